From an optimization exercise on the open Yosys and OpenROAD flow, aimed at small area; shortcuts taken in it are not production practice. Where RTL was checked, it was by simulation tests only, not by an equivalence proof against the original. The runs stand in the order in which they began. Some may have run side by side, so a run need not build on the results above it, and the first need not be the original design. The series may have gaps, and a smaller design here may also do less where the tests do not look. No functional check of the RTL was part of runs 3 to 6.

==> flow/design.v <==
package udp_tx_pkg;
    localparam int PREAMBLE_LEN = 8;
    localparam int MAC_HDR_LEN  = 14;
    localparam int IP_HDR_LEN   = 20;
    localparam int UDP_HDR_LEN  = 8;
    localparam int HDR_LEN      = MAC_HDR_LEN + IP_HDR_LEN + UDP_HDR_LEN;
    localparam int FCS_LEN      = 4;
    localparam int MIN_PAYLOAD  = 46 - IP_HDR_LEN - UDP_HDR_LEN;
    localparam int LEN_W        = 16;
    localparam int MAX_PAYLOAD  = 1472;
    localparam logic [7:0]  PREAMBLE_BYTE = 8'h55;
    localparam logic [7:0]  SFD_BYTE      = 8'hD5;
    localparam logic [15:0] ETH_TYPE_IPV4 = 16'h0800;
    localparam logic [7:0]  IP_VER_IHL    = 8'h45;
    localparam logic [7:0]  IP_TTL        = 8'd64;
    localparam logic [7:0]  IP_PROTO_UDP  = 8'd17;
    localparam logic [31:0] CRC_POLY_REFL = 32'hEDB8_8320;
    localparam logic [31:0] CRC_INIT      = 32'hFFFF_FFFF;
    typedef enum logic [2:0] {
        PH_IDLE,
        PH_PREAMBLE,
        PH_HEADER,
        PH_PAYLOAD,
        PH_PAD,
        PH_FCS
    } tx_phase_t;
endpackage
`timescale 1ns/1ps
module crc32_d8 (
    input  logic        clk,
    input  logic        rst_n,
    input  logic        i_init,
    input  logic        i_en,
    input  logic [7:0]  i_data,
    output logic [31:0] o_crc
);
    logic [31:0] crc_q;
    function automatic logic [31:0] crc_step(input logic [31:0] crc, input logic [7:0] data);
        logic [31:0] c;
        c = crc ^ {24'h0, data};
        for (int i = 0; i < 8; i++) begin
            if (c[0]) begin
                c = (c >> 1) ^ udp_tx_pkg::CRC_POLY_REFL;
            end else begin
                c = c >> 1;
            end
        end
        crc_step = c;
    endfunction
    always_ff @(posedge clk or negedge rst_n) begin
        if (!rst_n) begin
            crc_q <= udp_tx_pkg::CRC_INIT;
        end else if (i_init) begin
            crc_q <= udp_tx_pkg::CRC_INIT;
        end else if (i_en) begin
            crc_q <= crc_step(crc_q, i_data);
        end
    end
    assign o_crc = ~crc_q;
endmodule
`timescale 1ns/1ps
module ip_checksum (
    input  logic        clk,
    input  logic        rst_n,
    input  logic        i_start_accept,
    input  logic [15:0] i_ip_total_len,
    input  logic [31:0] i_ip_src,
    input  logic [31:0] i_ip_dst,
    output logic [15:0] o_checksum
);
    logic        active;
    logic [3:0]  word_cnt;
    logic [19:0] sum;
    logic [15:0] word;
    logic [16:0] fold1;
    logic [15:0] fold2;
    always_comb begin
        case (word_cnt)
            4'd0:    word = {udp_tx_pkg::IP_VER_IHL, 8'h00};
            4'd1:    word = i_ip_total_len;
            4'd4:    word = {udp_tx_pkg::IP_TTL, udp_tx_pkg::IP_PROTO_UDP};
            4'd6:    word = i_ip_src[31:16];
            4'd7:    word = i_ip_src[15:0];
            4'd8:    word = i_ip_dst[31:16];
            4'd9:    word = i_ip_dst[15:0];
            default: word = 16'h0000;
        endcase
    end
    always_ff @(posedge clk or negedge rst_n) begin
        if (!rst_n) begin
            active   <= 1'b0;
            word_cnt <= '0;
            sum      <= '0;
        end else if (i_start_accept) begin
            active   <= 1'b1;
            word_cnt <= '0;
            sum      <= '0;
        end else if (active) begin
            sum      <= sum + {4'h0, word};
            word_cnt <= word_cnt + 1'b1;
            if (word_cnt == udp_tx_pkg::IP_HDR_LEN / 2 - 1) begin
                active <= 1'b0;
            end
        end
    end
    assign fold1      = {1'b0, sum[15:0]} + {13'h0, sum[19:16]};
    assign fold2      = fold1[15:0] + {15'h0, fold1[16]};
    assign o_checksum = ~fold2;
endmodule
`timescale 1ns/1ps
module header_gen (
    input  logic                            clk,
    input  logic                            rst_n,
    input  logic                            i_start_accept,
    input  logic [47:0]                     i_mac_dst,
    input  logic [47:0]                     i_mac_src,
    input  logic [31:0]                     i_ip_src,
    input  logic [31:0]                     i_ip_dst,
    input  logic [15:0]                     i_udp_src_port,
    input  logic [15:0]                     i_udp_dst_port,
    input  logic [udp_tx_pkg::LEN_W-1:0]    i_payload_len,
    input  logic [udp_tx_pkg::LEN_W-1:0]    i_index,
    input  logic [15:0]                     i_checksum,
    output logic [7:0]                      o_hdr_byte,
    output logic [15:0]                     o_ip_total_len,
    output logic [31:0]                     o_ip_src,
    output logic [31:0]                     o_ip_dst
);
    logic [47:0] mac_dst_q;
    logic [47:0] mac_src_q;
    logic [15:0] src_port_q;
    logic [15:0] dst_port_q;
    logic [15:0] udp_len_q;
    logic [8*udp_tx_pkg::HDR_LEN-1:0] hdr_flat;
    always_ff @(posedge clk or negedge rst_n) begin
        if (!rst_n) begin
            mac_dst_q      <= '0;
            mac_src_q      <= '0;
            o_ip_src       <= '0;
            o_ip_dst       <= '0;
            src_port_q     <= '0;
            dst_port_q     <= '0;
            o_ip_total_len <= '0;
            udp_len_q      <= '0;
        end else if (i_start_accept) begin
            mac_dst_q      <= i_mac_dst;
            mac_src_q      <= i_mac_src;
            o_ip_src       <= i_ip_src;
            o_ip_dst       <= i_ip_dst;
            src_port_q     <= i_udp_src_port;
            dst_port_q     <= i_udp_dst_port;
            o_ip_total_len <= i_payload_len +
                              16'(udp_tx_pkg::IP_HDR_LEN + udp_tx_pkg::UDP_HDR_LEN);
            udp_len_q      <= i_payload_len + 16'(udp_tx_pkg::UDP_HDR_LEN);
        end
    end
    assign hdr_flat = {
        mac_dst_q, mac_src_q, udp_tx_pkg::ETH_TYPE_IPV4,
        udp_tx_pkg::IP_VER_IHL, 8'h00, o_ip_total_len,
        16'h0000, 16'h0000,
        udp_tx_pkg::IP_TTL, udp_tx_pkg::IP_PROTO_UDP, i_checksum,
        o_ip_src, o_ip_dst,
        src_port_q, dst_port_q, udp_len_q, 16'h0000
    };
    always_comb begin
        if (i_index < udp_tx_pkg::HDR_LEN) begin
            o_hdr_byte = hdr_flat[8*(udp_tx_pkg::HDR_LEN - 1 - i_index) +: 8];
        end else begin
            o_hdr_byte = 8'h00;
        end
    end
endmodule
`timescale 1ns/1ps
module frame_ctrl (
    input  logic                            clk,
    input  logic                            rst_n,
    input  logic                            i_start,
    input  logic [udp_tx_pkg::LEN_W-1:0]    i_payload_len,
    output udp_tx_pkg::tx_phase_t           o_phase,
    output logic [udp_tx_pkg::LEN_W-1:0]    o_index,
    output logic                            o_start_accept,
    output logic                            o_payload_req,
    output logic                            o_tx_done,
    output logic                            o_busy
);
    logic [udp_tx_pkg::LEN_W-1:0] len_q;
    logic [udp_tx_pkg::LEN_W-1:0] index_d;
    udp_tx_pkg::tx_phase_t        phase_d;
    logic                         last_byte;
    assign o_start_accept = i_start && !o_busy;
    always_comb begin
        case (o_phase)
            udp_tx_pkg::PH_PREAMBLE: last_byte = (o_index == udp_tx_pkg::PREAMBLE_LEN - 1);
            udp_tx_pkg::PH_HEADER:   last_byte = (o_index == udp_tx_pkg::HDR_LEN - 1);
            udp_tx_pkg::PH_PAYLOAD:  last_byte = (o_index == len_q - 1'b1);
            udp_tx_pkg::PH_PAD:      last_byte = (o_index + len_q == udp_tx_pkg::MIN_PAYLOAD - 1);
            udp_tx_pkg::PH_FCS:      last_byte = (o_index == udp_tx_pkg::FCS_LEN - 1);
            default:                 last_byte = 1'b0;
        endcase
    end
    always_comb begin
        phase_d = o_phase;
        index_d = o_index + 1'b1;
        if (o_phase == udp_tx_pkg::PH_IDLE) begin
            index_d = '0;
            if (o_start_accept) begin
                phase_d = udp_tx_pkg::PH_PREAMBLE;
            end
        end else if (last_byte) begin
            index_d = '0;
            case (o_phase)
                udp_tx_pkg::PH_PREAMBLE: phase_d = udp_tx_pkg::PH_HEADER;
                udp_tx_pkg::PH_HEADER: begin
                    if (len_q == '0) begin
                        phase_d = udp_tx_pkg::PH_PAD;
                    end else begin
                        phase_d = udp_tx_pkg::PH_PAYLOAD;
                    end
                end
                udp_tx_pkg::PH_PAYLOAD: begin
                    if (len_q < udp_tx_pkg::MIN_PAYLOAD) begin
                        phase_d = udp_tx_pkg::PH_PAD;
                    end else begin
                        phase_d = udp_tx_pkg::PH_FCS;
                    end
                end
                udp_tx_pkg::PH_PAD: phase_d = udp_tx_pkg::PH_FCS;
                default:            phase_d = udp_tx_pkg::PH_IDLE;
            endcase
        end
    end
    assign o_payload_req = (o_phase == udp_tx_pkg::PH_HEADER && last_byte && len_q != '0) ||
                           (o_phase == udp_tx_pkg::PH_PAYLOAD && !last_byte);
    always_ff @(posedge clk or negedge rst_n) begin
        if (!rst_n) begin
            o_phase   <= udp_tx_pkg::PH_IDLE;
            o_index   <= '0;
            o_tx_done <= 1'b0;
            o_busy    <= 1'b0;
        end else begin
            o_phase   <= phase_d;
            o_index   <= index_d;
            o_tx_done <= (o_phase == udp_tx_pkg::PH_FCS) && last_byte;
            if (o_start_accept) begin
                o_busy <= 1'b1;
            end else if (o_tx_done) begin
                o_busy <= 1'b0;
            end
        end
    end
    always_ff @(posedge clk) begin
        if (o_start_accept) begin
            len_q <= i_payload_len;
        end
    end
endmodule
`timescale 1ns/1ps
module gmii_tx_stage (
    input  logic                            clk,
    input  logic                            rst_n,
    input  udp_tx_pkg::tx_phase_t           i_phase,
    input  logic [udp_tx_pkg::LEN_W-1:0]    i_index,
    input  logic [7:0]                      i_hdr_byte,
    input  logic [7:0]                      i_payload,
    input  logic [31:0]                     i_crc,
    output logic                            o_crc_init,
    output logic                            o_crc_en,
    output logic [7:0]                      o_crc_data,
    output logic [7:0]                      o_gmii_txd,
    output logic                            o_gmii_tx_en
);
    logic [7:0] payload_q;
    logic [7:0] tx_byte;
    always_ff @(posedge clk) begin
        payload_q <= i_payload;
    end
    always_comb begin
        case (i_phase)
            udp_tx_pkg::PH_PREAMBLE: begin
                if (i_index == udp_tx_pkg::PREAMBLE_LEN - 1) begin
                    tx_byte = udp_tx_pkg::SFD_BYTE;
                end else begin
                    tx_byte = udp_tx_pkg::PREAMBLE_BYTE;
                end
            end
            udp_tx_pkg::PH_HEADER:  tx_byte = i_hdr_byte;
            udp_tx_pkg::PH_PAYLOAD: tx_byte = payload_q;
            udp_tx_pkg::PH_FCS:     tx_byte = i_crc[8*i_index[1:0] +: 8];
            default:                tx_byte = 8'h00;
        endcase
    end
    assign o_crc_init = (i_phase == udp_tx_pkg::PH_PREAMBLE);
    assign o_crc_en   = (i_phase == udp_tx_pkg::PH_HEADER) ||
                        (i_phase == udp_tx_pkg::PH_PAYLOAD) ||
                        (i_phase == udp_tx_pkg::PH_PAD);
    assign o_crc_data = tx_byte;
    always_ff @(posedge clk or negedge rst_n) begin
        if (!rst_n) begin
            o_gmii_txd   <= 8'h00;
            o_gmii_tx_en <= 1'b0;
        end else begin
            o_gmii_txd   <= tx_byte;
            o_gmii_tx_en <= (i_phase != udp_tx_pkg::PH_IDLE);
        end
    end
endmodule
`timescale 1ns/1ps
module udp_tx_top (
    input  logic                            clk,
    input  logic                            rst_n,
    input  logic                            i_start,
    input  logic [47:0]                     i_mac_dst,
    input  logic [47:0]                     i_mac_src,
    input  logic [31:0]                     i_ip_src,
    input  logic [31:0]                     i_ip_dst,
    input  logic [15:0]                     i_udp_src_port,
    input  logic [15:0]                     i_udp_dst_port,
    input  logic [udp_tx_pkg::LEN_W-1:0]    i_payload_len,
    input  logic [7:0]                      i_payload,
    output logic                            o_payload_req,
    output logic                            o_tx_done,
    output logic                            o_busy,
    output logic                            o_gmii_tx_en,
    output logic [7:0]                      o_gmii_txd
);
    udp_tx_pkg::tx_phase_t          phase;
    logic [udp_tx_pkg::LEN_W-1:0]   index;
    logic                           start_accept;
    logic [7:0]                     hdr_byte;
    logic [15:0]                    ip_total_len;
    logic [31:0]                    ip_src;
    logic [31:0]                    ip_dst;
    logic [15:0]                    checksum;
    logic                           crc_init;
    logic                           crc_en;
    logic [7:0]                     crc_data;
    logic [31:0]                    crc;
    frame_ctrl u_frame_ctrl (
        .clk            (clk),
        .rst_n          (rst_n),
        .i_start        (i_start),
        .i_payload_len  (i_payload_len),
        .o_phase        (phase),
        .o_index        (index),
        .o_start_accept (start_accept),
        .o_payload_req  (o_payload_req),
        .o_tx_done      (o_tx_done),
        .o_busy         (o_busy)
    );
    header_gen u_header_gen (
        .clk            (clk),
        .rst_n          (rst_n),
        .i_start_accept (start_accept),
        .i_mac_dst      (i_mac_dst),
        .i_mac_src      (i_mac_src),
        .i_ip_src       (i_ip_src),
        .i_ip_dst       (i_ip_dst),
        .i_udp_src_port (i_udp_src_port),
        .i_udp_dst_port (i_udp_dst_port),
        .i_payload_len  (i_payload_len),
        .i_index        (index),
        .i_checksum     (checksum),
        .o_hdr_byte     (hdr_byte),
        .o_ip_total_len (ip_total_len),
        .o_ip_src       (ip_src),
        .o_ip_dst       (ip_dst)
    );
    ip_checksum u_ip_checksum (
        .clk            (clk),
        .rst_n          (rst_n),
        .i_start_accept (start_accept),
        .i_ip_total_len (ip_total_len),
        .i_ip_src       (ip_src),
        .i_ip_dst       (ip_dst),
        .o_checksum     (checksum)
    );
    gmii_tx_stage u_gmii_tx_stage (
        .clk            (clk),
        .rst_n          (rst_n),
        .i_phase        (phase),
        .i_index        (index),
        .i_hdr_byte     (hdr_byte),
        .i_payload      (i_payload),
        .i_crc          (crc),
        .o_crc_init     (crc_init),
        .o_crc_en       (crc_en),
        .o_crc_data     (crc_data),
        .o_gmii_txd     (o_gmii_txd),
        .o_gmii_tx_en   (o_gmii_tx_en)
    );
    crc32_d8 u_crc32_d8 (
        .clk            (clk),
        .rst_n          (rst_n),
        .i_init         (crc_init),
        .i_en           (crc_en),
        .i_data         (crc_data),
        .o_crc          (crc)
    );
endmodule
==> flow/run.sh <==
#!/bin/bash
# synth_recipe.tcl (not shown) runs the flow's synth.tcl, then flattens the netlist and writes it again
# the make line also repeats each setting of config.mk as NAME=value (left out here)
make -C /OpenROAD-flow-scripts/flow DESIGN_CONFIG=/design/flow/config.mk WORK_HOME=/design/flow/orfs CLKGATE_MAP_FILE= SYNTH_SCRIPT=/design/flow/synth_recipe.tcl finish
==> flow/config.mk <==
export PLATFORM = sky130hd
export DESIGN_NAME = udp_tx_top
export DESIGN_NICKNAME = udp_tx_top
export VERILOG_FILES = /design/flow/design.v
export SDC_FILE = /design/flow/constraint.sdc
export NUM_CORES = 4
export LEC_CHECK = 0
export CAP_MARGIN = 20
export CORE_MARGIN = 2
export CORE_UTILIZATION = 40
export SLEW_MARGIN = 20
==> flow/constraint.sdc <==
create_clock -name core_clock -period 6.0 [get_ports {clk}]
set_input_delay 1.2000 -clock core_clock [delete_from_list [all_inputs] [get_ports {clk}]]
set_output_delay 1.2000 -clock core_clock [all_outputs]
set_load 0.01 [all_outputs]
==> run_results.csv, run 1 <==
group,metric,value,unit
grt,grt_overflow,0,
sta,hold_violations,0,
final_layout,multi_input_area,10480,um2
sta,tns,0,ps
logic_synthesis,synth-edff-count,16,
clocking,htree_levels,2,
clocking,clkSinkCount,333,
route,finalWirelength,63230,um
route,wl_per_cell,21.05,um
sta,max_freq,182.8,MHz
die,row_count,80,
final_layout,final_cell_mix,"nand2_1 (696), dfrtp_1 (275), clkdlybuf4s50_1 (228), nor2_1 (151), xnor2_1 (97)",
die,dieWidth,224.7,um
grt,grt_use_total,25.31,%
sta,finalSetupViolCount,0,
route,via_per_inst,5.533,
die,initial_utilization,40.64,%
place,numPortBuffers,230,
critical_path,crit_type,"flip-flop to output port",
logic_synthesis,synth_area,19480,um2
place,gp_congestion,0.9173,
grt,grt_pass1_vias,16750,
die,die_y,224.7,um
final_layout,regArea,8418,um2
logic_synthesis,synthCells,2179,
grt,antenna_found_initial,0,
route,final_antenna_net_count,0,
die,ioPinCount,231,
route,drcViolationCount,0,
place,hpwlAfterDp,46260,um
final_layout,drive_gt1_share,9.000,%
final_layout,layout_commonest_cell,"nand2_1",
logic_synthesis,synth_area_per_cell,8.942,um2
critical_path,cp-end-kind,"output port",
grt,grt_pass1_wl,98580,um
hold_path,hold_path.class,"flip-flop to flip-flop",
route,vias,16620,
logic_synthesis,synth-main-ff-cell,"dfrtp_1",
final_layout,layout.filler_cells,4564,
clocking,cts_buffers,39,
status,status,"complete, no violations",
sta,tightest_slew,1028,ps
route,first_pass_iters,6,
final_layout,nets,2634,
clocking,cts.clk_slew.worst_paths,60,ps
logic_synthesis,yosysUniqueCellTypes,97,
sta,max_slew_margin,31.45,%
clocking,root_buffer,"clkbuf_16",
critical_path,critPathArrivalTime,4270,ps
grt,grt_max_degree,111,
sta,finalClockSkew,24.59,ps
die,core-area,47950,um2
sta,finalCritPeriodShare,91.18,%
logic_synthesis,synthArstFlopShare,92.79,%
logic_synthesis,synth_nets,2451,
sta,drv_slew,0,
logic_synthesis,synth_warnings,5,
logic_synthesis,ys_seq_elements,333,
sta,period_needed,5471,ps
sta,rsz0062_at_grt,"no",
clocking,cts_tree,"built",
critical_path,crit_fanout,4,
die,dieArea,50490,um2
clocking,insertion_delay,570,ps
route,drtIter0Drc,1643,
final_layout,antenna_cells,0,
logic_synthesis,ys_seq_area_share,43.18,%
final_layout,synthToLayoutAreaGrowth,21.04,%
clocking,ctsLongestPathBuffers,3,
run,drv_cap,0,
critical_path,critPathRequiredTime,4800,ps
critical_path,crit_path_start_kind,"flip-flop",
==> cell type report <==
class / count / share of cell area (%)
Multi-Input combinational cell: 1693 / 44.43
Sequential cell: 333 / 35.70
Clock buffer: 51 / 4.632
Timing Repair Buffer: 261 / 10.94
Inverter: 34 / 0.5624
Tap cell: 615 / 3.263
Clock inverter: 17 / 0.4775
==> cell families after synthesis <==
group           synth area share [%]
simple gates                   22.57
compound gates                 11.62
flops                          43.18
xor+xnor                       7.950
buf+inv                        3.204
mux                            7.957
fa+ha+maj                      3.519
==> through the flow <==
stage	setup WS, ps	util (%)	cells	hold WS (ps)	instance area [um2]
after floorplan	1309	-	2179	437.9	19480
final	529.3	49.19	3004	467.3	23580
after global routing	186.9	49.19	3004	490.1	23580
after global placement	501.8	46.62	2935	452.7	22350
after detailed placement	521.5	46.62	2935	456.6	22350
after CTS	28.22	49.16	3004	472.1	23570
==> worst paths after layout <==
kind | startpoint | end | slack (ps) | depth (start not counted)
worst max-delay path | u_frame_ctrl.len_q[7]$_DFFE_PP_ | o_payload_req | 530 | 13
worst min-delay path | u_header_gen.mac_dst_q[13]$_DFFE_PN0P_ | u_header_gen.mac_dst_q[13]$_DFFE_PN0P_ | 470 | 2
worst max register to register | u_ip_checksum.word_cnt[0]$_DFFE_PN0P_ | u_ip_checksum.sum[19]$_DFFE_PN0P_ | 640 | 19
worst min register to register | u_header_gen.mac_dst_q[13]$_DFFE_PN0P_ | u_header_gen.mac_dst_q[13]$_DFFE_PN0P_ | 470 | 2
max in group asynchronous | rst_n | u_header_gen.mac_src_q[9]$_DFFE_PN0P_ | 4040 | 2
min in group asynchronous | rst_n | u_header_gen.o_ip_total_len[14]$_DFFE_PN0P_ | 640 | 1
==> synthesized netlist by cell type (11+ instances only) <==
master      n  area, um2
a21oi_1    85      425.4
a222oi_1   11      110.1
a22oi_1    25      187.7
buf_2      12      60.06
clkbuf_1   90      337.8
dfrtp_1   277       6932
dfstp_2    32      840.8
edfxtp_1   16      480.5
ha_1       50      625.6
inv_1      29      108.9
mux2_2     16      180.2
mux2i_1    48      480.5
mux4_2     39      878.3
nand2_1   697       2616
nand3_1    30      150.1
nand4_1    16      100.1
nor2_1    151      566.8
nor2b_1    11      68.82
nor3_1     27      135.1
nor4_1     16      100.1
o211ai_1   15      112.6
o21ai_0    66      330.3
o22ai_1    18      112.6
o31ai_1    11      82.58
or3_1      11      68.82
xnor2_1    98      858.3
xor2_1     55      481.7
==> per-layer routing <==
layer | track usage (%) | up-vias | part of all wire, %
li1 | - | 7852 | -
met1 | 36.24 | 8127 | 46
met2 | 39.66 | 550 | 45
met3 | 3.736 | 91 | 6.1
met4 | 7.883 | 0 | 2.8
met5 | 0 | - | 0
==> worst max-delay path, cell delays in order, from the launching register on <==
cell and delay, ps:
edfxtp_1 440, or4_1 590, or3_4 430, nor3_2 130, xnor2_1 190, xnor2_1 90, or3b_2 440, a21oi_1 160
o21ai_1 120, or4b_1 570, o2111ai_2 150, a21oi_1 120, nor2_1 120, dlymetal6s2s_1 170
==> state kept, by name, indices dropped and copies added, names as in the netlist, 20 cells and up <==
name	flops
u_crc32_d8.crc_q	32
u_header_gen.mac_dst_q	48
u_header_gen.mac_src_q	48
u_header_gen.o_ip_dst	32
u_header_gen.o_ip_src	32
u_ip_checksum.sum	20
==> repair_timing <==
item | 4_1_cts | 5_1_grt
setup buffers | 1 | 0
gates resized for setup | 1 | 3
hold buffers | 0 | 0
hold endpoints to repair | 0 | 0
setup endpoints to repair | 1 | 1
Power of run 1 is not shown: the default activity estimate is doubtful for this run.
==> run 2: changes to the inputs <==
==> flow/design.v (replaced) <==
package udp_tx_pkg;
    localparam int PREAMBLE_LEN = 8;
    localparam int MAC_HDR_LEN  = 14;
    localparam int IP_HDR_LEN   = 20;
    localparam int UDP_HDR_LEN  = 8;
    localparam int HDR_LEN      = MAC_HDR_LEN + IP_HDR_LEN + UDP_HDR_LEN;
    localparam int FCS_LEN      = 4;
    localparam int MIN_PAYLOAD  = 46 - IP_HDR_LEN - UDP_HDR_LEN;
    localparam int LEN_W        = 16;
    localparam int MAX_PAYLOAD  = 1472;
    localparam logic [7:0]  PREAMBLE_BYTE = 8'h55;
    localparam logic [7:0]  SFD_BYTE      = 8'hD5;
    localparam logic [15:0] ETH_TYPE_IPV4 = 16'h0800;
    localparam logic [7:0]  IP_VER_IHL    = 8'h45;
    localparam logic [7:0]  IP_TTL        = 8'd64;
    localparam logic [7:0]  IP_PROTO_UDP  = 8'd17;
    localparam logic [31:0] CRC_POLY_REFL = 32'hEDB8_8320;
    localparam logic [31:0] CRC_INIT      = 32'hFFFF_FFFF;
    typedef enum logic [2:0] {
        PH_IDLE,
        PH_PREAMBLE,
        PH_HEADER,
        PH_PAYLOAD,
        PH_PAD,
        PH_FCS
    } tx_phase_t;
endpackage
`timescale 1ns/1ps
module udp_tx_top (
    input  logic        clk,
    input  logic        rst_n,
    input  logic        i_start,
    input  logic [47:0] i_mac_dst,
    input  logic [47:0] i_mac_src,
    input  logic [31:0] i_ip_src,
    input  logic [31:0] i_ip_dst,
    input  logic [15:0] i_udp_src_port,
    input  logic [15:0] i_udp_dst_port,
    input  logic [15:0] i_payload_len,
    input  logic [7:0]  i_payload,
    output logic        o_payload_req,
    output logic        o_tx_done,
    output logic        o_busy,
    output logic        o_gmii_tx_en,
    output logic [7:0]  o_gmii_txd
);
    localparam logic [31:0] CRC_IDLE = 32'h26B6_A4C8;
    localparam logic [7:0]  CSUM_HI  = 8'h04;
    localparam logic [7:0]  CSUM_LO  = 8'h2D;
    logic        busy;       
    logic        idle;       
    logic        tl;         
    logic        req_q;
    logic        txen_q;
    logic [7:0]  txd_q;
    logic [7:0]  payload_q;
    logic [10:0] q;          
    logic [10:0] len_q;
    logic [95:0] ring_a;     
    logic [95:0] ring_b;
    logic [7:0]  acc_x;
    logic [7:0]  acc_y;
    logic        acc_c;
    logic [31:0] crc_n;      
    logic        hdr;
    logic [5:0]  p;
    logic        lt;
    logic        ge18;
    logic        last;
    logic        fcs;
    logic        req;
    logic        done;
    logic [7:0]  t;
    logic [7:0]  b;
    logic [10:0] tot_len;
    logic [10:0] udp_len;
    logic [31:0] crc;
    logic [31:0] crc_d;
    logic [7:0]  w;
    logic [95:0] mac_all;
    logic [95:0] ipp_all;
    logic [7:0]  tap_a;
    logic [7:0]  tap_b;
    assign tap_a = ring_a[7:0] ^ {8{q[0]}};
    assign tap_b = ring_b[7:0] ^ {8{q[0]}};
    logic [95:0] mac_ring;
    logic [95:0] ipp_ring;
    assign mac_all = {i_mac_dst, i_mac_src};
    assign ipp_all = {i_ip_src, i_ip_dst, i_udp_src_port, i_udp_dst_port};
    always_comb begin
        for (int s = 0; s < 12; s++) begin
            mac_ring[8*s +: 8] = mac_all[95 - 8*((s + 4) % 12) -: 8];
            ipp_ring[8*s +: 8] = ipp_all[95 - 8*((s + 2) % 12) -: 8];
        end
    end
    function automatic logic [31:0] crc_step(input logic [31:0] c);
        logic [31:0] x;
        x = c;
        for (int i = 0; i < 8; i++) begin
            if (x[0]) x = (x >> 1) ^ 32'hEDB8_8320;
            else      x = x >> 1;
        end
        crc_step = x;
    endfunction
    assign hdr  = &q[10:6];
    assign p    = q[5:0];
    assign lt   = q < len_q;
    assign ge18 = q >= 11'd18;
    assign last = busy && !tl && !hdr && !lt && ge18;
    assign fcs  = busy && tl && !q[2];
    assign done = busy && tl && q[2];
    assign req  = busy && !tl && lt;
    assign tot_len = len_q + 11'd28;
    assign udp_len = len_q + 11'd8;
    always_comb begin
        t = 8'h00;
        if (busy) begin
            if (tl) begin
                if (!q[2]) t = crc_n[7:0];
            end else if (req_q) begin
                t = payload_q;
            end else if (hdr) begin
                case (p)
                    6'd15, 6'd16, 6'd17, 6'd18, 6'd19, 6'd20, 6'd21: t = 8'h55;
                    6'd22: t = 8'hD5;
                    6'd23, 6'd24, 6'd25, 6'd26, 6'd27, 6'd28,
                    6'd29, 6'd30, 6'd31, 6'd32, 6'd33, 6'd34: t = tap_a;
                    6'd35: t = 8'h08;
                    6'd37: t = 8'h45;
                    6'd39: t = {5'd0, tot_len[10:8]};
                    6'd40: t = tot_len[7:0];
                    6'd45: t = 8'd64;
                    6'd46: t = 8'd17;
                    6'd47, 6'd48: t = ~acc_x;
                    6'd49, 6'd50, 6'd51, 6'd52, 6'd53, 6'd54,
                    6'd55, 6'd56, 6'd57, 6'd58, 6'd59, 6'd60: t = tap_b;
                    6'd61: t = {5'd0, udp_len[10:8]};
                    6'd62: t = udp_len[7:0];
                    default: t = 8'h00;
                endcase
            end
        end
    end
    always_comb begin
        case (p)
            6'd15, 6'd16, 6'd17, 6'd18, 6'd19, 6'd20, 6'd25, 6'd26: b = tap_b;
            6'd21:   b = CSUM_HI;
            6'd22:   b = CSUM_LO;
            default: b = 8'h00;
        endcase
    end
    assign crc   = ~crc_n;
    assign w     = fcs ? 8'h00 : (crc[7:0] ^ t);
    assign crc_d = busy ? crc_step({crc[31:8], w}) : CRC_IDLE;
    always_ff @(posedge clk or negedge rst_n) begin
        if (!rst_n) begin
            busy   <= 1'b0;
            idle   <= 1'b1;
            req_q  <= 1'b0;
            txen_q <= 1'b0;
            txd_q  <= 8'h00;
        end else begin
            busy   <= busy ? !done : i_start;
            idle   <= busy ? done : !i_start;
            req_q  <= req;
            txen_q <= busy && !done;
            txd_q  <= t;
        end
    end
    always_ff @(posedge clk) begin
        payload_q <= i_payload;
        crc_n     <= ~crc_d;
        if (!busy) begin
            q      <= 11'd1999;
            tl     <= 1'b0;
            len_q  <= i_payload_len[10:0];
            acc_x  <= {5'b10000, i_payload_len[10:8]};
            acc_y  <= i_payload_len[7:0];
            acc_c  <= 1'b1;
        end else begin
            q      <= last ? 11'd0 : q + 11'd1;
            tl     <= tl | last;
            acc_x  <= acc_y;
            {acc_c, acc_y} <= {1'b0, acc_x} + {1'b0, b} + {8'd0, acc_c};
        end
        ring_a <= ~(({ring_a[7:0], ring_a[95:8]} | {96{idle}}) & (mac_ring | {96{busy}}));
        ring_b <= ~(({ring_b[7:0], ring_b[95:8]} | {96{idle}}) & (ipp_ring | {96{busy}}));
    end
    assign o_busy        = busy;
    assign o_payload_req = req;
    assign o_tx_done     = done;
    assign o_gmii_tx_en  = txen_q;
    assign o_gmii_txd    = txd_q;
endmodule
==> run_results.csv, run 2 <==
group,metric,value,unit
status,status,"complete, no violations",
logic_synthesis,synth_warnings,1,
critical_path,crit_type,"flip-flop to output port",
grt,grt_pass1_vias,8164,
grt,grt_overflow,0,
critical_path,crit_fanout,24,
die,dieArea,28450,um2
place,numPortBuffers,225,
sta,hold_violations,0,
die,ioPinCount,231,
critical_path,critPathArrivalTime,4060,ps
run,drv_cap,0,
sta,max_slew_margin,41.22,%
place,gp_congestion,0.8668,
clocking,insertion_delay,560,ps
final_layout,nets,1461,
sta,tns,0,ps
clocking,root_buffer,"clkbuf_16",
die,dieWidth,168.7,um
logic_synthesis,synthArstFlopShare,4.225,%
sta,rsz0062_at_grt,"no",
hold_path,hold_path.class,"flip-flop to flip-flop",
logic_synthesis,yosys.area.top_type,"dfxtp_1",
clocking,cts_buffers,31,
final_layout,layout_commonest_cell,"dfxtp_1",
logic_synthesis,synth_nets,1264,
logic_synthesis,yosys-top-cells-count,"dfxtp_1 (261), o22ai_1 (195), xnor2_1 (52)",
clocking,cts.clk_slew.worst_paths,60,ps
logic_synthesis,synth_area_per_cell,10.67,um2
clocking,cts_hold_repair.buffers,0,
grt,grt_max_degree,243,
route,finalWirelength,30300,um
logic_synthesis,synth_area,10850,um2
clocking,cts-resized-gates,0,
die,core-area,26800,um2
sta,finalClockSkew,14.22,ps
clocking,clkSinkCount,284,
clocking,cts_tree,"built",
logic_synthesis,yosysUniqueCellTypes,84,
clocking,ctsLongestPathBuffers,3,
sta,finalCritPeriodShare,87.60,%
sta,drv_slew,0,
sta,max_freq,190.3,MHz
die,die_y,168.7,um
clocking,htree_levels,1,
critical_path,cp-end-kind,"output port",
logic_synthesis,synth_top_area_share,48.17,%
route,via_per_inst,5.245,
sta,tightest_slew,880.4,ps
route,drtIter0Drc,509,
final_layout,top_regs,"ring_a x96, ring_b x96, crc_n x32",
die,row_count,60,
sta,finalSetupViolCount,0,
logic_synthesis,synth.most_common_cell,"dfxtp_1",
route,drcViolationCount,0,
route,wl_per_cell,19.17,um
final_layout,final_cell_mix,"dfxtp_1 (261), clkdlybuf4s50_1 (225), o22ai_1 (195), xnor2_1 (52)",
logic_synthesis,ys_seq_area_share,53.99,%
critical_path,crit_path_start_kind,"flip-flop",
route,vias,8293,
logic_synthesis,synth-edff-count,11,
logic_synthesis,yosys-top-cells-area,"dfxtp_1 (48%), o22ai_1 (11%), xnor2_1 (4.2%)",
critical_path,critPathRequiredTime,4800,ps
logic_synthesis,synthCells,1017,
sta,period_needed,5256,ps
final_layout,synthToLayoutAreaGrowth,33.13,%
final_layout,drive_gt1_share,8.481,%
logic_synthesis,ys_seq_elements,284,
grt,grt_pass1_wl,46790,um
place,hpwlAfterDp,21550,um
grt,grt_use_total,20.99,%
grt,antenna_found_initial,4,
die,initial_utilization,40.48,%
logic_synthesis,synth-main-ff-cell,"dfxtp_1",
route,final_antenna_net_count,0,
clocking,post_cts_buffers,0,
route,first_pass_iters,5,
## run 2: cell types whose count changed in the layout (fill, tap and decap cells not counted), sizes merged, moves of 24 or more
cell   before  now
a21oi      86   20
nor2      151   47
o21ai      73   32
xnor2     102   55
mux4       39    0
dfstp      32    1
dfrtp     277   11
ha         50   26
mux2i      48    1
dfxtp       8  261
nand2     697   45
o22ai      18  195
nor3       27    2
## run 2: worst paths after layout
check                                    from           endpoint  slack [ps]  depth (start not counted)
setup / recovery              q[2]$_SDFF_PN1_      o_payload_req         740                         11
hold / removal             ring_b[13]$_DFF_P_  ring_b[5]$_DFF_P_         410                          1
setup reg to reg              q[3]$_SDFF_PN1_  crc_n[22]$_DFF_P_        1100                         12
hold reg to reg            ring_b[13]$_DFF_P_  ring_b[5]$_DFF_P_         410                          1
max in group asynchronous               rst_n     busy$_DFF_PN0_        4410                          1
min in group asynchronous               rst_n    req_q$_DFF_PN0_        1070                          1
## run 2: metrics by stage
step	instance area (um2)	utilization (%)	instances	setup WS [ps]	hold slack (ps)
CTS	14410	53.76	1578	703.1	401.2
detailed placement	13310	49.67	1521	1232	396.9
finish	14440	53.88	1581	743.9	407.5
global route	14440	53.88	1581	492.9	416.2
floorplan	10850	-	1017	1195	386.3
global placement	13310	49.67	1521	1249	392.1
## run 2: metal layers
layer / track usage (%) / wire length (um)
met4: 5.922 / 636
met3: 6.173 / 2278
met5: 0 / 25
met2: 33.05 / 13550
met1: 28.10 / 13810
## run 2: cells by family (layout without fill, tap and decap cells)
logic type	count (synthesis)	count (layout)	synth area share (%)
compound gates	319	319	19.95
xor+xnor	98	98	9.100
buf+inv	92	313	3.506
flops	284	284	53.99
fa+ha+maj	28	28	3.368
simple gates	183	183	8.708
other cells	0	2	0
mux	13	13	1.373
## run 2: final cells by class
class | instances | area, um2
Fill cell | 2437 | 12360
Sequential cell | 284 | 5864
Multi-Input combinational cell | 641 | 4613
Timing Repair Buffer | 234 | 2352
Clock buffer | 41 | 903.4
Tap cell | 341 | 426.7
Clock inverter | 16 | 193.9
Inverter | 22 | 82.58
Antenna cell | 2 | 5.005
## run 2: critical path: stages, from the launching register on
cell             delay [ps]
dfxtp_1                 880
ha_1                    380
a21o_1                  160
a21o_1                  160
a21o_1                  170
a21o_1                  160
a21o_1                  170
a21o_1                  170
a21oi_1                 240
o21bai_1                100
a211oi_1                320
clkdlybuf4s50_1         600
Power of run 2 is not shown: the default activity estimate is doubtful for this run.
==> run 3: changes to the inputs <==
--- a/flow/design.v
+++ b/flow/design.v
@@ -72,8 +72,7 @@
     logic        done;
     logic [7:0]  t;
     logic [7:0]  b;
-    logic [10:0] tot_len;
-    logic [10:0] udp_len;
+    logic [10:0] len_v;
     logic [31:0] crc;
     logic [31:0] crc_d;
     logic [7:0]  w;
@@ -110,8 +109,7 @@
     assign fcs  = busy && tl && !q[2];
     assign done = busy && tl && q[2];
     assign req  = busy && !tl && lt;
-    assign tot_len = len_q + 11'd28;
-    assign udp_len = len_q + 11'd8;
+    assign len_v = len_q + {6'd0, !p[4], 1'b1, !p[4], 2'd0};
     always_comb begin
         t = 8'h00;
         if (busy) begin
@@ -127,15 +125,13 @@
                     6'd29, 6'd30, 6'd31, 6'd32, 6'd33, 6'd34: t = tap_a;
                     6'd35: t = 8'h08;
                     6'd37: t = 8'h45;
-                    6'd39: t = {5'd0, tot_len[10:8]};
-                    6'd40: t = tot_len[7:0];
+                    6'd39, 6'd61: t = {5'd0, len_v[10:8]};
+                    6'd40, 6'd62: t = len_v[7:0];
                     6'd45: t = 8'd64;
                     6'd46: t = 8'd17;
                     6'd47, 6'd48: t = ~acc_x;
                     6'd49, 6'd50, 6'd51, 6'd52, 6'd53, 6'd54,
                     6'd55, 6'd56, 6'd57, 6'd58, 6'd59, 6'd60: t = tap_b;
-                    6'd61: t = {5'd0, udp_len[10:8]};
-                    6'd62: t = udp_len[7:0];
                     default: t = 8'h00;
                 endcase
             end
@@ -151,7 +147,80 @@
     end
     assign crc   = ~crc_n;
     assign w     = fcs ? 8'h00 : (crc[7:0] ^ t);
-    assign crc_d = busy ? crc_step({crc[31:8], w}) : CRC_IDLE;
+    logic [31:0] tw;
+    logic s8, s9, s10, s11, s12, s13, s14, s15, s16, s17, s18, s19, s20, s21, s22, s23, s24, s25, s26, s27, s28, s29, s30, s31, s32, s33, s34, s35, s36, s37, s38, s39, s40, s41, s42, s43, s44, s45, s46;
+    assign s8 = w[0] ^ w[1];
+    assign s9 = w[2] ^ w[3];
+    assign s10 = w[4] ^ w[5];
+    assign s11 = w[6] ^ w[7];
+    assign s12 = w[0] ^ w[6];
+    assign s13 = w[1] ^ w[7];
+    assign s14 = w[2] ^ s10;
+    assign s15 = w[3] ^ w[4];
+    assign s16 = w[5] ^ s8;
+    assign s17 = w[0] ^ w[4];
+    assign s18 = w[1] ^ w[2];
+    assign s19 = w[1] ^ s11;
+    assign s20 = w[3] ^ s10;
+    assign s21 = w[4] ^ s8;
+    assign s22 = w[5] ^ s9;
+    assign s23 = w[7] ^ s14;
+    assign s24 = s11 ^ s15;
+    assign s25 = w[0] ^ w[3];
+    assign s26 = w[0] ^ s23;
+    assign s27 = w[5] ^ s12;
+    assign s28 = w[5] ^ s18;
+    assign s29 = w[6] ^ s8;
+    assign s30 = w[6] ^ s9;
+    assign s31 = w[6] ^ s18;
+    assign s32 = w[6] ^ s22;
+    assign s33 = w[7] ^ s9;
+    assign s34 = s8 ^ s11;
+    assign s35 = s8 ^ s20;
+    assign s36 = s9 ^ s11;
+    assign s37 = s9 ^ s12;
+    assign s38 = s9 ^ s17;
+    assign s39 = s10 ^ s12;
+    assign s40 = s11 ^ s16;
+    assign s41 = s13 ^ s15;
+    assign s42 = s13 ^ s20;
+    assign s43 = s14 ^ s29;
+    assign s44 = s16 ^ s30;
+    assign s45 = s19 ^ s22;
+    assign s46 = s21 ^ s36;
+    assign tw[0] = crc[8] ^ w[2];
+    assign tw[1] = crc[9] ^ s25;
+    assign tw[2] = crc[10] ^ s21;
+    assign tw[3] = crc[11] ^ s28;
+    assign tw[4] = crc[12] ^ s37;
+    assign tw[5] = crc[13] ^ s41;
+    assign tw[6] = crc[14] ^ s10;
+    assign tw[7] = crc[15] ^ s27;
+    assign tw[8] = crc[16] ^ s19;
+    assign tw[9] = crc[17] ^ w[7];
+    assign tw[10] = crc[18] ^ w[2];
+    assign tw[11] = crc[19] ^ w[3];
+    assign tw[12] = crc[20] ^ s17;
+    assign tw[13] = crc[21] ^ s16;
+    assign tw[14] = crc[22] ^ s31;
+    assign tw[15] = crc[23] ^ s33;
+    assign tw[16] = crc[24] ^ s38;
+    assign tw[17] = crc[25] ^ s35;
+    assign tw[18] = crc[26] ^ s43;
+    assign tw[19] = crc[27] ^ s45;
+    assign tw[20] = crc[28] ^ s24;
+    assign tw[21] = crc[29] ^ s23;
+    assign tw[22] = crc[30] ^ s32;
+    assign tw[23] = crc[31] ^ s24;
+    assign tw[24] = s26;
+    assign tw[25] = s44;
+    assign tw[26] = s46;
+    assign tw[27] = s42;
+    assign tw[28] = s39;
+    assign tw[29] = s40;
+    assign tw[30] = s34;
+    assign tw[31] = s13;
+    assign crc_d = busy ? tw : CRC_IDLE;
     always_ff @(posedge clk or negedge rst_n) begin
         if (!rst_n) begin
             busy   <= 1'b0;
==> flow/flow/run.sh (new file) <==
#!/bin/bash
# The standard flow with small port buffers
bash standard.sh finish "BUFFER_PORTS_ARGS=-buffer_cell sky130_fd_sc_hd__buf_1" > standard.log 2>&1
==> flow/standard.sh (new file) <==
#!/bin/bash
# synth_recipe.tcl (not shown) runs the flow's synth.tcl, then flattens the netlist and writes it again
# the make line also repeats each setting of config.mk as NAME=value (left out here)
make -C /OpenROAD-flow-scripts/flow DESIGN_CONFIG=/design/flow/config.mk WORK_HOME=/design/flow/orfs CLKGATE_MAP_FILE= SYNTH_SCRIPT=/design/flow/synth_recipe.tcl "${@:-finish}"
--- a/flow/config.mk
+++ b/flow/config.mk
@@ -8,4 +8,5 @@
 export CAP_MARGIN = 20
 export CORE_MARGIN = 2
 export CORE_UTILIZATION = 40
+export CTS_BUF_LIST = sky130_fd_sc_hd__clkbuf_4
 export SLEW_MARGIN = 20
removed: flow/run.sh
==> run_results.csv, run 3 <==
group,metric,value,unit
logic_synthesis,yosysUniqueCellTypes,80,
sta,tightest_slew,1014,ps
clocking,insertion_delay,710,ps
grt,antenna_found_initial,1,
die,row_count,60,
logic_synthesis,synth_top_area_share,48.37,%
place,numPlacedInstances,1524,
logic_synthesis,synth_area_per_cell,10.58,um2
grt,grt_use_total,19.87,%
critical_path,crit_path_start_kind,"flip-flop",
logic_synthesis,ys_seq_area_share,54.22,%
run,drv_cap,0,
final_layout,top_regs,"ring_a x96, ring_b x96, crc_n x32",
final_layout,stdcell_count,1655,
critical_path,critPathArrivalTime,3780,ps
die,die_y,168.3,um
route,vias,8477,
logic_synthesis,synth_area,10800,um2
logic_synthesis,synth_warnings,1,
clocking,post_cts_buffers,0,
critical_path,cp-end-kind,"output port",
critical_path,crit_top_cell,"a21o_1",
sta,finalClockSkew,53.26,ps
grt,grt_pass1_vias,8337,
sta,max_freq,200.8,MHz
sta,tns,0,ps
logic_synthesis,synth_nets,1267,
critical_path,r2r_slack,1480,ps
clocking,cts_hold_repair.buffers,0,
critical_path,critical_path.top_delay_family,"compound AO/OA/AOI/OAI gates",
place,pre_cts_slack,1572,ps
route,drcViolationCount,0,
hold_path,hold-path-cell-count,1,
grt,grt_overflow,0,
critical_path,worstReg2RegStart,"q[0]$_SDFF_PN1_",
sta,drv_slew,0,
final_layout,synthToLayoutAreaGrowth,18.47,%
die,dieWidth,168.3,um
hold_path,hold_path.class,"flip-flop to flip-flop",
place,gp_congestion,0.8810,
die,core-area,26730,um2
logic_synthesis,yosys-top-cells-count,"dfxtp_1 (261), o22ai_1 (195), xnor2_1 (62)",
logic_synthesis,synthCells,1021,
route,first_pass_iters,5,
logic_synthesis,synthArstFlopShare,4.225,%
place,numPortBuffers,225,
logic_synthesis,synth-main-ff-cell,"dfxtp_1",
sta,period_needed,4979,ps
final_layout,layout.filler_cells,2594,
final_layout,layout_commonest_cell,"dfxtp_1",
critical_path,max_stage_delay,990,ps
critical_path,r2r_cells,14,
clocking,ctsLongestPathBuffers,3,
grt,grt_pass1_wl,44070,um
sta,rsz0062_at_grt,"no",
logic_synthesis,yosys-top-cells-area,"dfxtp_1 (48%), o22ai_1 (11%), xnor2_1 (5.0%)",
critical_path,critPathRequiredTime,4800,ps
critical_path,crit_type,"flip-flop to output port",
sta,hold_violations,0,
route,final_antenna_net_count,0,
die,ioPinCount,231,
sta,finalSetupViolCount,0,
final_layout,final_cell_mix,"dfxtp_1 (261), buf_1 (225), o22ai_1 (195), clkbuf_4 (105), xnor2_1 (62)",
critical_path,worst_path_max_delay_cell,"dfxtp_1",
final_layout,nets,1505,
route,finalWirelength,28590,um
critical_path,crit_fanout,31,
clocking,htree_levels,3,
route,via_per_inst,5.122,
place,hpwlAfterDp,20130,um
die,initial_utilization,40.42,%
route,drtIter0Drc,635,
clocking,cts.clk_slew.worst_paths,80,ps
critical_path,path_buf_inv,1,
grt,grt_max_degree,82,
sta,max_slew_margin,32.34,%
sta,finalCritPeriodShare,82.98,%
hold_path,worstHoldEndpoint,"ring_b[8]$_DFF_P_",
final_layout,fin_util,47.89,%
die,dieArea,28340,um2
route,wl_per_cell,17.28,um
clocking,cts_buffers,74,
critical_path,worstReg2RegEnd,"crc_n[17]$_DFF_P_",
logic_synthesis,ys_seq_elements,284,
clocking,cts-resized-gates,0,
logic_synthesis,synth-edff-count,11,
final_layout,drive_gt1_share,12.72,%
sta,worst_slack,1021,ps
logic_synthesis,yosys.area.top_type,"dfxtp_1",
clocking,root_buffer,"clkbuf_4",
hold_path,hold_start,"ring_b[16]$_DFF_P_",
clocking,clkSinkCount,284,
clocking,cts_tree,"built",
status,status,"complete, no violations",
critical_path,crit_path_cell_trace,"ha_1 > a21o_1 > a21o_1 > a21o_1 > a21o_1 > a21o_1 > a21o_1 > a21oi_1 > o21ai_0 > nor2_1 > buf_1",
logic_synthesis,synth.most_common_cell,"dfxtp_1",
## run 3: changes by cell type after synthesis, sizes merged, moves of 5 or more
cell / delta
xor2: -12
a21oi: +11
xnor2: +10
nand3: -8
nor3: +8
and2: -7
mux2i: +7
buf: -6
clkbuf: +6
o2111ai: +5
o31ai: +5
## run 3: per-layer routing
metal  up-vias  track usage [%]  share of wire, %  wire length [um]
met4         0            6.784               1.9               530
met3        49            6.747               7.5              2154
li1       4247                -                 -                 -
met1      3906            25.88                45             12790
met5         -                0                 0                 0
met2       275            30.94                46             13120
## run 3: how the worst max path moves through the flow
stage	start	to	slack, ps	cells after the start
global placement	q[0]$_SDFF_PN1_	crc_n[17]$_DFF_P_	1550	14
global route	q[2]$_SDFF_PN1_	o_payload_req	790	11
CTS	q[2]$_SDFF_PN1_	o_payload_req	1050	11
finish	q[2]$_SDFF_PN1_	o_payload_req	1020	11
detailed placement	q[0]$_SDFF_PN1_	crc_n[17]$_DFF_P_	1570	14
floorplan	q[0]$_SDFF_PN1_	acc_y[6]$_DFF_P_	1980	18
## run 3: kinds of logic (layout without fill, tap and decap cells)
| group | count (synthesis) | in the layout | synth area share, % |
|---|---|---|---|
| AO/OA/AOI/OAI | 324 | 324 | 20.04 |
| flip-flops | 284 | 284 | 54.22 |
| AND/OR/NAND/NOR | 177 | 177 | 8.374 |
| buffers and inverters | 96 | 388 | 3.590 |
| multiplexers | 20 | 20 | 2.258 |
| other | 0 | 1 | 0 |
| adder cells (fa/ha/maj) | 27 | 27 | 3.266 |
| XOR/XNOR | 93 | 93 | 8.258 |
## run 3: stage by stage
| step | cell area, um2 | hold slack [ps] |
|---|---|---|
| floorplan | 10800 | 386.3 |
| global placement | 11840 | 391.8 |
| detailed placement | 11840 | 393.2 |
| CTS | 12790 | 402.1 |
| global route | 12800 | 414.3 |
| finish | 12800 | 404.0 |
## run 3: final cells by class
cell class,count,area [um2],share of cell area (%)
inverters,26,97.59,0.7625
multi-input cells,641,4562,35.64
diodes,1,2.502,0.01955
clock inverters,25,160.2,1.251
well taps,341,426.7,3.334
repair buffers,232,897.1,7.009
clock buffers,105,788.3,6.159
flip-flops and latches,284,5864,45.82
## run 3: worst reg2reg max path, stage by stage (launching register included)
cell,delay [ps]
dfxtp_1,300
buf_4,310
inv_1,170
ha_1,370
a21oi_1,180
o22ai_1,100
o21ai_1,800
o2111ai_1,350
o2111ai_1,280
a21oi_2,140
xnor2_2,390
xnor3_1,440
xnor2_1,150
or3_1,310
a21oi_1,150
Power of run 3 is not shown: the default activity estimate is doubtful for this run.
==> run 4: changes to the inputs <==
==> flow/flow/run.sh (replaced) <==
#!/bin/bash
# The standard flow; port buffers of the smallest buffer, cells shrunk to their smallest
# variant after floorplan, a clock tree of clkbuf_8 without dummy loads
bash standard.sh finish "BUFFER_PORTS_ARGS=-buffer_cell sky130_fd_sc_hd__buf_1" \
  "POST_FLOORPLAN_TCL=$PWD/flow/downsize.tcl" \
  "CTS_ARGS=-sink_clustering_enable -repair_clock_nets -dont_use_dummy_load -buf_list sky130_fd_sc_hd__clkbuf_8 -sink_clustering_size 20 -sink_clustering_max_diameter 60" > standard.log 2>&1
==> flow/flow/downsize.tcl (new file) <==
# after floorplan: give every standard cell the smallest-area variant of its function;
# the placement and clock-tree repair steps then size up what timing and slew need
set db [ord::get_db]
set dont_use {}
if { [info exists ::env(DONT_USE_CELLS)] } { set dont_use $::env(DONT_USE_CELLS) }
array set best {}
foreach lib [$db getLibs] {
  foreach m [$lib getMasters] {
    set n [$m getName]
    if { ![regexp {^(sky130_fd_sc_hd__[a-z0-9]+)_([0-9]+)$} $n -> base sz] } { continue }
    set skip 0
    foreach p $dont_use { if { [string match $p $n] } { set skip 1 } }
    if { $skip } { continue }
    set a [expr { [$m getWidth] * [$m getHeight] }]
    if { ![info exists best($base)] || $a < [lindex $best($base) 0] || ($a == [lindex $best($base) 0] && $sz > [lindex $best($base) 1]) } {
      set best($base) [list $a $sz $m]
    }
  }
}
set n_swapped 0
foreach inst [[ord::get_db_block] getInsts] {
  set m [$inst getMaster]
  if { ![regexp {^(sky130_fd_sc_hd__[a-z0-9]+)_([0-9]+)$} [$m getName] -> base sz] } { continue }
  if { ![info exists best($base)] } { continue }
  set nm [lindex $best($base) 2]
  if { [$nm getName] ne [$m getName] } {
    $inst swapMaster $nm
    incr n_swapped
  }
}
puts "downsize: $n_swapped instances swapped to their smallest variant"
--- a/flow/config.mk
+++ b/flow/config.mk
@@ -8,5 +8,4 @@
 export CAP_MARGIN = 20
 export CORE_MARGIN = 2
 export CORE_UTILIZATION = 40
-export CTS_BUF_LIST = sky130_fd_sc_hd__clkbuf_4
 export SLEW_MARGIN = 20
==> run_results.csv, run 4 <==
group,metric,value,unit
die,row_count,60,
run,drv_cap,0,
sta,finalSetupViolCount,0,
clocking,post_cts_buffers,0,
status,status,"complete, no violations",
sta,hold_violations,0,
logic_synthesis,yosys.area.top_type,"dfxtp_1",
logic_synthesis,synthCells,1021,
route,vias,8191,
logic_synthesis,synth-compound-area-share,20.04,%
route,via_per_inst,5.285,
die,die_y,168.3,um
grt,grt_max_degree,99,
final_layout,synthToLayoutAreaGrowth,10.92,%
logic_synthesis,synth_top_area_share,48.37,%
critical_path,crit_fanout,12,
route,drtIter0Drc,529,
critical_path,r2r_cells,14,
sta,period_needed,4965,ps
logic_synthesis,ys_seq_elements,284,
sta,tns,0,ps
place,hpwlAfterDp,20690,um
clocking,cts.clk_slew.worst_paths,120,ps
clocking,root_buffer,"clkbuf_8",
route,first_pass_iters,5,
place,gp_congestion,0.8778,
logic_synthesis,synthArstFlopShare,4.225,%
sta,rsz0062_at_grt,"no",
sta,finalClockSkew,118.4,ps
clocking,ctsLongestPathBuffers,3,
logic_synthesis,synth.most_common_cell,"dfxtp_1",
logic_synthesis,yosys.area_share.adder,3.266,%
critical_path,crit_path_start_kind,"flip-flop",
clocking,insertion_delay,600,ps
logic_synthesis,yosysUniqueCellTypes,80,
hold_path,hold_path.class,"flip-flop to flip-flop",
logic_synthesis,synth-main-ff-cell,"dfxtp_1",
grt,grt_use_total,19.60,%
sta,drv_slew,0,
grt,grt_pass1_wl,44020,um
grt,antenna_found_initial,3,
grt,grt_overflow,0,
die,dieWidth,168.3,um
route,final_antenna_net_count,0,
route,finalWirelength,28590,um
logic_synthesis,synth-edff-count,11,
critical_path,r2r_slack,1040,ps
die,core-area,26730,um2
grt,grt_pass1_vias,7894,
logic_synthesis,synth_warnings,1,
critical_path,crit_type,"flip-flop to flip-flop",
logic_synthesis,synth_mux_area_share,2.259,%
die,ioPinCount,231,
sta,max_slew_margin,35.10,%
logic_synthesis,synth_nets,1267,
sta,finalCritPeriodShare,82.75,%
critical_path,worstReg2RegEnd,"crc_n[26]$_DFF_P_",
final_layout,top_regs,"ring_a x96, ring_b x96, crc_n x32",
hold_path,hold-path-cell-count,1,
logic_synthesis,synth_area_per_cell,10.58,um2
die,dieArea,28340,um2
logic_synthesis,synth_area,10800,um2
final_layout,drive_gt1_share,6.705,%
final_layout,layout_commonest_cell,"dfxtp_1",
clocking,htree_levels,1,
die,initial_utilization,40.42,%
final_layout,regArea,5864,um2
critical_path,cp-end-kind,"flip-flop",
critical_path,critPathArrivalTime,5360,ps
clocking,cts_tree,"built",
critical_path,worstReg2RegStart,"q[0]$_SDFF_PN1_",
clocking,clkSinkCount,284,
hold_path,hold_start,"ring_a[92]$_DFF_P_",
route,drcViolationCount,0,
logic_synthesis,synth-xor-area-share,8.258,%
clocking,cts_buffers,24,
clocking,cts-resized-gates,0,
hold_path,worstHoldEndpoint,"ring_a[84]$_DFF_P_",
route,wl_per_cell,18.44,um
clocking,cts_hold_repair.buffers,0,
final_layout,nets,1456,
final_layout,final_cell_mix,"dfxtp_1 (261), buf_1 (225), o22ai_1 (195), xnor2_1 (65), nand2_1 (48)",
logic_synthesis,synth-simple-area-share,8.374,%
place,numPortBuffers,225,
final_layout,multi_input_area,4357,um2
logic_synthesis,yosys-top-cells-count,"dfxtp_1 (261), o22ai_1 (195), xnor2_1 (62)",
logic_synthesis,synth_comb_area_leader,"compound AO/OA/AOI/OAI gates",
logic_synthesis,ys_seq_area_share,54.22,%
critical_path,critPathRequiredTime,6400,ps
sta,tightest_slew,972.2,ps
sta,max_freq,201.4,MHz
final_layout,layout.filler_cells,2645,
logic_synthesis,yosys-top-cells-area,"dfxtp_1 (48%), o22ai_1 (11%), xnor2_1 (5.0%)",
-- run 4: cell count changes in the layout (fill, tap and decap cells not counted), sizes merged --
cell / previous run / this run
buf: 232 / 233
bufinv: 1 / 0
clkbuf: 105 / 24
inv: 27 / 25
clkinv: 22 / 1
clkinvlp: 1 / 0
-- run 4: cell type report --
type,count,share of cell area [%]
Sequential cell,284,48.94
Tap cell,341,3.561
Clock buffer,24,2.757
Inverter,26,0.8145
Multi-Input combinational cell,641,36.36
Antenna cell,1,0.02088
Timing Repair Buffer,233,7.549
-- run 4: how the worst max path moves through the flow --
stage | start | end | slack, ps
final | q[0]$_SDFF_PN1_ | crc_n[26]$_DFF_P_ | 1040
after global routing | q[0]$_SDFF_PN1_ | crc_n[22]$_DFF_P_ | 670
after CTS | q[0]$_SDFF_PN1_ | crc_n[26]$_DFF_P_ | 1140
after detailed placement | q[0]$_SDFF_PN1_ | crc_n[26]$_DFF_P_ | 1210
after global placement | q[0]$_SDFF_PN1_ | crc_n[2]$_DFF_P_ | 1180
after floorplan | q[0]$_SDFF_PN1_ | acc_y[6]$_DFF_P_ | 1980
-- run 4: metrics by stage --
step	area, um2	setup WS [ps]	std cells	hold slack (ps)	util (%)
finish	11980	1035	1550	356.0	44.84
CTS	11980	1138	1549	364.8	44.81
detailed placement	11650	1206	1525	401.7	43.58
floorplan	10800	1975	1021	386.3	-
global placement	11650	1176	1525	389.6	43.58
global route	11980	668.3	1549	370.1	44.83
-- run 4: critical path: stages, from the launching register on --
cell,delay (ps)
dfxtp_1,680
inv_2,140
ha_1,330
o31ai_1,260
a2111oi_0,130
buf_4,200
nor2_1,440
nand4_1,290
o21ai_1,560
nor2_1,110
a311o_1,500
xnor2_1,530
mux2i_1,410
xnor2_1,160
nor2_1,60
-- run 4: kinds of logic (layout without fill, tap and decap cells) --
kind of cell / after synthesis / after routing
XOR/XNOR: 93 / 93
adder cells (fa/ha/maj): 27 / 27
flip-flops: 284 / 284
other: 0 / 1
multiplexers: 20 / 20
AO/OA/AOI/OAI: 324 / 324
buffers and inverters: 96 / 283
AND/OR/NAND/NOR: 177 / 177
-- run 4: layer usage --
metal,routed length [um],share of wire [%],global-route usage [%],vias to the layer above
met5,13,0.045,0,-
met4,532,1.9,4.123,2
met3,2080,7.3,5.454,41
met2,12800,45,31.15,254
met1,13160,46,26.77,3824
li1,-,-,-,4070
Power of run 4 is not shown: the default activity estimate is doubtful for this run.
==> run 5: changes to the inputs <==
==> flow/flow/run.sh (replaced) <==
#!/bin/bash
# The standard flow; port buffers of the smallest buffer, cells shrunk to their smallest
# variant after floorplan, a clock tree of clkbuf_4 without dummy loads
bash standard.sh finish "BUFFER_PORTS_ARGS=-buffer_cell sky130_fd_sc_hd__buf_1" \
  "POST_FLOORPLAN_TCL=$PWD/flow/downsize.tcl" \
  "CTS_ARGS=-sink_clustering_enable -repair_clock_nets -dont_use_dummy_load -buf_list sky130_fd_sc_hd__clkbuf_4 -sink_clustering_size 10 -sink_clustering_max_diameter 40" > standard.log 2>&1
==> run_results.csv, run 5 <==
group,metric,value,unit
critical_path,crit_fanout,12,
final_layout,nets,1474,
run,drv_cap,0,
place,numPortBuffers,225,
logic_synthesis,ys_seq_elements,284,
sta,drv_slew,0,
sta,max_freq,201.7,MHz
clocking,post_cts_buffers,0,
clocking,ctsLongestPathBuffers,3,
final_layout,synthToLayoutAreaGrowth,10.81,%
clocking,cts_tree,"built",
final_layout,layout.filler_cells,2660,
critical_path,cp-end-kind,"flip-flop",
place,pre_cts_slack,1206,ps
clocking,insertion_delay,700,ps
status,status,"complete, no violations",
critical_path,critPathArrivalTime,5430,ps
logic_synthesis,synth-xor-area-share,8.258,%
place,hpwlAfterDp,20690,um
logic_synthesis,synth.most_common_cell,"dfxtp_1",
grt,grt_overflow,0,
sta,finalCritPeriodShare,82.64,%
critical_path,worstReg2RegStart,"q[0]$_SDFF_PN1_",
sta,finalSetupViolCount,0,
critical_path,crit_path_start_kind,"flip-flop",
clocking,root_buffer,"clkbuf_4",
critical_path,critPathRequiredTime,6470,ps
critical_path,worstSetupStartpoint,"q[0]$_SDFF_PN1_",
logic_synthesis,synth_nets,1267,
logic_synthesis,yosys.area.top_type,"dfxtp_1",
grt,grt_max_degree,99,
clocking,cts_hold_repair.buffers,0,
grt,grt_pass1_wl,44520,um
logic_synthesis,yosysUniqueCellTypes,80,
final_layout,layout_commonest_cell,"dfxtp_1",
route,final_antenna_net_count,0,
logic_synthesis,synth_comb_area_leader,"compound AO/OA/AOI/OAI gates",
place,gp_congestion,0.8778,
die,ioPinCount,231,
hold_path,hold_start,"ring_a[79]$_DFF_P_",
route,vias,8299,
logic_synthesis,synth_top_area_share,48.37,%
sta,tns,0,ps
sta,rsz0062_at_grt,"no",
die,die_y,168.3,um
die,dieArea,28340,um2
logic_synthesis,synth-main-ff-cell,"dfxtp_1",
logic_synthesis,synth-simple-area-share,8.374,%
logic_synthesis,synth_area,10800,um2
clocking,cts.clk_slew.worst_paths,100,ps
die,dieWidth,168.3,um
route,first_pass_iters,7,
hold_path,hold_path.class,"flip-flop to flip-flop",
final_layout,top_regs,"ring_a x96, ring_b x96, crc_n x32",
logic_synthesis,synth_warnings,1,
grt,grt_use_total,19.89,%
die,core-area,26730,um2
clocking,clkSinkCount,284,
logic_synthesis,yosys-top-cells-count,"dfxtp_1 (261), o22ai_1 (195), xnor2_1 (62)",
logic_synthesis,synth-compound-area-share,20.04,%
route,wl_per_cell,18.31,um
route,drcViolationCount,0,
sta,hold-worst-slack,381.7,ps
sta,max_slew_margin,34.85,%
sta,tightest_slew,976.0,ps
logic_synthesis,synth_mux_area_share,2.259,%
die,initial_utilization,40.42,%
logic_synthesis,synthArstFlopShare,4.225,%
sta,hold_violations,0,
logic_synthesis,synth-edff-count,11,
logic_synthesis,ys_seq_area_share,54.22,%
logic_synthesis,yosys-top-cells-area,"dfxtp_1 (48%), o22ai_1 (11%), xnor2_1 (5.0%)",
sta,worst_slack,1042,ps
clocking,htree_levels,2,
route,drtIter0Drc,608,
final_layout,fin_area,11970,um2
route,finalWirelength,28730,um
logic_synthesis,synthCells,1021,
grt,antenna_found_initial,4,
die,row_count,60,
logic_synthesis,yosys.area_share.adder,3.266,%
grt,grt_pass1_vias,8110,
place,placed_cell_area,11650,um2
clocking,cts_buffers,42,
critical_path,crit_type,"flip-flop to flip-flop",
critical_path,r2r_cells,14,
final_layout,drive_gt1_share,8.075,%
logic_synthesis,synth_area_per_cell,10.58,um2
sta,finalClockSkew,153.0,ps
clocking,cts-resized-gates,0,
hold_path,hold-path-cell-count,1,
final_layout,final_cell_mix,"dfxtp_1 (261), buf_1 (225), o22ai_1 (195), xnor2_1 (65), nand2_1 (48)",
sta,period_needed,4958,ps
route,via_per_inst,5.289,
[run 5: cell counts after synthesis]
No cell type changed its count.
[run 5: path summary, 6_finish.rpt]
path / end / slack [ps]
worst max-delay path: crc_n[26]$_DFF_P_ / 1040
worst min-delay path: ring_a[71]$_DFF_P_ / 380
worst max register to register: crc_n[26]$_DFF_P_ / 1040
worst min register to register: ring_a[71]$_DFF_P_ / 380
max in group asynchronous: busy$_DFF_PN0_ / 4930
min in group asynchronous: busy$_DFF_PN0_ / 560
[run 5: critical path: stages, from the launching register on]
cell       delay, ps
dfxtp_1          680
inv_2            140
ha_1             330
o31ai_1          260
a2111oi_0        130
buf_4            200
nor2_1           470
nand4_1          290
o21ai_1          560
nor2_1           110
a311o_1          490
xnor2_1          520
mux2i_1          420
xnor2_1          160
nor2_1            60
[run 5: kinds of logic after synthesis]
| kind of cell | count (synthesis) |
|---|---|
| compound gates | 324 |
| flops | 284 |
| simple gates | 177 |
| buf+inv | 96 |
| xor+xnor | 93 |
| fa+ha+maj | 27 |
| mux | 20 |
[run 5: layout make-up]
| cell class | count | area (um2) | area share (%) |
|---|---|---|---|
| Sequential cell | 284 | 5864 | 48.99 |
| Multi-Input combinational cell | 641 | 4357 | 36.40 |
| Timing Repair Buffer | 233 | 904.6 | 7.557 |
| Tap cell | 341 | 426.7 | 3.564 |
| Clock buffer | 42 | 315.3 | 2.634 |
| Inverter | 26 | 97.59 | 0.8153 |
| Antenna cell | 2 | 5.005 | 0.04181 |
[run 5: metal layers]
| layer | track usage (%) | routed length [um] | vias to the layer above |
|---|---|---|---|
| met5 | 0 | 13 | - |
| met4 | 5.847 | 648 | 2 |
| met3 | 5.830 | 2244 | 58 |
| met2 | 31.11 | 12820 | 267 |
| met1 | 26.71 | 13000 | 3844 |
| li1 | - | - | 4128 |
[run 5: per-stage QoR]
stage / util, % / std cells
CTS: 44.76 / 1567
global placement: 43.58 / 1525
floorplan: - / 1021
finish: 44.79 / 1569
detailed placement: 43.58 / 1525
global route: 44.78 / 1568
Power of run 5 is not shown: the default activity estimate is doubtful for this run.
==> run 6: changes to the inputs <==
--- a/flow/design.v
+++ b/flow/design.v
@@ -44,16 +44,16 @@
     output logic        o_gmii_tx_en,
     output logic [7:0]  o_gmii_txd
 );
-    localparam logic [31:0] CRC_IDLE = 32'h26B6_A4C8;
-    localparam logic [7:0]  CSUM_HI  = 8'h04;
+    localparam logic [31:0] CRC_IDLE = 32'h6F94_6430;
+    localparam logic [7:0]  CSUM_HI  = 8'h05;
     localparam logic [7:0]  CSUM_LO  = 8'h2D;
     logic        busy;       
     logic        idle;       
     logic        tl;         
-    logic        req_q;
-    logic        txen_q;
-    logic [7:0]  txd_q;
-    logic [7:0]  payload_q;
+    logic        req_q1;
+    logic        req_q2;
+    logic [7:0]  pay_q1;
+    logic [7:0]  pay_q2;
     logic [10:0] q;          
     logic [10:0] len_q;
     logic [95:0] ring_a;     
@@ -70,6 +70,8 @@
     logic        fcs;
     logic        req;
     logic        done;
+    logic        sel_a;
+    logic [7:0]  rt;
     logic [7:0]  t;
     logic [7:0]  b;
     logic [10:0] len_v;
@@ -78,60 +80,41 @@
     logic [7:0]  w;
     logic [95:0] mac_all;
     logic [95:0] ipp_all;
-    logic [7:0]  tap_a;
-    logic [7:0]  tap_b;
-    assign tap_a = ring_a[7:0] ^ {8{q[0]}};
-    assign tap_b = ring_b[7:0] ^ {8{q[0]}};
     logic [95:0] mac_ring;
     logic [95:0] ipp_ring;
-    assign mac_all = {i_mac_dst, i_mac_src};
-    assign ipp_all = {i_ip_src, i_ip_dst, i_udp_src_port, i_udp_dst_port};
-    always_comb begin
-        for (int s = 0; s < 12; s++) begin
-            mac_ring[8*s +: 8] = mac_all[95 - 8*((s + 4) % 12) -: 8];
-            ipp_ring[8*s +: 8] = ipp_all[95 - 8*((s + 2) % 12) -: 8];
-        end
-    end
-    function automatic logic [31:0] crc_step(input logic [31:0] c);
-        logic [31:0] x;
-        x = c;
-        for (int i = 0; i < 8; i++) begin
-            if (x[0]) x = (x >> 1) ^ 32'hEDB8_8320;
-            else      x = x >> 1;
-        end
-        crc_step = x;
-    endfunction
-    assign hdr  = &q[10:6];
+    assign hdr  = &q[10:6];      
     assign p    = q[5:0];
     assign lt   = q < len_q;
     assign ge18 = q >= 11'd18;
     assign last = busy && !tl && !hdr && !lt && ge18;
-    assign fcs  = busy && tl && !q[2];
+    assign fcs  = busy && tl && (q[2:0] != 3'd0);
     assign done = busy && tl && q[2];
     assign req  = busy && !tl && lt;
+    assign sel_a = (p >= 6'd24) && (p <= 6'd35);
+    assign rt    = (sel_a ? ring_a[7:0] : ring_b[7:0]) ^ {8{q[0]}};
     assign len_v = len_q + {6'd0, !p[4], 1'b1, !p[4], 2'd0};
     always_comb begin
         t = 8'h00;
         if (busy) begin
-            if (tl) begin
-                if (!q[2]) t = crc_n[7:0];
-            end else if (req_q) begin
-                t = payload_q;
+            if (fcs) begin
+                t = crc_n[7:0];
+            end else if (req_q2) begin
+                t = pay_q2;
             end else if (hdr) begin
                 case (p)
-                    6'd15, 6'd16, 6'd17, 6'd18, 6'd19, 6'd20, 6'd21: t = 8'h55;
-                    6'd22: t = 8'hD5;
-                    6'd23, 6'd24, 6'd25, 6'd26, 6'd27, 6'd28,
-                    6'd29, 6'd30, 6'd31, 6'd32, 6'd33, 6'd34: t = tap_a;
-                    6'd35: t = 8'h08;
-                    6'd37: t = 8'h45;
-                    6'd39, 6'd61: t = {5'd0, len_v[10:8]};
-                    6'd40, 6'd62: t = len_v[7:0];
-                    6'd45: t = 8'd64;
-                    6'd46: t = 8'd17;
-                    6'd47, 6'd48: t = ~acc_x;
-                    6'd49, 6'd50, 6'd51, 6'd52, 6'd53, 6'd54,
-                    6'd55, 6'd56, 6'd57, 6'd58, 6'd59, 6'd60: t = tap_b;
+                    6'd16, 6'd17, 6'd18, 6'd19, 6'd20, 6'd21, 6'd22: t = 8'h55;
+                    6'd23: t = 8'hD5;
+                    6'd24, 6'd25, 6'd26, 6'd27, 6'd28, 6'd29,
+                    6'd30, 6'd31, 6'd32, 6'd33, 6'd34, 6'd35: t = rt;
+                    6'd36: t = 8'h08;
+                    6'd38: t = 8'h45;
+                    6'd40, 6'd62: t = {5'd0, len_v[10:8]};
+                    6'd41, 6'd63: t = len_v[7:0];
+                    6'd46: t = 8'd64;
+                    6'd47: t = 8'd17;
+                    6'd48, 6'd49: t = ~acc_x;
+                    6'd50, 6'd51, 6'd52, 6'd53, 6'd54, 6'd55,
+                    6'd56, 6'd57, 6'd58, 6'd59, 6'd60, 6'd61: t = rt;
                     default: t = 8'h00;
                 endcase
             end
@@ -139,14 +122,14 @@
     end
     always_comb begin
         case (p)
-            6'd15, 6'd16, 6'd17, 6'd18, 6'd19, 6'd20, 6'd25, 6'd26: b = tap_b;
-            6'd21:   b = CSUM_HI;
-            6'd22:   b = CSUM_LO;
+            6'd15, 6'd16, 6'd17, 6'd18, 6'd19, 6'd20, 6'd21, 6'd38: b = rt;
+            6'd22:   b = CSUM_HI;
+            6'd23:   b = CSUM_LO;
             default: b = 8'h00;
         endcase
     end
-    assign crc   = ~crc_n;
-    assign w     = fcs ? 8'h00 : (crc[7:0] ^ t);
+    assign crc = ~crc_n;
+    assign w   = fcs ? 8'h00 : (crc[7:0] ^ t);
     logic [31:0] tw;
     logic s8, s9, s10, s11, s12, s13, s14, s15, s16, s17, s18, s19, s20, s21, s22, s23, s24, s25, s26, s27, s28, s29, s30, s31, s32, s33, s34, s35, s36, s37, s38, s39, s40, s41, s42, s43, s44, s45, s46;
     assign s8 = w[0] ^ w[1];
@@ -221,43 +204,50 @@
     assign tw[30] = s34;
     assign tw[31] = s13;
     assign crc_d = busy ? tw : CRC_IDLE;
+    assign mac_all = {i_mac_dst, i_mac_src};
+    assign ipp_all = {i_ip_src, i_ip_dst, i_udp_src_port, i_udp_dst_port};
+    always_comb begin
+        for (int s = 0; s < 12; s++) begin
+            mac_ring[8*s +: 8] = mac_all[95 - 8*((s + 3) % 12) -: 8];
+            ipp_ring[8*s +: 8] = ipp_all[95 - 8*((s + 1) % 12) -: 8];
+        end
+    end
     always_ff @(posedge clk or negedge rst_n) begin
         if (!rst_n) begin
             busy   <= 1'b0;
             idle   <= 1'b1;
-            req_q  <= 1'b0;
-            txen_q <= 1'b0;
-            txd_q  <= 8'h00;
+            req_q1 <= 1'b0;
+            req_q2 <= 1'b0;
         end else begin
             busy   <= busy ? !done : i_start;
             idle   <= busy ? done : !i_start;
-            req_q  <= req;
-            txen_q <= busy && !done;
-            txd_q  <= t;
+            req_q1 <= req;
+            req_q2 <= req_q1;
         end
     end
     always_ff @(posedge clk) begin
-        payload_q <= i_payload;
-        crc_n     <= ~crc_d;
-        if (!busy) begin
-            q      <= 11'd1999;
-            tl     <= 1'b0;
-            len_q  <= i_payload_len[10:0];
-            acc_x  <= {5'b10000, i_payload_len[10:8]};
-            acc_y  <= i_payload_len[7:0];
-            acc_c  <= 1'b1;
-        end else begin
-            q      <= last ? 11'd0 : q + 11'd1;
-            tl     <= tl | last;
-            acc_x  <= acc_y;
-            {acc_c, acc_y} <= {1'b0, acc_x} + {1'b0, b} + {8'd0, acc_c};
-        end
+        pay_q1 <= i_payload;
+        pay_q2 <= pay_q1;
+        crc_n  <= ~crc_d;
+        len_q  <= (len_q & {11{busy}}) | (i_payload_len[10:0] & {11{idle}});
         ring_a <= ~(({ring_a[7:0], ring_a[95:8]} | {96{idle}}) & (mac_ring | {96{busy}}));
         ring_b <= ~(({ring_b[7:0], ring_b[95:8]} | {96{idle}}) & (ipp_ring | {96{busy}}));
+        if (!busy) begin
+            q     <= 11'd1999;
+            tl    <= 1'b0;
+            acc_x <= i_payload_len[7:0];
+            acc_y <= {5'b10000, i_payload_len[10:8]};
+            acc_c <= 1'b0;
+        end else begin
+            q     <= last ? 11'd0 : q + 11'd1;
+            tl    <= tl | last;
+            acc_x <= acc_y;
+            {acc_c, acc_y} <= {1'b0, acc_x} + {1'b0, b} + {8'd0, acc_c};
+        end
     end
     assign o_busy        = busy;
     assign o_payload_req = req;
     assign o_tx_done     = done;
-    assign o_gmii_tx_en  = txen_q;
-    assign o_gmii_txd    = txd_q;
+    assign o_gmii_tx_en  = busy && !(hdr && p == 6'd15);
+    assign o_gmii_txd    = t;
 endmodule
==> flow/flow/run.sh (replaced) <==
#!/bin/bash
# The standard flow; port buffers of the smallest buffer, cells shrunk to their smallest
# variant after floorplan, a clock tree of clkbuf_8 without dummy loads
bash standard.sh finish "BUFFER_PORTS_ARGS=-buffer_cell sky130_fd_sc_hd__buf_1" \
  "POST_FLOORPLAN_TCL=$PWD/flow/downsize.tcl" \
  "CTS_ARGS=-sink_clustering_enable -repair_clock_nets -dont_use_dummy_load -buf_list sky130_fd_sc_hd__clkbuf_8 -sink_clustering_size 20 -sink_clustering_max_diameter 60" > standard.log 2>&1
==> run_results.csv, run 6 <==
group,metric,value,unit
run,drv_cap,0,
final_layout,nets,1474,
logic_synthesis,synth_area,10830,um2
sta,finalCritPeriodShare,86.75,%
final_layout,synthToLayoutAreaGrowth,10.83,%
clocking,cts_tree,"built",
logic_synthesis,yosys-top-cells-area,"dfxtp_1 (52%), o22ai_1 (11%), xnor2_1 (3.8%)",
logic_synthesis,synthCells,1039,
final_layout,top_regs,"ring_a x96, ring_b x96, crc_n x32",
logic_synthesis,yosys.area.top_type,"dfxtp_1",
logic_synthesis,ys_seq_elements,284,
clocking,insertion_delay,600,ps
sta,max_freq,192.1,MHz
grt,grt_pass1_vias,8109,
logic_synthesis,synth_nets,1285,
die,dieArea,28400,um2
sta,hold_violations,0,
route,via_per_inst,5.291,
final_layout,layout_commonest_cell,"dfxtp_1",
logic_synthesis,synth_area_per_cell,10.42,um2
die,core-area,26730,um2
logic_synthesis,synth-simple-area-share,9.986,%
sta,max_slew_margin,37.37,%
place,gp_congestion,0.8905,
critical_path,worst_path_max_delay_cell,"a2111oi_0",
die,dieWidth,168.5,um
logic_synthesis,synth_top_area_share,51.78,%
die,die_y,168.5,um
status,status,"complete, no violations",
route,finalWirelength,27900,um
route,final_antenna_net_count,0,
critical_path,crit_type,"flip-flop to output port",
grt,grt_pass1_wl,43380,um
logic_synthesis,synth-xor-area-share,7.074,%
logic_synthesis,synth-main-ff-cell,"dfxtp_1",
critical_path,crit_fanout,17,
logic_synthesis,synth_warnings,1,
logic_synthesis,yosysUniqueCellTypes,91,
route,first_pass_iters,6,
critical_path,crit_path_start_kind,"flip-flop",
logic_synthesis,synth-edff-count,0,
critical_path,critPathRequiredTime,4800,ps
sta,finalClockSkew,85.67,ps
clocking,cts.clk_slew.worst_paths,110,ps
grt,grt_overflow,0,
place,hpwlAfterDp,20010,um
logic_synthesis,synth-compound-area-share,20.62,%
clocking,clkSinkCount,284,
clocking,cts_buffers,25,
route,drcViolationCount,0,
critical_path,critPathArrivalTime,4010,ps
die,row_count,60,
grt,grt_max_degree,114,
clocking,post_cts_buffers,0,
critical_path,max_stage_delay,740,ps
logic_synthesis,ys_seq_area_share,52.72,%
route,drtIter0Drc,476,
logic_synthesis,synth.most_common_cell,"dfxtp_1",
sta,drv_slew,0,
logic_synthesis,synth_comb_area_leader,"compound AO/OA/AOI/OAI gates",
place,numPortBuffers,225,
route,wl_per_cell,17.79,um
logic_synthesis,synth_mux_area_share,2.554,%
clocking,ctsLongestPathBuffers,3,
hold_path,hold_path.class,"flip-flop to flip-flop",
sta,tightest_slew,939.4,ps
clocking,htree_levels,1,
final_layout,drive_gt1_share,7.341,%
route,vias,8297,
logic_synthesis,yosys-top-cells-count,"dfxtp_1 (280), o22ai_1 (193), nand2_1 (56)",
clocking,cts_hold_repair.buffers,0,
clocking,cts-resized-gates,0,
logic_synthesis,yosys.area_share.adder,3.259,%
critical_path,cp-end-kind,"output port",
grt,grt_use_total,19.09,%
grt,antenna_found_initial,2,
final_layout,layout.filler_cells,2610,
die,initial_utilization,40.51,%
clocking,root_buffer,"clkbuf_8",
sta,finalSetupViolCount,0,
final_layout,final_cell_mix,"dfxtp_1 (280), buf_1 (225), o22ai_1 (194), nand2_1 (56), xnor2_1 (50)",
critical_path,crit_path_cell_trace,"inv_2 > ha_1 > o21bai_1 > a2111oi_0 > or3_1 > o41a_1 > o21ai_1 > a31o_2 > a21oi_1 > buf_1",
logic_synthesis,synthArstFlopShare,1.408,%
sta,rsz0062_at_grt,"no",
die,ioPinCount,231,
sta,period_needed,5205,ps
sta,tns,0,ps
-- run 6: metal layers --
metal  up-vias  track usage [%]  share of wire [%]
met4         2            5.547                2.6
met3        50            5.027                7.1
met1      3844            26.14                 46
met2       250            29.77                 44
met5         -                0              0.039
li1       4151                -                  -
-- run 6: final timing paths --
path	from	to	slack, ps	cells past startpoint
setup / recovery	q[0]$_SDFF_PN1_	o_gmii_txd[2]	790	10
hold / removal	pay_q1[2]$_DFF_P_	pay_q2[2]$_DFF_P_	330	0
setup reg to reg	q[0]$_SDFF_PN1_	crc_n[21]$_DFF_P_	1220	11
hold reg to reg	pay_q1[2]$_DFF_P_	pay_q2[2]$_DFF_P_	330	0
max in group asynchronous	rst_n	idle$_DFF_PN1_	5300	1
min in group asynchronous	rst_n	busy$_DFF_PN0_	460	1
-- run 6: cell type report --
cell class / instances / area, um2 / share of cell area [%]
diodes: 1 / 2.502 / 0.02086
clock buffers: 25 / 344.1 / 2.868
inverters: 25 / 93.84 / 0.7821
well taps: 341 / 426.7 / 3.556
repair buffers: 235 / 923.4 / 7.696
flip-flops and latches: 284 / 5714 / 47.63
multi-input cells: 657 / 4493 / 37.45
-- run 6: worst max-delay path, delay by kind of cell (launching register included) --
kind            cells  cell delay [ps]
compound gates      6             1820
flops               1              490
buf+inv             2              430
fa+ha+maj           1              410
simple gates        1              290
-- run 6: logic make-up (layout without fill, tap and decap cells) --
| kind of cell | Yosys count | count (layout) |
|---|---|---|
| adder cells (fa/ha/maj) | 27 | 27 |
| AO/OA/AOI/OAI | 334 | 334 |
| buffers and inverters | 98 | 285 |
| XOR/XNOR | 72 | 72 |
| flip-flops | 284 | 284 |
| multiplexers | 24 | 24 |
| AND/OR/NAND/NOR | 200 | 200 |
| other | 0 | 1 |
-- run 6: metrics by stage --
step                      instance area, um2  instances  util, %  hold slack, ps  worst slack [ps]
after global placement                 11640       1542    43.56           312.8              1378
after floorplan                        10830       1039        -           309.6              2053
final                                  12000       1568    44.89           327.8             794.9
after global routing                   12000       1567    44.88           325.7             305.1
after CTS                              11990       1567    44.85           325.5             815.8
after detailed placement               11640       1542    43.56           312.1              1189
Power of run 6 is not shown: the default activity estimate is doubtful for this run.
==> run 7: changes to the inputs <==
--- a/flow/design.v
+++ b/flow/design.v
@@ -84,7 +84,25 @@
     logic [95:0] ipp_ring;
     assign hdr  = &q[10:6];      
     assign p    = q[5:0];
-    assign lt   = q < len_q;
+    logic [11:0] lt_c;
+    logic [10:0] q_inc;
+    logic [10:0] inc_c;
+    logic [10:0] len_k;
+    logic [11:0] len_c;
+    always_comb begin
+        lt_c[0]  = 1'b0;
+        inc_c[0] = 1'b1;
+        len_c[0] = 1'b0;
+        len_k    = {6'd0, !p[4], 1'b1, !p[4], 2'd0};
+        for (int i = 0; i < 11; i++) begin
+            lt_c[i+1] = (!q[i] & len_q[i]) | (!(q[i] ^ len_q[i]) & lt_c[i]);
+            q_inc[i]  = q[i] ^ inc_c[i];
+            if (i < 10) inc_c[i+1] = q[i] & inc_c[i];
+            len_v[i]   = len_q[i] ^ len_k[i] ^ len_c[i];
+            len_c[i+1] = (len_q[i] & len_k[i]) | (len_q[i] & len_c[i]) | (len_k[i] & len_c[i]);
+        end
+    end
+    assign lt   = lt_c[11];
     assign ge18 = q >= 11'd18;
     assign last = busy && !tl && !hdr && !lt && ge18;
     assign fcs  = busy && tl && (q[2:0] != 3'd0);
@@ -92,7 +110,6 @@
     assign req  = busy && !tl && lt;
     assign sel_a = (p >= 6'd24) && (p <= 6'd35);
     assign rt    = (sel_a ? ring_a[7:0] : ring_b[7:0]) ^ {8{q[0]}};
-    assign len_v = len_q + {6'd0, !p[4], 1'b1, !p[4], 2'd0};
     always_comb begin
         t = 8'h00;
         if (busy) begin
@@ -127,6 +144,14 @@
             6'd23:   b = CSUM_LO;
             default: b = 8'h00;
         endcase
+    end
+    logic [7:0] acc_s;
+    logic [7:0] acc_co;
+    always_comb begin
+        for (int i = 0; i < 8; i++) begin
+            acc_s[i]  = acc_x[i] ^ b[i] ^ (i == 0 ? acc_c : acc_co[i == 0 ? 0 : i-1]);
+            acc_co[i] = (acc_x[i] & b[i]) | ((acc_x[i] ^ b[i]) & (i == 0 ? acc_c : acc_co[i == 0 ? 0 : i-1]));
+        end
     end
     assign crc = ~crc_n;
     assign w   = fcs ? 8'h00 : (crc[7:0] ^ t);
@@ -239,10 +264,10 @@
             acc_y <= {5'b10000, i_payload_len[10:8]};
             acc_c <= 1'b0;
         end else begin
-            q     <= last ? 11'd0 : q + 11'd1;
+            q     <= last ? 11'd0 : q_inc;
             tl    <= tl | last;
             acc_x <= acc_y;
-            {acc_c, acc_y} <= {1'b0, acc_x} + {1'b0, b} + {8'd0, acc_c};
+            {acc_c, acc_y} <= {acc_co[7], acc_s};
         end
     end
     assign o_busy        = busy;
==> run_results.csv, run 7 <==
group,metric,value,unit
place,numPortBuffers,225,
final_layout,layout.filler_cells,2508,
critical_path,crit_type,"flip-flop to flip-flop",
final_layout,final_cell_mix,"dfxtp_1 (280), buf_1 (225), o22ai_1 (200), nand2_1 (47), xnor2_1 (47)",
sta,worst_slack,625.4,ps
clocking,ctsLongestPathBuffers,3,
critical_path,critPathArrivalTime,5900,ps
clocking,cts-resized-gates,0,
route,final_antenna_net_count,0,
clocking,root_buffer,"clkbuf_8",
sta,hold_violations,0,
logic_synthesis,yosys.area.top_type,"dfxtp_1",
route,drtIter0Drc,483,
route,drcViolationCount,0,
grt,antenna_found_initial,0,
die,die_y,164.6,um
die,dieWidth,164.6,um
logic_synthesis,synth-edff-count,0,
logic_synthesis,ys_seq_elements,284,
sta,rsz0062_at_grt,"no",
hold_path,hold_path.class,"flip-flop to flip-flop",
sta,drv_slew,0,
die,dieArea,27110,um2
logic_synthesis,yosys-top-cells-count,"dfxtp_1 (280), o22ai_1 (197), clkbuf_1 (61)",
die,core-area,25250,um2
logic_synthesis,synth_nets,1224,
die,ioPinCount,231,
logic_synthesis,synth_area,10320,um2
grt,grt_max_degree,107,
final_layout,drive_gt1_share,7.254,%
logic_synthesis,synth_area_per_cell,10.67,um2
die,initial_utilization,40.87,%
sta,finalSetupViolCount,0,
sta,finalClockSkew,116.1,ps
place,pre_cts_slack,606.3,ps
sta,max_freq,186.1,MHz
clocking,cts.clk_slew.worst_paths,100,ps
clocking,post_cts_buffers,0,
die,row_count,58,
final_layout,synthToLayoutAreaGrowth,11.82,%
final_layout,nets,1417,
clocking,cts_hold_repair.buffers,0,
clocking,clkSinkCount,284,
sta,tightest_slew,1047,ps
grt,grt_use_total,19.64,%
sta,tns,0,ps
grt,grt_overflow,0,
grt,grt_pass1_vias,7560,
critical_path,crit_path_start_kind,"flip-flop",
grt,grt_pass1_wl,41640,um
final_layout,layout_commonest_cell,"dfxtp_1",
place,gp_congestion,0.9070,
place,hpwlAfterDp,19710,um
route,finalWirelength,27100,um
status,status,"complete, no violations",
route,vias,7734,
clocking,htree_levels,1,
logic_synthesis,synthCells,967,
route,via_per_inst,5.198,
clocking,cts_tree,"built",
critical_path,crit_fanout,11,
logic_synthesis,synth_warnings,1,
route,wl_per_cell,18.21,um
critical_path,cp-end-kind,"flip-flop",
logic_synthesis,yosys-top-cells-area,"dfxtp_1 (54%), o22ai_1 (12%), ha_1 (3.5%)",
logic_synthesis,yosysUniqueCellTypes,73,
route,first_pass_iters,5,
critical_path,critPathRequiredTime,6520,ps
logic_synthesis,synth-main-ff-cell,"dfxtp_1",
logic_synthesis,synthArstFlopShare,1.408,%
sta,max_slew_margin,30.20,%
final_layout,antenna_cells,0,
final_layout,top_regs,"ring_a x96, ring_b x96, crc_n x32",
logic_synthesis,synth_top_area_share,54.30,%
place,placed_cell_area,11240,um2
final_layout,fin_util,45.70,%
logic_synthesis,synth.most_common_cell,"dfxtp_1",
final_layout,fin_area,11540,um2
logic_synthesis,ys_seq_area_share,55.28,%
run,drv_cap,0,
sta,period_needed,5375,ps
clocking,insertion_delay,600,ps
sta,finalCritPeriodShare,89.58,%
clocking,cts_buffers,22,
## run 7: routing by layer
metal | share of wire, % | global-route usage (%)
met1 | 44 | 26.38
met2 | 46 | 31.34
met3 | 6.9 | 5.224
met4 | 2.6 | 5.257
met5 | 0 | 0
## run 7: layout make-up
class	count	area [um2]	area share [%]
clock buffer	22	302.8	2.623
tap	330	412.9	3.577
sequential	284	5714	49.51
multi-input combinational	581	4046	35.06
timing repair buffer	238	942.2	8.163
inverter	33	123.9	1.073
## run 7: logic make-up (layout without fill, tap and decap cells)
| logic type | count (synthesis) | count (layout) | share of synthesized area [%] |
|---|---|---|---|
| adder cells (fa/ha/maj) | 38 | 38 | 5.261 |
| AO/OA/AOI/OAI | 314 | 314 | 20.42 |
| flip-flops | 284 | 284 | 55.28 |
| buffers and inverters | 102 | 293 | 3.891 |
| XOR/XNOR | 67 | 67 | 6.364 |
| multiplexers | 17 | 17 | 1.770 |
| AND/OR/NAND/NOR | 145 | 145 | 7.006 |
## run 7: metrics by stage
step / hold WS [ps] / cells
6_report: 332.4 / 1488
4_1_cts: 334.9 / 1488
5_1_grt: 345.2 / 1488
2_1_floorplan: 309.6 / 967
3_5_place_dp: 312.1 / 1466
3_3_place_gp: 311.7 / 1466
## run 7: path summary, 6_finish.rpt
check	start	endpoint	slack, ps	cells after the start
min	pay_q1[4]$_DFF_P_	pay_q2[4]$_DFF_P_	330	0
min reg2reg	pay_q1[4]$_DFF_P_	pay_q2[4]$_DFF_P_	330	0
min in group asynchronous	rst_n	busy$_DFF_PN0_	490	1
max	q[0]$_SDFF_PN1_	acc_y[7]$_SDFF_PN1_	630	18
max in group asynchronous	rst_n	idle$_DFF_PN1_	5260	1
max reg2reg	q[0]$_SDFF_PN1_	acc_y[7]$_SDFF_PN1_	630	18
## run 7: critical path, stage by stage (launching register included)
cell	delay, ps
dfxtp_1	510
inv_2	180
ha_1	360
a211oi_1	290
o31a_1	150
o21a_1	250
inv_2	60
a21oi_1	190
fa_1	220
inv_2	50
fa_1	400
fa_1	420
fa_1	420
fa_1	430
fa_1	450
fa_1	420
inv_2	70
fa_1	400
nand2_1	70
Power of run 7 is not shown: the default activity estimate is doubtful for this run.
==> run 8: changes to the inputs <==
--- a/flow/design.v
+++ b/flow/design.v
@@ -47,15 +47,13 @@
     localparam logic [31:0] CRC_IDLE = 32'h6F94_6430;
     localparam logic [7:0]  CSUM_HI  = 8'h05;
     localparam logic [7:0]  CSUM_LO  = 8'h2D;
+    localparam logic [6:0]  C_WAIT   = 7'd68;
     logic        busy;       
     logic        idle;       
-    logic        tl;         
     logic        req_q1;
     logic        req_q2;
-    logic [7:0]  pay_q1;
-    logic [7:0]  pay_q2;
-    logic [10:0] q;          
-    logic [10:0] len_q;
+    logic [6:0]  cnt;
+    logic [10:0] left;       
     logic [95:0] ring_a;     
     logic [95:0] ring_b;
     logic [7:0]  acc_x;
@@ -63,14 +61,13 @@
     logic        acc_c;
     logic [31:0] crc_n;      
     logic        hdr;
-    logic [5:0]  p;
-    logic        lt;
-    logic        ge18;
-    logic        last;
+    logic        more;
+    logic        hold;
     logic        fcs;
     logic        req;
     logic        done;
     logic        sel_a;
+    logic        late;
     logic [7:0]  rt;
     logic [7:0]  t;
     logic [7:0]  b;
@@ -82,75 +79,79 @@
     logic [95:0] ipp_all;
     logic [95:0] mac_ring;
     logic [95:0] ipp_ring;
-    assign hdr  = &q[10:6];      
-    assign p    = q[5:0];
-    logic [11:0] lt_c;
-    logic [10:0] q_inc;
-    logic [10:0] inc_c;
+    assign hdr  = cnt < 7'd50;
+    assign more = left != 11'd0;
+    assign req  = busy && !hdr && more;
+    assign hold = (cnt == C_WAIT) && more;
+    assign fcs  = busy && (cnt >= 7'd70);
+    assign done = busy && (cnt == 7'd73);
+    logic [6:0]  cnt_inc;
+    logic [6:0]  inc_c;
+    logic [10:0] left_dec;
+    logic [11:0] dec_b;
     logic [10:0] len_k;
     logic [11:0] len_c;
     always_comb begin
-        lt_c[0]  = 1'b0;
         inc_c[0] = 1'b1;
+        dec_b[0] = req;
         len_c[0] = 1'b0;
-        len_k    = {6'd0, !p[4], 1'b1, !p[4], 2'd0};
+        len_k    = {6'd0, !cnt[5], 1'b1, !cnt[5], 2'd0};
+        for (int i = 0; i < 7; i++) begin
+            cnt_inc[i] = cnt[i] ^ inc_c[i];
+            if (i < 6) inc_c[i+1] = cnt[i] & inc_c[i];
+        end
         for (int i = 0; i < 11; i++) begin
-            lt_c[i+1] = (!q[i] & len_q[i]) | (!(q[i] ^ len_q[i]) & lt_c[i]);
-            q_inc[i]  = q[i] ^ inc_c[i];
-            if (i < 10) inc_c[i+1] = q[i] & inc_c[i];
-            len_v[i]   = len_q[i] ^ len_k[i] ^ len_c[i];
-            len_c[i+1] = (len_q[i] & len_k[i]) | (len_q[i] & len_c[i]) | (len_k[i] & len_c[i]);
-        end
-    end
-    assign lt   = lt_c[11];
-    assign ge18 = q >= 11'd18;
-    assign last = busy && !tl && !hdr && !lt && ge18;
-    assign fcs  = busy && tl && (q[2:0] != 3'd0);
-    assign done = busy && tl && q[2];
-    assign req  = busy && !tl && lt;
-    assign sel_a = (p >= 6'd24) && (p <= 6'd35);
-    assign rt    = (sel_a ? ring_a[7:0] : ring_b[7:0]) ^ {8{q[0]}};
+            left_dec[i] = left[i] ^ dec_b[i];
+            dec_b[i+1]  = !left[i] & dec_b[i];
+            len_v[i]    = left[i] ^ len_k[i] ^ len_c[i];
+            len_c[i+1]  = (left[i] & len_k[i]) | (left[i] & len_c[i]) | (len_k[i] & len_c[i]);
+        end
+    end
+    assign sel_a = ((cnt >= 7'd10) && (cnt <= 7'd21)) || req_q2;
+    assign rt    = (sel_a ? ring_a[7:0] : ring_b[7:0]) ^ {8{cnt[0] && !req_q2}};
+    logic [7:0] lv;
+    assign lv    = cnt[0] ? len_v[7:0] : {5'd0, len_v[10:8]};
     always_comb begin
         t = 8'h00;
         if (busy) begin
             if (fcs) begin
                 t = crc_n[7:0];
             end else if (req_q2) begin
-                t = pay_q2;
-            end else if (hdr) begin
-                case (p)
-                    6'd16, 6'd17, 6'd18, 6'd19, 6'd20, 6'd21, 6'd22: t = 8'h55;
-                    6'd23: t = 8'hD5;
-                    6'd24, 6'd25, 6'd26, 6'd27, 6'd28, 6'd29,
-                    6'd30, 6'd31, 6'd32, 6'd33, 6'd34, 6'd35: t = rt;
-                    6'd36: t = 8'h08;
-                    6'd38: t = 8'h45;
-                    6'd40, 6'd62: t = {5'd0, len_v[10:8]};
-                    6'd41, 6'd63: t = len_v[7:0];
-                    6'd46: t = 8'd64;
-                    6'd47: t = 8'd17;
-                    6'd48, 6'd49: t = ~acc_x;
-                    6'd50, 6'd51, 6'd52, 6'd53, 6'd54, 6'd55,
-                    6'd56, 6'd57, 6'd58, 6'd59, 6'd60, 6'd61: t = rt;
+                t = rt;
+            end else begin
+                case (cnt)
+                    7'd2, 7'd3, 7'd4, 7'd5, 7'd6, 7'd7, 7'd8: t = 8'h55;
+                    7'd9: t = 8'hD5;
+                    7'd10, 7'd11, 7'd12, 7'd13, 7'd14, 7'd15,
+                    7'd16, 7'd17, 7'd18, 7'd19, 7'd20, 7'd21: t = rt;
+                    7'd22: t = 8'h08;
+                    7'd24: t = 8'h45;
+                    7'd26, 7'd27, 7'd48, 7'd49: t = lv;
+                    7'd32: t = 8'd64;
+                    7'd33: t = 8'd17;
+                    7'd34, 7'd35: t = ~acc_x;
+                    7'd36, 7'd37, 7'd38, 7'd39, 7'd40, 7'd41,
+                    7'd42, 7'd43, 7'd44, 7'd45, 7'd46, 7'd47: t = rt;
                     default: t = 8'h00;
                 endcase
             end
         end
     end
     always_comb begin
-        case (p)
-            6'd15, 6'd16, 6'd17, 6'd18, 6'd19, 6'd20, 6'd21, 6'd38: b = rt;
-            6'd22:   b = CSUM_HI;
-            6'd23:   b = CSUM_LO;
+        case (cnt)
+            7'd1, 7'd2, 7'd3, 7'd4, 7'd5, 7'd6, 7'd7, 7'd24: b = rt;
+            7'd8:    b = CSUM_HI;
+            7'd9:    b = CSUM_LO;
             default: b = 8'h00;
         endcase
     end
     logic [7:0] acc_s;
-    logic [7:0] acc_co;
-    always_comb begin
+    logic [8:0] acc_co;
+    always_comb begin
+        acc_co[0] = acc_c;
         for (int i = 0; i < 8; i++) begin
-            acc_s[i]  = acc_x[i] ^ b[i] ^ (i == 0 ? acc_c : acc_co[i == 0 ? 0 : i-1]);
-            acc_co[i] = (acc_x[i] & b[i]) | ((acc_x[i] ^ b[i]) & (i == 0 ? acc_c : acc_co[i == 0 ? 0 : i-1]));
+            acc_s[i]    = acc_x[i] ^ b[i] ^ acc_co[i];
+            acc_co[i+1] = (acc_x[i] & b[i]) | ((acc_x[i] ^ b[i]) & acc_co[i]);
         end
     end
     assign crc = ~crc_n;
@@ -237,6 +238,13 @@
             ipp_ring[8*s +: 8] = ipp_all[95 - 8*((s + 1) % 12) -: 8];
         end
     end
+    logic ra_rot;
+    logic ra_load;
+    logic ra_pay;
+    assign late    = cnt[6] || cnt[5];
+    assign ra_rot  = busy && !late;
+    assign ra_load = idle;
+    assign ra_pay  = busy && late;
     always_ff @(posedge clk or negedge rst_n) begin
         if (!rst_n) begin
             busy   <= 1'b0;
@@ -251,28 +259,29 @@
         end
     end
     always_ff @(posedge clk) begin
-        pay_q1 <= i_payload;
-        pay_q2 <= pay_q1;
         crc_n  <= ~crc_d;
-        len_q  <= (len_q & {11{busy}}) | (i_payload_len[10:0] & {11{idle}});
-        ring_a <= ~(({ring_a[7:0], ring_a[95:8]} | {96{idle}}) & (mac_ring | {96{busy}}));
+        ring_a[95:16] <= ~(({ring_a[7:0], ring_a[95:24]} | {80{idle}}) & (mac_ring[95:16] | {80{busy}}));
+        ring_a[15:8]  <= ~((ring_a[23:16] & {8{ra_rot}}) | (mac_ring[15:8] & {8{ra_load}}) |
+                           (i_payload & {8{ra_pay}}));
+        ring_a[7:0]   <= ~((ring_a[15:8] | {8{idle}}) & (mac_ring[7:0] | {8{busy}}));
         ring_b <= ~(({ring_b[7:0], ring_b[95:8]} | {96{idle}}) & (ipp_ring | {96{busy}}));
         if (!busy) begin
-            q     <= 11'd1999;
-            tl    <= 1'b0;
+            cnt   <= 7'd1;
+            left  <= i_payload_len[10:0];
             acc_x <= i_payload_len[7:0];
             acc_y <= {5'b10000, i_payload_len[10:8]};
             acc_c <= 1'b0;
         end else begin
-            q     <= last ? 11'd0 : q_inc;
-            tl    <= tl | last;
+            cnt   <= hold ? cnt : cnt_inc;
+            left  <= left_dec;
             acc_x <= acc_y;
-            {acc_c, acc_y} <= {acc_co[7], acc_s};
+            acc_y <= acc_s;
+            acc_c <= acc_co[8];
         end
     end
     assign o_busy        = busy;
     assign o_payload_req = req;
     assign o_tx_done     = done;
-    assign o_gmii_tx_en  = busy && !(hdr && p == 6'd15);
+    assign o_gmii_tx_en  = busy && (cnt != 7'd1);
     assign o_gmii_txd    = t;
 endmodule
==> flow/flow/run.sh (replaced) <==
#!/bin/bash
# The standard flow with these changes:
# - synthesis maps the logic with an area-oriented abc script (flow/synth.tcl, flow/area.abc);
# - port buffers of the smallest buffer;
# - cells shrunk to their smallest variant after floorplan (flow/downsize.tcl), the later
#   repair steps size up what timing and slew need;
# - a clock tree of clkbuf_8 without dummy loads.
# standard.log holds make's output; each step's tool log is under orfs/logs.
export FLOW_ABC_SCRIPT=$PWD/flow/area.abc
bash standard.sh finish "SYNTH_SCRIPT=$PWD/flow/synth.tcl" \
  "BUFFER_PORTS_ARGS=-buffer_cell sky130_fd_sc_hd__buf_1" \
  "POST_FLOORPLAN_TCL=$PWD/flow/downsize.tcl" \
  "CTS_ARGS=-sink_clustering_enable -repair_clock_nets -dont_use_dummy_load -buf_list sky130_fd_sc_hd__clkbuf_8 -sink_clustering_size 20 -sink_clustering_max_diameter 60" > standard.log 2>&1
==> flow/flow/area.abc (new file) <==
strash; dch; amap; topo
==> flow/flow/synth.tcl (new file) <==
# The standard flow's synthesis script (synth_recipe.tcl) with one change: abc maps the logic with
# the area-oriented script in flow/area.abc instead of the platform's delay-oriented one.
# The registers come from dfflibmap before abc runs, so they are the standard synthesis's.
proc synth {args} { yosys synth -nofsm -noshare {*}$args }
proc abc {args} {
  set i [lsearch -exact $args -script]
  if { $i >= 0 } { set args [lreplace $args [expr {$i+1}] [expr {$i+1}] $::env(FLOW_ABC_SCRIPT)] }
  set j [lsearch -exact $args -D]
  if { $j >= 0 } { set args [lreplace $args $j [expr {$j+1}]] }
  yosys abc {*}$args
}
source $::env(SCRIPTS_DIR)/synth.tcl
# left out here: clear keep_hierarchy, flatten, clean up, hide names made inside functions, write 1_2_yosys.v
==> run_results.csv, run 8 <==
group,metric,value,unit
route,finalWirelength,23570,um
logic_synthesis,synthCells,872,
place,numPortBuffers,225,
die,row_count,54,
hold_path,hold_path.class,"flip-flop to flip-flop",
sta,period_needed,5559,ps
clocking,cts-resized-gates,0,
critical_path,path_buf_inv,4,
clocking,insertion_delay,540,ps
route,vias,7412,
sta,hold-worst-slack,321.4,ps
logic_synthesis,synth-simple-area-share,6.909,%
clocking,post_cts_buffers,0,
sta,tightest_slew,974.6,ps
critical_path,max_stage_delay,430,ps
clocking,cts.clk_slew.worst_paths,110,ps
critical_path,crit_path_cell_trace,"clkinv_1 > ha_1 > a211oi_1 > nor2_1 > nor2_1 > o21ai_1 > clkinv_1 > o22ai_1 > nor2_1 > a21oi_1 > o21a_1 > fa_1 > clkinv_1 > fa_1 > fa_1 > fa_1 > fa_1 > fa_1 > fa_1 > clkinv_1 > fa_1 > nand2_1",
critical_path,critPathArrivalTime,6020,ps
critical_path,crit_path_start_kind,"flip-flop",
logic_synthesis,synth.most_common_cell,"dfxtp_1",
final_layout,nets,1392,
logic_synthesis,yosys-top-cells-count,"dfxtp_1 (259), o22ai_1 (224), nor2_1 (71)",
critical_path,worst_path_max_delay_cell,"fa_1",
clocking,ctsLongestPathBuffers,3,
die,die_y,153.2,um
route,final_antenna_net_count,0,
sta,finalClockSkew,67.47,ps
final_layout,fin_util,48.35,%
final_layout,final_cell_mix,"dfxtp_1 (258), buf_1 (225), o22ai_1 (223), nor2_1 (71), clkinv_1 (62)",
logic_synthesis,synth-compound-area-share,25.57,%
final_layout,synthToLayoutAreaGrowth,18.42,%
route,wl_per_cell,16.64,um
route,drcViolationCount,0,
logic_synthesis,synth_nets,1125,
sta,max_slew_margin,35.02,%
critical_path,crit_fanout,8,
critical_path,crit_type,"flip-flop to flip-flop",
route,via_per_inst,5.231,
status,status,"complete, no violations",
clocking,clkSinkCount,263,
grt,grt_pass1_vias,7061,
clocking,htree_levels,1,
sta,finalSetupViolCount,0,
die,ioPinCount,231,
run,drv_cap,0,
logic_synthesis,yosys-top-cells-area,"dfxtp_1 (58%), o22ai_1 (16%), ha_1 (3.5%)",
logic_synthesis,synth_top_area_share,58.19,%
place,gp_congestion,0.9100,
place,hpwlAfterDp,16800,um
route,first_pass_iters,7,
final_layout,layout_commonest_cell,"dfxtp_1",
logic_synthesis,synth_comb_area_leader,"compound AO/OA/AOI/OAI gates",
grt,grt_max_degree,102,
clocking,root_buffer,"clkbuf_8",
critical_path,critical_path.top_delay_family,"adder cells",
logic_synthesis,synth_mux_area_share,0,%
sta,hold_violations,0,
sta,tns,0,ps
logic_synthesis,yosys.area_share.adder,5.533,%
die,dieArea,23480,um2
final_layout,layout.filler_cells,2129,
logic_synthesis,synth_area_per_cell,10.22,um2
grt,grt_pass1_wl,36890,um
clocking,cts_buffers,20,
logic_synthesis,synth-xor-area-share,0,%
critical_path,crit_top_cell,"fa_1",
logic_synthesis,yosys.area.top_type,"dfxtp_1",
logic_synthesis,ys_seq_area_share,59.33,%
sta,finalCritPeriodShare,92.66,%
die,dieWidth,153.2,um
logic_synthesis,synth_area,8910,um2
sta,drv_slew,0,
logic_synthesis,yosysUniqueCellTypes,31,
logic_synthesis,synthArstFlopShare,1.521,%
route,drtIter0Drc,429,
sta,max_freq,179.9,MHz
logic_synthesis,synth-edff-count,0,
final_layout,top_regs,"ring_a x96, ring_b x96, crc_n x32",
final_layout,antenna_cells,0,
logic_synthesis,ys_seq_elements,263,
grt,antenna_found_initial,0,
final_layout,stdcell_count,1417,
grt,grt_use_total,19.20,%
clocking,cts_hold_repair.buffers,0,
grt,grt_overflow,0,
critical_path,critPathRequiredTime,6460,ps
logic_synthesis,synth_warnings,1,
die,core-area,21820,um2
die,initial_utilization,40.83,%
logic_synthesis,synth-main-ff-cell,"dfxtp_1",
sta,rsz0062_at_grt,"no",
place,numPlacedInstances,1397,
critical_path,cp-end-kind,"flip-flop",
clocking,cts_tree,"built",
final_layout,drive_gt1_share,4.222,%
-- run 8: cell types whose count changed after synthesis, sizes merged, moves of 11 or more --
cell | previous run | this run
clkbuf | 61 | 0
clkinv | 2 | 63
xnor2 | 47 | 0
inv | 31 | 0
nor2 | 42 | 71
o22ai | 200 | 224
o21ai | 18 | 41
dfxtp | 280 | 259
xor2 | 19 | 0
a21oi | 33 | 46
a22o | 11 | 0
-- run 8: per-layer routing --
layer,track usage (%),vias up,part of all wire (%)
met3,4.281,38,6.0
met4,5.556,0,2.6
met1,26.55,3301,47
li1,-,3856,-
met5,0,-,0
met2,30.25,217,44
-- run 8: final cells by class --
cell class,instances,area [um2],share of cell area [%]
multi-input combinational,546,3400,32.22
tap,280,350.3,3.320
inverter,63,236.5,2.241
clock buffer,20,275.3,2.609
timing repair buffer,245,994.7,9.427
sequential,263,5295,50.18
-- run 8: cells by family (layout without fill, tap and decap cells) --
logic type,count (synthesis),in the layout
AND/OR/NAND/NOR,148,148
flip-flops,263,263
buffers and inverters,63,328
AO/OA/AOI/OAI,364,364
adder cells (fa/ha/maj),34,34
-- run 8: worst paths after layout --
check | end | slack [ps] | start | depth (start not counted)
min | req_q2$_DFF_PN0_ | 320 | req_q1$_DFF_PN0_ | 0
max reg2reg | acc_y[7]$_SDFF_PN1_ | 440 | cnt[1]$_SDFFE_PN0N_ | 22
max | acc_y[7]$_SDFF_PN1_ | 440 | cnt[1]$_SDFFE_PN0N_ | 22
min reg2reg | req_q2$_DFF_PN0_ | 320 | req_q1$_DFF_PN0_ | 0
min in group asynchronous | req_q2$_DFF_PN0_ | 480 | rst_n | 1
max in group asynchronous | idle$_DFF_PN1_ | 5230 | rst_n | 1
-- run 8: through the flow --
| stage | worst slack (ps) | area [um2] |
|---|---|---|
| finish | 440.5 | 10550 |
| global route | 3.715 | 10550 |
| CTS | 327.2 | 10540 |
| detailed placement | 369.3 | 10270 |
| global placement | 452.2 | 10270 |
| floorplan | 20.62 | 8921 |
Power of run 8 is not shown: the default activity estimate is doubtful for this run.
==> run 9: changes to the inputs <==
--- a/flow/config.mk
+++ b/flow/config.mk
@@ -5,7 +5,7 @@
 export SDC_FILE = /design/flow/constraint.sdc
 export NUM_CORES = 4
 export LEC_CHECK = 0
-export CAP_MARGIN = 20
+export CAP_MARGIN = 0
 export CORE_MARGIN = 2
 export CORE_UTILIZATION = 40
-export SLEW_MARGIN = 20
+export SLEW_MARGIN = 0
==> run_results.csv, run 9 <==
group,metric,value,unit
sta,hold_violations,0,
logic_synthesis,synth_nets,1125,
route,via_per_inst,5.231,
die,initial_utilization,40.83,%
route,finalWirelength,23570,um
final_layout,layout.filler_cells,2129,
clocking,ctsLongestPathBuffers,3,
logic_synthesis,yosys.area_share.adder,5.533,%
hold_path,hold-path-cell-count,0,
final_layout,nets,1392,
sta,period_needed,5559,ps
logic_synthesis,yosysUniqueCellTypes,31,
final_layout,synthToLayoutAreaGrowth,18.42,%
die,dieWidth,153.2,um
logic_synthesis,synth.most_common_cell,"dfxtp_1",
logic_synthesis,synth_mux_area_share,0,%
sta,finalSetupViolCount,0,
sta,drv_slew,0,
grt,antenna_found_initial,0,
route,wl_per_cell,16.64,um
grt,grt_pass1_vias,7061,
sta,max_freq,179.9,MHz
clocking,cts.clk_slew.worst_paths,110,ps
logic_synthesis,synth_warnings,1,
run,drv_cap,0,
sta,tightest_slew,974.6,ps
clocking,htree_levels,1,
critical_path,critPathRequiredTime,6460,ps
logic_synthesis,synth-main-ff-cell,"dfxtp_1",
clocking,cts_buffers,20,
route,drtIter0Drc,429,
grt,grt_pass1_wl,36890,um
hold_path,hold_path.class,"flip-flop to flip-flop",
logic_synthesis,yosys-top-cells-count,"dfxtp_1 (259), o22ai_1 (224), nor2_1 (71)",
critical_path,crit_path_start_kind,"flip-flop",
die,core-area,21820,um2
logic_synthesis,synth-xor-area-share,0,%
logic_synthesis,synthCells,872,
route,drcViolationCount,0,
place,numPortBuffers,225,
place,hpwlAfterDp,16800,um
logic_synthesis,ys_seq_area_share,59.33,%
final_layout,final_cell_mix,"dfxtp_1 (258), buf_1 (225), o22ai_1 (223), nor2_1 (71), clkinv_1 (62)",
status,status,"complete, no violations",
clocking,cts_tree,"built",
logic_synthesis,synthArstFlopShare,1.521,%
hold_path,worstHoldEndpoint,"req_q2$_DFF_PN0_",
logic_synthesis,synth-edff-count,0,
critical_path,worstReg2RegStart,"cnt[1]$_SDFFE_PN0N_",
final_layout,layout_commonest_cell,"dfxtp_1",
sta,max_slew_margin,35.02,%
logic_synthesis,synth_comb_area_leader,"compound AO/OA/AOI/OAI gates",
route,first_pass_iters,7,
critical_path,worstReg2RegEnd,"acc_y[7]$_SDFF_PN1_",
sta,rsz0062_at_grt,"no",
logic_synthesis,synth-compound-area-share,25.57,%
sta,tns,0,ps
hold_path,hold_start,"req_q1$_DFF_PN0_",
grt,grt_max_degree,102,
logic_synthesis,synth_area_per_cell,10.22,um2
logic_synthesis,synth-simple-area-share,6.909,%
die,ioPinCount,231,
critical_path,cp-end-kind,"flip-flop",
final_layout,regArea,5295,um2
grt,grt_use_total,19.20,%
die,dieArea,23480,um2
grt,grt_overflow,0,
clocking,insertion_delay,540,ps
clocking,clkSinkCount,263,
final_layout,antenna_cells,0,
logic_synthesis,yosys.area.top_type,"dfxtp_1",
critical_path,r2r_cells,22,
logic_synthesis,yosys-top-cells-area,"dfxtp_1 (58%), o22ai_1 (16%), ha_1 (3.5%)",
logic_synthesis,ys_seq_elements,263,
critical_path,r2r_slack,440,ps
logic_synthesis,synth_top_area_share,58.19,%
die,row_count,54,
route,vias,7412,
logic_synthesis,synth_area,8910,um2
sta,finalCritPeriodShare,92.66,%
final_layout,drive_gt1_share,4.222,%
die,die_y,153.2,um
critical_path,critPathArrivalTime,6020,ps
final_layout,multi_input_area,3400,um2
final_layout,top_regs,"ring_a x96, ring_b x96, crc_n x32",
place,gp_congestion,0.9100,
critical_path,crit_fanout,8,
sta,finalClockSkew,67.47,ps
critical_path,crit_type,"flip-flop to flip-flop",
route,final_antenna_net_count,0,
clocking,root_buffer,"clkbuf_8",
## run 9: cell counts after synthesis
Identical to the previous run, type by type.
## run 9: final cells by class
type,count,area share [%]
flip-flops and latches,263,50.18
well taps,280,3.320
repair buffers,245,9.427
clock buffers,20,2.609
inverters,63,2.241
multi-input cells,546,32.22
## run 9: critical path: stages (launching register included)
cell	delay (ps)
dfxtp_1	370
clkinv_1	110
ha_1	260
a211oi_1	70
nor2_1	90
nor2_1	50
o21ai_1	200
clkinv_1	250
o22ai_1	250
nor2_1	60
a21oi_1	240
o21a_1	230
fa_1	180
clkinv_1	80
fa_1	430
fa_1	430
fa_1	430
fa_1	420
fa_1	420
fa_1	400
clkinv_1	70
fa_1	400
nand2_1	70
## run 9: worst max path at each step
stage	startpoint	to	slack, ps	cells past startpoint
global route	cnt[5]$_SDFFE_PN0N_	acc_y[7]$_SDFF_PN1_	4	21
CTS	cnt[0]$_SDFFE_PN1N_	acc_y[7]$_SDFF_PN1_	330	21
finish	cnt[1]$_SDFFE_PN0N_	acc_y[7]$_SDFF_PN1_	440	22
global placement	cnt[0]$_SDFFE_PN1N_	acc_y[7]$_SDFF_PN1_	450	21
floorplan	busy$_DFF_PN0_	crc_n[24]$_DFF_P_	20	12
detailed placement	cnt[0]$_SDFFE_PN1N_	acc_y[7]$_SDFF_PN1_	370	21
## run 9: metrics by stage
step	worst slack (ps)	util [%]	cells	instance area (um2)	hold slack, ps
6_report	440.5	48.35	1417	10550	321.4
5_1_grt	3.715	48.35	1417	10550	318.2
4_1_cts	327.2	48.31	1417	10540	328.1
3_5_place_dp	369.3	47.05	1397	10270	347.8
3_3_place_gp	452.2	47.05	1397	10270	339.9
2_1_floorplan	20.62	-	872	8921	331.2
## run 9: cell families after synthesis
| kind of cell | count (synthesis) |
|---|---|
| adder cells (fa/ha/maj) | 34 |
| buffers and inverters | 63 |
| AO/OA/AOI/OAI | 364 |
| AND/OR/NAND/NOR | 148 |
| flip-flops | 263 |
## run 9: metal layers
metal / GRT usage (%) / wire length (um) / vias to the layer above / part of all wire, %
met3: 4.281 / 1403 / 38 / 6.0
met2: 30.25 / 10470 / 217 / 44
met5: 0 / 0 / - / 0
met4: 5.556 / 616 / 0 / 2.6
met1: 26.55 / 11090 / 3301 / 47
li1: - / - / 3856 / -
## run 9: repair_timing
item                       4_1_cts  5_1_grt
hold endpoints to repair         0        0
hold buffers                     0        0
gates resized for setup          0        3
setup buffers                    0        0
setup endpoints to repair        0        3
Power of run 9 is not shown: the default activity estimate is doubtful for this run.
==> run 10: changes to the inputs <==
==> flow/config.mk (replaced) <==
export PLATFORM = sky130hd
export DESIGN_NAME = udp_tx_top
export DESIGN_NICKNAME = udp_tx_top
export VERILOG_FILES = /design/flow/design.v
export SDC_FILE = /design/flow/constraint.sdc
export NUM_CORES = 4
export LEC_CHECK = 0
export CAP_MARGIN = 20
export CORE_MARGIN = 2
export CORE_UTILIZATION = 55
export GPL_TIMING_DRIVEN = 0
export SLEW_MARGIN = 20
==> run_results.csv, run 10 <==
group,metric,value,unit
final_layout,top_regs,"ring_a x96, ring_b x96, crc_n x32",
critical_path,crit_path_start_kind,"flip-flop",
critical_path,critPathRequiredTime,6450,ps
critical_path,r2r_slack,400,ps
sta,drv_slew,0,
route,final_antenna_net_count,0,
logic_synthesis,synth_top_area_share,58.19,%
final_layout,layout.filler_cells,1402,
final_layout,synthToLayoutAreaGrowth,18.99,%
final_layout,multi_input_area,3518,um2
logic_synthesis,synth_area_per_cell,10.22,um2
clocking,cts.clk_slew.worst_paths,120,ps
final_layout,drive_gt1_share,4.626,%
route,drtIter0Drc,363,
place,gp_congestion,0.9315,
logic_synthesis,synthArstFlopShare,1.521,%
sta,hold_violations,0,
final_layout,layout_commonest_cell,"dfxtp_1",
clocking,cts_tree,"built",
sta,max_freq,178.7,MHz
route,vias,7568,
critical_path,crit_type,"flip-flop to flip-flop",
status,status,"complete, no violations",
logic_synthesis,ys_seq_elements,263,
critical_path,cp-end-kind,"flip-flop",
grt,antenna_found_initial,2,
route,first_pass_iters,5,
logic_synthesis,yosys-top-cells-count,"dfxtp_1 (259), o22ai_1 (224), nor2_1 (71)",
final_layout,stdcell_count,1342,
logic_synthesis,yosys-top-cells-area,"dfxtp_1 (58%), o22ai_1 (16%), ha_1 (3.5%)",
sta,finalSetupViolCount,0,
place,hpwlAfterDp,16280,um
final_layout,regArea,5296,um2
clocking,root_buffer,"clkbuf_8",
hold_path,hold_path.class,"flip-flop to flip-flop",
clocking,insertion_delay,540,ps
logic_synthesis,synth-edff-count,0,
die,ioPinCount,231,
logic_synthesis,synth-main-ff-cell,"dfxtp_1",
die,row_count,46,
final_layout,final_cell_mix,"dfxtp_1 (257), buf_1 (225), o22ai_1 (220), nor2_1 (70), clkinv_1 (59)",
grt,grt_pass1_vias,7173,
route,drcViolationCount,0,
place,placed_cell_area,10210,um2
sta,period_needed,5596,ps
sta,tns,0,ps
die,die_y,131.3,um
clocking,clkSinkCount,263,
final_layout,nets,1379,
logic_synthesis,synthCells,872,
die,core-area,15890,um2
critical_path,crit_fanout,11,
grt,grt_pass1_wl,36200,um
grt,grt_overflow,0,
logic_synthesis,synth_nets,1125,
run,drv_cap,0,
grt,grt_max_degree,83,
clocking,ctsLongestPathBuffers,3,
grt,grt_use_total,25.67,%
critical_path,critPathArrivalTime,6050,ps
sta,finalCritPeriodShare,93.27,%
sta,max_slew_margin,37.27,%
route,via_per_inst,5.639,
place,numPortBuffers,225,
logic_synthesis,synth_area,8910,um2
final_layout,fin_area,10600,um2
route,wl_per_cell,16.72,um
sta,tightest_slew,932.3,ps
final_layout,fin_util,66.74,%
sta,finalClockSkew,57.55,ps
place,numPlacedInstances,1320,
clocking,cts_hold_repair.buffers,0,
die,initial_utilization,56.09,%
die,dieWidth,131.3,um
logic_synthesis,ys_seq_area_share,59.33,%
clocking,cts_buffers,18,
logic_synthesis,synth.most_common_cell,"dfxtp_1",
die,dieArea,17230,um2
route,finalWirelength,22440,um
logic_synthesis,synth_warnings,1,
logic_synthesis,yosys.area.top_type,"dfxtp_1",
logic_synthesis,yosysUniqueCellTypes,31,
clocking,htree_levels,1,
## run 10: cell counts after synthesis
Identical to the previous run, type by type.
## run 10: worst max-delay path, cell delays in order (launching register included)
cell and delay (ps):
dfxtp_2 460, clkinvlp_4 270, ha_1 300, nor2_1 230, clkinv_1 150, o21ai_1 140, a31oi_1 150, nor3_4 290
o21a_1 210, fa_1 190, clkinv_1 80, fa_1 420, fa_1 420, fa_1 420, fa_1 420, fa_1 420
fa_1 400, clkinv_1 70, fa_1 410, nand2_1 80
## run 10: cells by family (layout without fill, tap and decap cells)
family          Yosys count  in the layout  share of synthesized area (%)
compound gates          364            364                          25.57
flops                   263            263                          59.33
simple gates            148            148                          6.909
buf+inv                  63            315                          2.654
fa+ha+maj                34             34                          5.533
other cells               0              2                              0
## run 10: what timing repair did
| item | in CTS | in global routing |
|---|---|---|
| setup buffers | 0 | 2 |
| endpoints found under the hold margin | 0 | 0 |
| pin swaps | 0 | 1 |
| gates resized for setup | 5 | 18 |
| endpoints found under the setup margin | 12 | 21 |
## run 10: layout make-up
class / count / area share [%]
antenna: 2 / 0.04721
clock buffer: 18 / 2.337
inverter: 63 / 2.290
multi-input combinational: 546 / 33.19
sequential: 263 / 49.96
tap: 216 / 2.549
timing repair buffer: 234 / 9.631
## run 10: through the flow
step	hold WS [ps]	setup slack, ps
after floorplan	331.2	20.62
after global placement	336.9	-9283
after detailed placement	355.6	-292.0
after CTS	387.3	30.72
after global routing	394.4	-24.42
final	385.6	403.9
## run 10: layer usage
metal | GRT usage (%) | vias to the layer above | wire length [um]
li1 | - | 3852 | -
met1 | 34.44 | 3403 | 9822
met2 | 40.38 | 265 | 10130
met3 | 6.327 | 48 | 1628
met4 | 9.722 | 0 | 857
met5 | 0 | - | 0
## run 10: worst paths after layout
check / start / endpoint / cells after the start
max: cnt[0]$_SDFFE_PN1N_ / acc_y[7]$_SDFF_PN1_ / 19
min: ring_b[19]$_DFF_P_ / ring_b[11]$_DFF_P_ / 1
max reg2reg: cnt[0]$_SDFFE_PN1N_ / acc_y[7]$_SDFF_PN1_ / 19
min reg2reg: ring_b[19]$_DFF_P_ / ring_b[11]$_DFF_P_ / 1
max in group asynchronous: rst_n / idle$_DFF_PN1_ / 1
min in group asynchronous: rst_n / req_q1$_DFF_PN0_ / 1
Power of run 10 is not shown: the default activity estimate is doubtful for this run.
==> run 11: changes to the inputs <==
--- a/flow/flow/run.sh
+++ b/flow/flow/run.sh
@@ -9,5 +9,5 @@
 export FLOW_ABC_SCRIPT=$PWD/flow/area.abc
 bash standard.sh finish "SYNTH_SCRIPT=$PWD/flow/synth.tcl" \
   "BUFFER_PORTS_ARGS=-buffer_cell sky130_fd_sc_hd__buf_1" \
-  "POST_FLOORPLAN_TCL=$PWD/flow/downsize.tcl" \
+  "POST_FLOORPLAN_TCL=$PWD/flow/downsize.tcl" RECOVER_POWER=100 \
   "CTS_ARGS=-sink_clustering_enable -repair_clock_nets -dont_use_dummy_load -buf_list sky130_fd_sc_hd__clkbuf_8 -sink_clustering_size 20 -sink_clustering_max_diameter 60" > standard.log 2>&1
--- a/flow/config.mk
+++ b/flow/config.mk
@@ -7,6 +7,5 @@
 export LEC_CHECK = 0
 export CAP_MARGIN = 20
 export CORE_MARGIN = 2
-export CORE_UTILIZATION = 55
-export GPL_TIMING_DRIVEN = 0
+export CORE_UTILIZATION = 40
 export SLEW_MARGIN = 20
==> run_results.csv, run 11 <==
group,metric,value,unit
route,drcViolationCount,0,
grt,grt_use_total,19.20,%
hold_path,hold_path.class,"flip-flop to flip-flop",
die,core-area,21820,um2
logic_synthesis,yosys-top-cells-count,"dfxtp_1 (259), o22ai_1 (224), nor2_1 (71)",
logic_synthesis,yosysUniqueCellTypes,31,
clocking,ctsLongestPathBuffers,3,
logic_synthesis,synth-main-ff-cell,"dfxtp_1",
clocking,insertion_delay,540,ps
critical_path,critical_path.top_delay_family,"adder cells",
critical_path,cp-end-kind,"flip-flop",
critical_path,crit_top_cell,"fa_1",
sta,max_freq,180.2,MHz
logic_synthesis,yosys.area.top_type,"dfxtp_1",
sta,period_needed,5550,ps
clocking,post_cts_buffers,0,
critical_path,crit_path_start_kind,"flip-flop",
critical_path,path_buf_inv,4,
final_layout,nets,1392,
die,initial_utilization,40.83,%
sta,tightest_slew,2638,ps
route,vias,7398,
sta,drv_slew,390,
final_layout,final_cell_mix,"dfxtp_1 (258), buf_1 (224), o22ai_1 (223), nor2_1 (71), clkinv_1 (62)",
grt,antenna_found_initial,0,
logic_synthesis,yosys-top-cells-area,"dfxtp_1 (58%), o22ai_1 (16%), ha_1 (3.5%)",
die,ioPinCount,231,
sta,finalSetupViolCount,0,
status,violations,"max-capacitance violations, max-slew violations",
final_layout,stdcell_count,1417,
sta,rsz0062_at_grt,"no",
status,status,"complete, but fails checks",
clocking,root_buffer,"clkbuf_8",
grt,grt_pass1_wl,36890,um
sta,hold_violations,0,
critical_path,crit_fanout,8,
route,drtIter0Drc,456,
die,dieWidth,153.2,um
place,gp_congestion,0.9100,
logic_synthesis,synth_nets,1125,
clocking,clkSinkCount,263,
route,via_per_inst,5.221,
logic_synthesis,synthCells,872,
route,wl_per_cell,16.59,um
run,drv_cap,5,
clocking,cts_buffers,20,
die,row_count,54,
logic_synthesis,ys_seq_elements,263,
critical_path,critPathRequiredTime,6450,ps
critical_path,max_stage_delay,430,ps
route,routed.top_layer,"met4",
critical_path,crit_type,"flip-flop to flip-flop",
final_layout,top_regs,"ring_a x96, ring_b x96, crc_n x32",
clocking,htree_levels,1,
route,met1_length,11050,um
logic_synthesis,ys_seq_area_share,59.33,%
place,hpwlAfterDp,16800,um
place,numPlacedInstances,1397,
die,dieArea,23480,um2
sta,finalClockSkew,62.58,ps
grt,grt_pass1_vias,7061,
final_layout,drive_gt1_share,3.870,%
final_layout,layout_commonest_cell,"dfxtp_1",
critical_path,worst_path_max_delay_cell,"fa_1",
critical_path,critPathArrivalTime,6010,ps
clocking,cts_tree,"built",
final_layout,antenna_cells,0,
logic_synthesis,synth.most_common_cell,"dfxtp_1",
final_layout,synthToLayoutAreaGrowth,18.20,%
route,wl_met2,10450,um
route,met3RoutedLength,1369,um
critical_path,r2r_slack,450,ps
logic_synthesis,synthArstFlopShare,1.521,%
logic_synthesis,synth_area_per_cell,10.22,um2
route,final_antenna_net_count,0,
sta,max_slew_margin,-75.89,%
critical_path,crit_path_cell_trace,"clkinv_1 > ha_1 > a211oi_1 > nor2_1 > nor2_1 > o21ai_1 > clkinv_1 > o22ai_1 > nor2_1 > a21oi_1 > o21a_1 > fa_1 > clkinv_1 > fa_1 > fa_1 > fa_1 > fa_1 > fa_1 > fa_1 > clkinv_1 > fa_1 > nand2_1",
sta,hold-worst-slack,323.9,ps
clocking,cts.clk_slew.worst_paths,110,ps
route,first_pass_iters,5,
die,die_y,153.2,um
logic_synthesis,synth_warnings,1,
sta,finalCritPeriodShare,92.50,%
place,numPortBuffers,225,
logic_synthesis,synth_area,8910,um2
logic_synthesis,synth-edff-count,0,
route,finalWirelength,23510,um
grt,grt_max_degree,102,
logic_synthesis,synth_top_area_share,58.19,%
sta,tns,0,ps
grt,grt_overflow,0,
## run 11: cell counts after synthesis
No cell type changed its count.
## run 11: through the flow
step	utilization (%)	setup WS (ps)	instance area [um2]
after global placement	47.05	452.2	10270
after CTS	48.31	327.2	10540
final	48.26	449.9	10530
after detailed placement	47.05	369.3	10270
after floorplan	-	20.62	8921
after global routing	48.26	3.205	10530
## run 11: cell type report
cell class,instances,area [um2]
Fill cell,2131,11290
Sequential cell,263,5291
Multi-Input combinational cell,546,3400
Timing Repair Buffer,245,978.4
Tap cell,280,350.3
Clock buffer,20,275.3
Inverter,63,236.5
## run 11: logic make-up (layout without fill, tap and decap cells)
logic type,Yosys count,after routing,share of synthesized area [%]
compound gates,364,364,25.57
fa+ha+maj,34,34,5.533
buf+inv,63,328,2.654
flops,263,263,59.33
simple gates,148,148,6.909
## run 11: worst paths after layout
path                                     start                   to  depth (start not counted)
min in group asynchronous                rst_n     req_q2$_DFF_PN0_                          1
setup / recovery           cnt[1]$_SDFFE_PN0N_  acc_y[7]$_SDFF_PN1_                         22
max in group asynchronous                rst_n       idle$_DFF_PN1_                          1
hold / removal                req_q1$_DFF_PN0_     req_q2$_DFF_PN0_                          0
hold reg to reg               req_q1$_DFF_PN0_     req_q2$_DFF_PN0_                          0
setup reg to reg           cnt[1]$_SDFFE_PN0N_  acc_y[7]$_SDFF_PN1_                         22
## run 11: layer usage
metal,GRT usage [%],vias to the layer above
li1,-,3855
met1,26.55,3281
met2,30.25,223
met3,4.281,39
met4,5.556,0
met5,0,-
## run 11: repair_timing
| action | in CTS | in global routing |
|---|---|---|
| gates resized for setup | 0 | 3 |
| endpoints found under the hold margin | 0 | 0 |
| hold buffers | 0 | 0 |
| endpoints found under the setup margin | 0 | 3 |
Power of run 11 is not shown: the default activity estimate is doubtful for this run.
==> run 12: changes to the inputs <==
--- a/flow/flow/run.sh
+++ b/flow/flow/run.sh
@@ -9,5 +9,5 @@
 export FLOW_ABC_SCRIPT=$PWD/flow/area.abc
 bash standard.sh finish "SYNTH_SCRIPT=$PWD/flow/synth.tcl" \
   "BUFFER_PORTS_ARGS=-buffer_cell sky130_fd_sc_hd__buf_1" \
-  "POST_FLOORPLAN_TCL=$PWD/flow/downsize.tcl" RECOVER_POWER=100 \
+  "POST_FLOORPLAN_TCL=$PWD/flow/downsize.tcl" \
   "CTS_ARGS=-sink_clustering_enable -repair_clock_nets -dont_use_dummy_load -buf_list sky130_fd_sc_hd__clkbuf_8 -sink_clustering_size 20 -sink_clustering_max_diameter 60" > standard.log 2>&1
--- a/flow/config.mk
+++ b/flow/config.mk
@@ -7,5 +7,5 @@
 export LEC_CHECK = 0
 export CAP_MARGIN = 20
 export CORE_MARGIN = 2
-export CORE_UTILIZATION = 40
+export CORE_UTILIZATION = 50
 export SLEW_MARGIN = 20
==> run_results.csv, run 12 <==
group,metric,value,unit
critical_path,crit_type,"flip-flop to flip-flop",
die,die_y,137.5,um
grt,antenna_found_initial,1,
final_layout,drive_gt1_share,4.229,%
critical_path,crit_fanout,7,
sta,tns,0,ps
critical_path,r2r_slack,460,ps
route,drcViolationCount,0,
clocking,insertion_delay,540,ps
die,dieWidth,137.5,um
grt,grt_overflow,0,
critical_path,r2r_cells,27,
critical_path,worstReg2RegStart,"cnt[5]$_SDFFE_PN0N_",
logic_synthesis,synth.most_common_cell,"dfxtp_1",
sta,period_needed,5539,ps
grt,grt_pass1_wl,35160,um
status,status,"complete, no violations",
hold_path,worstHoldEndpoint,"ring_a[85]$_DFF_P_",
grt,grt_use_total,23.54,%
final_layout,top_regs,"ring_a x96, ring_b x96, crc_n x32",
hold_path,hold_path.class,"flip-flop to flip-flop",
logic_synthesis,synth_area,8910,um2
logic_synthesis,synthCells,872,
hold_path,hold-path-cell-count,1,
place,gp_congestion,0.8988,
die,core-area,17360,um2
clocking,cts_tree,"built",
final_layout,layout_commonest_cell,"dfxtp_1",
die,row_count,48,
sta,hold_violations,0,
critical_path,critical_path.top_delay_family,"compound AO/OA/AOI/OAI gates",
final_layout,synthToLayoutAreaGrowth,17.48,%
clocking,ctsLongestPathBuffers,3,
route,drtIter0Drc,532,
clocking,cts.clk_slew.worst_paths,120,ps
critical_path,crit_path_start_kind,"flip-flop",
route,vias,7533,
route,final_antenna_net_count,0,
sta,finalCritPeriodShare,92.32,%
final_layout,fin_area,10470,um2
grt,grt_max_degree,111,
route,wl_per_cell,16.90,um
critical_path,worst_path_max_delay_cell,"dfxtp_1",
place,numPortBuffers,225,
critical_path,cp-end-kind,"flip-flop",
sta,max_freq,180.5,MHz
grt,grt_pass1_vias,6910,
critical_path,path_buf_inv,7,
logic_synthesis,synth_top_area_share,58.19,%
logic_synthesis,synth_warnings,1,
logic_synthesis,synthArstFlopShare,1.521,%
clocking,root_buffer,"clkbuf_8",
critical_path,critPathRequiredTime,6430,ps
place,placed_cell_area,10200,um2
route,via_per_inst,5.535,
hold_path,hold_start,"ring_a[93]$_DFF_P_",
logic_synthesis,yosys-top-cells-count,"dfxtp_1 (259), o22ai_1 (224), nor2_1 (71)",
route,first_pass_iters,5,
critical_path,worstReg2RegEnd,"crc_n[18]$_DFF_P_",
logic_synthesis,synth_area_per_cell,10.22,um2
logic_synthesis,synth_nets,1125,
sta,finalSetupViolCount,0,
sta,drv_slew,0,
sta,tightest_slew,1058,ps
clocking,clkSinkCount,263,
logic_synthesis,ys_seq_elements,263,
critical_path,max_stage_delay,460,ps
clocking,htree_levels,1,
logic_synthesis,yosys.area.top_type,"dfxtp_1",
die,dieArea,18900,um2
route,finalWirelength,23000,um
sta,max_slew_margin,29.45,%
final_layout,nets,1390,
logic_synthesis,ys_seq_area_share,59.33,%
logic_synthesis,yosysUniqueCellTypes,31,
critical_path,crit_top_cell,"ha_1",
final_layout,final_cell_mix,"dfxtp_1 (258), buf_1 (225), o22ai_1 (224), nor2_1 (71), clkinv_1 (62)",
place,hpwlAfterDp,16260,um
run,drv_cap,0,
die,initial_utilization,51.33,%
sta,rsz0062_at_grt,"no",
die,ioPinCount,231,
critical_path,critPathArrivalTime,5970,ps
clocking,cts_hold_repair.buffers,0,
logic_synthesis,synth-main-ff-cell,"dfxtp_1",
logic_synthesis,yosys-top-cells-area,"dfxtp_1 (58%), o22ai_1 (16%), ha_1 (3.5%)",
clocking,cts_buffers,18,
logic_synthesis,synth-edff-count,0,
sta,finalClockSkew,51.48,ps
## run 12: area by class of cell
type | instances | area, um2
timing repair buffer | 245 | 994.7
inverter | 63 | 236.5
antenna | 1 | 2.502
tap | 225 | 281.5
fill | 1612 | 6889
clock buffer | 18 | 247.7
multi-input combinational | 546 | 3410
sequential | 263 | 5295
## run 12: worst register-to-register path: stages (launching register included)
cell and delay, ps:
dfxtp_1 460, clkinv_1 230, ha_1 260, clkinv_1 40
ha_1 130, clkinv_1 70, fa_1 360, ha_1 190
ha_1 180, ha_1 170, ha_1 180, ha_1 270
o22ai_1 180, nor2_1 60, nor3_1 230, a22oi_1 130
o21ai_1 210, a21oi_1 80, a221oi_1 300, buf_4 190
clkinv_1 110, o22ai_1 370, clkinv_1 270, o22ai_1 260
clkinv_1 130, a22oi_1 190, o21ai_1 80, a21oi_1 130
## run 12: stage by stage
step	hold slack [ps]	setup WS, ps	cells	utilization, %
floorplan	331.2	20.62	872	-
CTS	380.0	338.2	1360	60.19
global route	390.5	1.629	1361	60.31
finish	373.9	460.7	1361	60.31
global placement	339.9	402.9	1342	58.77
detailed placement	337.3	391.6	1342	58.77
## run 12: cells by family (layout without fill, tap and decap cells)
group           count (synthesis)  count (layout)  synth area share, %
fa+ha+maj                      34              34                5.533
flops                         263             263                59.33
buf+inv                        63             326                2.654
compound gates                364             364                25.57
simple gates                  148             148                6.909
other cells                     0               1                    0
## run 12: timing repair
action / 4_1_cts / 5_1_grt
setup buffers: 0 / 0
setup endpoints to repair: 0 / 4
gates resized for setup: 0 / 5
## run 12: metal layers
layer / global-route usage [%] / share of wire, % / wire length [um] / vias up
met2: 36.43 / 44 / 10040 / 224
met3: 6.696 / 8.1 / 1872 / 33
met4: 6.186 / 1.9 / 431 / 0
met5: 0 / 0 / 0 / -
li1: - / - / - / 3848
met1: 32.45 / 46 / 10650 / 3428
## run 12: worst max path at each step
stage / from / to / slack, ps / depth (start not counted)
2_1_floorplan: busy$_DFF_PN0_ / crc_n[24]$_DFF_P_ / 20 / 12
3_3_place_gp: cnt[1]$_SDFFE_PN0N_ / acc_y[7]$_SDFF_PN1_ / 400 / 22
3_5_place_dp: cnt[1]$_SDFFE_PN0N_ / acc_y[7]$_SDFF_PN1_ / 390 / 22
4_1_cts: cnt[1]$_SDFFE_PN0N_ / acc_y[7]$_SDFF_PN1_ / 340 / 22
5_1_grt: cnt[5]$_SDFFE_PN0N_ / crc_n[18]$_DFF_P_ / 2 / 25
6_report: cnt[5]$_SDFFE_PN0N_ / crc_n[18]$_DFF_P_ / 460 / 27
Power of run 12 is not shown: the default activity estimate is doubtful for this run.
==> run 13: changes to the inputs <==
--- a/flow/config.mk
+++ b/flow/config.mk
@@ -7,5 +7,5 @@
 export LEC_CHECK = 0
 export CAP_MARGIN = 20
 export CORE_MARGIN = 2
-export CORE_UTILIZATION = 50
+export CORE_UTILIZATION = 30
 export SLEW_MARGIN = 20
==> run_results.csv, run 13 <==
group,metric,value,unit
critical_path,worstSetupStartpoint,"cnt[0]$_SDFFE_PN1N_",
route,finalWirelength,24790,um
logic_synthesis,yosys-top-cells-area,"dfxtp_1 (58%), o22ai_1 (16%), ha_1 (3.5%)",
critical_path,crit_type,"flip-flop to flip-flop",
critical_path,critPathArrivalTime,6120,ps
route,final_antenna_net_count,0,
sta,rsz0062_at_grt,"no",
logic_synthesis,synth-edff-count,0,
die,die_y,176.3,um
place,numPortBuffers,225,
die,dieWidth,176.3,um
die,core-area,29400,um2
clocking,cts_buffers,25,
grt,grt_use_total,15.35,%
critical_path,crit_top_cell,"fa_1",
logic_synthesis,yosysUniqueCellTypes,31,
die,initial_utilization,30.30,%
hold_path,hold_start,"req_q1$_DFF_PN0_",
critical_path,crit_path_cell_trace,"ha_1 > a211oi_1 > nor2_1 > nor2_1 > o21ai_1 > clkinv_1 > o22ai_1 > nor2_1 > a21oi_1 > o21a_1 > fa_1 > clkinv_1 > fa_1 > fa_1 > fa_1 > fa_1 > fa_1 > fa_1 > clkinv_1 > fa_1 > nand2_1",
sta,finalClockSkew,73.04,ps
logic_synthesis,ys_seq_elements,263,
hold_path,hold_path.class,"flip-flop to flip-flop",
critical_path,r2r_slack,360,ps
critical_path,critical_path.top_delay_family,"adder cells",
route,vias,7577,
clocking,clkSinkCount,263,
logic_synthesis,synth_top_area_share,58.19,%
logic_synthesis,synth_area,8910,um2
final_layout,antenna_cells,0,
final_layout,final_cell_mix,"dfxtp_1 (259), buf_1 (225), o22ai_1 (222), nor2_1 (71), clkinv_1 (62)",
critical_path,path_depth,21,
critical_path,r2r_cells,21,
sta,tns,0,ps
critical_path,crit_fanout,8,
clocking,cts_hold_repair.buffers,0,
route,drtIter0Drc,505,
critical_path,path_buf_inv,3,
final_layout,synthToLayoutAreaGrowth,21.01,%
logic_synthesis,synthArstFlopShare,1.521,%
final_layout,top_regs,"ring_a x96, ring_b x96, crc_n x32",
route,via_per_inst,4.949,
sta,max_freq,177.3,MHz
clocking,htree_levels,1,
clocking,ctsLongestPathBuffers,3,
critical_path,cp-end-kind,"flip-flop",
sta,period_needed,5641,ps
route,first_pass_iters,6,
logic_synthesis,synth_nets,1125,
clocking,insertion_delay,580,ps
logic_synthesis,synth_warnings,1,
logic_synthesis,synth_area_per_cell,10.22,um2
place,hpwlAfterDp,17530,um
route,wl_per_cell,16.19,um
clocking,cts.clk_slew.worst_paths,120,ps
grt,antenna_found_initial,0,
grt,grt_overflow,0,
sta,finalCritPeriodShare,94.02,%
final_layout,layout.filler_cells,3066,
grt,grt_pass1_wl,38050,um
logic_synthesis,ys_seq_area_share,59.33,%
clocking,root_buffer,"clkbuf_8",
final_layout,nets,1396,
critical_path,worstReg2RegEnd,"acc_y[7]$_SDFF_PN1_",
route,drcViolationCount,0,
clocking,post_cts_buffers,0,
sta,drv_slew,0,
clocking,cts_tree,"built",
logic_synthesis,yosys-top-cells-count,"dfxtp_1 (259), o22ai_1 (224), nor2_1 (71)",
die,row_count,63,
status,status,"complete, no violations",
final_layout,drive_gt1_share,4.733,%
logic_synthesis,synth-main-ff-cell,"dfxtp_1",
run,drv_cap,0,
sta,max_slew_margin,29.89,%
place,gp_congestion,0.8487,
die,ioPinCount,231,
sta,hold_violations,0,
critical_path,critPathRequiredTime,6480,ps
critical_path,crit_path_start_kind,"flip-flop",
critical_path,max_stage_delay,510,ps
logic_synthesis,yosys.area.top_type,"dfxtp_1",
sta,finalSetupViolCount,0,
sta,tightest_slew,1052,ps
grt,grt_max_degree,208,
grt,grt_pass1_vias,7296,
logic_synthesis,synthCells,872,
critical_path,critPathCapture,"acc_y[7]$_SDFF_PN1_",
final_layout,layout_commonest_cell,"dfxtp_1",
logic_synthesis,synth.most_common_cell,"dfxtp_1",
die,dieArea,31090,um2
critical_path,worstReg2RegStart,"cnt[0]$_SDFFE_PN1N_",
critical_path,worst_path_max_delay_cell,"dfxtp_1",
-- run 13: cell types whose count changed in the layout (fill, tap and decap cells not counted), sizes merged --
cell,delta
buf,-1
clkbuf,+7
diode,-1
-- run 13: what timing repair did --
action                                  CTS  global route
hold endpoints to repair                  0             0
endpoints found under the setup margin    0             5
gates resized for setup                   0             6
-- run 13: cell families after synthesis --
| family | synth area share, % |
|---|---|
| AOI/OAI and AO/OA | 25.57 |
| buffers and inverters | 2.654 |
| DFF | 59.33 |
| adders and majority gates | 5.533 |
| and+or+nand+nor | 6.909 |
-- run 13: layout make-up --
type	count	area (um2)	area share (%)
flip-flops and latches	263	5294	49.10
multi-input cells	546	3420	31.72
repair buffers	244	999.7	9.272
well taps	390	488.0	4.526
clock buffers	25	344.1	3.191
inverters	63	236.5	2.193
-- run 13: worst min path at each step --
| stage | slack (ps) | cells past startpoint | end |
|---|---|---|---|
| after global routing | 280 | 0 | req_q2$_DFF_PN0_ |
| after global placement | 340 | 0 | req_q2$_DFF_PN0_ |
| after floorplan | 330 | 0 | req_q2$_DFF_PN0_ |
| after CTS | 280 | 0 | req_q2$_DFF_PN0_ |
| after detailed placement | 340 | 0 | req_q2$_DFF_PN0_ |
| final | 280 | 0 | req_q2$_DFF_PN0_ |
-- run 13: per-layer routing --
| layer | part of all wire [%] | up-vias | track usage [%] |
|---|---|---|---|
| met4 | 2.5 | 0 | 4.855 |
| met2 | 48 | 200 | 26.37 |
| met5 | 0 | - | 0 |
| met3 | 6.0 | 46 | 3.273 |
| li1 | - | 3866 | - |
| met1 | 44 | 3465 | 19.23 |
-- run 13: stage by stage --
| stage | hold WS, ps | area [um2] | setup slack, ps | util (%) | instances |
|---|---|---|---|---|---|
| 2_1_floorplan | 331.2 | 8921 | 20.62 | - | 872 |
| 3_3_place_gp | 339.6 | 10410 | 466.8 | 35.41 | 1506 |
| 3_5_place_dp | 342.6 | 10410 | 362.1 | 35.41 | 1506 |
| 4_1_cts | 283.9 | 10760 | 319.7 | 36.58 | 1531 |
| 5_1_grt | 282.2 | 10780 | 0.9024 | 36.67 | 1531 |
| 6_report | 283.8 | 10780 | 358.5 | 36.67 | 1531 |
Power of run 13 is not shown: the default activity estimate is doubtful for this run.
==> run 14: changes to the inputs <==
--- a/flow/flow/run.sh
+++ b/flow/flow/run.sh
@@ -10,4 +10,4 @@
 bash standard.sh finish "SYNTH_SCRIPT=$PWD/flow/synth.tcl" \
   "BUFFER_PORTS_ARGS=-buffer_cell sky130_fd_sc_hd__buf_1" \
   "POST_FLOORPLAN_TCL=$PWD/flow/downsize.tcl" \
-  "CTS_ARGS=-sink_clustering_enable -repair_clock_nets -dont_use_dummy_load -buf_list sky130_fd_sc_hd__clkbuf_8 -sink_clustering_size 20 -sink_clustering_max_diameter 60" > standard.log 2>&1
+  "CTS_ARGS=-sink_clustering_enable -repair_clock_nets -dont_use_dummy_load -buf_list sky130_fd_sc_hd__clkbuf_8 -sink_clustering_size 22 -sink_clustering_max_diameter 60" > standard.log 2>&1
--- a/flow/config.mk
+++ b/flow/config.mk
@@ -7,5 +7,5 @@
 export LEC_CHECK = 0
 export CAP_MARGIN = 20
 export CORE_MARGIN = 2
-export CORE_UTILIZATION = 30
+export CORE_UTILIZATION = 40
 export SLEW_MARGIN = 20
==> run_results.csv, run 14 <==
group,metric,value,unit
status,status,"complete, no violations",
grt,grt_overflow,0,
place,numPlacedInstances,1397,
critical_path,crit_path_start_kind,"flip-flop",
logic_synthesis,synth.most_common_cell,"dfxtp_1",
sta,hold_violations,0,
logic_synthesis,yosysUniqueCellTypes,31,
logic_synthesis,synth_mux_area_share,0,%
logic_synthesis,synth-compound-area-share,25.57,%
clocking,cts_buffers,20,
logic_synthesis,synth-main-ff-cell,"dfxtp_1",
final_layout,nets,1392,
logic_synthesis,ys_seq_elements,263,
critical_path,critPathRequiredTime,6450,ps
route,finalWirelength,23470,um
logic_synthesis,yosys.area.top_type,"dfxtp_1",
critical_path,critPathArrivalTime,6000,ps
sta,hold-worst-slack,309.4,ps
critical_path,worstSetupStartpoint,"cnt[1]$_SDFFE_PN0N_",
sta,max_slew_margin,34.41,%
logic_synthesis,yosys.area_share.adder,5.533,%
route,drcViolationCount,0,
grt,grt_pass1_vias,7082,
die,die_y,153.2,um
logic_synthesis,synth_top_area_share,58.19,%
logic_synthesis,yosys-top-cells-count,"dfxtp_1 (259), o22ai_1 (224), nor2_1 (71)",
logic_synthesis,synth_area_per_cell,10.22,um2
logic_synthesis,synth-edff-count,0,
final_layout,top_regs,"ring_a x96, ring_b x96, crc_n x32",
critical_path,worstReg2RegEnd,"acc_y[7]$_SDFF_PN1_",
final_layout,stdcell_count,1417,
clocking,cts.clk_slew.worst_paths,120,ps
sta,finalCritPeriodShare,92.54,%
critical_path,critPathCapture,"acc_y[7]$_SDFF_PN1_",
final_layout,final_cell_mix,"dfxtp_1 (259), buf_1 (225), o22ai_1 (223), nor2_1 (71), clkinv_1 (61)",
clocking,cts_tree,"built",
route,final_antenna_net_count,0,
run,drv_cap,0,
critical_path,r2r_cells,22,
sta,tightest_slew,983.8,ps
sta,drv_slew,0,
die,core-area,21820,um2
critical_path,r2r_slack,450,ps
sta,max_freq,180.1,MHz
critical_path,crit_type,"flip-flop to flip-flop",
logic_synthesis,ys_seq_area_share,59.33,%
final_layout,layout_commonest_cell,"dfxtp_1",
sta,finalSetupViolCount,0,
route,via_per_inst,5.225,
die,row_count,54,
sta,finalClockSkew,65.68,ps
grt,antenna_found_initial,0,
route,drtIter0Drc,412,
clocking,insertion_delay,540,ps
critical_path,worstReg2RegStart,"cnt[1]$_SDFFE_PN0N_",
critical_path,cp-end-kind,"flip-flop",
grt,grt_pass1_wl,36940,um
sta,rsz0062_at_grt,"no",
logic_synthesis,yosys-top-cells-area,"dfxtp_1 (58%), o22ai_1 (16%), ha_1 (3.5%)",
grt,grt_max_degree,102,
logic_synthesis,synth-xor-area-share,0,%
clocking,cts_hold_repair.buffers,0,
clocking,root_buffer,"clkbuf_8",
final_layout,synthToLayoutAreaGrowth,18.41,%
grt,grt_use_total,19.24,%
place,numPortBuffers,225,
final_layout,antenna_cells,0,
logic_synthesis,synth_comb_area_leader,"compound AO/OA/AOI/OAI gates",
logic_synthesis,synthArstFlopShare,1.521,%
place,gp_congestion,0.9100,
final_layout,drive_gt1_share,4.222,%
sta,tns,0,ps
critical_path,crit_fanout,8,
route,wl_per_cell,16.56,um
die,dieWidth,153.2,um
route,vias,7404,
clocking,htree_levels,1,
sta,period_needed,5552,ps
clocking,ctsLongestPathBuffers,3,
route,first_pass_iters,7,
logic_synthesis,synth-simple-area-share,6.909,%
logic_synthesis,synth_area,8910,um2
die,dieArea,23480,um2
die,initial_utilization,40.83,%
die,ioPinCount,231,
clocking,clkSinkCount,263,
place,hpwlAfterDp,16800,um
hold_path,hold_path.class,"flip-flop to flip-flop",
logic_synthesis,synthCells,872,
logic_synthesis,synth_warnings,1,
logic_synthesis,synth_nets,1125,
## run 14: cell counts after synthesis
Identical to the previous run, type by type.
## run 14: kinds of logic (layout without fill, tap and decap cells)
family / after synthesis / after routing
flip-flops: 263 / 263
AO/OA/AOI/OAI: 364 / 364
AND/OR/NAND/NOR: 148 / 148
adder cells (fa/ha/maj): 34 / 34
buffers and inverters: 63 / 328
## run 14: final cells by class
type / count / area [um2]
inverter: 63 / 236.5
fill: 2126 / 11270
clock buffer: 20 / 275.3
timing repair buffer: 245 / 994.7
sequential: 263 / 5294
multi-input combinational: 546 / 3400
tap: 280 / 350.3
## run 14: worst min path at each step
stage                startpoint                to  slack (ps)  cells past startpoint
6_report       req_q1$_DFF_PN0_  req_q2$_DFF_PN0_         310                      0
5_1_grt        req_q1$_DFF_PN0_  req_q2$_DFF_PN0_         300                      0
4_1_cts        req_q1$_DFF_PN0_  req_q2$_DFF_PN0_         310                      0
3_5_place_dp   req_q1$_DFF_PN0_  req_q2$_DFF_PN0_         350                      0
3_3_place_gp   req_q1$_DFF_PN0_  req_q2$_DFF_PN0_         340                      0
2_1_floorplan  req_q1$_DFF_PN0_  req_q2$_DFF_PN0_         330                      0
## run 14: critical path, stage by stage (launching register included)
cell and delay, ps:
dfxtp_1 430, clkinv_1 170, ha_1 280, a211oi_1 180, nor2_1 60, nor2_1 80, o21ai_1 110, buf_4 180
o22ai_1 140, nor2_1 60, a21oi_1 240, o21a_1 230, fa_1 180, clkinv_1 80, fa_1 430, fa_1 430
fa_1 430, fa_1 420, fa_1 420, fa_1 400, clkinv_1 70, fa_1 400, nand2_1 70
## run 14: repair_timing
| item | CTS | global route |
|---|---|---|
| endpoints found under the setup margin | 0 | 3 |
| setup buffers | 0 | 0 |
| resized for setup | 0 | 3 |
## run 14: per-stage QoR
stage	cell area [um2]	util (%)	setup WS, ps
finish	10550	48.34	447.5
global route	10550	48.34	79.13
CTS	10540	48.31	344.5
detailed placement	10270	47.05	369.3
global placement	10270	47.05	452.2
floorplan	8921	-	20.62
## run 14: metal layers
layer	global-route usage, %	up-vias	routed length, um
li1	-	3853	-
met1	26.54	3305	10990
met2	30.36	206	10380
met3	4.366	40	1486
met4	5.467	0	611
met5	0	-	0
Power of run 14 is not shown: the default activity estimate is doubtful for this run.

-- port drivers added, routing unchanged --
How much do the figures lean on ideal ports? The routed layouts below were timed once more, with nothing changed but the port constraints. Step 1: set_driving_cell puts a clkbuf_16 on clk and a buf_2 on each other input, an assumption about the parent block. Step 2 adds t to the input delays and takes it off the output delays; t is the mean of the earliest and latest rising clock arrival at the registers after step 1. Input paths then give back, and output paths get back, about the clock's delay inside the block. Slacks: no drivers / after step 1 / after step 2; pairs: no drivers / after step 1.
| run | shift t [ns] | setup WS [ns] | clock arrival spread, ns | worst data-port slew with drivers (ns) |
|---|---|---|---|---|
| run 1 | 0.609 | 0.529 / 0.475 / 0.645 | 0.029 / 0.028 | 0.06 |
| run 2 | 0.601 | 0.744 / 0.693 / 1.097 | 0.018 / 0.017 | 0.08 |
| run 3 | 0.720 | 1.021 / 0.975 / 1.476 | 0.067 / 0.067 | 0.06 |
| run 4 | 0.591 | 1.035 / 1.035 / 1.035 | 0.120 / 0.121 | 0.07 |
| run 5 | 0.663 | 1.042 / 1.042 / 1.042 | 0.156 / 0.156 | 0.07 |
| run 6 | 0.600 | 0.795 / 0.753 / 1.219 | 0.086 / 0.087 | 0.06 |
| run 7 | 0.583 | 0.625 / 0.581 / 0.625 | 0.117 / 0.118 | 0.07 |
| run 8 | 0.550 | 0.441 / 0.441 / 0.441 | 0.068 / 0.068 | 0.07 |
| run 9 | 0.550 | 0.441 / 0.441 / 0.441 | 0.068 / 0.068 | 0.07 |
| run 10 | 0.550 | 0.404 / 0.381 / 0.404 | 0.059 / 0.058 | 0.08 |
| run 11 | 0.544 | 0.450 / 0.450 / 0.450 | 0.063 / 0.063 | 0.07 |
| run 12 | 0.553 | 0.461 / 0.461 / 0.461 | 0.051 / 0.052 | 0.07 |
| run 13 | 0.592 | 0.359 / 0.359 / 0.359 | 0.073 / 0.073 | 0.06 |
| run 14 | 0.548 | 0.448 / 0.448 / 0.448 | 0.065 / 0.066 | 0.07 |
